Source: an optimization exercise on an open RTL-to-GDS flow (aim: small area and a short achievable clock period). Production flows keep margins and buffers that such runs may drop.
Where RTL was checked, it was by simulation tests only, not by an equivalence proof against the original.
Order is by start time. A run may have started before the one above it ended, and the first run may already hold edits.
The series may have gaps, and a smaller design here may also do less where the tests do not look.
The RTL of runs 5 to 14, 19 and 25 was laid out without a check of its function.
No driver is modelled on the clock port, so clocking that relies on it looks cheaper here than on a real chip.
Power figures rest on the tool's default switching activity, not on a simulated workload.

==> flow/design.v <==
package tenc_pkg;
    typedef struct packed {
        logic                          eof;
        logic                          bof;
        logic [2-1:0]   data;
    } in_sym_t;
    typedef struct packed {
        logic                          eof;
        logic                          bof;
        logic [6-1:0]   data;
    } res_word_t;
    typedef logic [10-1:0] blocksize_t;
    typedef logic [10-1:0] perm_p_t;
    typedef logic [12-1:0] perm_q_t;
    typedef logic [6-1:0] code_sel_t;
    typedef logic [32-1:0] wb_data_t;
endpackage
module sync_fifo #(
    parameter int  WIDTH     = 8,
    parameter int  ADDR_W    = 4
) (
    input  logic     i_clk,
    input  logic     i_rst,
    input  logic     i_wr,
    input  logic     i_rd,
    input  logic [WIDTH-1:0] i_w_data,
    output logic [WIDTH-1:0] o_r_data,
    output logic     o_empty,
    output logic     o_full
);
    localparam int DEPTH = 1 << ADDR_W;
    logic [WIDTH-1:0] mem [DEPTH];
    logic [ADDR_W:0] wr_ptr;
    logic [ADDR_W:0] rd_ptr;
    logic            wr_en;
    logic            rd_en;
    assign wr_en = i_wr & ~o_full;
    assign rd_en = i_rd & ~o_empty;
    assign o_empty = (wr_ptr == rd_ptr);
    assign o_full  = (wr_ptr[ADDR_W] != rd_ptr[ADDR_W]) &&
                     (wr_ptr[ADDR_W-1:0] == rd_ptr[ADDR_W-1:0]);
    always_ff @(posedge i_clk)
    begin
        if (wr_en)
        begin
            mem[wr_ptr[ADDR_W-1:0]] <= i_w_data;
        end
    end
    always_ff @(posedge i_clk)
    begin
        if (i_rst)
        begin
            wr_ptr <= '0;
            rd_ptr <= '0;
        end
        else
        begin
            if (wr_en)
            begin
                wr_ptr <= wr_ptr + 1'b1;
            end
            if (rd_en)
            begin
                rd_ptr <= rd_ptr + 1'b1;
            end
        end
    end
    assign o_r_data = mem[rd_ptr[ADDR_W-1:0]];
endmodule
module wb_regs
(
    input  logic      i_clk,
    input  logic      i_rst,
    input  logic      i_wb_cyc,
    input  logic      i_wb_stb,
    input  logic      i_wb_we,
    input  tenc_pkg::wb_data_t  i_wb_dat,
    output logic      o_wb_ack,
    output tenc_pkg::wb_data_t  o_wb_dat,
    output logic      o_rx_push,
    output tenc_pkg::in_sym_t   o_rx_sym,
    input  logic      i_rx_empty,
    output logic      o_drain,
    output logic      o_tx_pop,
    input  tenc_pkg::res_word_t i_tx_head,
    input  logic      i_tx_empty,
    input  logic      i_res_eof_accepted
);
    localparam int PUSH_BIT = 15;
    localparam int RDEN_BIT = 13;
    localparam int EOF_BIT  = 7;
    localparam int BOF_BIT  = 6;
    localparam int AVAIL_BIT = 15;
    localparam int ALIVE_BIT = 14;
    logic     req;
    logic     ack;
    logic     rd_en;
    logic     drain;
    logic     readable;
    tenc_pkg::wb_data_t rdata;
    assign req = i_wb_cyc & i_wb_stb;
    assign o_rx_push = req & ~ack & i_wb_we & i_wb_dat[PUSH_BIT];
    assign o_rx_sym.eof  = i_wb_dat[EOF_BIT];
    assign o_rx_sym.bof  = i_wb_dat[BOF_BIT];
    assign o_rx_sym.data = i_wb_dat[1:0];
    assign o_tx_pop = req & ack & rd_en;
    always_ff @(posedge i_clk)
    begin
        if (i_rst)
        begin
            ack <= 1'b0;
        end
        else
        begin
            ack <= req & ~ack;
        end
    end
    always_ff @(posedge i_clk)
    begin
        if (i_rst)
        begin
            rd_en <= 1'b0;
        end
        else if (req & ack)
        begin
            rd_en <= i_wb_dat[RDEN_BIT];
        end
    end
    always_ff @(posedge i_clk)
    begin
        if (i_rst)
        begin
            drain <= 1'b0;
        end
        else if (o_rx_push & i_wb_dat[EOF_BIT])
        begin
            drain <= 1'b1;
        end
        else if (i_rx_empty)
        begin
            drain <= 1'b0;
        end
    end
    always_ff @(posedge i_clk)
    begin
        if (i_rst)
        begin
            readable <= 1'b0;
        end
        else if (i_res_eof_accepted)
        begin
            readable <= 1'b1;
        end
        else if (i_tx_empty)
        begin
            readable <= 1'b0;
        end
    end
    always_comb
    begin
        rdata            = '0;
        rdata[AVAIL_BIT] = readable;
        rdata[ALIVE_BIT] = 1'b1;
        rdata[7:0]       = i_tx_head;
    end
    assign o_wb_ack = ack;
    assign o_wb_dat = rdata;
    assign o_drain  = drain;
endmodule
module code_param_rom
(
    input  logic       i_clk,
    input  logic       i_rst,
    input  tenc_pkg::code_sel_t  i_sel,
    output tenc_pkg::blocksize_t o_blocksize,
    output tenc_pkg::perm_p_t    o_p,
    output tenc_pkg::perm_q_t    o_q0,
    output tenc_pkg::perm_q_t    o_q1,
    output tenc_pkg::perm_q_t    o_q2,
    output tenc_pkg::perm_q_t    o_q3
);
    typedef struct packed {
        tenc_pkg::blocksize_t blocksize;
        tenc_pkg::perm_p_t    p;
        tenc_pkg::perm_q_t    q0;
        tenc_pkg::perm_q_t    q1;
        tenc_pkg::perm_q_t    q2;
        tenc_pkg::perm_q_t    q3;
    } code_entry_t;
    code_entry_t entry;
    function automatic code_entry_t lookup(input tenc_pkg::code_sel_t sel);
        code_entry_t e;
        case (sel)
            6'd0:        e = {10'd14,  10'd9,  12'd3, 12'd11, 12'd51,  12'd19};
            6'd1:        e = {10'd38,  10'd17, 12'd3, 12'd23, 12'd63,  12'd11};
            6'd2:        e = {10'd51,  10'd23, 12'd3, 12'd23, 12'd107, 12'd107};
            6'd3:        e = {10'd55,  10'd23, 12'd3, 12'd43, 12'd131, 12'd115};
            6'd4, 6'd33: e = {10'd59,  10'd23, 12'd3, 12'd11, 12'd23,  12'd219};
            6'd5:        e = {10'd62,  10'd23, 12'd3, 12'd35, 12'd63,  12'd63};
            6'd6:        e = {10'd69,  10'd25, 12'd3, 12'd7,  12'd111, 12'd103};
            6'd7:        e = {10'd84,  10'd23, 12'd3, 12'd7,  12'd83,  12'd71};
            6'd8:        e = {10'd85,  10'd23, 12'd3, 12'd55, 12'd255, 12'd215};
            6'd9:        e = {10'd93,  10'd25, 12'd3, 12'd31, 12'd111, 12'd107};
            6'd10:       e = {10'd96,  10'd25, 12'd3, 12'd11, 12'd103, 12'd107};
            6'd11:       e = {10'd100, 10'd23, 12'd3, 12'd35, 12'd131, 12'd127};
            6'd12:       e = {10'd108, 10'd29, 12'd3, 12'd19, 12'd123, 12'd123};
            6'd13:       e = {10'd115, 10'd29, 12'd3, 12'd23, 12'd239, 12'd239};
            6'd14:       e = {10'd123, 10'd31, 12'd3, 12'd15, 12'd7,   12'd3};
            6'd15:       e = {10'd128, 10'd31, 12'd3, 12'd7,  12'd135, 12'd131};
            6'd16:       e = {10'd130, 10'd31, 12'd3, 12'd7,  12'd11,  12'd3};
            6'd17:       e = {10'd144, 10'd31, 12'd3, 12'd3,  12'd3,   12'd3};
            6'd18:       e = {10'd170, 10'd33, 12'd3, 12'd63, 12'd523, 12'd515};
            6'd19:       e = {10'd175, 10'd37, 12'd3, 12'd11, 12'd3,   12'd11};
            6'd20:       e = {10'd188, 10'd37, 12'd3, 12'd15, 12'd167, 12'd159};
            6'd21:       e = {10'd192, 10'd37, 12'd3, 12'd7,  12'd183, 12'd123};
            6'd22:       e = {10'd194, 10'd39, 12'd3, 12'd3,  12'd319, 12'd319};
            6'd23:       e = {10'd256, 10'd45, 12'd3, 12'd7,  12'd199, 12'd183};
            6'd24:       e = {10'd264, 10'd43, 12'd3, 12'd3,  12'd27,  12'd11};
            6'd25:       e = {10'd298, 10'd49, 12'd3, 12'd15, 12'd23,  12'd3};
            6'd26:       e = {10'd307, 10'd49, 12'd3, 12'd27, 12'd3,   12'd7};
            6'd27:       e = {10'd333, 10'd49, 12'd3, 12'd23, 12'd3,   12'd23};
            6'd28:       e = {10'd355, 10'd53, 12'd3, 12'd19, 12'd239, 12'd223};
            6'd29:       e = {10'd400, 10'd53, 12'd3, 12'd43, 12'd243, 12'd219};
            6'd30:       e = {10'd438, 10'd59, 12'd3, 12'd7,  12'd247, 12'd243};
            6'd31:       e = {10'd444, 10'd59, 12'd3, 12'd35, 12'd731, 12'd715};
            6'd32:       e = {10'd539, 10'd65, 12'd3, 12'd15, 12'd31,  12'd3};
            default:     e = '0;
        endcase
        lookup = e;
    endfunction
    always_ff @(posedge i_clk)
    begin
        if (i_rst)
        begin
            entry <= '0;
        end
        else if (i_sel < 34)
        begin
            entry <= lookup(i_sel);
        end
        else
        begin
            entry <= '0;
        end
    end
    assign o_blocksize = entry.blocksize;
    assign o_p         = entry.p;
    assign o_q0        = entry.q0;
    assign o_q1        = entry.q1;
    assign o_q2        = entry.q2;
    assign o_q3        = entry.q3;
endmodule
module tenc_bridge_top
(
    input  logic       i_clk,
    input  logic       i_rst,
    input  logic       i_wb_cyc,
    input  logic       i_wb_stb,
    input  logic       i_wb_we,
    input  tenc_pkg::wb_data_t   i_wb_dat,
    output logic       o_wb_ack,
    output tenc_pkg::wb_data_t   o_wb_dat,
    input  tenc_pkg::code_sel_t  i_param_sel,
    output logic       o_enc_valid,
    input  logic       i_enc_ready,
    output tenc_pkg::in_sym_t    o_enc_sym,
    input  logic       i_res_valid,
    output logic       o_res_ready,
    input  tenc_pkg::res_word_t  i_res_word,
    output tenc_pkg::blocksize_t o_blocksize,
    output tenc_pkg::perm_p_t    o_p,
    output tenc_pkg::perm_q_t    o_q0,
    output tenc_pkg::perm_q_t    o_q1,
    output tenc_pkg::perm_q_t    o_q2,
    output tenc_pkg::perm_q_t    o_q3
);
    logic      rx_push;
    tenc_pkg::in_sym_t   rx_sym;
    logic      rx_pop;
    logic      rx_empty;
    logic      drain;
    logic      tx_push;
    logic      tx_pop;
    logic      tx_full;
    logic      tx_empty;
    tenc_pkg::res_word_t tx_head;
    logic      res_eof_accepted;
    assign o_enc_valid = drain & ~rx_empty;
    assign rx_pop      = o_enc_valid & i_enc_ready;
    assign o_res_ready      = ~tx_full;
    assign tx_push          = i_res_valid & o_res_ready;
    assign res_eof_accepted = tx_push & i_res_word.eof;
    wb_regs u_regs (
        .i_clk              (i_clk),
        .i_rst              (i_rst),
        .i_wb_cyc           (i_wb_cyc),
        .i_wb_stb           (i_wb_stb),
        .i_wb_we            (i_wb_we),
        .i_wb_dat           (i_wb_dat),
        .o_wb_ack           (o_wb_ack),
        .o_wb_dat           (o_wb_dat),
        .o_rx_push          (rx_push),
        .o_rx_sym           (rx_sym),
        .i_rx_empty         (rx_empty),
        .o_drain            (drain),
        .o_tx_pop           (tx_pop),
        .i_tx_head          (tx_head),
        .i_tx_empty         (tx_empty),
        .i_res_eof_accepted (res_eof_accepted)
    );
    sync_fifo #(
        .WIDTH     (2 + 2),
        .ADDR_W    (4)
    ) u_rx_fifo (
        .i_clk    (i_clk),
        .i_rst    (i_rst),
        .i_wr     (rx_push),
        .i_rd     (rx_pop),
        .i_w_data (rx_sym),
        .o_r_data (o_enc_sym),
        .o_empty  (rx_empty),
        .o_full   ()
    );
    sync_fifo #(
        .WIDTH     (6 + 2),
        .ADDR_W    (8)
    ) u_tx_fifo (
        .i_clk    (i_clk),
        .i_rst    (i_rst),
        .i_wr     (tx_push),
        .i_rd     (tx_pop),
        .i_w_data (i_res_word),
        .o_r_data (tx_head),
        .o_empty  (tx_empty),
        .o_full   (tx_full)
    );
    code_param_rom u_rom (
        .i_clk       (i_clk),
        .i_rst       (i_rst),
        .i_sel       (i_param_sel),
        .o_blocksize (o_blocksize),
        .o_p         (o_p),
        .o_q0        (o_q0),
        .o_q1        (o_q1),
        .o_q2        (o_q2),
        .o_q3        (o_q3)
    );
endmodule
==> flow/run.sh <==
#!/bin/bash
# synth_recipe.tcl (not shown) runs the flow's synth.tcl, then flattens the netlist and writes it again
# the make line also repeats each setting of config.mk as NAME=value (left out here)
make -C /OpenROAD-flow-scripts/flow DESIGN_CONFIG=/design/flow/config.mk WORK_HOME=/design/flow/orfs CLKGATE_MAP_FILE= SYNTH_SCRIPT=/design/flow/synth_recipe.tcl finish
==> flow/config.mk <==
export PLATFORM = sky130hd
export DESIGN_NAME = tenc_bridge_top
export DESIGN_NICKNAME = tenc_bridge_top
export VERILOG_FILES = /design/flow/design.v
export SDC_FILE = /design/flow/constraint.sdc
export NUM_CORES = 4
export LEC_CHECK = 0
export CAP_MARGIN = 20
export CORE_MARGIN = 2
export CORE_UTILIZATION = 40
export SETUP_SLACK_MARGIN = 0.25
export SLEW_MARGIN = 20
==> flow/constraint.sdc <==
create_clock -name core_clock -period 6.0 [get_ports {i_clk}]
set_input_delay 1.2000 -clock core_clock [delete_from_list [all_inputs] [get_ports {i_clk}]]
set_output_delay 1.2000 -clock core_clock [all_outputs]
set_load 0.01 [all_outputs]
==> results of run 1 <==
-- cells in the final DEF, fill, tap and decap left out, types with 17 or more instances in the layout --
cell type / count
a21oi_1: 79
a22o_1: 40
a22oi_1: 139
buf_12: 25
buf_4: 122
clkbuf_1: 59
clkbuf_16: 227
clkdlybuf4s50_1: 76
clkinv_1: 53
clkinv_2: 35
conb_1: 46
dfxtp_1: 73
edfxtp_1: 2112
ha_1: 18
mux2_2: 38
mux2i_1: 121
mux4_2: 464
nand2_1: 110
nand2b_1: 18
nand3_1: 22
nand3_2: 17
nor2_1: 342
nor2b_1: 17
nor3_1: 21
o21ai_0: 38
o221ai_1: 46
o22ai_1: 39
xor2_1: 23
-- stage by stage --
step / total power [mW] / instance area, sq um / hold WS, ns
after detailed placement: 17.7 / 90400 / 0.500
after floorplan: 17.3 / 86300 / 0.461
after global placement: 17.6 / 90400 / 0.495
final: 30.8 / 98200 / 0.511
after CTS: 31.0 / 97900 / 0.508
after global routing: 31.6 / 98200 / 0.527
-- logic make-up (layout without fill, tap and decap cells) --
family / Yosys count / after routing / share of synthesized area [%]
AND/OR/NAND/NOR: 621 / 622 / 3.11
buffers and inverters: 345 / 681 / 2.36
adder cells (fa/ha/maj): 18 / 18 / 0.261
flip-flops: 2190 / 2190 / 75.4
multiplexers: 623 / 623 / 14.0
AO/OA/AOI/OAI: 528 / 528 / 4.43
XOR/XNOR: 36 / 36 / 0.366
other: 2 / 47 / 0.00872
-- worst min path at each step --
stage	to	slack [ns]	cells past startpoint
3_3_place_gp	u_rx_fifo.wr_ptr[4]$_SDFFE_PP0P_	0.50	2
5_1_grt	u_regs.readable$_SDFFE_PP0P_	0.53	2
6_report	u_regs.readable$_SDFFE_PP0P_	0.51	2
2_1_floorplan	u_regs.rd_en$_SDFFE_PP0N_	0.46	2
3_5_place_dp	u_regs.readable$_SDFFE_PP0P_	0.50	2
4_1_cts	u_regs.readable$_SDFFE_PP0P_	0.51	2
-- critical path: cells and delay by family, from the launching register on --
kind	cells	cell delay (ns)
buffers and inverters	5	1.66
and+or+nand+nor	2	0.85
DFF	1	0.49
AOI/OAI and AO/OA	2	0.61
-- flip-flops by register name, summed over array words and instances, names as in the netlist, 5 cells and up, named ones only --
signal and cells:
u_rx_fifo.wr_ptr 5, u_tx_fifo.wr_ptr 9, u_tx_fifo.mem 2048, u_rx_fifo.mem 64, u_rom.entry 34, u_tx_fifo.rd_ptr 9
u_rx_fifo.rd_ptr 5
-- repair_timing --
item	in CTS	in global routing
hold endpoints to repair	0	0
setup buffers	11	1
pin swaps	4	2
setup endpoints to repair	8	8
gates cloned	2	4
resized for setup	52	29
-- per-layer routing --
metal	up-vias	GRT usage [%]	wire length (um)
li1	18255	-	-
met3	320	3.18	13800
met4	0	5.36	5320
met5	-	0	0
met2	1571	30.9	103000
met1	22825	26.1	88200
-- cell type report --
cell class	instances	area share, %
Antenna cell	1	0.00255
Clock buffer	284	5.93
Clock inverter	126	1.26
Inverter	18	0.0688
Multi-Input combinational cell	1873	20.2
Sequential cell	2190	66.2
Tap cell	2838	3.61
Timing Repair Buffer	253	2.74
-- power by group through the flow --
stage / Combinational [mW] / Clock, mW / Sequential (mW)
after global placement: 0.530 / 0 / 17.1
after CTS: 0.550 / 13.7 / 16.8
after global routing: 0.591 / 14.3 / 16.8
final: 0.547 / 13.4 / 16.8
after detailed placement: 0.547 / 0 / 17.1
after floorplan: 0.174 / 0 / 17.1
==> impl_metrics.tcl, run 1 <==
set metrics [dict create \
    dp.cells 7154 \
    worstMarginPinSlew_ns 1.22 \
    finalCritPeriodShare_pct 94.6 \
    ant_nets 0 \
    p_sw_mw 6.30 \
    clk_pin_slew_ns 0.06 \
    internal_power_mw 24.5 \
    relSlewSlack_pct 18.7 \
    finalNetCount 4627 \
    vdd_drop_max_v 0.000273 \
    drive_above_1_share_pct 22.6 \
    synth_edf_count 2112 \
    synth.largest_area_cell "edfxtp_1" \
    path_max_fanout 14 \
    crit_end "o_wb_dat[4]" \
    ys_types 69 \
    ys_async_sr_fraction_pct 0 \
    clockRootBuffer "clkbuf_16" \
    syn_avg_cell_area_sq_um 19.7 \
    min_from "u_regs.readable$_SDFFE_PP0P_" \
    yosysWarnings 4 \
    multi_input_area_sq_mm 0.0199 \
    place_ws_ns 0.308 \
    ys_ff_latch 2190 \
    p_clk_share_pct 43.7 \
    rows 170 \
    period_needed_ns 5.68 \
    drc_errors 0 \
    area_delta_synth_final_pct 14.0 \
    vias 42971 \
    cts_buffers 220 \
    pwr-share-seq_pct 54.5 \
    port_buffers 87 \
    cp-end-kind "output port" \
    drt_iter0_drc 4590 \
    h-tree-depth 4 \
    r2r_cells 6 \
    worstReg2RegEnd "u_tx_fifo.mem[59][5]$_DFFE_PP_" \
    crit_slowest_cell "clkdlybuf4s50_1" \
    tritoncts "done" \
    synth_top_area_share_pct 73.6 \
    max_cap_violations 0 \
    gp_congestion 0.839 \
    insertion_delay_ns 0.88 \
    hold_viol 0 \
    synthFlopType "edfxtp_1" \
    synthCells 4363 \
    num_io_pins 160 \
    grt_max_degree 198 \
    finalMaxSlewViolations 0 \
    setup_slack_ns 0.322 \
    powerDensity_mw_per_mm2 313 \
    cts_buffer_depth 3 \
    avgViaCountPerCell 5.67 \
    synth-seq-area-share_pct 75.4 \
    required_ns 4.80 \
    slowest_delay_ns 0.53 \
    start_util_pct 40.2 \
    die_w_um 468 \
    hold_path.class "flip-flop to flip-flop" \
    routed_wl_um 210000 \
    netlist_top_cells_area "edfxtp_1 74%, mux4_2 12%, dfxtp_1 1.8%" \
    crit_type "flip-flop to output port" \
    critPathMostFrequentCell "buf_4" \
    timing.rr.start "u_tx_fifo.wr_ptr[6]$_SDFFE_PP0P_" \
    crit_arrival_ns 4.48 \
    synth_common_cells "2,112 x edfxtp_1, 464 x mux4_2, 346 x nor2_1" \
    comb_power_share_pct 1.8 \
    synth_most_common_cell "edfxtp_1" \
    swShare_pct 20.5 \
    syn_area_sq_mm 0.0861 \
    outcome "timing/DRC/antenna clean" \
    start_kind "flip-flop" \
    cts.sink_count 2190 \
    grt_pass1_wl_um 302000 \
    seqCellArea_sq_mm 0.0650 \
    timing.fmax_ghz 0.176 \
    grt_pass1_vias 43181 \
    rsz0062_at_grt "yes" \
    routedWlPerCell_um 27.7 \
    grt_antenna_before_repair 5 \
    fp.dieArea_sq_mm 0.219 \
    power_leakage_nw 29.5 \
    final_core_utilization_pct 45.8 \
    grt_overflow_total 0 \
    fin_skew_ns 0.0670 \
    place_hpwl_um 125000 \
    final_cells 7583 \
    grt_usage_pct 18.9 \
    die_h_um 468 \
    worstPathCellList "clkinv_1 > nor2_2 > buf_4 > a21boi_0 > a211oi_2 > buf_4 > nor4_4 > buf_4 > clkdlybuf4s50_1" \
    setup_violations 0 \
    setup_tns_ns 0 \
    drt_first_pass_iters 6 \
    fillers 17969 \
    ff2ff_setup_slack_ns 1.86 \
    core_sq_mm 0.214 \
    cts_hold_buf 0 \
]
==> inputs of run 2 (changes only) <==
--- a/flow/design.v
+++ b/flow/design.v
@@ -28,20 +28,70 @@
     output logic     o_empty,
-    output logic     o_full
+    output logic     o_empty_nxt,
+    output logic     o_not_full
 );
     localparam int DEPTH = 1 << ADDR_W;
-    logic [WIDTH-1:0] mem [DEPTH];
-    logic [ADDR_W:0] wr_ptr;
-    logic [ADDR_W:0] rd_ptr;
-    logic            wr_en;
-    logic            rd_en;
-    assign wr_en = i_wr & ~o_full;
-    assign rd_en = i_rd & ~o_empty;
-    assign o_empty = (wr_ptr == rd_ptr);
-    assign o_full  = (wr_ptr[ADDR_W] != rd_ptr[ADDR_W]) &&
-                     (wr_ptr[ADDR_W-1:0] == rd_ptr[ADDR_W-1:0]);
+    localparam int LO_W  = (ADDR_W >= 4) ? 4 : ADDR_W;
+    localparam int HI_W  = ADDR_W - LO_W;
+    localparam int NLO   = 1 << LO_W;
+    localparam int NHI   = 1 << HI_W;
+    logic [DEPTH-1:0][WIDTH-1:0] mem;
+    logic [WIDTH-1:0]  head;
+    logic [ADDR_W-1:0] wp;
+    logic [NLO-1:0]    rlo;
+    logic [NHI-1:0]    rhi;
+    logic [ADDR_W:0]   cnt;
+    logic              empty_q;
+    logic              one_q;
+    logic              nfull_q;
+    logic              push;
+    logic              pop;
+    logic              inc;
+    logic              dec;
+    logic              empty_n;
+    logic [NLO-1:0]    wlo;
+    logic [NHI-1:0]    whi;
+    logic [NHI-1:0][WIDTH-1:0] grp;
+    logic [WIDTH-1:0]  rd_word;
+    assign push = i_wr & nfull_q;
+    assign pop  = i_rd & ~empty_q;
+    assign inc  = push & ~pop;
+    assign dec  = pop & ~push;
+    assign empty_n = inc ? 1'b0 : (dec ? one_q : empty_q);
+    always_comb
+    begin
+        wlo = NLO'(1) << (wp % NLO);
+        whi = NHI'(1) << (wp / NLO);
+    end
+    always_ff @(posedge i_clk)
+    begin
+        for (int k = 0; k < DEPTH; k++)
+        begin
+            if (whi[k / NLO] & wlo[k % NLO])
+            begin
+                mem[k] <= i_w_data;
+            end
+        end
+    end
+    always_comb
+    begin
+        rd_word = '0;
+        for (int h = 0; h < NHI; h++)
+        begin
+            grp[h] = '0;
+            for (int l = 0; l < NLO; l++)
+            begin
+                grp[h] = grp[h] | (mem[h * NLO + l] & {WIDTH{rlo[l]}});
+            end
+            rd_word = rd_word | (grp[h] & {WIDTH{rhi[h]}});
+        end
+    end
     always_ff @(posedge i_clk)
     begin
-        if (wr_en)
+        if (empty_q | (pop & one_q))
         begin
-            mem[wr_ptr[ADDR_W-1:0]] <= i_w_data;
+            head <= i_w_data;
+        end
+        else if (pop)
+        begin
+            head <= rd_word;
         end
@@ -52,4 +102,9 @@
         begin
-            wr_ptr <= '0;
-            rd_ptr <= '0;
+            wp      <= '0;
+            rlo     <= NLO'(2);
+            rhi     <= NHI'(1);
+            cnt     <= '0;
+            empty_q <= 1'b1;
+            one_q   <= 1'b0;
+            nfull_q <= 1'b1;
         end
@@ -57,13 +112,31 @@
         begin
-            if (wr_en)
+            if (push)
             begin
-                wr_ptr <= wr_ptr + 1'b1;
+                wp <= wp + 1'b1;
             end
-            if (rd_en)
+            if (pop)
             begin
-                rd_ptr <= rd_ptr + 1'b1;
+                rlo <= (rlo << 1) | (rlo >> (NLO - 1));
+                if (rlo[NLO-1])
+                begin
+                    rhi <= (rhi << 1) | (rhi >> (NHI - 1));
+                end
             end
+            if (inc)
+            begin
+                cnt <= cnt + 1'b1;
+            end
+            else if (dec)
+            begin
+                cnt <= cnt - 1'b1;
+            end
+            empty_q <= empty_n;
+            one_q   <= inc ? empty_q : (dec ? (cnt == (ADDR_W+1)'(2)) : one_q);
+            nfull_q <= inc ? (cnt != (ADDR_W+1)'(DEPTH - 1)) : (dec ? 1'b1 : nfull_q);
         end
     end
-    assign o_r_data = mem[rd_ptr[ADDR_W-1:0]];
+    assign o_r_data    = head;
+    assign o_empty     = empty_q;
+    assign o_empty_nxt = i_rst | empty_n;
+    assign o_not_full  = nfull_q;
 endmodule
@@ -82,3 +155,6 @@
     input  logic      i_rx_empty,
-    output logic      o_drain,
+    input  logic      i_rx_empty_nxt,
+    input  logic      i_enc_ready,
+    output logic      o_enc_valid,
+    output logic      o_rx_pop,
     output logic      o_tx_pop,
@@ -98,2 +174,4 @@
     logic     drain;
+    logic     drain_n;
+    logic     enc_valid;
     logic     readable;
@@ -106,2 +184,3 @@
     assign o_tx_pop = req & ack & rd_en;
+    assign o_rx_pop = enc_valid & i_enc_ready;
     always_ff @(posedge i_clk)
@@ -128,2 +207,3 @@
     end
+    assign drain_n = (o_rx_push & i_wb_dat[EOF_BIT]) | (drain & ~i_rx_empty);
     always_ff @(posedge i_clk)
@@ -132,11 +212,9 @@
         begin
-            drain <= 1'b0;
+            drain     <= 1'b0;
+            enc_valid <= 1'b0;
         end
-        else if (o_rx_push & i_wb_dat[EOF_BIT])
-        begin
-            drain <= 1'b1;
-        end
-        else if (i_rx_empty)
+        else
         begin
-            drain <= 1'b0;
+            drain     <= drain_n;
+            enc_valid <= drain_n & ~i_rx_empty_nxt;
         end
@@ -165,5 +243,5 @@
     end
-    assign o_wb_ack = ack;
-    assign o_wb_dat = rdata;
-    assign o_drain  = drain;
+    assign o_wb_ack    = ack;
+    assign o_wb_dat    = rdata;
+    assign o_enc_valid = enc_valid;
 endmodule
@@ -280,6 +358,6 @@
     logic      rx_empty;
-    logic      drain;
+    logic      rx_empty_nxt;
     logic      tx_push;
     logic      tx_pop;
-    logic      tx_full;
+    logic      tx_not_full;
     logic      tx_empty;
@@ -287,6 +365,4 @@
     logic      res_eof_accepted;
-    assign o_enc_valid = drain & ~rx_empty;
-    assign rx_pop      = o_enc_valid & i_enc_ready;
-    assign o_res_ready      = ~tx_full;
-    assign tx_push          = i_res_valid & o_res_ready;
+    assign o_res_ready      = tx_not_full;
+    assign tx_push          = i_res_valid & tx_not_full;
     assign res_eof_accepted = tx_push & i_res_word.eof;
@@ -304,3 +380,6 @@
         .i_rx_empty         (rx_empty),
-        .o_drain            (drain),
+        .i_rx_empty_nxt     (rx_empty_nxt),
+        .i_enc_ready        (i_enc_ready),
+        .o_enc_valid        (o_enc_valid),
+        .o_rx_pop           (rx_pop),
         .o_tx_pop           (tx_pop),
@@ -321,3 +400,4 @@
         .o_empty  (rx_empty),
-        .o_full   ()
+        .o_empty_nxt (rx_empty_nxt),
+        .o_not_full  ()
     );
@@ -334,3 +414,4 @@
         .o_empty  (tx_empty),
-        .o_full   (tx_full)
+        .o_empty_nxt (),
+        .o_not_full  (tx_not_full)
     );
==> run 2 against run 1 <==
Compared with the run above:
- still clean on timing, DRC and antenna
- register-to-register slack better by 0.72 ns
- setup slack better by 1.8 ns
- final area is 4.7% lower
- die area is 2.9% lower
- total power is 0.12% lower
- maximum frequency is 47% higher
- sequential share of layout area is 4.6 points higher
- worst hold slack worse by 0.022 ns
- non-clock buffer count is 83 lower
- combinational power is 25% higher
- critical path type is now input port to flip-flop
==> impl_metrics.tcl, run 2 <==
set metrics [dict create \
    synth-seq-area-share_pct 79.1 \
    outcome "timing/DRC/antenna clean" \
    hold_path.class "flip-flop to flip-flop" \
    yosysWarnings 4 \
    slowest_delay_ns 0.63 \
    largest_reg_flops 2048 \
    crit_family "compound AO/OA/AOI/OAI gates" \
    ff2ff_setup_slack_ns 2.58 \
    period_needed_ns 3.87 \
    timing.fmax_ghz 0.258 \
    start_kind "input port" \
    relSlewSlack_pct 17.1 \
    core_sq_mm 0.207 \
    synth.largest_area_cell "edfxtp_1" \
    grt_pass1_wl_um 343000 \
    grt_pass1_vias 45438 \
    most-common-layout-cells "2,124 x edfxtp_1, 532 x a22o_1, 516 x a221oi_1, 350 x nor2_1, 212 x clkbuf_16" \
    hold_viol 0 \
    syn_avg_cell_area_sq_um 17.4 \
    path_max_fanout 10 \
    h-tree-depth 4 \
    cp-end-kind "flip-flop" \
    fillers 17666 \
    cts.repair.resized 0 \
    final_cells 7807 \
    power_leakage_nw 28.6 \
    dp.cells 7415 \
    synth_common_cells "2,124 x edfxtp_1, 532 x a22o_1, 516 x a221oi_1" \
    place_hpwl_um 138000 \
    rows 167 \
    cts_buffers 211 \
    internal_power_mw 24.3 \
    cts_setup_buffers 0 \
    finalMaxSlewViolations 0 \
    grt_usage_pct 22.5 \
    clk_pin_slew_ns 0.06 \
    die_w_um 461 \
    worstMarginPinSlew_ns 1.24 \
    ys_async_sr_fraction_pct 0 \
    required_ns 6.72 \
    critPathMostFrequentCell "ha_1" \
    setup_tns_ns 0 \
    start_util_pct 40.3 \
    clockRootBuffer "clkbuf_16" \
    min_from "u_tx_fifo.one_q$_SDFFE_PP0P_" \
    worstPathCellList "clkdlybuf4s50_1 > nand4_1 > nor2_2 > clkinv_1 > ha_1 > inv_1 > ha_1 > a21o_1 > a21oi_1 > o21ai_0 > a2111oi_0 > nor3_1 > nand3b_1" \
    crit_cells 13 \
    grt_overflow_total 0 \
    max_cap_violations 0 \
    setup_violations 0 \
    worstReg2RegEnd "u_tx_fifo.head[1]$_DFFE_PP_" \
    min_path_cells 2 \
    p_sw_mw 6.38 \
    timing.rr.start "u_tx_fifo.rlo[9]$_SDFFE_PP0P_" \
    routed_wl_um 244000 \
    crit_arrival_ns 4.59 \
    p_clk_share_pct 41.8 \
    path_buf_inv 3 \
    vdd_drop_max_v 0.000295 \
    drt_first_pass_iters 5 \
    drt_iter0_drc 7135 \
    routedWlPerCell_um 31.2 \
    min_to "u_tx_fifo.empty_q$_SDFFE_PP1P_" \
    drc_errors 0 \
    synth_edf_count 2124 \
    comb_power_share_pct 2.2 \
    ant_nets 0 \
    finalNetCount 4928 \
    swShare_pct 20.8 \
    cts_buffer_depth 3 \
    pwr-share-seq_pct 56.0 \
    synthFlopType "edfxtp_1" \
    area_delta_synth_final_pct 12.0 \
    finalCritPeriodShare_pct 64.6 \
    die_h_um 461 \
    cts_hold_buf 0 \
    drive_above_1_share_pct 8.55 \
    gp_congestion 0.868 \
    synth_most_common_cell "edfxtp_1" \
    rsz0062_at_grt "no" \
    synth_top_area_share_pct 76.3 \
    netlist_top_cells_area "edfxtp_1 76%, a22o_1 5.6%, a221oi_1 5.4%" \
    port_buffers 87 \
    grt_antenna_before_repair 6 \
    tritoncts "done" \
    avgViaCountPerCell 6.18 \
    cts.sink_count 2243 \
    fp.dieArea_sq_mm 0.213 \
    insertion_delay_ns 0.86 \
    vias 48271 \
    synthCells 4800 \
    num_io_pins 160 \
    ys_types 57 \
    crit_slowest_cell "a2111oi_0" \
    r2r_cells 7 \
    syn_area_sq_mm 0.0836 \
    crit_type "input port to flip-flop" \
    fin_skew_ns 0.0408 \
    powerDensity_mw_per_mm2 328 \
    grt_max_degree 158 \
    place_ws_ns 1.26 \
    final_common_cell "edfxtp_1" \
    setup_slack_ns 2.13 \
    ys_ff_latch 2243 \
]
## run 2: metrics by stage
| stage | instance area (sq um) | utilization (%) | hold WS, ns | total power, mW |
|---|---|---|---|---|
| floorplan | 83800 | - | 0.450 | 17.8 |
| global placement | 87100 | 42.0 | 0.481 | 18.2 |
| detailed placement | 87100 | 42.0 | 0.486 | 18.2 |
| CTS | 93600 | 45.1 | 0.494 | 30.8 |
| global route | 93600 | 45.1 | 0.534 | 31.5 |
| finish | 93600 | 45.1 | 0.489 | 30.7 |
## run 2: worst max-delay path by stage
stage / end / slack (ns) / from
2_1_floorplan: u_tx_fifo.cnt[7]$_SDFFE_PP0P_ / 1.96 / i_wb_cyc
3_3_place_gp: u_tx_fifo.cnt[7]$_SDFFE_PP0P_ / 1.28 / i_wb_cyc
3_5_place_dp: u_tx_fifo.cnt[7]$_SDFFE_PP0P_ / 1.26 / i_wb_cyc
4_1_cts: u_tx_fifo.cnt[7]$_SDFFE_PP0P_ / 2.15 / i_wb_cyc
5_1_grt: u_tx_fifo.cnt[7]$_SDFFE_PP0P_ / 1.80 / i_wb_cyc
6_report: u_tx_fifo.cnt[7]$_SDFFE_PP0P_ / 2.13 / i_wb_stb
## run 2: per-layer routing
layer / part of all wire [%] / track usage, % / up-vias
met5: 0.019 / 0 / -
met4: 3.4 / 7.48 / 6
met3: 10 / 4.58 / 430
met2: 46 / 34.8 / 2933
met1: 40 / 31.7 / 24906
li1: - / - / 19996
## run 2: power by group through the flow
stage                     Clock (mW)  Sequential, mW  Combinational [mW]
after detailed placement           0            17.5               0.674
after global placement             0            17.5               0.660
final                           12.8            17.2               0.682
after floorplan                    0            17.5               0.261
after global routing            13.5            17.2               0.730
after CTS                       12.9            17.2               0.676
## run 2: layout make-up
class | instances | area [sq um] | area share, %
Tap cell | 2788 | 3490 | 3.73
Clock inverter | 111 | 955 | 1.02
Timing Repair Buffer | 170 | 1740 | 1.86
Sequential cell | 2243 | 66200 | 70.7
Antenna cell | 2 | 5.00 | 0.00534
Multi-Input combinational cell | 2189 | 15600 | 16.6
Clock buffer | 279 | 5580 | 5.96
Inverter | 25 | 93.8 | 0.100
## run 2: kinds of logic (layout without fill, tap and decap cells)
family	after synthesis	in the layout	share of synthesized area [%]
compound gates	1317	1317	13.2
simple gates	751	751	4.13
buf+inv	412	585	2.55
xor+xnor	17	17	0.178
other cells	2	48	0.00898
flops	2243	2243	79.1
mux	23	23	0.275
fa+ha+maj	35	35	0.542
## run 2: worst register-to-register path: stages, from the launching register on
cell and delay (ns):
dfxtp_4 0.58, buf_4 0.36, a22o_1 0.23, a221oi_1 0.60, nand4_1 0.47, a22o_1 0.36, a221oi_1 0.35, a41oi_1 0.17
==> inputs of run 3 (changes only) <==
--- a/flow/config.mk
+++ b/flow/config.mk
@@ -10,3 +10,3 @@
 export CORE_UTILIZATION = 40
-export SETUP_SLACK_MARGIN = 0.25
+export SETUP_SLACK_MARGIN = 3.0
 export SLEW_MARGIN = 20
==> run 3 against run 2 <==
Compared with the run above:
- still clean on timing, DRC and antenna
- clock power is essentially flat
- synthesized area is the same
- die area is the same
- maximum frequency grew 27%
- synthesized cell count is the same
- clock-buffer cell count shrank 7
- register-to-register slack gained 0.37 ns
- sequential share of layout area shrank 1.1 points
- setup slack gained 0.82 ns
- non-clock buffer count grew 21
- flip-flop and latch count is the same
- final area grew 1.6%
==> impl_metrics.tcl, run 3 <==
set metrics [dict create \
    final_core_utilization_pct 45.8 \
    grt_max_degree 165 \
    hold_path.class "flip-flop to flip-flop" \
    ys_async_sr_fraction_pct 0 \
    hold_viol 0 \
    setup_violations 0 \
    fillers 17591 \
    routedWlPerCell_um 32.1 \
    grt_overflow_total 0 \
    muxShareOfSynthArea_pct 0.275 \
    cp-end-kind "flip-flop" \
    cts_buffer_depth 3 \
    clk_pin_slew_ns 0.07 \
    yosysWarnings 4 \
    p_total_mw 30.9 \
    rows 167 \
    ys_types 57 \
    num_io_pins 160 \
    synth_most_common_cell "edfxtp_1" \
    grt_antenna_before_repair 6 \
    tritoncts "done" \
    drive_above_1_share_pct 13.1 \
    synth_common_cells "2,124 x edfxtp_1, 532 x a22o_1, 516 x a221oi_1" \
    crit_arrival_ns 3.58 \
    path_max_fanout 61 \
    drt_iter0_drc 6985 \
    synth-seq-area-share_pct 79.1 \
    p_clk_share_pct 42.0 \
    synthFlopType "edfxtp_1" \
    synthXorXnorAreaFrac_pct 0.178 \
    fp.dieArea_sq_mm 0.213 \
    fin_skew_ns 0.0563 \
    largest_reg_flops 2048 \
    outcome "timing/DRC/antenna clean" \
    internal_power_mw 24.5 \
    crit_type "flip-flop to flip-flop" \
    cts_buffers 214 \
    die_h_um 461 \
    synth.largest_area_cell "edfxtp_1" \
    vias 48722 \
    insertion_delay_ns 0.86 \
    ys_ff_latch 2243 \
    swShare_pct 20.8 \
    synthAdderAreaFrac_pct 0.542 \
    start_util_pct 40.3 \
    finalMaxSlewViolations 0 \
    synthCells 4800 \
    ant_nets 0 \
    cts.sink_count 2243 \
    finalCritPeriodShare_pct 50.9 \
    area_delta_synth_final_pct 13.8 \
    avgViaCountPerCell 6.22 \
    pwr-share-seq_pct 55.7 \
    synth_compound_area_share_pct 13.2 \
    max_cap_violations 0 \
    period_needed_ns 3.05 \
    gp_congestion 0.854 \
    drt_first_pass_iters 6 \
    relSlewSlack_pct 19.8 \
    most-common-layout-cells "2,124 x edfxtp_1, 530 x a22o_1, 489 x a221oi_1, 230 x nor2_1, 220 x clkbuf_16" \
    yosys.area_share.simple_pct 4.13 \
    power_leakage_nw 29.2 \
    synth_comb_area_leader "compound AO/OA/AOI/OAI gates" \
    vdd_drop_max_v 0.000255 \
    netlist_top_cells_area "edfxtp_1 76%, a22o_1 5.6%, a221oi_1 5.4%" \
    clockRootBuffer "clkbuf_16" \
    p_sw_mw 6.42 \
    place_hpwl_um 137000 \
    finalNetCount 4952 \
    final_common_cell "edfxtp_1" \
    grt_usage_pct 22.8 \
    timing.fmax_ghz 0.328 \
    synth_top_area_share_pct 76.3 \
    required_ns 6.53 \
    grt_pass1_wl_um 348000 \
    h-tree-depth 4 \
    rsz0062_at_grt "yes" \
    die_w_um 461 \
    cts_hold_buf 0 \
    setup_tns_ns 0 \
    syn_avg_cell_area_sq_um 17.4 \
    synth_edf_count 2124 \
    drc_errors 0 \
    core_sq_mm 0.207 \
    worstMarginPinSlew_ns 1.20 \
    start_kind "flip-flop" \
    powerDensity_mw_per_mm2 325 \
    port_buffers 87 \
    comb_power_share_pct 2.3 \
    grt_pass1_vias 45725 \
    routed_wl_um 251000 \
    syn_area_sq_mm 0.0836 \
]
run 3: power groups by stage:
stage / clock, mW / combinational, mW / sequential (mW)
2_1_floorplan: 0 / 0.270 / 17.5
3_3_place_gp: 0 / 0.664 / 17.5
3_5_place_dp: 0 / 0.679 / 17.5
4_1_cts: 13.1 / 0.684 / 17.2
5_1_grt: 13.7 / 0.768 / 17.2
6_report: 13.0 / 0.716 / 17.2
run 3: worst max-delay path, stage by stage, from the launching register on:
cell and delay, ns:
dfxtp_4 0.48, buf_12 0.28, a22o_1 0.29, a221oi_1 0.40, nand4_1 0.39, a22oi_2 0.36
and4_1 0.32, a41oi_1 0.13
run 3: kinds of logic after synthesis:
kind of cell,count (synthesis)
flops,2243
other cells,2
xor+xnor,17
compound gates,1317
mux,23
fa+ha+maj,35
simple gates,751
buf+inv,412
run 3: repair_timing:
action	4_1_cts	5_1_grt
setup buffers	14	10
cloned	1	3
pin swaps	20	30
setup endpoints to repair	834	313
gates resized for setup	155	80
run 3: through the flow:
step	cell area [sq um]	cells	setup WS, ns	hold slack [ns]
final	95100	7838	2.95	0.488
after CTS	94400	7814	2.73	0.469
after detailed placement	87100	7405	1.46	0.490
after global routing	95100	7830	2.89	0.520
after global placement	87100	7404	1.43	0.482
after floorplan	83900	4844	2.54	0.450
run 3: path summary, 6_finish.rpt:
kind                                  start                           to  slack (ns)  cells after the start
min reg2reg           u_regs.ack$_SDFF_PP0_        u_regs.ack$_SDFF_PP0_        0.49                      1
max          u_tx_fifo.rlo[13]$_SDFFE_PP0P_  u_tx_fifo.head[4]$_DFFE_PP_        2.95                      7
min                   u_regs.ack$_SDFF_PP0_        u_regs.ack$_SDFF_PP0_        0.49                      1
max reg2reg  u_tx_fifo.rlo[13]$_SDFFE_PP0P_  u_tx_fifo.head[4]$_DFFE_PP_        2.95                      7
run 3: metal layers:
layer	wire length (um)	GRT usage, %	vias up
met5	0	0	-
met4	8170	6.83	0
met3	27700	5.30	442
met2	115000	35.2	2974
met1	101000	32.1	25270
li1	-	-	20036
run 3: final cells by class:
type | count | area, sq um | area share (%)
well taps | 2788 | 3490 | 3.67
clock inverters | 122 | 955 | 1.00
clock buffers | 272 | 5710 | 6.00
flip-flops and latches | 2243 | 66200 | 69.6
diodes | 8 | 20.0 | 0.0210
multi-input cells | 2189 | 16300 | 17.2
inverters | 25 | 113 | 0.118
repair buffers | 191 | 2290 | 2.40
==> inputs of run 4 (changes only) <==
--- a/flow/config.mk
+++ b/flow/config.mk
@@ -10,3 +10,3 @@
 export CORE_UTILIZATION = 40
-export SETUP_SLACK_MARGIN = 3.0
+export SETUP_SLACK_MARGIN = 3.4
 export SLEW_MARGIN = 20
==> run 4 against run 3 <==
Compared with the run above:
- still clean on timing, DRC and antenna
- first-iteration DRC count is 10% higher
- synthesized area did not move
- via count up 4.3%
- register-to-register slack better by 0.15 ns
- clock skew is 0.019 ns lower
- flip-flop and latch count did not move
- sequential share of layout area down 3.4 points
- non-clock buffer count is 161 higher
- final area increased by 5.1%
- clock power about the same
- critical endpoint is now u_tx_fifo.mem[231]$_DFFE_PP_
==> impl_metrics.tcl, run 4 <==
set metrics [dict create \
    syn_area_sq_mm 0.0836 \
    clk_pin_slew_ns 0.07 \
    hold_viol 0 \
    crit_arrival_ns 3.36 \
    cts_hold_buf 0 \
    ys_types 57 \
    busiest_layer "met2" \
    synth-seq-area-share_pct 79.1 \
    setup_violations 0 \
    start_util_pct 40.3 \
    path_max_fanout 16 \
    cts.sink_count 2243 \
    area_delta_synth_final_pct 19.6 \
    use_met3_pct 6.04 \
    relSlewSlack_pct 24.5 \
    netlist_top_cells_area "edfxtp_1 76%, a22o_1 5.6%, a221oi_1 5.4%" \
    most-common-layout-cells "2,124 x edfxtp_1, 528 x a22o_1, 364 x a221oi_1, 220 x clkbuf_16, 191 x nor2_4" \
    tritoncts "done" \
    dp.cells 7419 \
    place_hpwl_um 140000 \
    synthCells 4800 \
    setup_slack_ns 3.10 \
    fin_hold_ws_ns 0.505 \
    vias 50811 \
    worstMarginPinSlew_ns 1.13 \
    final_core_utilization_pct 48.2 \
    grt_use_met1_pct 34.7 \
    finalMaxSlewViolations 0 \
    ys_async_sr_fraction_pct 0 \
    cp-end-kind "flip-flop" \
    drt_iter0_drc 7695 \
    core_sq_mm 0.207 \
    die_h_um 461 \
    synth.largest_area_cell "edfxtp_1" \
    h-tree-depth 4 \
    synth_most_common_cell "edfxtp_1" \
    fin_skew_ns 0.0372 \
    grt_usage_pct 24.8 \
    start_kind "flip-flop" \
    vdd_drop_max_v 0.000252 \
    grt_antenna_before_repair 10 \
    fillers 17028 \
    drt_first_pass_iters 6 \
    grt_overflow_total 0 \
    max_cap_violations 0 \
    dpl_cell_area_sq_mm 0.0873 \
    powerDensity_mw_per_mm2 312 \
    synth_edf_count 2124 \
    insertion_delay_ns 0.86 \
    synth_common_cells "2,124 x edfxtp_1, 532 x a22o_1, 516 x a221oi_1" \
    outcome "timing/DRC/antenna clean" \
    multi_input_area_sq_mm 0.0188 \
    grt_pass1_wl_um 373000 \
    ant_nets 0 \
    period_needed_ns 2.90 \
    fp.dieArea_sq_mm 0.213 \
    place_ws_ns 1.48 \
    rows 167 \
    required_ns 6.46 \
    power_leakage_nw 30.9 \
    finalNetCount 5113 \
    hold_path.class "flip-flop to flip-flop" \
    synth_top_area_share_pct 76.3 \
    avgViaCountPerCell 6.35 \
    final_common_cell "edfxtp_1" \
    drc_errors 0 \
    yosysWarnings 4 \
    p_total_mw 31.2 \
    routedWlPerCell_um 34.0 \
    drive_above_1_share_pct 22.8 \
    die_w_um 461 \
    routed_wl_um 272000 \
    num_io_pins 160 \
    cts_buffer_depth 3 \
    design_area_sq_mm 0.100 \
    synthFlopType "edfxtp_1" \
    finalCritPeriodShare_pct 48.3 \
    setup_tns_ns 0 \
    clockRootBuffer "clkbuf_16" \
    crit_type "flip-flop to flip-flop" \
    final_cells 7996 \
    cts_buffers 214 \
    gp_congestion 0.858 \
    seqCellArea_sq_mm 0.0662 \
    gr-usage-met2_pct 37.8 \
    rsz0062_at_grt "yes" \
    grt_pass1_vias 47375 \
    largest_reg_flops 2048 \
    timing.fmax_ghz 0.345 \
    syn_avg_cell_area_sq_um 17.4 \
    port_buffers 87 \
    grt_max_degree 177 \
    ys_ff_latch 2243 \
]
run 4: cell counts after synthesis:
Identical to the previous run, type by type.
run 4: kinds of logic after synthesis:
family / after synthesis / share of synthesized area [%]
xor+xnor: 17 / 0.178
flops: 2243 / 79.1
compound gates: 1317 / 13.2
fa+ha+maj: 35 / 0.542
simple gates: 751 / 4.13
mux: 23 / 0.275
buf+inv: 412 / 2.55
other cells: 2 / 0.00898
run 4: final cells by class:
cell class                 count  area share [%]
multi-input combinational   2189            18.8
sequential                  2243            66.3
tap                         2788            3.49
clock inverter               134            1.13
clock buffer                 263            5.64
inverter                      25           0.120
antenna                        2         0.00501
timing repair buffer         352            4.51
run 4: worst paths after layout:
| kind | depth (start not counted) | slack, ns | start | endpoint |
|---|---|---|---|---|
| worst max-delay path | 3 | 3.10 | u_tx_fifo.wp[6]$_SDFFE_PP0P_ | u_tx_fifo.mem[231]$_DFFE_PP_ |
| worst min-delay path | 2 | 0.51 | u_rx_fifo.wp[1]$_SDFFE_PP0P_ | u_rx_fifo.wp[1]$_SDFFE_PP0P_ |
| worst max register to register | 3 | 3.10 | u_tx_fifo.wp[6]$_SDFFE_PP0P_ | u_tx_fifo.mem[231]$_DFFE_PP_ |
| worst min register to register | 2 | 0.51 | u_rx_fifo.wp[1]$_SDFFE_PP0P_ | u_rx_fifo.wp[1]$_SDFFE_PP0P_ |
run 4: report_power, final:
part           switching (mW)  internal [mW]  leakage [nW]  total [mW]
clock network            5.90           7.31          3.31        13.2
registers              0.0434           17.2          20.1        17.2
logic                   0.586          0.192          7.54       0.778
total                    6.53           24.7          30.9        31.2
run 4: worst max-delay path, stage by stage (launching register included):
cell,delay [ns]
dfxtp_1,0.44
nor2_1,0.53
nand2_2,0.57
nor2_1,0.93
run 4: per-layer routing:
metal	wire, um	part of all wire, %	vias up
li1	-	-	20439
met1	106000	39	26409
met2	123000	45	3439
met3	32700	12	516
met4	10200	3.7	8
met5	51	0.019	-
run 4: timing repair:
action / 4_1_cts / 5_1_grt
resized for setup: 863 / 229
setup endpoints to repair: 2039 / 1617
pin swaps: 146 / 73
setup buffers: 129 / 18
cloned: 24 / 3
==> inputs of run 5 (changes only) <==
--- a/flow/design.v
+++ b/flow/design.v
@@ -41,3 +41,2 @@
     logic [NHI-1:0]    rhi;
-    logic [ADDR_W:0]   cnt;
     logic              empty_q;
@@ -53,2 +52,6 @@
     logic [NHI-1:0][WIDTH-1:0] grp;
+    logic              two;
+    logic              f_last;
+    logic [NHI-1:0]    rhi_up;
+    logic [NHI-1:0]    rhi_dn;
     logic [WIDTH-1:0]  rd_word;
@@ -98,2 +101,6 @@
     end
+    assign rhi_up = rlo[NLO-1] ? ((rhi << 1) | (rhi >> (NHI - 1))) : rhi;
+    assign rhi_dn = (rlo[0] | rlo[1]) ? ((rhi >> 1) | (rhi << (NHI - 1))) : rhi;
+    assign two    = (|(wlo & ((rlo << 1) | (rlo >> (NLO - 1))))) & (|(whi & rhi_up));
+    assign f_last = (|(wlo & ((rlo >> 2) | (rlo << (NLO - 2))))) & (|(whi & rhi_dn));
     always_ff @(posedge i_clk)
@@ -105,3 +112,2 @@
             rhi     <= NHI'(1);
-            cnt     <= '0;
             empty_q <= 1'b1;
@@ -124,13 +130,5 @@
             end
-            if (inc)
-            begin
-                cnt <= cnt + 1'b1;
-            end
-            else if (dec)
-            begin
-                cnt <= cnt - 1'b1;
-            end
             empty_q <= empty_n;
-            one_q   <= inc ? empty_q : (dec ? (cnt == (ADDR_W+1)'(2)) : one_q);
-            nfull_q <= inc ? (cnt != (ADDR_W+1)'(DEPTH - 1)) : (dec ? 1'b1 : nfull_q);
+            one_q   <= inc ? empty_q : (dec ? two : one_q);
+            nfull_q <= inc ? ~f_last : (dec ? 1'b1 : nfull_q);
         end
--- a/flow/config.mk
+++ b/flow/config.mk
@@ -9,4 +9,4 @@
 export CORE_MARGIN = 2
-export CORE_UTILIZATION = 40
-export SETUP_SLACK_MARGIN = 3.4
+export CORE_UTILIZATION = 65
+export SETUP_SLACK_MARGIN = 3.3
 export SLEW_MARGIN = 20
==> run 5 against run 4 <==
Compared with the run above:
- register-to-register slack hardly changed
- still clean on timing, DRC and antenna
- critical path type unchanged
- final area fell by 3.4%
- die area down 38%
- maximum frequency grew 0.50%
- setup slack improved by 0.014 ns
- global-route usage up 14 points
- sequential power barely moved
- synthesized area about the same
- clock power is essentially flat
- flip-flop and latch count is 14 lower
==> impl_metrics.tcl, run 5 <==
set metrics [dict create \
    setup_slack_ns 3.11 \
    synth_top_area_share_pct 76.3 \
    synth.largest_area_cell "edfxtp_1" \
    final_cells 6807 \
    synth_edf_count 2124 \
    hold_viol 0 \
    ys_async_sr_fraction_pct 0 \
    h-tree-depth 4 \
    cts_hold_buf 0 \
    wl_met1_um 94600 \
    outcome "timing/DRC/antenna clean" \
    powerDensity_mw_per_mm2 319 \
    routed_wl_um 256000 \
    most-common-layout-cells "2,124 x edfxtp_1, 516 x a22o_1, 399 x a221oi_1, 221 x clkbuf_16, 146 x nor2_2" \
    setup_violations 0 \
    die_w_um 363 \
    yosysWarnings 4 \
    start_kind "flip-flop" \
    grt_max_degree 148 \
    vias 51133 \
    finalNetCount 5041 \
    ys_ff_latch 2229 \
    largest_reg_flops 2048 \
    ant_nets 0 \
    grt_pass1_vias 47030 \
    synthCells 4876 \
    clk_pin_slew_ns 0.06 \
    clockRootBuffer "clkbuf_16" \
    setup_tns_ns 0 \
    synth_common_cells "2,124 x edfxtp_1, 524 x a221oi_1, 520 x a22o_1" \
    relSlewSlack_pct 20.8 \
    crit_arrival_ns 3.42 \
    drive_above_1_share_pct 19.2 \
    avgViaCountPerCell 7.51 \
    cts.sink_count 2229 \
    final_common_cell "edfxtp_1" \
    place_ws_ns 2.08 \
    grt_antenna_before_repair 11 \
    route.met3.wl_um 35400 \
    dp.cells 6309 \
    fp.dieArea_sq_mm 0.132 \
    port_buffers 87 \
    cp-end-kind "flip-flop" \
    grt_usage_pct 38.4 \
    syn_avg_cell_area_sq_um 17.1 \
    crit_type "flip-flop to flip-flop" \
    core_sq_mm 0.128 \
    rsz0062_at_grt "yes" \
    max_cap_violations 0 \
    ys_types 76 \
    routedWlPerCell_um 37.7 \
    hold_path.class "flip-flop to flip-flop" \
    power_leakage_nw 30.0 \
    drc_errors 0 \
    rows 131 \
    routed-wl-met2_um 115000 \
    place_hpwl_um 134000 \
    syn_area_sq_mm 0.0836 \
    grt_overflow_total 0 \
    cts_buffers 211 \
    start_util_pct 65.5 \
    vdd_drop_max_v 0.000331 \
    insertion_delay_ns 0.84 \
    timing.fmax_ghz 0.347 \
    netlist_top_cells_area "edfxtp_1 76%, a221oi_1 5.5%, a22o_1 5.4%" \
    dr.max_layer_used "met5" \
    fin_skew_ns 0.0355 \
    path_max_fanout 11 \
    synth_most_common_cell "edfxtp_1" \
    worstMarginPinSlew_ns 1.19 \
    required_ns 6.53 \
    grt_pass1_wl_um 354000 \
    drt_iter0_drc 9191 \
    die_h_um 363 \
    finalCritPeriodShare_pct 48.1 \
    period_needed_ns 2.89 \
    area_delta_synth_final_pct 15.5 \
    gp_congestion 0.939 \
    tritoncts "done" \
    synthFlopType "edfxtp_1" \
    synth-seq-area-share_pct 78.8 \
    finalMaxSlewViolations 0 \
    cts_buffer_depth 3 \
    drt_first_pass_iters 6 \
    num_io_pins 160 \
]
-- run 5: cell types whose count changed after synthesis, sizes merged, moves of 17 or more --
| cell | change |
|---|---|
| o22ai | +17 |
| nor2 | -17 |
| inv | +21 |
| nand2 | -31 |
| buf | -70 |
| a22oi | +33 |
| clkbuf | +123 |
-- run 5: critical path, cell delays in order (launching register included) --
cell and delay [ns]:
dfxtp_4 0.41, buf_12 0.18, buf_12 0.13, buf_16 0.16, a22o_1 0.20, a221oi_2 0.28
nand4_1 0.30, a22oi_2 0.48, and4_1 0.29, a41oi_2 0.12
-- run 5: metrics by stage --
stage	hold slack [ns]	area [sq um]	total power, mW	utilization, %
detailed placement	0.497	85600	18.0	67.1
finish	0.488	96600	30.8	75.6
global route	0.502	96600	31.4	75.6
CTS	0.485	95500	30.7	74.8
global placement	0.473	85600	18.0	67.1
floorplan	0.463	83800	17.6	-
-- run 5: area by class of cell --
cell class | instances | area [sq um]
Clock inverter | 128 | 1090
Multi-Input combinational cell | 2208 | 18300
Tap cell | 1662 | 2080
Clock buffer | 262 | 5610
Inverter | 43 | 165
Timing Repair Buffer | 272 | 3390
Sequential cell | 2229 | 66000
Fill cell | 7370 | 31100
Antenna cell | 3 | 7.51
-- run 5: routing by layer --
layer	track usage [%]	vias to the layer above
li1	-	20405
met5	0	-
met1	55.3	26017
met2	56.9	4103
met3	10.0	602
met4	15.3	6
-- run 5: final timing paths --
| path | startpoint | to | slack, ns | depth (start not counted) |
|---|---|---|---|---|
| worst max register to register | u_tx_fifo.rlo[9]$_SDFFE_PP0P_ | u_tx_fifo.head[2]$_DFFE_PP_ | 3.11 | 9 |
| worst min-delay path | u_regs.ack$_SDFF_PP0_ | u_regs.ack$_SDFF_PP0_ | 0.49 | 1 |
| worst min register to register | u_regs.ack$_SDFF_PP0_ | u_regs.ack$_SDFF_PP0_ | 0.49 | 1 |
| worst max-delay path | u_tx_fifo.rlo[9]$_SDFFE_PP0P_ | u_tx_fifo.head[2]$_DFFE_PP_ | 3.11 | 9 |
-- run 5: power breakdown --
group / leakage [nW] / switching, mW / internal (mW)
sequential: 20.0 / 0.0335 / 17.1
combinational: 6.70 / 0.497 / 0.125
clock: 3.29 / 5.73 / 7.34
-- run 5: cell families after synthesis --
| group | share of synthesized area, % |
|---|---|
| flip-flops | 78.8 |
| other | 0.00898 |
| multiplexers | 0.477 |
| buffers and inverters | 2.55 |
| XOR/XNOR | 0.0838 |
| AND/OR/NAND/NOR | 4.31 |
| AO/OA/AOI/OAI | 13.4 |
| adder cells (fa/ha/maj) | 0.344 |
-- run 5: what timing repair did --
| item | CTS | global route |
|---|---|---|
| setup buffers | 65 | 26 |
| resized for setup | 611 | 153 |
| pin swaps | 62 | 76 |
| endpoints found under the setup margin | 2154 | 764 |
| gates cloned | 10 | 4 |
==> inputs of run 6 (changes only) <==
--- a/flow/design.v
+++ b/flow/design.v
@@ -36,5 +36,6 @@
     localparam int NHI   = 1 << HI_W;
+    localparam logic [NLO-1:0] LO_FIRST_N = ~(NLO'(1));
+    localparam logic [NHI-1:0] HI_FIRST_N = ~(NHI'(1));
     logic [DEPTH-1:0][WIDTH-1:0] mem;
     logic [WIDTH-1:0]  head;
-    logic [ADDR_W-1:0] wp;
     logic [NLO-1:0]    rlo;
@@ -51,2 +52,4 @@
     logic [NHI-1:0]    whi;
+    logic [NLO-1:0]    wlo_n;
+    logic [NHI-1:0]    whi_n;
     logic [NHI-1:0][WIDTH-1:0] grp;
@@ -62,7 +65,2 @@
     assign empty_n = inc ? 1'b0 : (dec ? one_q : empty_q);
-    always_comb
-    begin
-        wlo = NLO'(1) << (wp % NLO);
-        whi = NHI'(1) << (wp / NLO);
-    end
     always_ff @(posedge i_clk)
@@ -101,2 +99,4 @@
     end
+    assign wlo = ~wlo_n;
+    assign whi = ~whi_n;
     assign rhi_up = rlo[NLO-1] ? ((rhi << 1) | (rhi >> (NHI - 1))) : rhi;
@@ -109,3 +109,4 @@
         begin
-            wp      <= '0;
+            wlo_n   <= LO_FIRST_N;
+            whi_n   <= HI_FIRST_N;
             rlo     <= NLO'(2);
@@ -120,3 +121,7 @@
             begin
-                wp <= wp + 1'b1;
+                wlo_n <= (wlo_n << 1) | (wlo_n >> (NLO - 1));
+                if (~wlo_n[NLO-1])
+                begin
+                    whi_n <= (whi_n << 1) | (whi_n >> (NHI - 1));
+                end
             end
==> run 6 against run 5 <==
Compared with the run above:
- maximum frequency is 2.7% higher
- register-to-register slack better by 0.07 ns
- final area is 1.3% lower
- flip-flop and latch count is 36 higher
- critical path depth is 2 lower
- sequential power increased by 4%
- largest cell class unchanged
- via count is 2.1% lower
- core utilization is 1.2 points lower
- global-route usage fell by 1.8 points
- clock power barely moved
- synthesized area rose by 0.53%
- setup slack improved by 0.075 ns
==> impl_metrics.tcl, run 6 <==
set metrics [dict create \
    timing.fmax_ghz 0.356 \
    synth.largest_area_cell "edfxtp_1" \
    port_buffers 87 \
    swShare_pct 20.9 \
    final_common_cell "edfxtp_1" \
    crit_slowest_cell "a221oi_1" \
    outcome "timing/DRC/antenna clean" \
    slowest_delay_ns 0.51 \
    routed_wl_um 242000 \
    syn_area_sq_mm 0.0841 \
    gp_congestion 0.880 \
    grt_max_degree 153 \
    worstMarginPinSlew_ns 1.19 \
    most-common-layout-cells "2,124 x edfxtp_1, 539 x a22o_1, 449 x a221oi_1, 317 x nor2_1, 215 x clkbuf_16" \
    finalMaxSlewViolations 0 \
    relSlewSlack_pct 20.5 \
    rsz0062_at_grt "yes" \
    largest_reg_flops 2048 \
    insertion_delay_ns 0.86 \
    cp-end-kind "flip-flop" \
    final_core_utilization_pct 74.4 \
    powerDensity_mw_per_mm2 332 \
    syn_avg_cell_area_sq_um 17.0 \
    max_cap_violations 0 \
    vias 50057 \
    grt_antenna_before_repair 7 \
    cts_buffer_depth 3 \
    netlist_top_cells_area "edfxtp_1 76%, a22o_1 5.7%, a221oi_1 5.7%" \
    die_w_um 364 \
    tritoncts "done" \
    fin_skew_ns 0.0362 \
    synth_top_area_share_pct 75.9 \
    start_kind "flip-flop" \
    hold_path.class "flip-flop to flip-flop" \
    grt_pass1_vias 47231 \
    final_cells 6917 \
    clockRootBuffer "clkbuf_16" \
    hold_viol 0 \
    setup_tns_ns 0 \
    p_clk_share_pct 41.6 \
    die_h_um 364 \
    worstPathCellList "buf_12 > buf_6 > a22o_1 > a221oi_1 > nand4_1 > a221oi_2 > a41oi_1" \
    ys_async_sr_fraction_pct 0 \
    rows 131 \
    internal_power_mw 25.0 \
    place_hpwl_um 129000 \
    cts_buffers 213 \
    cts.sink_count 2265 \
    finalNetCount 5060 \
    comb_power_share_pct 2.5 \
    grt_pass1_wl_um 341000 \
    drc_errors 0 \
    ys_ff_latch 2265 \
    p_sw_mw 6.62 \
    synth-seq-area-share_pct 79.2 \
    core_sq_mm 0.128 \
    num_io_pins 160 \
    crit_arrival_ns 3.34 \
    clk_pin_slew_ns 0.07 \
    routedWlPerCell_um 35.0 \
    power_leakage_nw 30.3 \
    synth_edf_count 2124 \
    path_max_fanout 32 \
    synthCells 4933 \
    period_needed_ns 2.81 \
    drt_first_pass_iters 6 \
    grt_usage_pct 36.6 \
    ant_nets 0 \
    pwr-share-seq_pct 55.9 \
    setup_violations 0 \
    ys_types 61 \
    drt_iter0_drc 7673 \
    yosysWarnings 4 \
    required_ns 6.53 \
    area_delta_synth_final_pct 13.4 \
    synth_most_common_cell "edfxtp_1" \
    cts_hold_buf 0 \
    drive_above_1_share_pct 13.4 \
    avgViaCountPerCell 7.24 \
    synth_common_cells "2,124 x edfxtp_1, 544 x a22o_1, 543 x a221oi_1" \
    fp.dieArea_sq_mm 0.132 \
    h-tree-depth 4 \
    finalCritPeriodShare_pct 46.8 \
    start_util_pct 65.7 \
    crit_type "flip-flop to flip-flop" \
    synthFlopType "edfxtp_1" \
    grt_overflow_total 0 \
    vdd_drop_max_v 0.000315 \
    dp.cells 6424 \
]
-- run 6: kinds of logic after synthesis --
logic type,after synthesis,share of synthesized area [%]
AND/OR/NAND/NOR,738,3.99
multiplexers,36,0.435
buffers and inverters,509,2.59
AO/OA/AOI/OAI,1372,13.6
flip-flops,2265,79.2
adder cells (fa/ha/maj),11,0.164
other,2,0.00893
-- run 6: path summary, 6_finish.rpt --
kind                                        from                          end  slack, ns  cells after the start
setup / recovery  u_tx_fifo.rlo[15]$_SDFFE_PP0P_  u_tx_fifo.head[3]$_DFFE_PP_       3.19                      7
hold reg to reg            u_regs.ack$_SDFF_PP0_        u_regs.ack$_SDFF_PP0_       0.47                      1
hold / removal             u_regs.ack$_SDFF_PP0_        u_regs.ack$_SDFF_PP0_       0.47                      1
setup reg to reg  u_tx_fifo.rlo[15]$_SDFFE_PP0P_  u_tx_fifo.head[3]$_DFFE_PP_       3.19                      7
-- run 6: area by class of cell --
class                      count  area, sq um
clock inverter               117         1040
sequential                  2265        66700
tap                         1729         2160
fill                        7534        32700
inverter                      60          236
timing repair buffer         253         3070
clock buffer                 285         5760
antenna                        5         12.5
multi-input combinational   2203        16300
-- run 6: worst max-delay path, delay by kind of cell (launching register included) --
family                 cells  cell delay [ns]
and+or+nand+nor            1             0.29
AOI/OAI and AO/OA          4             1.39
DFF                        1             0.37
buffers and inverters      2             0.39
-- run 6: timing repair --
action | in CTS | in global routing
pin swaps | 35 | 45
setup buffers | 57 | 22
endpoints found under the setup margin | 109 | 35
resized for setup | 281 | 66
gates cloned | 6 | 0
-- run 6: metrics by stage --
stage / power, mW / setup WS, ns / hold slack, ns / instance area (sq um)
3_3_place_gp: 18.8 / 1.56 / 0.457 / 86100
4_1_cts: 31.6 / 3.21 / 0.465 / 94700
3_5_place_dp: 18.8 / 1.51 / 0.473 / 86100
5_1_grt: 32.3 / 3.15 / 0.487 / 95300
2_1_floorplan: 18.3 / 3.35 / 0.444 / 84200
6_report: 31.6 / 3.19 / 0.465 / 95300
-- run 6: routing by layer --
metal	track usage (%)	part of all wire, %	wire, um	vias up
li1	-	-	-	20482
met1	52.2	37	90300	25560
met2	55.7	46	112000	3472
met3	7.83	12	29100	535
met4	15.1	4.3	10400	8
met5	0	0.020	48	-
-- run 6: power by group through the flow --
stage	Combinational (mW)	Sequential [mW]	Clock, mW
after CTS	0.776	17.7	13.2
after floorplan	0.345	17.9	0
final	0.801	17.7	13.2
after global routing	0.845	17.7	13.8
after global placement	0.769	18.0	0
after detailed placement	0.786	18.0	0
==> inputs of run 7 (changes only) <==
--- a/flow/design.v
+++ b/flow/design.v
@@ -19,3 +19,4 @@
     parameter int  WIDTH     = 8,
-    parameter int  ADDR_W    = 4
+    parameter int  ADDR_W    = 4,
+    parameter bit  SPACED_POPS = 1'b0
 ) (
@@ -40,2 +41,5 @@
     logic [WIDTH-1:0]  head;
+    logic [WIDTH-1:0]  head_nxt;
+    logic [WIDTH-1:0]  nxt;
+    logic [WIDTH-1:0]  r_out;
     logic [NLO-1:0]    rlo;
@@ -88,12 +92,20 @@
     end
-    always_ff @(posedge i_clk)
-    begin
-        if (empty_q | (pop & one_q))
-        begin
-            head <= i_w_data;
+    generate
+        if (SPACED_POPS)
+        begin : g_prefetch
+            always_ff @(posedge i_clk)
+            begin
+                nxt <= one_q ? i_w_data : rd_word;
+            end
         end
-        else if (pop)
-        begin
-            head <= rd_word;
+        else
+        begin : g_direct
+            assign nxt = rd_word;
         end
+    endgenerate
+    assign head_nxt = (empty_q | (pop & one_q)) ? i_w_data : (pop ? nxt : head);
+    always_ff @(posedge i_clk)
+    begin
+        head  <= head_nxt;
+        r_out <= head_nxt;
     end
@@ -140,3 +152,3 @@
     end
-    assign o_r_data    = head;
+    assign o_r_data    = r_out;
     assign o_empty     = empty_q;
@@ -408,3 +420,4 @@
         .WIDTH     (6 + 2),
-        .ADDR_W    (8)
+        .ADDR_W    (8),
+        .SPACED_POPS (1'b1)
     ) u_tx_fifo (
==> run 7 against run 6 <==
Compared with the run above:
- largest cell class unchanged
- maximum frequency fell by 5.2%
- core utilization is 0.24 points lower
- clock skew decreased by 0.0011 ns
- critical endpoint is now u_tx_fifo.nxt[7]$_DFF_P_
- critical path type unchanged
- setup slack worse by 0.16 ns
- still clean on timing, DRC and antenna
- largest power group unchanged
- highest routed layer unchanged
==> impl_metrics.tcl, run 7 <==
set metrics [dict create \
    outcome "timing/DRC/antenna clean" \
    num_io_pins 160 \
    routedWlPerCell_um 35.4 \
    netlist_top_cells_area "edfxtp_1 75%, a22o_1 4.5%, a221oi_1 4.4%" \
    finalNetCount 5163 \
    crit_end "u_tx_fifo.nxt[7]$_DFF_P_" \
    worstPathCellList "buf_12 > a22o_1 > a221oi_1 > nand4_1 > a22oi_2 > nand4_1 > o41a_1" \
    period_needed_ns 2.97 \
    largest_reg_flops 2048 \
    multi_input_area_sq_mm 0.0164 \
    synthFlopType "edfxtp_1" \
    critPathMostFrequentCell "nand4_1" \
    yosysWarnings 4 \
    clockRootBuffer "clkbuf_16" \
    synth_common_cells "2,124 x edfxtp_1, 438 x a22o_1, 429 x a221oi_1" \
    syn_area_sq_mm 0.0847 \
    ant_nets 0 \
    setup_tns_ns 0 \
    slowest_delay_ns 0.52 \
    worstMarginPinSlew_ns 1.24 \
    grt_antenna_before_repair 11 \
    tritoncts "done" \
    cts_buffer_depth 3 \
    drt_first_pass_iters 7 \
    synth_most_common_cell "edfxtp_1" \
    drc_errors 0 \
    vias 50816 \
    crit_slowest_cell "o41a_1" \
    ys_ff_latch 2273 \
    synth_edf_count 2124 \
    clk_pin_slew_ns 0.07 \
    cts.sink_count 2273 \
    routed_wl_um 249000 \
    avgViaCountPerCell 7.23 \
    dpl_cell_area_sq_mm 0.0866 \
    grt_pass1_wl_um 347000 \
    cp-startpoint "u_tx_fifo.rlo[14]$_SDFFE_PP0P_" \
    relSlewSlack_pct 16.9 \
    cts_hold_buf 0 \
    max_cap_violations 0 \
    grt_usage_pct 37.1 \
    timing.fmax_ghz 0.337 \
    ys_async_sr_fraction_pct 0 \
    hold_path.class "flip-flop to flip-flop" \
    crit_arrival_ns 3.68 \
    fin_skew_ns 0.0350 \
    ys_types 65 \
    ff2ff_setup_slack_ns 3.03 \
    crit_cells 7 \
    area_delta_synth_final_pct 13.4 \
    grt_max_degree 153 \
    rsz0062_at_grt "yes" \
    grt_overflow_total 0 \
    die_w_um 365 \
    final_common_cell "edfxtp_1" \
    port_buffers 87 \
    syn_avg_cell_area_sq_um 16.9 \
    gp_congestion 0.921 \
    hold_viol 0 \
    path_max_fanout 28 \
    powerDensity_mw_per_mm2 331 \
    start_kind "flip-flop" \
    worstReg2RegEnd "u_tx_fifo.nxt[7]$_DFF_P_" \
    rows 132 \
    most-common-layout-cells "2,124 x edfxtp_1, 437 x a22o_1, 361 x a221oi_1, 309 x nor2_1, 224 x clkbuf_16" \
    cts_buffers 215 \
    crit_type "flip-flop to flip-flop" \
    power_leakage_nw 30.5 \
    synth-seq-area-share_pct 78.8 \
    synthCells 5015 \
    insertion_delay_ns 0.85 \
    seqCellArea_sq_mm 0.0669 \
    start_util_pct 65.4 \
    grt_pass1_vias 47143 \
    setup_violations 0 \
    crit_family "compound AO/OA/AOI/OAI gates" \
    finalMaxSlewViolations 0 \
    timing.rr.start "u_tx_fifo.rlo[14]$_SDFFE_PP0P_" \
    core_sq_mm 0.129 \
    place_hpwl_um 130000 \
    die_h_um 365 \
    path_buf_inv 1 \
    vdd_drop_max_v 0.000301 \
    finalCritPeriodShare_pct 49.4 \
    cp-end-kind "flip-flop" \
    drive_above_1_share_pct 13.0 \
    required_ns 6.71 \
    h-tree-depth 4 \
    synth_top_area_share_pct 75.3 \
    r2r_cells 7 \
    drt_iter0_drc 8727 \
    synth.largest_area_cell "edfxtp_1" \
    fp.dieArea_sq_mm 0.133 \
    design_area_sq_mm 0.0961 \
    fillers 7808 \
]
## run 7: what timing repair did
| action | CTS | global route |
|---|---|---|
| endpoints found under the setup margin | 105 | 26 |
| setup buffers | 76 | 6 |
| resized for setup | 293 | 52 |
| cloned | 13 | 4 |
| pin swaps | 52 | 22 |
## run 7: cell type report
class                   instances  area share, %
inverters                      63          0.254
multi-input cells            2279           17.0
clock inverters               126           1.10
repair buffers                267           3.71
well taps                    1742           2.27
diodes                          4         0.0104
clock buffers                 273           6.03
flip-flops and latches       2273           69.6
## run 7: through the flow
stage	hold WS [ns]	setup WS [ns]	utilization, %	total power, mW	cells
floorplan	0.444	3.32	-	18.3	5059
global placement	0.460	1.90	66.9	18.9	6525
detailed placement	0.471	1.86	66.9	18.9	6525
CTS	0.455	3.18	73.9	31.8	7013
global route	0.476	3.11	74.2	32.5	7023
finish	0.449	3.03	74.2	31.8	7027
## run 7: routing by layer
| metal | vias up | GRT usage, % | share of wire (%) |
|---|---|---|---|
| li1 | 20719 | - | - |
| met1 | 25868 | 53.6 | 38 |
| met2 | 3667 | 55.6 | 46 |
| met3 | 552 | 8.91 | 13 |
| met4 | 10 | 14.4 | 4.1 |
| met5 | - | 0 | 0.027 |
## run 7: kinds of logic after synthesis
logic type / Yosys count / share of synthesized area (%)
simple gates: 781 / 4.23
buf+inv: 507 / 2.91
fa+ha+maj: 11 / 0.162
flops: 2273 / 78.8
compound gates: 1393 / 13.3
mux: 48 / 0.585
other cells: 2 / 0.00886
## run 7: worst min path at each step
stage	start	end	depth (start not counted)
final	u_regs.ack$_SDFF_PP0_	u_regs.ack$_SDFF_PP0_	1
after global routing	u_regs.ack$_SDFF_PP0_	u_regs.ack$_SDFF_PP0_	1
after CTS	u_regs.ack$_SDFF_PP0_	u_regs.ack$_SDFF_PP0_	1
after detailed placement	u_rx_fifo.wlo_n[5]$_SDFFE_PP1P_	u_rx_fifo.wlo_n[6]$_SDFFE_PP1P_	2
after global placement	u_rx_fifo.wlo_n[5]$_SDFFE_PP1P_	u_rx_fifo.wlo_n[6]$_SDFFE_PP1P_	2
after floorplan	u_rx_fifo.nfull_q$_SDFFE_PP1P_	u_rx_fifo.nfull_q$_SDFFE_PP1P_	2
## run 7: where the power goes
group | switching, mW | total (mW) | leakage (nW) | internal [mW]
clock network | 5.75 | 13.3 | 3.34 | 7.52
registers | 0.131 | 17.7 | 20.4 | 17.6
logic | 0.700 | 0.855 | 6.79 | 0.155
total | 6.59 | 31.8 | 30.5 | 25.3
==> inputs of run 8 (changes only) <==
--- a/flow/design.v
+++ b/flow/design.v
@@ -19,4 +19,3 @@
     parameter int  WIDTH     = 8,
-    parameter int  ADDR_W    = 4,
-    parameter bit  SPACED_POPS = 1'b0
+    parameter int  ADDR_W    = 4
 ) (
@@ -41,5 +40,2 @@
     logic [WIDTH-1:0]  head;
-    logic [WIDTH-1:0]  head_nxt;
-    logic [WIDTH-1:0]  nxt;
-    logic [WIDTH-1:0]  r_out;
     logic [NLO-1:0]    rlo;
@@ -92,20 +88,12 @@
     end
-    generate
-        if (SPACED_POPS)
-        begin : g_prefetch
-            always_ff @(posedge i_clk)
-            begin
-                nxt <= one_q ? i_w_data : rd_word;
-            end
-        end
-        else
-        begin : g_direct
-            assign nxt = rd_word;
-        end
-    endgenerate
-    assign head_nxt = (empty_q | (pop & one_q)) ? i_w_data : (pop ? nxt : head);
     always_ff @(posedge i_clk)
     begin
-        head  <= head_nxt;
-        r_out <= head_nxt;
+        if (empty_q | (pop & one_q))
+        begin
+            head <= i_w_data;
+        end
+        else if (pop)
+        begin
+            head <= rd_word;
+        end
     end
@@ -152,3 +140,3 @@
     end
-    assign o_r_data    = r_out;
+    assign o_r_data    = head;
     assign o_empty     = empty_q;
@@ -420,4 +408,3 @@
         .WIDTH     (6 + 2),
-        .ADDR_W    (8),
-        .SPACED_POPS (1'b1)
+        .ADDR_W    (8)
     ) u_tx_fifo (
--- a/flow/config.mk
+++ b/flow/config.mk
@@ -10,2 +10,4 @@
 export CORE_UTILIZATION = 65
+export CTS_CLUSTER_DIAMETER = 100
+export CTS_CLUSTER_SIZE = 30
 export SETUP_SLACK_MARGIN = 3.3
==> run 8 against run 7 <==
Compared with the run above:
- total power shrank 19%
- first-iteration DRC count is 17% lower
- via count is 4.5% lower
- global-route usage shrank 1.6 points
- register-to-register slack improved by 0.19 ns
- maximum frequency increased by 6.9%
- routed wire length is 4.6% lower
- critical path depth unchanged
- flip-flop and latch count shrank 8
==> impl_metrics.tcl, run 8 <==
set metrics [dict create \
    p_clk_share_pct 28.4 \
    max_cap_violations 0 \
    port_buffers 87 \
    finalCritPeriodShare_pct 46.2 \
    cts_buffers 85 \
    ff2ff_setup_slack_ns 3.23 \
    r2r_cells 7 \
    drt_iter0_drc 7207 \
    swShare_pct 20.8 \
    fp.dieArea_sq_mm 0.132 \
    drc_errors 0 \
    grt_antenna_before_repair 4 \
    synth-seq-area-share_pct 79.2 \
    seqCellArea_sq_mm 0.0667 \
    largest_reg_flops 2048 \
    power_leakage_nw 28.1 \
    die_w_um 364 \
    worstMarginPinSlew_ns 1.23 \
    area_delta_synth_final_pct 8.12 \
    finalMaxSlewViolations 0 \
    start_kind "flip-flop" \
    num_io_pins 160 \
    rows 131 \
    hold_path.class "flip-flop to flip-flop" \
    synth_top_area_share_pct 75.9 \
    clk_pin_slew_ns 0.12 \
    hold_viol 0 \
    synth.largest_area_cell "edfxtp_1" \
    synth_most_common_cell "edfxtp_1" \
    multi_input_area_sq_mm 0.0163 \
    start_util_pct 65.7 \
    syn_area_sq_mm 0.0841 \
    yosysWarnings 4 \
    crit_family "compound AO/OA/AOI/OAI gates" \
    grt_pass1_vias 45544 \
    tritoncts "done" \
    cts_buffer_depth 3 \
    cp-startpoint "u_tx_fifo.rlo[4]$_SDFFE_PP0P_" \
    design_area_sq_mm 0.0909 \
    ys_types 61 \
    h-tree-depth 3 \
    place_hpwl_um 129000 \
    final_common_cell "edfxtp_1" \
    ys_async_sr_fraction_pct 0 \
    outcome "timing/DRC/antenna clean" \
    insertion_delay_ns 0.75 \
    ys_ff_latch 2265 \
    finalNetCount 4932 \
    synthFlopType "edfxtp_1" \
    vias 48536 \
    clockRootBuffer "clkbuf_16" \
    timing.fmax_ghz 0.360 \
    routed_wl_um 238000 \
    grt_pass1_wl_um 332000 \
    fillers 8042 \
    path_buf_inv 1 \
    syn_avg_cell_area_sq_um 17.0 \
    most-common-layout-cells "2,124 x edfxtp_1, 539 x a22o_1, 450 x a221oi_1, 317 x nor2_1, 173 x nand2_1" \
    slowest_delay_ns 0.45 \
    comb_power_share_pct 3.1 \
    synth_edf_count 2124 \
    period_needed_ns 2.77 \
    crit_arrival_ns 3.24 \
    vdd_drop_max_v 0.000267 \
    crit_type "flip-flop to flip-flop" \
    gp_congestion 0.880 \
    ant_nets 0 \
    timing.rr.start "u_tx_fifo.rlo[4]$_SDFFE_PP0P_" \
    core_sq_mm 0.128 \
    rsz0062_at_grt "yes" \
    grt_max_degree 153 \
    drive_above_1_share_pct 9.80 \
    grt_usage_pct 35.5 \
    crit_cells 7 \
    required_ns 6.47 \
    dpl_cell_area_sq_mm 0.0861 \
    cts.sink_count 2265 \
    synthCells 4933 \
    crit_slowest_cell "dfxtp_4" \
    setup_tns_ns 0 \
    relSlewSlack_pct 17.8 \
    setup_violations 0 \
    routedWlPerCell_um 35.7 \
    p_sw_mw 5.36 \
    min_path_cells 2 \
    cp-end-kind "flip-flop" \
    internal_power_mw 20.4 \
    powerDensity_mw_per_mm2 284 \
    synth_common_cells "2,124 x edfxtp_1, 544 x a22o_1, 543 x a221oi_1" \
    grt_overflow_total 0 \
    worstPathCellList "buf_4 > a22o_1 > a221oi_1 > nand4_1 > a22oi_2 > and4_2 > a31oi_1" \
    pwr-share-seq_pct 68.5 \
    drt_first_pass_iters 7 \
    avgViaCountPerCell 7.29 \
    crit_end "u_tx_fifo.head[5]$_DFFE_PP_" \
    fin_skew_ns 0.0217 \
    worstReg2RegEnd "u_tx_fifo.head[5]$_DFFE_PP_" \
    die_h_um 364 \
    cts_hold_buf 0 \
    netlist_top_cells_area "edfxtp_1 76%, a22o_1 5.7%, a221oi_1 5.7%" \
    path_max_fanout 33 \
]
## run 8: logic make-up after synthesis
group,after synthesis,synth area share [%]
AOI/OAI and AO/OA,1372,13.6
adders and majority gates,11,0.164
buffers and inverters,509,2.59
DFF,2265,79.2
muxes,36,0.435
other,2,0.00893
and+or+nand+nor,738,3.99
## run 8: per-stage QoR
step	hold WS [ns]	util, %	total power [mW]	std cells	worst slack, ns
after floorplan	0.444	-	18.3	4977	3.35
after global placement	0.457	67.3	18.8	6424	1.56
final	0.486	71.0	25.8	6662	3.23
after CTS	0.491	70.5	25.8	6641	3.06
after global routing	0.522	71.0	26.4	6660	3.19
after detailed placement	0.473	67.3	18.8	6424	1.51
## run 8: worst reg2reg max path: stages (launching register included)
cell and delay (ns):
dfxtp_4 0.45, buf_4 0.32, a22o_1 0.30, a221oi_1 0.28, nand4_1 0.30, a22oi_2 0.33
and4_2 0.39, a31oi_1 0.13
## run 8: layout make-up
cell class / instances / share of cell area (%)
clock buffers: 144 / 2.63
inverters: 60 / 0.267
clock inverters: 6 / 0.0688
repair inverters: 1 / 0.00551
well taps: 1729 / 2.38
diodes: 2 / 0.00551
flip-flops and latches: 2265 / 73.4
repair buffers: 252 / 3.29
multi-input cells: 2203 / 17.9
## run 8: timing repair
item / in CTS / in global routing
pin swaps: 29 / 38
gates resized for setup: 230 / 89
gates cloned: 4 / 5
setup endpoints to repair: 115 / 32
setup buffers: 63 / 14
## run 8: worst min path at each step
| stage | startpoint | to | slack [ns] |
|---|---|---|---|
| 2_1_floorplan | u_rx_fifo.nfull_q$_SDFFE_PP1P_ | u_rx_fifo.nfull_q$_SDFFE_PP1P_ | 0.44 |
| 4_1_cts | u_rx_fifo.wlo_n[15]$_SDFFE_PP1P_ | u_rx_fifo.wlo_n[0]$_SDFFE_PP0P_ | 0.49 |
| 3_5_place_dp | u_rx_fifo.wlo_n[14]$_SDFFE_PP1P_ | u_rx_fifo.wlo_n[14]$_SDFFE_PP1P_ | 0.47 |
| 3_3_place_gp | u_rx_fifo.wlo_n[7]$_SDFFE_PP1P_ | u_rx_fifo.wlo_n[8]$_SDFFE_PP1P_ | 0.46 |
| 5_1_grt | u_regs.ack$_SDFF_PP0_ | u_regs.ack$_SDFF_PP0_ | 0.52 |
| 6_report | u_rx_fifo.wlo_n[15]$_SDFFE_PP1P_ | u_rx_fifo.wlo_n[0]$_SDFFE_PP0P_ | 0.49 |
## run 8: power groups by stage
stage	clock network [mW]	registers (mW)	logic, mW
6_report	7.34	17.7	0.792
5_1_grt	7.83	17.7	0.837
4_1_cts	7.36	17.7	0.772
3_5_place_dp	0	18.0	0.786
3_3_place_gp	0	18.0	0.769
2_1_floorplan	0	17.9	0.345
## run 8: layer usage
| layer | GRT usage (%) | routed length, um | vias to the layer above |
|---|---|---|---|
| met2 | 54.6 | 110000 | 3015 |
| met5 | 0 | 65 | - |
| met3 | 7.10 | 26700 | 509 |
| met4 | 14.1 | 10700 | 8 |
| li1 | - | - | 20057 |
| met1 | 51.0 | 89800 | 24947 |
==> inputs of run 9 (changes only) <==
--- a/flow/design.v
+++ b/flow/design.v
@@ -19,3 +19,4 @@
     parameter int  WIDTH     = 8,
-    parameter int  ADDR_W    = 4
+    parameter int  ADDR_W    = 4,
+    parameter bit  SPACED_POPS = 1'b0
 ) (
@@ -40,2 +41,5 @@
     logic [WIDTH-1:0]  head;
+    logic [WIDTH-1:0]  head_nxt;
+    logic [WIDTH-1:0]  nxt;
+    logic [WIDTH-1:0]  r_out;
     logic [NLO-1:0]    rlo;
@@ -88,12 +92,20 @@
     end
-    always_ff @(posedge i_clk)
-    begin
-        if (empty_q | (pop & one_q))
-        begin
-            head <= i_w_data;
+    generate
+        if (SPACED_POPS)
+        begin : g_prefetch
+            always_ff @(posedge i_clk)
+            begin
+                nxt <= one_q ? i_w_data : rd_word;
+            end
         end
-        else if (pop)
-        begin
-            head <= rd_word;
+        else
+        begin : g_direct
+            assign nxt = rd_word;
         end
+    endgenerate
+    assign head_nxt = (empty_q | (pop & one_q)) ? i_w_data : (pop ? nxt : head);
+    always_ff @(posedge i_clk)
+    begin
+        head  <= head_nxt;
+        r_out <= head_nxt;
     end
@@ -140,3 +152,3 @@
     end
-    assign o_r_data    = head;
+    assign o_r_data    = r_out;
     assign o_empty     = empty_q;
@@ -317,9 +329,5 @@
         end
-        else if (i_sel < 34)
-        begin
-            entry <= lookup(i_sel);
-        end
         else
         begin
-            entry <= '0;
+            entry <= lookup(i_sel);
         end
@@ -408,3 +416,4 @@
         .WIDTH     (6 + 2),
-        .ADDR_W    (8)
+        .ADDR_W    (8),
+        .SPACED_POPS (1'b1)
     ) u_tx_fifo (
==> flow/flow/run.sh (new file) <==
#!/bin/bash
# Layout flow: the standard flow (standard.sh) with different tool options
# for the port buffers and the clock tree. Each ORFS step keeps its own log
# under orfs/logs/; the make output goes to standard_flow.log here.
set -e
cp standard.sh standard_sh_used.txt
# Port buffers: a regular buffer instead of the default pick (a delay cell)
export BUFFER_PORTS_ARGS="-buffer_cell sky130_fd_sc_hd__buf_4"
# Clock tree: larger sink clusters and no dummy loads
export CTS_ARGS="-sink_clustering_enable -repair_clock_nets -sink_clustering_size 30 -sink_clustering_max_diameter 100 -dont_use_dummy_load"
bash standard.sh finish > standard_flow.log 2>&1
==> flow/standard.sh (new file) <==
#!/bin/bash
# synth_recipe.tcl (not shown) runs the flow's synth.tcl, then flattens the netlist and writes it again
# the make line also repeats each setting of config.mk as NAME=value (left out here)
make -C /OpenROAD-flow-scripts/flow DESIGN_CONFIG=/design/flow/config.mk WORK_HOME=/design/flow/orfs CLKGATE_MAP_FILE= SYNTH_SCRIPT=/design/flow/synth_recipe.tcl "${@:-finish}"
removed: flow/run.sh
==> run 9 against run 8 <==
Compared with the run above:
- non-clock buffer count fell by 25
- critical path depth is the same
- still clean
- synthesized area is 0.74% higher
- via count is 0.31% lower
- maximum frequency fell by 2.3%
- critical endpoint is now u_tx_fifo.nxt[3]$_DFF_P_
- clock skew is 0.018 ns higher
- largest cell class unchanged
- die area is 0.73% higher
- sequential power is essentially flat
==> impl_metrics.tcl, run 9 <==
set metrics [dict create \
    outcome "timing/DRC/antenna clean" \
    port_buffers 87 \
    muxShareOfSynthArea_pct 0.635 \
    ys_ff_latch 2273 \
    power_leakage_nw 27.8 \
    synthAdderAreaFrac_pct 0.163 \
    grt_max_degree 150 \
    ant_nets 0 \
    synth-seq-area-share_pct 78.8 \
    routed_wl_um 234000 \
    timing.fmax_ghz 0.352 \
    netlist_top_cells_area "edfxtp_1 75%, a22o_1 4.7%, a221oi_1 4.5%" \
    setup_tns_ns 0 \
    setup_violations 0 \
    required_ns 6.63 \
    max_cap_violations 0 \
    cts_buffers 85 \
    synth_common_cells "2,124 x edfxtp_1, 451 x a22o_1, 438 x a221oi_1" \
    vdd_drop_max_v 0.000257 \
    grt_usage_pct 34.8 \
    synth_compound_area_share_pct 13.4 \
    finalCritPeriodShare_pct 47.3 \
    min_to "u_rx_fifo.wlo_n[0]$_SDFFE_PP0P_" \
    synth.largest_area_cell "edfxtp_1" \
    hold_viol 0 \
    drt_first_pass_iters 9 \
    final_cells 6627 \
    p_total_mw 25.5 \
    timing.rr.start "u_tx_fifo.rlo[1]$_SDFFE_PP1P_" \
    synth_comb_area_leader "compound AO/OA/AOI/OAI gates" \
    grt_overflow_total 0 \
    grt_pass1_wl_um 329000 \
    insertion_delay_ns 0.73 \
    rows 132 \
    grt_antenna_before_repair 5 \
    gp_congestion 0.910 \
    final_core_utilization_pct 69.7 \
    yosysWarnings 4 \
    synth_most_common_cell "edfxtp_1" \
    drt_iter0_drc 7661 \
    ys_types 66 \
    synth_edf_count 2124 \
    avgViaCountPerCell 7.30 \
    path_max_fanout 31 \
    crit_type "flip-flop to flip-flop" \
    syn_avg_cell_area_sq_um 17.0 \
    fin_skew_ns 0.0400 \
    synthFlopType "edfxtp_1" \
    die_w_um 365 \
    synth_top_area_share_pct 75.3 \
    finalNetCount 4949 \
    worstReg2RegEnd "u_tx_fifo.nxt[3]$_DFF_P_" \
    r2r_cells 7 \
    core_sq_mm 0.129 \
    cp-end-kind "flip-flop" \
    routedWlPerCell_um 35.3 \
    rsz0062_at_grt "yes" \
    powerDensity_mw_per_mm2 283 \
    crit_arrival_ns 3.47 \
    grt_pass1_vias 45159 \
    clk_pin_slew_ns 0.12 \
    cts_buffer_depth 3 \
    fp.dieArea_sq_mm 0.133 \
    drive_above_1_share_pct 9.79 \
    ys_async_sr_fraction_pct 0 \
    largest_reg_flops 2048 \
    ff2ff_setup_slack_ns 3.16 \
    place_hpwl_um 129000 \
    drc_errors 0 \
    hold_path.class "flip-flop to flip-flop" \
    final_common_cell "edfxtp_1" \
    start_kind "flip-flop" \
    area_delta_synth_final_pct 6.61 \
    period_needed_ns 2.84 \
    most-common-layout-cells "2,124 x edfxtp_1, 450 x a22o_1, 375 x a221oi_1, 322 x nor2_1, 203 x a22oi_1" \
    synthXorXnorAreaFrac_pct 0.0103 \
    start_util_pct 65.4 \
    dp.cells 6470 \
    finalMaxSlewViolations 0 \
    min_from "u_rx_fifo.wlo_n[15]$_SDFFE_PP1P_" \
    worstMarginPinSlew_ns 1.32 \
    min_path_cells 2 \
    h-tree-depth 3 \
    vias 48386 \
    num_io_pins 160 \
    die_h_um 365 \
    cts.sink_count 2273 \
    clockRootBuffer "clkbuf_16" \
    syn_area_sq_mm 0.0847 \
    tritoncts "done" \
    fin_hold_ws_ns 0.481 \
    synthCells 4974 \
    relSlewSlack_pct 12.1 \
    yosys.area_share.simple_pct 4.00 \
]
==> run 9: cell count changes after synthesis, moves of 25 or more <==
cell	previous run	this run
o21ai_0	35	67
nand2_1	175	136
clkbuf_1	268	169
buf_2	30	128
nand3_1	35	66
a22o_1	544	451
a22oi_1	57	227
a221oi_1	543	438
buf_1	90	65
==> run 9: cell families (layout without fill, tap and decap cells) <==
kind of cell / Yosys count / in the layout
flops: 2273 / 2273
compound gates: 1394 / 1394
simple gates: 738 / 738
buf+inv: 506 / 371
mux: 49 / 49
fa+ha+maj: 11 / 11
other cells: 2 / 48
xor+xnor: 1 / 1
==> run 9: worst max-delay path, cell delays in order (launching register included) <==
cell,delay (ns)
dfxtp_4,0.43
buf_6,0.23
a22o_1,0.25
a221oi_1,0.32
nand4_1,0.32
a22oi_2,0.29
nand4_1,0.41
o41a_1,0.45
==> run 9: final cells by class <==
type	instances	area (sq um)
Antenna cell	2	5.00
Tap cell	1742	2180
Timing Repair Buffer	227	2610
Clock buffer	85	2130
Multi-Input combinational cell	2239	16300
Sequential cell	2273	66800
Fill cell	8414	39200
Inverter	59	223
==> run 9: through the flow <==
step / setup WS [ns] / instance area (sq um)
5_1_grt: 3.20 / 90300
4_1_cts: 3.25 / 89900
3_5_place_dp: 2.30 / 86300
6_report: 3.16 / 90300
2_1_floorplan: 3.25 / 84800
3_3_place_gp: 2.33 / 86300
==> run 9: worst max-delay path by stage <==
| stage | slack [ns] | to | cells past startpoint | startpoint |
|---|---|---|---|---|
| after floorplan | 3.25 | u_rx_fifo.empty_q$_SDFF_PP1_ | 9 | i_enc_ready |
| after global placement | 2.33 | u_tx_fifo.rhi[0]$_SDFFE_PP1P_ | 7 | i_wb_cyc |
| after detailed placement | 2.30 | u_tx_fifo.rhi[0]$_SDFFE_PP1P_ | 7 | i_wb_cyc |
| after CTS | 3.25 | u_tx_fifo.nxt[3]$_DFF_P_ | 7 | u_tx_fifo.rlo[3]$_SDFFE_PP0P_ |
| after global routing | 3.20 | u_tx_fifo.nxt[3]$_DFF_P_ | 7 | u_tx_fifo.rlo[1]$_SDFFE_PP1P_ |
| final | 3.16 | u_tx_fifo.nxt[3]$_DFF_P_ | 7 | u_tx_fifo.rlo[1]$_SDFFE_PP1P_ |
==> run 9: metal layers <==
| layer | track usage (%) | part of all wire, % | up-vias | wire [um] |
|---|---|---|---|---|
| met2 | 53.8 | 46 | 3012 | 109000 |
| met3 | 6.57 | 12 | 357 | 27300 |
| met1 | 51.6 | 39 | 24984 | 90700 |
| met4 | 9.90 | 3.1 | 4 | 7130 |
| li1 | - | - | 20029 | - |
| met5 | 0 | 0.011 | - | 26 |
==> run 9: repair_timing <==
item	4_1_cts	5_1_grt
hold buffers	0	0
pin swaps	38	33
endpoints found under the setup margin	29	14
setup buffers	51	12
endpoints found under the hold margin	0	0
gates resized for setup	127	44
gates cloned	5	1
==> run 9: power breakdown <==
group | total [mW] | internal (mW) | leakage, nW | switching (mW)
logic | 0.784 | 0.157 | 6.32 | 0.627
clock network | 7.02 | 2.57 | 1.05 | 4.45
registers | 17.7 | 17.6 | 20.4 | 0.184
==> inputs of run 10 (changes only) <==
==> flow/run.sh (new file) <==
#!/bin/bash
# synth_recipe.tcl (not shown) runs the flow's synth.tcl, then flattens the netlist and writes it again
# the make line also repeats each setting of config.mk as NAME=value (left out here)
make -C /OpenROAD-flow-scripts/flow DESIGN_CONFIG=/design/flow/config.mk WORK_HOME=/design/flow/orfs CLKGATE_MAP_FILE= SYNTH_SCRIPT=/design/flow/synth_recipe.tcl finish
removed: flow/flow/run.sh
removed: flow/standard.sh
==> run 10 against run 9 <==
Compared with the run above:
- global-route usage rose by 0.70 points
- flip-flop and latch count did not move
- sequential power barely moved
- synthesized area did not move
- worst hold slack improved by 0.0053 ns
- total power rose by 1.2%
- final area rose by 0.77%
- critical path type unchanged
- critical endpoint is now u_tx_fifo.nxt[1]$_DFF_P_
- largest power group unchanged
==> impl_metrics.tcl, run 10 <==
set metrics [dict create \
    synth_most_common_cell "edfxtp_1" \
    design_area_sq_mm 0.0910 \
    synthFlopType "edfxtp_1" \
    rows 132 \
    setup_slack_ns 3.13 \
    largest_reg_flops 2048 \
    setup_tns_ns 0 \
    crit_type "flip-flop to flip-flop" \
    path_buf_inv 2 \
    p_total_mw 25.9 \
    grt_pass1_wl_um 333000 \
    slowest_delay_ns 0.45 \
    drc_errors 0 \
    min_from "u_rx_fifo.wlo_n[15]$_SDFFE_PP1P_" \
    cp-end-kind "flip-flop" \
    dpl_cell_area_sq_mm 0.0865 \
    start_util_pct 65.4 \
    min_to "u_rx_fifo.wlo_n[0]$_SDFFE_PP0P_" \
    yosysWarnings 4 \
    synthCells 4974 \
    h-tree-depth 3 \
    fin_skew_ns 0.0260 \
    max_cap_violations 0 \
    syn_area_sq_mm 0.0847 \
    fp.dieArea_sq_mm 0.133 \
    cts_buffers 85 \
    synthXorXnorAreaFrac_pct 0.0103 \
    area_delta_synth_final_pct 7.43 \
    tritoncts "done" \
    place_hpwl_um 130000 \
    grt_pass1_vias 45090 \
    hold_path.class "flip-flop to flip-flop" \
    ys_async_sr_fraction_pct 0 \
    finalNetCount 4965 \
    rsz0062_at_grt "yes" \
    powerDensity_mw_per_mm2 284 \
    start_kind "flip-flop" \
    ff2ff_setup_slack_ns 3.13 \
    timing.fmax_ghz 0.348 \
    worstMarginPinSlew_ns 1.25 \
    outcome "timing/DRC/antenna clean" \
    worstPathCellList "buf_6 > buf_12 > a22o_1 > a221oi_2 > nand4_1 > a22oi_2 > nand4_1 > o41a_1" \
    finalCritPeriodShare_pct 47.9 \
    period_needed_ns 2.87 \
    routed_wl_um 238000 \
    synth_compound_area_share_pct 13.4 \
    vias 48694 \
    cts_buffer_depth 3 \
    ys_ff_latch 2273 \
    port_buffers 87 \
    crit_slowest_cell "dfxtp_4" \
    clockRootBuffer "clkbuf_16" \
    clk_pin_slew_ns 0.12 \
    yosys.area_share.simple_pct 4.00 \
    gp_congestion 0.901 \
    grt_overflow_total 0 \
    synth_common_cells "2,124 x edfxtp_1, 451 x a22o_1, 438 x a221oi_1" \
    netlist_top_cells_area "edfxtp_1 75%, a22o_1 4.7%, a221oi_1 4.5%" \
    synth.largest_area_cell "edfxtp_1" \
    setup_violations 0 \
    drive_above_1_share_pct 9.41 \
    fillers 8402 \
    ant_nets 0 \
    num_io_pins 160 \
    final_common_cell "edfxtp_1" \
    drt_iter0_drc 7495 \
    drt_first_pass_iters 6 \
    synth-seq-area-share_pct 78.8 \
    critPathMostFrequentCell "nand4_1" \
    finalMaxSlewViolations 0 \
    worstReg2RegEnd "u_tx_fifo.nxt[1]$_DFF_P_" \
    muxShareOfSynthArea_pct 0.635 \
    die_w_um 365 \
    hold_viol 0 \
    ys_types 66 \
    grt_max_degree 149 \
    synthAdderAreaFrac_pct 0.163 \
    routedWlPerCell_um 35.6 \
    power_leakage_nw 28.1 \
    required_ns 6.65 \
    most-common-layout-cells "2,124 x edfxtp_1, 451 x a22o_1, 356 x a221oi_1, 323 x nor2_1, 201 x a22oi_1" \
    insertion_delay_ns 0.75 \
    path_max_fanout 14 \
    synth_top_area_share_pct 75.3 \
    die_h_um 365 \
    grt_usage_pct 35.5 \
    crit_family "compound AO/OA/AOI/OAI gates" \
    place_ws_ns 1.87 \
    vdd_drop_max_v 0.000325 \
    synth_comb_area_leader "compound AO/OA/AOI/OAI gates" \
    crit_arrival_ns 3.52 \
    relSlewSlack_pct 16.5 \
    synth_edf_count 2124 \
    cts.sink_count 2273 \
    min_path_cells 2 \
    core_sq_mm 0.129 \
    timing.rr.start "u_tx_fifo.rlo[15]$_SDFFE_PP0P_" \
    syn_avg_cell_area_sq_um 17.0 \
    grt_antenna_before_repair 6 \
    avgViaCountPerCell 7.27 \
    r2r_cells 8 \
]
-- run 10: changes by cell type in the layout (fill, tap and decap cells not counted), moves of 8 or more --
cell             before  now
clkbuf_1              0   46
buf_12               27   37
buf_2                 0    8
buf_4               144   83
a221oi_1            375  356
dlygate4sd2_1         0   51
a221oi_2             68   89
clkdlybuf4s50_1       0   13
-- run 10: timing repair --
action,CTS,global route
setup buffers,56,17
resized for setup,252,47
pin swaps,51,36
cloned,5,2
setup endpoints to repair,132,45
hold buffers,0,0
-- run 10: where the power goes --
group | switching, mW | internal (mW)
Sequential | 0.145 | 17.6
Combinational | 0.663 | 0.156
Clock | 4.54 | 2.78
-- run 10: per-layer routing --
layer  GRT usage, %  up-vias  wire (um)
met3           5.91      387      26500
met2           55.5     3055     112000
met5              0        -         13
li1               -    20122          -
met1           52.6    25128      92700
met4           9.99        2       7500
-- run 10: how the worst max path moves through the flow --
stage                                    from                             to  slack, ns  cells past startpoint
2_1_floorplan                     i_enc_ready   u_rx_fifo.empty_q$_SDFF_PP1_       3.25                      9
3_3_place_gp                         i_wb_cyc  u_tx_fifo.rhi[0]$_SDFFE_PP1P_       1.95                      7
3_5_place_dp                         i_wb_cyc  u_tx_fifo.rhi[0]$_SDFFE_PP1P_       1.87                      7
4_1_cts        u_tx_fifo.nfull_q$_SDFFE_PP1P_                    o_res_ready       3.00                      1
5_1_grt         u_tx_fifo.rlo[0]$_SDFFE_PP0P_       u_tx_fifo.nxt[4]$_DFF_P_       3.18                      7
6_report       u_tx_fifo.rlo[15]$_SDFFE_PP0P_       u_tx_fifo.nxt[1]$_DFF_P_       3.13                      8
-- run 10: area by class of cell --
class / instances / area, sq um / share of cell area, %
diodes: 4 / 10.0 / 0.0110
inverters: 59 / 228 / 0.250
clock buffers: 134 / 2370 / 2.61
repair buffers: 242 / 2860 / 3.14
flip-flops and latches: 2273 / 66900 / 73.5
multi-input cells: 2240 / 16400 / 18.0
clock inverters: 5 / 51.3 / 0.0564
well taps: 1742 / 2180 / 2.40
-- run 10: logic make-up (layout without fill, tap and decap cells) --
logic type               after synthesis  count (layout)
AO/OA/AOI/OAI                       1394            1394
AND/OR/NAND/NOR                      738             739
adder cells (fa/ha/maj)               11              11
flip-flops                          2273            2273
buffers and inverters                506             440
XOR/XNOR                               1               1
multiplexers                          49              49
other                                  2              50
-- run 10: worst register-to-register path, stage by stage, from the launching register on --
cell and delay (ns):
dfxtp_4 0.45, buf_6 0.21, buf_12 0.17, a22o_1 0.24, a221oi_2 0.25, nand4_1 0.30
a22oi_2 0.37, nand4_1 0.37, o41a_1 0.43
-- run 10: stage by stage --
step                instances  hold slack (ns)  utilization, %
global route             6696            0.504            70.3
floorplan                5018            0.444               -
finish                   6699            0.486            70.3
CTS                      6676            0.478            70.0
detailed placement       6476            0.471            66.8
global placement         6476            0.455            66.8
==> inputs of run 11 (changes only) <==
--- a/flow/design.v
+++ b/flow/design.v
@@ -20,2 +20,3 @@
     parameter int  ADDR_W    = 4,
+    parameter int  LO_BITS   = 4,
     parameter bit  SPACED_POPS = 1'b0
@@ -33,3 +34,3 @@
     localparam int DEPTH = 1 << ADDR_W;
-    localparam int LO_W  = (ADDR_W >= 4) ? 4 : ADDR_W;
+    localparam int LO_W  = (ADDR_W >= LO_BITS) ? LO_BITS : ADDR_W;
     localparam int HI_W  = ADDR_W - LO_W;
@@ -43,2 +44,5 @@
     logic [WIDTH-1:0]  nxt;
+    logic [NHI-1:0][WIDTH-1:0] grp_q;
+    logic [WIDTH-1:0]  last_w;
+    logic              was_one;
     logic [WIDTH-1:0]  r_out;
@@ -81,3 +85,2 @@
     begin
-        rd_word = '0;
         for (int h = 0; h < NHI; h++)
@@ -89,3 +92,2 @@
             end
-            rd_word = rd_word | (grp[h] & {WIDTH{rhi[h]}});
         end
@@ -97,3 +99,14 @@
             begin
-                nxt <= one_q ? i_w_data : rd_word;
+                grp_q   <= grp;
+                last_w  <= i_w_data;
+                was_one <= one_q;
+            end
+            always_comb
+            begin
+                rd_word = '0;
+                for (int h = 0; h < NHI; h++)
+                begin
+                    rd_word = rd_word | (grp_q[h] & {WIDTH{rhi[h]}});
+                end
+                nxt = was_one ? last_w : rd_word;
             end
@@ -102,3 +115,11 @@
         begin : g_direct
-            assign nxt = rd_word;
+            always_comb
+            begin
+                rd_word = '0;
+                for (int h = 0; h < NHI; h++)
+                begin
+                    rd_word = rd_word | (grp[h] & {WIDTH{rhi[h]}});
+                end
+                nxt = rd_word;
+            end
         end
@@ -417,2 +438,3 @@
         .ADDR_W    (8),
+        .LO_BITS   (5),
         .SPACED_POPS (1'b1)
--- a/flow/config.mk
+++ b/flow/config.mk
@@ -11,4 +11,4 @@
 export CTS_CLUSTER_DIAMETER = 100
-export CTS_CLUSTER_SIZE = 30
-export SETUP_SLACK_MARGIN = 3.3
+export CTS_CLUSTER_SIZE = 24
+export SETUP_SLACK_MARGIN = 3.4
 export SLEW_MARGIN = 20
==> run 11 against run 10 <==
Compared with the run above:
- routed wire length up 15%
- flip-flop and latch count grew 81
- setup slack better by 0.12 ns
- highest routed layer unchanged
- die area increased by 1.9%
==> impl_metrics.tcl, run 11 <==
set metrics [dict create \
    hold_viol 0 \
    p_clk_share_pct 30.5 \
    ys_types 66 \
    powerDensity_mw_per_mm2 299 \
    place_hpwl_um 157000 \
    ant_nets 0 \
    vias 52652 \
    relSlewSlack_pct 7.29 \
    min_from "u_tx_fifo.one_q$_SDFFE_PP0P_" \
    cts.sink_count 2354 \
    fin_skew_ns 0.0324 \
    rsz0062_at_grt "yes" \
    p_total_mw 27.7 \
    clk_pin_slew_ns 0.10 \
    grt_pass1_wl_um 378000 \
    cp-startpoint "u_tx_fifo.r_out[4]$_DFFE_PP_" \
    max_cap_violations 0 \
    synthFlopType "edfxtp_1" \
    yosysWarnings 4 \
    finalMaxSlewViolations 0 \
    num_io_pins 160 \
    finalCritPeriodShare_pct 46.0 \
    required_ns 4.80 \
    internal_power_mw 21.8 \
    drive_above_1_share_pct 9.14 \
    pwr-share-seq_pct 66.0 \
    synth_common_cells "2,124 x edfxtp_1, 820 x a22oi_1, 310 x nor2_1" \
    p_sw_mw 5.87 \
    worstMarginPinSlew_ns 1.39 \
    grt_usage_pct 40.2 \
    avgViaCountPerCell 7.49 \
    gp_congestion 0.933 \
    swShare_pct 21.2 \
    cts_buffers 108 \
    synthCells 5207 \
    crit_family "flip-flops" \
    cts_hold_buf 0 \
    synth_top_area_share_pct 73.9 \
    synth_most_common_cell "edfxtp_1" \
    grt_pass1_vias 48934 \
    finalNetCount 5253 \
    setup_violations 0 \
    die_h_um 368 \
    power_leakage_nw 29.0 \
    h-tree-depth 3 \
    grt_max_degree 185 \
    grt_antenna_before_repair 12 \
    core_sq_mm 0.132 \
    cts_buffer_depth 3 \
    vdd_drop_max_v 0.000361 \
    largest_reg_flops 2048 \
    final_common_cell "edfxtp_1" \
    grt_overflow_total 0 \
    worstPathCellList "buf_2" \
    timing.rr.start "u_tx_fifo.rlo[18]$_SDFFE_PP0P_" \
    r2r_cells 5 \
    ys_async_sr_fraction_pct 0 \
    clockRootBuffer "clkbuf_16" \
    insertion_delay_ns 0.79 \
    crit_cells 1 \
    tritoncts "done" \
    synth-seq-area-share_pct 79.3 \
    routedWlPerCell_um 39.1 \
    synth_edf_count 2124 \
    netlist_top_cells_area "edfxtp_1 74%, a22oi_1 7.1%, dfxtp_1 5.3%" \
    synth.largest_area_cell "edfxtp_1" \
    die_w_um 368 \
    timing.fmax_ghz 0.363 \
    comb_power_share_pct 3.4 \
    area_delta_synth_final_pct 7.20 \
    hold_path.class "flip-flop to flip-flop" \
    crit_slowest_cell "edfxtp_1" \
    routed_wl_um 275000 \
    outcome "timing/DRC/antenna clean" \
    crit_type "flip-flop to output port" \
    start_kind "flip-flop" \
    syn_avg_cell_area_sq_um 16.6 \
    port_buffers 87 \
    fp.dieArea_sq_mm 0.136 \
    cp-end-kind "output port" \
    crit_arrival_ns 1.56 \
    path_buf_inv 1 \
    drt_first_pass_iters 8 \
    slowest_delay_ns 0.56 \
    ys_ff_latch 2354 \
    rows 133 \
    period_needed_ns 2.76 \
    syn_area_sq_mm 0.0863 \
    drt_iter0_drc 9917 \
    path_max_fanout 1 \
    start_util_pct 65.5 \
    setup_tns_ns 0 \
    most-common-layout-cells "2,124 x edfxtp_1, 820 x a22oi_1, 266 x nor2_1, 192 x dfxtp_1, 150 x nand2_1" \
    min_path_cells 0 \
    drc_errors 0 \
]
run 11: cell types whose count changed in the layout (fill, tap and decap cells not counted), moves of 28 or more:
cell      previous run  this run
a22o_1             451       145
mux2i_1             38        10
nand3_1             64       146
a21oi_1             71        99
buf_4               83       146
nor2_1             323       266
a221oi_2            89        36
a221oi_1           356       103
clkbuf_1            46        77
nor2_2               2        44
a22oi_1            201       820
dfxtp_1            113       192
or4_1                1        64
run 11: final cells by class:
type / count / area [sq um]
Clock buffer: 187 / 3040
Inverter: 69 / 265
Sequential cell: 2354 / 68500
Fill cell: 8648 / 39200
Clock inverter: 7 / 76.3
Multi-Input combinational cell: 2391 / 15900
Tap cell: 1755 / 2200
Antenna cell: 1 / 2.50
Timing Repair Buffer: 265 / 2420
run 11: cell families after synthesis:
logic type                 count (synthesis)  synth area share (%)
other                                      2               0.00871
AOI/OAI and AO/OA                       1407                  12.6
muxes                                     12                 0.142
DFF                                     2354                  79.3
buffers and inverters                    507                  2.66
adders and majority gates                 11                 0.160
and+or+nand+nor                          914                  5.18
run 11: routing by layer:
layer | track usage, % | part of all wire [%] | up-vias | routed length [um]
met5 | 0 | 0.035 | - | 97
met4 | 16.5 | 5.0 | 14 | 13800
met3 | 9.91 | 14 | 749 | 39300
li1 | - | - | 20834 | -
met1 | 57.2 | 36 | 26632 | 97800
met2 | 60.5 | 45 | 4423 | 124000
run 11: path summary, 6_finish.rpt:
path                                      end  slack [ns]
setup / recovery                  o_wb_dat[4]        3.24
hold / removal      u_tx_fifo.was_one$_DFF_P_        0.39
setup reg to reg  u_tx_fifo.grp_q[15]$_DFF_P_        3.32
hold reg to reg     u_tx_fifo.was_one$_DFF_P_        0.39
run 11: metrics by stage:
stage	cells	cell area (sq um)	util, %	hold WS, ns	setup WS (ns)
after global routing	7028	92500	70.2	0.396	3.22
after global placement	6806	88900	67.5	0.373	1.92
after CTS	7017	92200	70.1	0.384	3.19
after floorplan	5251	86500	-	0.351	3.39
after detailed placement	6813	89000	67.6	0.366	1.93
final	7029	92500	70.3	0.386	3.24
run 11: timing repair:
item,4_1_cts,5_1_grt
resized for setup,184,28
setup buffers,10,4
setup endpoints to repair,167,42
pin swaps,1,3
cloned,0,3
run 11: worst register-to-register path: cells and delay by family, from the launching register on:
family	cells	cell delay, ns
and+or+nand+nor	2	0.92
AOI/OAI and AO/OA	2	0.72
DFF	1	0.56
buffers and inverters	1	0.30
run 11: power by group through the flow:
stage	clock network [mW]	registers [mW]	logic [mW]
after floorplan	0	18.6	0.364
after global placement	0	18.6	0.894
after detailed placement	0	18.6	0.916
after CTS	8.42	18.3	0.907
after global routing	8.95	18.3	0.978
final	8.45	18.3	0.945
==> inputs of run 12 (changes only) <==
==> flow/flow/run.sh (new file) <==
#!/bin/bash
# Layout flow: the standard flow (standard.sh) with different tool options
# for the port buffers and the clock tree. Each ORFS step keeps its own log
# under orfs/logs/; the make output goes to standard_flow.log here.
set -e
cp standard.sh standard_sh_used.txt
# Port buffers: a regular buffer instead of the default pick (a delay cell)
export BUFFER_PORTS_ARGS="-buffer_cell sky130_fd_sc_hd__buf_4"
# Clock tree: larger sink clusters and no dummy loads
export CTS_ARGS="-sink_clustering_enable -repair_clock_nets -sink_clustering_size 24 -sink_clustering_max_diameter 100 -dont_use_dummy_load"
bash standard.sh finish > standard_flow.log 2>&1
==> flow/standard.sh (new file) <==
#!/bin/bash
# synth_recipe.tcl (not shown) runs the flow's synth.tcl, then flattens the netlist and writes it again
# the make line also repeats each setting of config.mk as NAME=value (left out here)
make -C /OpenROAD-flow-scripts/flow DESIGN_CONFIG=/design/flow/config.mk WORK_HOME=/design/flow/orfs CLKGATE_MAP_FILE= SYNTH_SCRIPT=/design/flow/synth_recipe.tcl "${@:-finish}"
removed: flow/run.sh
==> run 12 against run 11 <==
Compared with the run above:
- worst hold slack got worse by 0.011 ns
- total power fell by 1.7%
- first-iteration DRC count shrank 3.6%
- critical path depth unchanged
- setup slack gained 0.035 ns
- maximum frequency is 1.3% higher
- global-route usage grew 0.051 points
- non-clock buffer count down 7
- routed wire length decreased by 0.21%
- synthesized cell count did not move
- core utilization decreased by 0.46 points
- clock skew up 0.024 ns
- largest power group unchanged
- highest routed layer unchanged
==> impl_metrics.tcl, run 12 <==
set metrics [dict create \
    comb_power_share_pct 3.4 \
    gp_congestion 0.920 \
    swShare_pct 20.9 \
    grt_overflow_total 0 \
    avgViaCountPerCell 7.55 \
    ant_nets 0 \
    rsz0062_at_grt "yes" \
    fin_hold_ws_ns 0.376 \
    cts_hold_buf 0 \
    yosysWarnings 4 \
    drive_above_1_share_pct 9.71 \
    r2r_cells 5 \
    syn_area_sq_mm 0.0863 \
    most-common-layout-cells "2,124 x edfxtp_1, 820 x a22oi_1, 272 x nor2_1, 210 x buf_4, 192 x dfxtp_1" \
    p_clk_share_pct 29.3 \
    finalMaxSlewViolations 0 \
    p_sw_mw 5.67 \
    synth_edf_count 2124 \
    ys_async_sr_fraction_pct 0 \
    num_io_pins 160 \
    internal_power_mw 21.5 \
    hold_path.class "flip-flop to flip-flop" \
    final_common_cell "edfxtp_1" \
    largest_reg_flops 2048 \
    timing.fmax_ghz 0.367 \
    syn_avg_cell_area_sq_um 16.6 \
    die_h_um 368 \
    die_w_um 368 \
    min_from "u_tx_fifo.one_q$_SDFFE_PP0P_" \
    powerDensity_mw_per_mm2 296 \
    finalNetCount 5245 \
    required_ns 4.80 \
    routed_wl_um 274000 \
    grt_pass1_wl_um 378000 \
    grt_usage_pct 40.3 \
    grt_antenna_before_repair 8 \
    vdd_drop_max_v 0.000289 \
    synth_top_area_share_pct 73.9 \
    place_hpwl_um 156000 \
    ys_ff_latch 2354 \
    outcome "timing/DRC/antenna clean" \
    crit_arrival_ns 1.52 \
    area_delta_synth_final_pct 6.50 \
    synth_common_cells "2,124 x edfxtp_1, 820 x a22oi_1, 310 x nor2_1" \
    min_path_cells 0 \
    worstPathCellList "buf_6" \
    slowest_delay_ns 0.56 \
    vias 52357 \
    cts_buffer_depth 3 \
    setup_violations 0 \
    fin_skew_ns 0.0559 \
    cts_buffers 108 \
    synth.largest_area_cell "edfxtp_1" \
    timing.rr.start "u_tx_fifo.rlo[26]$_SDFFE_PP0P_" \
    start_util_pct 65.5 \
    synth-seq-area-share_pct 79.3 \
    insertion_delay_ns 0.78 \
    routedWlPerCell_um 39.5 \
    crit_family "flip-flops" \
    fp.dieArea_sq_mm 0.136 \
    ys_types 66 \
    hold_viol 0 \
    ff2ff_setup_slack_ns 3.38 \
    crit_type "flip-flop to output port" \
    path_max_fanout 1 \
    synthCells 5207 \
    synthFlopType "edfxtp_1" \
    max_cap_violations 0 \
    crit_slowest_cell "edfxtp_1" \
    clk_pin_slew_ns 0.10 \
    cp-end-kind "output port" \
    power_leakage_nw 28.7 \
    tritoncts "done" \
    worstReg2RegEnd "u_tx_fifo.grp_q[18]$_DFF_P_" \
    finalCritPeriodShare_pct 45.4 \
    core_sq_mm 0.132 \
    grt_pass1_vias 48644 \
    cts.sink_count 2354 \
    grt_max_degree 171 \
    setup_tns_ns 0 \
    clockRootBuffer "clkbuf_16" \
    worstMarginPinSlew_ns 1.38 \
    path_buf_inv 1 \
    rows 133 \
    drt_iter0_drc 9561 \
    start_kind "flip-flop" \
    port_buffers 87 \
    drt_first_pass_iters 8 \
    netlist_top_cells_area "edfxtp_1 74%, a22oi_1 7.1%, dfxtp_1 5.3%" \
    min_to "u_tx_fifo.was_one$_DFF_P_" \
    synth_most_common_cell "edfxtp_1" \
    drc_errors 0 \
    period_needed_ns 2.72 \
    h-tree-depth 3 \
    relSlewSlack_pct 8.20 \
    pwr-share-seq_pct 67.2 \
]
run 12: cell counts after synthesis:
No cell type changed its count.
run 12: worst max-delay path by stage:
stage / start / to / slack (ns) / depth (start not counted)
2_1_floorplan: i_param_sel[1] / u_rom.entry[26]$_SDFF_PP0_ / 3.39 / 9
3_3_place_gp: i_wb_cyc / u_tx_fifo.one_q$_SDFFE_PP0P_ / 2.30 / 10
3_5_place_dp: i_wb_cyc / u_tx_fifo.one_q$_SDFFE_PP0P_ / 2.30 / 10
4_1_cts: i_wb_cyc / u_tx_fifo.one_q$_SDFFE_PP0P_ / 3.25 / 10
5_1_grt: u_tx_fifo.r_out[3]$_DFFE_PP_ / o_wb_dat[3] / 3.26 / 1
6_report: u_tx_fifo.r_out[1]$_DFFE_PP_ / o_wb_dat[1] / 3.28 / 1
run 12: timing repair:
action,in CTS,in global routing
endpoints found under the setup margin,37,23
pin swaps,0,1
setup buffers,3,2
cloned,1,0
resized for setup,27,10
run 12: cells by family (layout without fill, tap and decap cells):
group                      after synthesis  after routing  synth area share, %
DFF                                   2354           2354                 79.3
AOI/OAI and AO/OA                     1407           1407                 12.6
and+or+nand+nor                        914            914                 5.18
buffers and inverters                  507            435                 2.66
muxes                                   12             12                0.142
adders and majority gates               11             11                0.160
other                                    2             50              0.00871
run 12: cell type report:
type / instances / area, sq um
repair buffers: 258 / 2290
fillers: 8605 / 39800
diodes: 4 / 10.0
multi-input cells: 2390 / 15900
clock buffers: 108 / 2700
well taps: 1755 / 2200
flip-flops and latches: 2354 / 68500
inverters: 69 / 263
run 12: through the flow:
step                      cells  util (%)  setup slack [ns]  power [mW]  area [sq um]
final                      6938      69.8              3.28        27.2         91900
after global routing       6934      69.8              3.26        27.7         91900
after CTS                  6930      69.7              3.25        27.1         91700
after detailed placement   6818      67.5              2.30        19.5         88900
after global placement     6809      67.4              2.30        19.5         88700
after floorplan            5251         -              3.39        18.9         86500
run 12: per-layer routing:
layer / part of all wire, % / global-route usage (%) / up-vias
met3: 14 / 9.54 / 725
met1: 36 / 58.0 / 26600
met2: 45 / 60.6 / 4270
met5: 0.018 / 0 / -
met4: 4.8 / 15.7 / 8
li1: - / - / 20754
run 12: power groups by stage:
stage	registers, mW	clock network [mW]	logic (mW)
CTS	18.3	7.94	0.902
detailed placement	18.6	0	0.897
global route	18.3	8.45	0.968
global placement	18.6	0	0.874
floorplan	18.6	0	0.364
finish	18.3	7.98	0.935
==> inputs of run 13 (changes only) <==
--- a/flow/design.v
+++ b/flow/design.v
@@ -48,2 +48,3 @@
     logic [WIDTH-1:0]  r_out;
+    logic [WIDTH-1:0]  out_nxt;
     logic [NLO-1:0]    rlo;
@@ -127,2 +128,3 @@
     assign head_nxt = (empty_q | (pop & one_q)) ? i_w_data : (pop ? nxt : head);
+    assign out_nxt = pop ? (one_q ? i_w_data : nxt) : (empty_q ? i_w_data : head);
     always_ff @(posedge i_clk)
@@ -130,3 +132,3 @@
         head  <= head_nxt;
-        r_out <= head_nxt;
+        r_out <= out_nxt;
     end
==> run 13 against run 12 <==
Compared with the run above:
- cell count increased by 0.98%
- total power up 0.29%
- worst hold slack improved by 0.099 ns
- sequential power about the same
- synthesized cell count is 1.5% higher
- setup slack gained 0.051 ns
- synthesized area up 0.38%
==> impl_metrics.tcl, run 13 <==
set metrics [dict create \
    setup_violations 0 \
    synthCells 5287 \
    p_total_mw 27.3 \
    vdd_drop_max_v 0.000312 \
    dpl_cell_area_sq_mm 0.0890 \
    yosysWarnings 4 \
    drive_above_1_share_pct 9.21 \
    final_core_utilization_pct 69.9 \
    gp_congestion 0.924 \
    start_kind "flip-flop" \
    area_delta_synth_final_pct 6.44 \
    hold_viol 0 \
    ys_ff_latch 2366 \
    dp.cells 6873 \
    cts_buffers 108 \
    internal_power_mw 21.6 \
    drt_iter0_drc 10151 \
    die_w_um 369 \
    worstReg2RegEnd "u_tx_fifo.grp_q[42]$_DFF_P_" \
    finalMaxSlewViolations 0 \
    netlist_top_cells_area "edfxtp_1 74%, a22oi_1 7.0%, dfxtp_1 5.6%" \
    cp-end-kind "flip-flop" \
    crit_arrival_ns 3.32 \
    synth.largest_area_cell "edfxtp_1" \
    path_max_fanout 37 \
    grt_overflow_total 0 \
    h-tree-depth 3 \
    routed_wl_um 279000 \
    ff2ff_setup_slack_ns 3.33 \
    tritoncts "done" \
    r2r_cells 5 \
    final_common_cell "edfxtp_1" \
    comb_power_share_pct 3.4 \
    synth-seq-area-share_pct 79.3 \
    start_util_pct 65.7 \
    max_cap_violations 0 \
    synth_edf_count 2124 \
    min_from "u_regs.readable$_SDFFE_PP0P_" \
    insertion_delay_ns 0.78 \
    synth_top_area_share_pct 73.7 \
    fin_hold_ws_ns 0.474 \
    finalNetCount 5311 \
    port_buffers 87 \
    rsz0062_at_grt "no" \
    relSlewSlack_pct 9.69 \
    rows 133 \
    grt_pass1_wl_um 382000 \
    outcome "timing/DRC/antenna clean" \
    clk_pin_slew_ns 0.09 \
    powerDensity_mw_per_mm2 296 \
    setup_slack_ns 3.33 \
    vias 53043 \
    fp.dieArea_sq_mm 0.136 \
    ant_nets 0 \
    syn_area_sq_mm 0.0866 \
    finalCritPeriodShare_pct 44.5 \
    ys_types 61 \
    syn_avg_cell_area_sq_um 16.4 \
    hold_path.class "flip-flop to flip-flop" \
    most-common-layout-cells "2,124 x edfxtp_1, 805 x a22oi_1, 254 x nor2_1, 217 x nand2_1, 200 x buf_4" \
    pwr-share-seq_pct 67.4 \
    power_leakage_nw 28.7 \
    p_clk_share_pct 29.2 \
    grt_usage_pct 40.6 \
    ys_async_sr_fraction_pct 0 \
    drc_errors 0 \
    synthFlopType "edfxtp_1" \
    timing.fmax_ghz 0.374 \
    place_ws_ns 1.95 \
    cts_hold_buf 0 \
    worstMarginPinSlew_ns 1.35 \
    clockRootBuffer "clkbuf_16" \
    grt_pass1_vias 48985 \
    routedWlPerCell_um 39.8 \
    core_sq_mm 0.132 \
    p_sw_mw 5.67 \
    avgViaCountPerCell 7.57 \
    grt_max_degree 173 \
    required_ns 6.65 \
    cts.sink_count 2366 \
    fin_skew_ns 0.0588 \
    synth_common_cells "2,124 x edfxtp_1, 805 x a22oi_1, 308 x nor2_1" \
    cts_buffer_depth 3 \
    largest_reg_flops 2048 \
    swShare_pct 20.8 \
    place_hpwl_um 158000 \
    timing.rr.start "u_tx_fifo.rlo[22]$_SDFFE_PP0P_" \
    min_path_cells 2 \
    synth_most_common_cell "edfxtp_1" \
    design_area_sq_mm 0.0922 \
    crit_type "flip-flop to flip-flop" \
    grt_antenna_before_repair 13 \
    period_needed_ns 2.67 \
    setup_tns_ns 0 \
    min_to "u_regs.readable$_SDFFE_PP0P_" \
    final_cells 7006 \
    num_io_pins 160 \
    die_h_um 369 \
    drt_first_pass_iters 6 \
]
==> run 13: cell type report <==
type	instances	area, sq um
Antenna cell	6	15.0
Clock buffer	108	2700
Fill cell	8653	39600
Inverter	62	244
Multi-Input combinational cell	2462	16000
Sequential cell	2366	68800
Tap cell	1755	2200
Timing Repair Buffer	244	2220
Timing Repair inverter	3	15.0
==> run 13: cells by family after synthesis <==
logic type               after synthesis  share of synthesized area [%]
AO/OA/AOI/OAI                       1384                           12.1
XOR/XNOR                               1                         0.0101
adder cells (fa/ha/maj)               12                          0.170
buffers and inverters                503                           2.66
flip-flops                          2366                           79.3
multiplexers                          21                          0.259
other                                  2                        0.00867
AND/OR/NAND/NOR                      998                           5.53
==> run 13: repair_timing <==
action	CTS	global route
gates resized for setup	16	16
gates cloned	1	2
pin swaps	2	0
setup buffers	9	5
setup endpoints to repair	42	18
==> run 13: worst max-delay path by stage <==
stage	start	end	slack, ns	cells after the start
2_1_floorplan	i_wb_cyc	u_tx_fifo.nfull_q$_SDFFE_PP1P_	3.29	9
3_3_place_gp	i_wb_cyc	u_rx_fifo.nfull_q$_SDFFE_PP1P_	2.02	9
3_5_place_dp	i_wb_cyc	u_rx_fifo.nfull_q$_SDFFE_PP1P_	1.95	9
4_1_cts	i_wb_cyc	u_rx_fifo.nfull_q$_SDFFE_PP1P_	3.36	9
5_1_grt	u_tx_fifo.rlo[3]$_SDFFE_PP0P_	u_tx_fifo.grp_q[44]$_DFF_P_	3.41	4
6_report	u_tx_fifo.rlo[22]$_SDFFE_PP0P_	u_tx_fifo.grp_q[42]$_DFF_P_	3.33	5
==> run 13: worst max-delay path, cell delays in order (launching register included) <==
cell,delay (ns)
dfxtp_4,0.59
buf_12,0.33
a22o_1,0.25
a221oi_1,0.46
nand3_1,0.25
or4_1,0.61
==> run 13: layer usage <==
layer	up-vias	share of wire [%]	GRT usage [%]	wire (um)
met5	-	0.037	0	102
met2	4653	44	60.3	123000
met3	818	15	10.3	42100
met4	16	5.8	18.6	16000
li1	20944	-	-	-
met1	26612	35	57.4	96900
==> run 13: power by group through the flow <==
| stage | Clock [mW] | Sequential (mW) | Combinational, mW |
|---|---|---|---|
| after floorplan | 0 | 18.7 | 0.375 |
| after global placement | 0 | 18.7 | 0.875 |
| after detailed placement | 0 | 18.7 | 0.895 |
| after CTS | 7.92 | 18.4 | 0.895 |
| after global routing | 8.44 | 18.4 | 0.973 |
| final | 7.97 | 18.4 | 0.932 |
==> inputs of run 14 (changes only) <==
--- a/flow/config.mk
+++ b/flow/config.mk
@@ -9,3 +9,3 @@
 export CORE_MARGIN = 2
-export CORE_UTILIZATION = 65
+export CORE_UTILIZATION = 80
 export CTS_CLUSTER_DIAMETER = 100
==> run 14 against run 13 <==
Compared with the run above:
- flip-flop and latch count did not move
- cell count fell by 5.3%
- non-clock buffer count fell by 39
- largest power group unchanged
- critical path depth did not move
- critical endpoint is now u_tx_fifo.grp_q[50]$_DFF_P_
- global-route usage rose by 8.8 points
==> impl_metrics.tcl, run 14 <==
set metrics [dict create \
    synthAdderAreaFrac_pct 0.171 \
    outcome "timing/DRC/antenna clean" \
    period_needed_ns 2.69 \
    die_h_um 333 \
    max_cap_violations 0 \
    ys_ff_latch 2366 \
    worstMarginPinSlew_ns 1.38 \
    synth_compound_area_share_pct 12.1 \
    start_kind "flip-flop" \
    num_io_pins 160 \
    synth_common_cells "2,124 x edfxtp_1, 805 x a22oi_1, 308 x nor2_1" \
    yosysWarnings 4 \
    p_sw_mw 5.65 \
    place_hpwl_um 152000 \
    clk_pin_slew_ns 0.10 \
    pwr-share-seq_pct 67.7 \
    cts_buffer_depth 3 \
    hold_viol 0 \
    vias 56200 \
    grt_antenna_before_repair 24 \
    finalNetCount 5273 \
    final_core_utilization_pct 85.4 \
    syn_avg_cell_area_sq_um 16.4 \
    grt_usage_pct 49.5 \
    insertion_delay_ns 0.79 \
    routed_wl_um 278000 \
    die_w_um 333 \
    h-tree-depth 3 \
    synth_comb_area_leader "compound AO/OA/AOI/OAI gates" \
    syn_area_sq_mm 0.0866 \
    final_common_cell "edfxtp_1" \
    synthFlopType "edfxtp_1" \
    grt_overflow_total 0 \
    p_total_mw 27.2 \
    synth_edf_count 2124 \
    port_buffers 87 \
    vdd_drop_max_v 0.000431 \
    ys_types 61 \
    synth_most_common_cell "edfxtp_1" \
    clockRootBuffer "clkbuf_16" \
    area_delta_synth_final_pct 5.67 \
    largest_reg_flops 2048 \
    min_path_cells 2 \
    swShare_pct 20.7 \
    core_sq_mm 0.107 \
    power_leakage_nw 28.6 \
    timing.fmax_ghz 0.372 \
    ff2ff_setup_slack_ns 3.31 \
    path_max_fanout 31 \
    min_from "u_rx_fifo.wlo_n[15]$_SDFFE_PP1P_" \
    min_to "u_rx_fifo.wlo_n[0]$_SDFFE_PP0P_" \
    rsz0062_at_grt "no" \
    rows 120 \
    timing.rr.start "u_tx_fifo.rlo[26]$_SDFFE_PP0P_" \
    ys_async_sr_fraction_pct 0 \
    synthXorXnorAreaFrac_pct 0.0101 \
    muxShareOfSynthArea_pct 0.259 \
    netlist_top_cells_area "edfxtp_1 74%, a22oi_1 7.0%, dfxtp_1 5.6%" \
    synth.largest_area_cell "edfxtp_1" \
    setup_violations 0 \
    comb_power_share_pct 3.2 \
    cts.sink_count 2366 \
    most-common-layout-cells "2,124 x edfxtp_1, 805 x a22oi_1, 274 x nor2_1, 217 x nand2_1, 196 x dfxtp_1" \
    grt_pass1_vias 52522 \
    ant_nets 0 \
    synth-seq-area-share_pct 79.3 \
    worstReg2RegEnd "u_tx_fifo.grp_q[50]$_DFF_P_" \
    grt_max_degree 161 \
    internal_power_mw 21.6 \
    crit_type "flip-flop to flip-flop" \
    start_util_pct 80.8 \
    required_ns 6.64 \
    grt_pass1_wl_um 380000 \
    powerDensity_mw_per_mm2 298 \
    crit_arrival_ns 3.33 \
    drt_first_pass_iters 14 \
    gp_congestion 0.963 \
    fp.dieArea_sq_mm 0.111 \
    fillers 4634 \
    finalMaxSlewViolations 0 \
    drc_errors 0 \
    routedWlPerCell_um 41.9 \
    synth_top_area_share_pct 73.7 \
    avgViaCountPerCell 8.47 \
    cp-end-kind "flip-flop" \
    p_clk_share_pct 29.1 \
    cts_buffers 108 \
    setup_slack_ns 3.31 \
    drt_iter0_drc 13722 \
    finalCritPeriodShare_pct 44.8 \
    setup_tns_ns 0 \
    tritoncts "done" \
    r2r_cells 5 \
    cts_hold_buf 0 \
    hold_path.class "flip-flop to flip-flop" \
    drive_above_1_share_pct 8.35 \
    relSlewSlack_pct 7.75 \
    yosys.area_share.simple_pct 5.53 \
    synthCells 5287 \
    place_ws_ns 2.16 \
    fin_skew_ns 0.0644 \
]
## run 14: cell counts after synthesis
No cell type changed its count.
## run 14: worst max-delay path, stage by stage (launching register included)
cell and delay (ns):
dfxtp_4 0.55, buf_6 0.37, a22o_1 0.26, a221oi_1 0.31, nand3_1 0.35, or4_1 0.64
## run 14: layout make-up
type | instances | area [sq um] | share of cell area [%]
sequential | 2366 | 68800 | 75.1
timing repair buffer | 205 | 1970 | 2.15
tap | 1403 | 1760 | 1.92
clock buffer | 108 | 2700 | 2.95
multi-input combinational | 2462 | 16000 | 17.5
antenna | 22 | 55.1 | 0.0602
inverter | 62 | 254 | 0.278
timing repair inverter | 4 | 20.0 | 0.0219
## run 14: worst max path at each step
stage,to,from,slack (ns),cells past startpoint
after floorplan,u_tx_fifo.nfull_q$_SDFFE_PP1P_,i_wb_cyc,3.29,9
after global placement,u_rx_fifo.nfull_q$_SDFFE_PP1P_,i_wb_cyc,2.17,9
after detailed placement,u_rx_fifo.nfull_q$_SDFFE_PP1P_,i_wb_cyc,2.16,9
after CTS,u_tx_fifo.nfull_q$_SDFFE_PP1P_,u_tx_fifo.rlo[12]$_SDFFE_PP0P_,3.41,6
after global routing,u_tx_fifo.grp_q[15]$_DFF_P_,u_tx_fifo.rlo[16]$_SDFFE_PP0P_,3.39,5
final,u_tx_fifo.grp_q[50]$_DFF_P_,u_tx_fifo.rlo[26]$_SDFFE_PP0P_,3.31,5
## run 14: cell families (layout without fill, tap and decap cells)
| logic type | after synthesis | after routing |
|---|---|---|
| XOR/XNOR | 1 | 1 |
| AND/OR/NAND/NOR | 998 | 998 |
| AO/OA/AOI/OAI | 1384 | 1384 |
| buffers and inverters | 503 | 379 |
| multiplexers | 21 | 21 |
| flip-flops | 2366 | 2366 |
| adder cells (fa/ha/maj) | 12 | 12 |
| other | 2 | 68 |
## run 14: timing repair
action | in CTS | in global routing
setup buffers | 10 | 8
resized for setup | 21 | 21
cloned | 3 | 1
pin swaps | 1 | 0
endpoints found under the setup margin | 41 | 21
## run 14: power by group through the flow
stage	Clock [mW]	Combinational, mW	Sequential (mW)
after floorplan	0	0.375	18.7
after global placement	0	0.778	18.8
after detailed placement	0	0.810	18.8
after CTS	7.77	0.815	18.4
after global routing	8.23	0.891	18.4
final	7.93	0.869	18.4
## run 14: metal layers
metal / share of wire, % / vias up / wire length (um) / GRT usage (%)
met2: 42 / 7071 / 118000 / 69.8
met1: 30 / 26619 / 82100 / 65.6
met5: 0.13 / - / 370 / 1.09
met4: 7.9 / 32 / 22000 / 28.3
met3: 20 / 1590 / 55900 / 20.8
li1: - / 20888 / - / -
## run 14: stage by stage
stage / cell area, sq um / hold WS (ns) / cells
6_report: 91500 / 0.486 / 6632
3_3_place_gp: 88000 / 0.457 / 6469
5_1_grt: 91500 / 0.511 / 6612
4_1_cts: 91100 / 0.486 / 6596
3_5_place_dp: 88200 / 0.466 / 6475
2_1_floorplan: 86800 / 0.389 / 5331
==> inputs of run 15 (changes only) <==
--- a/flow/design.v
+++ b/flow/design.v
@@ -180,2 +180,84 @@
 endmodule
+module sync_fifo_bin #(
+    parameter int  WIDTH     = 4,
+    parameter int  ADDR_W    = 4
+) (
+    input  logic     i_clk,
+    input  logic     i_rst,
+    input  logic     i_wr,
+    input  logic     i_rd,
+    input  logic [WIDTH-1:0] i_w_data,
+    output logic [WIDTH-1:0] o_r_data,
+    output logic     o_empty,
+    output logic     o_empty_nxt,
+    output logic     o_not_full
+);
+    localparam int DEPTH = 1 << ADDR_W;
+    logic [DEPTH-1:0][WIDTH-1:0] mem;
+    logic [WIDTH-1:0]  head;
+    logic [WIDTH-1:0]  head_nxt;
+    logic [WIDTH-1:0]  out_nxt;
+    logic [WIDTH-1:0]  r_out;
+    logic [ADDR_W-1:0] wp;
+    logic [ADDR_W-1:0] rp;
+    logic              empty_q;
+    logic              one_q;
+    logic              nfull_q;
+    logic              push;
+    logic              pop;
+    logic              inc;
+    logic              dec;
+    logic              empty_n;
+    logic              two;
+    logic              f_last;
+    logic [WIDTH-1:0]  rd_word;
+    assign push = i_wr & nfull_q;
+    assign pop  = i_rd & ~empty_q;
+    assign inc  = push & ~pop;
+    assign dec  = pop & ~push;
+    assign empty_n = inc ? 1'b0 : (dec ? one_q : empty_q);
+    always_ff @(posedge i_clk)
+    begin
+        mem[wp] <= i_w_data;
+    end
+    assign rd_word  = mem[rp];
+    assign head_nxt = (empty_q | (pop & one_q)) ? i_w_data : (pop ? rd_word : head);
+    assign out_nxt  = pop ? (one_q ? i_w_data : rd_word) : (empty_q ? i_w_data : head);
+    always_ff @(posedge i_clk)
+    begin
+        head  <= head_nxt;
+        r_out <= out_nxt;
+    end
+    assign two    = (wp == rp + 1'b1);
+    assign f_last = (wp == rp - 2'd2);
+    always_ff @(posedge i_clk)
+    begin
+        if (i_rst)
+        begin
+            wp      <= '0;
+            rp      <= ADDR_W'(1);
+            empty_q <= 1'b1;
+            one_q   <= 1'b0;
+            nfull_q <= 1'b1;
+        end
+        else
+        begin
+            if (push)
+            begin
+                wp <= wp + 1'b1;
+            end
+            if (pop)
+            begin
+                rp <= rp + 1'b1;
+            end
+            empty_q <= empty_n;
+            one_q   <= inc ? empty_q : (dec ? two : one_q);
+            nfull_q <= inc ? ~f_last : (dec ? 1'b1 : nfull_q);
+        end
+    end
+    assign o_r_data    = r_out;
+    assign o_empty     = empty_q;
+    assign o_empty_nxt = i_rst | empty_n;
+    assign o_not_full  = nfull_q;
+endmodule
 module wb_regs
@@ -423,3 +505,3 @@
     );
-    sync_fifo #(
+    sync_fifo_bin #(
         .WIDTH     (2 + 2),
@@ -440,3 +522,3 @@
         .ADDR_W    (8),
-        .LO_BITS   (5),
+        .LO_BITS   (4),
         .SPACED_POPS (1'b1)
--- a/flow/config.mk
+++ b/flow/config.mk
@@ -9,6 +9,6 @@
 export CORE_MARGIN = 2
-export CORE_UTILIZATION = 80
+export CORE_UTILIZATION = 60
 export CTS_CLUSTER_DIAMETER = 100
 export CTS_CLUSTER_SIZE = 24
-export SETUP_SLACK_MARGIN = 3.4
+export SETUP_SLACK_MARGIN = 3.7
 export SLEW_MARGIN = 20
==> run 15 against run 14 <==
Compared with the run above:
- still clean on timing, DRC and antenna
- synthesized cell count fell by 2.6%
- sequential share of layout area fell by 1.3 points
- routed wire length fell by 9.5%
- clock skew fell by 0.014 ns
- global-route usage fell by 16 points
- maximum frequency rose by 8.6%
- sequential power barely moved
- via count fell by 11%
- clock power rose by 2%
- clock-buffer cell count rose by 1
==> impl_metrics.tcl, run 15 <==
set metrics [dict create \
    powerDensity_mw_per_mm2 296 \
    synthFlopType "edfxtp_1" \
    cts_hold_buf 0 \
    drc_errors 0 \
    required_ns 6.60 \
    fin_skew_ns 0.0502 \
    fp.dieArea_sq_mm 0.148 \
    insertion_delay_ns 0.78 \
    period_needed_ns 2.47 \
    grt_usage_pct 33.6 \
    hold_viol 0 \
    rows 139 \
    finalMaxSlewViolations 0 \
    netlist_top_cells_area "edfxtp_1 71%, dfxtp_1 7.6%, a221oi_1 5.5%" \
    worstMarginPinSlew_ns 1.20 \
    setup_violations 0 \
    drt_first_pass_iters 6 \
    start_kind "flip-flop" \
    synthCells 5148 \
    syn_avg_cell_area_sq_um 16.9 \
    yosysWarnings 4 \
    grt_antenna_before_repair 4 \
    synth-seq-area-share_pct 78.7 \
    rsz0062_at_grt "yes" \
    clk_pin_slew_ns 0.11 \
    cts_buffer_depth 3 \
    die_w_um 385 \
    clockRootBuffer "clkbuf_16" \
    synth_most_common_cell "edfxtp_1" \
    synth_edf_count 2060 \
    crit_type "flip-flop to flip-flop" \
    cts.sink_count 2390 \
    cts_buffers 109 \
    ys_ff_latch 2390 \
    synth_top_area_share_pct 71.1 \
    ys_async_sr_fraction_pct 0 \
    tritoncts "done" \
    grt_pass1_vias 46277 \
    ys_types 63 \
    hold_path.class "flip-flop to flip-flop" \
    routedWlPerCell_um 36.4 \
    die_h_um 385 \
    grt_max_degree 153 \
    avgViaCountPerCell 7.22 \
    max_cap_violations 0 \
    ant_nets 0 \
    timing.fmax_ghz 0.404 \
    fillers 10094 \
    finalCritPeriodShare_pct 41.2 \
    most-common-layout-cells "2,060 x edfxtp_1, 543 x a22o_1, 525 x a221oi_1, 288 x nor2_1, 236 x dfxtp_1" \
    outcome "timing/DRC/antenna clean" \
    setup_tns_ns 0 \
    synth.largest_area_cell "edfxtp_1" \
    drt_iter0_drc 7007 \
    p_total_mw 27.5 \
    grt_overflow_total 0 \
    start_util_pct 60.5 \
    core_sq_mm 0.144 \
    num_io_pins 160 \
    vdd_drop_max_v 0.000235 \
    syn_area_sq_mm 0.0870 \
    relSlewSlack_pct 19.5 \
    gp_congestion 0.894 \
    cp-end-kind "flip-flop" \
    finalNetCount 5089 \
    path_max_fanout 20 \
    place_hpwl_um 134000 \
    final_common_cell "edfxtp_1" \
    port_buffers 87 \
    routed_wl_um 252000 \
    largest_reg_flops 2048 \
    grt_pass1_wl_um 351000 \
    vias 49927 \
    area_delta_synth_final_pct 6.79 \
    crit_arrival_ns 3.07 \
    power_leakage_nw 29.1 \
    drive_above_1_share_pct 9.83 \
    synth_common_cells "2,060 x edfxtp_1, 548 x a221oi_1, 544 x a22o_1" \
    h-tree-depth 3 \
]
==> run 15: worst paths after layout <==
path / startpoint / slack (ns) / depth (start not counted) / endpoint
worst max register to register: u_tx_fifo.wlo_n[2]$_SDFFE_PP1P_ / 3.53 / 5 / u_tx_fifo.one_q$_SDFFE_PP0P_
worst min-delay path: u_rx_fifo.mem[30]$_DFF_P_ / 0.46 / 2 / u_rx_fifo.mem[30]$_DFF_P_
worst min register to register: u_rx_fifo.mem[30]$_DFF_P_ / 0.46 / 2 / u_rx_fifo.mem[30]$_DFF_P_
worst max-delay path: u_tx_fifo.wlo_n[2]$_SDFFE_PP1P_ / 3.53 / 5 / u_tx_fifo.one_q$_SDFFE_PP0P_
==> run 15: area by class of cell <==
| type | count | area, sq um | share of cell area, % |
|---|---|---|---|
| antenna | 1 | 2.50 | 0.00269 |
| clock buffer | 109 | 2730 | 2.94 |
| inverter | 27 | 126 | 0.136 |
| multi-input combinational | 2325 | 17000 | 18.3 |
| sequential | 2390 | 68600 | 73.9 |
| tap | 1903 | 2380 | 2.56 |
| timing repair buffer | 164 | 2020 | 2.17 |
==> run 15: logic make-up after synthesis <==
family | after synthesis | synth area share [%]
multiplexers | 94 | 1.36
AO/OA/AOI/OAI | 1366 | 13.0
buffers and inverters | 477 | 2.39
other | 2 | 0.00863
flip-flops | 2390 | 78.7
adder cells (fa/ha/maj) | 19 | 0.273
AND/OR/NAND/NOR | 783 | 4.14
XOR/XNOR | 17 | 0.171
==> run 15: metal layers <==
metal	global-route usage, %	vias to the layer above	part of all wire [%]
li1	-	20516	-
met1	49.8	26045	40
met2	51.4	2951	46
met3	5.65	413	10
met4	11.0	2	3.5
met5	0	-	0.0052
==> run 15: repair_timing <==
item | 4_1_cts | 5_1_grt
setup buffers | 13 | 4
resized for setup | 147 | 45
pin swaps | 9 | 5
endpoints found under the setup margin | 191 | 106
gates cloned | 3 | 1
==> run 15: power breakdown <==
part	switching, mW	internal (mW)	total [mW]
logic	0.694	0.210	0.904
clock network	4.84	3.24	8.08
registers	0.226	18.3	18.6
==> run 15: worst max-delay path, stage by stage (launching register included) <==
cell and delay (ns):
dfxtp_2 1.13, nor2b_1 0.09, a2111oi_0 0.50, nand4_1 0.25, nor4_1 0.27, nor4_1 0.10
==> run 15: stage by stage <==
| stage | instances | hold slack (ns) | instance area, sq um | util, % | setup WS, ns |
|---|---|---|---|---|---|
| detailed placement | 6787 | 0.442 | 89100 | 62.0 | 2.38 |
| global placement | 6786 | 0.432 | 89100 | 62.0 | 2.38 |
| CTS | 6912 | 0.465 | 92700 | 64.4 | 3.49 |
| floorplan | 5192 | 0.373 | 87400 | - | 3.02 |
| finish | 6919 | 0.460 | 92900 | 64.6 | 3.53 |
| global route | 6918 | 0.490 | 92900 | 64.6 | 3.49 |
==> inputs of run 16 (changes only) <==
--- a/flow/config.mk
+++ b/flow/config.mk
@@ -9,3 +9,3 @@
 export CORE_MARGIN = 2
-export CORE_UTILIZATION = 60
+export CORE_UTILIZATION = 50
 export CTS_CLUSTER_DIAMETER = 100
==> run 16 against run 15 <==
Compared with the run above:
- first-iteration DRC count up 0.94%
- total power up 0.32%
- flip-flop and latch count unchanged
- clock skew up 0.034 ns
- critical path depth down 4
- largest power group unchanged
- combinational power down 2%
- setup slack worse by 0.053 ns
- still clean
- die area up 20%
- cell count up 6.5%
- routed wire length up 0.87%
==> impl_metrics.tcl, run 16 <==
set metrics [dict create \
    dr.max_layer_used "met5" \
    insertion_delay_ns 0.81 \
    tritoncts "done" \
    synth_edf_count 2060 \
    drt_first_pass_iters 6 \
    start_kind "flip-flop" \
    synth_common_cells "2,060 x edfxtp_1, 548 x a221oi_1, 544 x a22o_1" \
    final_cells 7371 \
    synthCells 5148 \
    path_max_fanout 9 \
    area_delta_synth_final_pct 7.47 \
    yosysWarnings 4 \
    period_needed_ns 2.53 \
    cts_buffers 110 \
    avgViaCountPerCell 6.71 \
    grt_max_degree 149 \
    synth.largest_area_cell "edfxtp_1" \
    required_ns 4.80 \
    vdd_drop_max_v 0.000273 \
    path_buf_inv 1 \
    place_hpwl_um 138000 \
    route.met3.wl_um 25300 \
    largest_reg_flops 2048 \
    crit_slowest_cell "dfxtp_4" \
    finalCritPeriodShare_pct 42.1 \
    grt_usage_pct 27.9 \
    crit_family "flip-flops" \
    cts.sink_count 2390 \
    synth-seq-area-share_pct 78.7 \
    grt_pass1_wl_um 355000 \
    vias 49453 \
    finalMaxSlewViolations 0 \
    timing.fmax_ghz 0.396 \
    syn_avg_cell_area_sq_um 16.9 \
    final_common_cell "edfxtp_1" \
    grt_pass1_vias 46581 \
    die_h_um 421 \
    setup_violations 0 \
    hold_path.class "flip-flop to flip-flop" \
    routedWlPerCell_um 34.4 \
    synth_top_area_share_pct 71.1 \
    worstMarginPinSlew_ns 1.25 \
    powerDensity_mw_per_mm2 295 \
    drt_iter0_drc 7073 \
    fp.dieArea_sq_mm 0.177 \
    die_w_um 421 \
    netlist_top_cells_area "edfxtp_1 71%, dfxtp_1 7.6%, a221oi_1 5.5%" \
    crit_arrival_ns 1.33 \
    dp.cells 7219 \
    drive_above_1_share_pct 10.6 \
    core_sq_mm 0.173 \
    h-tree-depth 3 \
    grt_antenna_before_repair 5 \
    num_io_pins 160 \
    start_util_pct 50.2 \
    setup_slack_ns 3.47 \
    drc_errors 0 \
    synthFlopType "edfxtp_1" \
    crit_type "flip-flop to output port" \
    cts_hold_buf 0 \
    grt_overflow_total 0 \
    fillers 13717 \
    hold_viol 0 \
    ys_async_sr_fraction_pct 0 \
    max_cap_violations 0 \
    ant_nets 0 \
    finalNetCount 5118 \
    final_core_utilization_pct 53.9 \
    syn_area_sq_mm 0.0870 \
    cp-end-kind "output port" \
    rows 153 \
    fin_skew_ns 0.0845 \
    synth_most_common_cell "edfxtp_1" \
    wl_met1_um 102000 \
    port_buffers 87 \
    clockRootBuffer "clkbuf_16" \
    power_leakage_nw 29.2 \
    rsz0062_at_grt "yes" \
    place_ws_ns 2.31 \
    setup_tns_ns 0 \
    most-common-layout-cells "2,060 x edfxtp_1, 542 x a22o_1, 530 x a221oi_1, 275 x nor2_1, 236 x dfxtp_1" \
    routed_wl_um 254000 \
    worstPathCellList "buf_4" \
    gp_congestion 0.868 \
    outcome "timing/DRC/antenna clean" \
    ys_ff_latch 2390 \
    relSlewSlack_pct 16.8 \
    routed-wl-met2_um 119000 \
    ys_types 63 \
    slowest_delay_ns 0.38 \
    clk_pin_slew_ns 0.10 \
    cts_buffer_depth 3 \
]
## run 16: cell counts after synthesis
No cell type changed its count.
## run 16: repair_timing
item,4_1_cts,5_1_grt
endpoints found under the setup margin,234,152
pin swaps,8,6
gates cloned,1,0
setup buffers,13,20
resized for setup,139,52
## run 16: cell type report
cell class	count	area (sq um)	area share, %
diodes	2	5.00	0.00535
repair inverters	1	7.51	0.00803
well taps	2325	2910	3.11
clock buffers	110	2750	2.94
inverters	27	128	0.137
flip-flops and latches	2390	68600	73.4
multi-input cells	2325	17000	18.2
repair buffers	191	2050	2.19
## run 16: logic make-up after synthesis
| kind of cell | count (synthesis) | synth area share, % |
|---|---|---|
| multiplexers | 94 | 1.36 |
| flip-flops | 2390 | 78.7 |
| XOR/XNOR | 17 | 0.171 |
| AO/OA/AOI/OAI | 1366 | 13.0 |
| adder cells (fa/ha/maj) | 19 | 0.273 |
| other | 2 | 0.00863 |
| AND/OR/NAND/NOR | 783 | 4.14 |
| buffers and inverters | 477 | 2.39 |
## run 16: through the flow
step                hold WS, ns  power [mW]  instance area, sq um
CTS                       0.453        27.7                 93100
floorplan                 0.373        19.2                 87400
global route              0.473        28.3                 93500
global placement          0.430        19.7                 89700
detailed placement        0.443        19.8                 89700
finish                    0.453        27.6                 93500
## run 16: metal layers
metal	track usage [%]	vias up
li1	-	20571
met1	39.7	25775
met2	44.3	2696
met3	4.94	405
met4	8.34	6
met5	0	-
## run 16: worst paths after layout
| kind | endpoint | from | depth (start not counted) | slack (ns) |
|---|---|---|---|---|
| worst max-delay path | o_p[0] | u_rom.entry[48]$_SDFF_PP0_ | 1 | 3.47 |
| worst min-delay path | u_tx_fifo.grp_q[79]$_DFF_P_ | u_tx_fifo.mem[1167]$_DFFE_PP_ | 2 | 0.45 |
| worst max register to register | u_tx_fifo.one_q$_SDFFE_PP0P_ | u_tx_fifo.wlo_n[4]$_SDFFE_PP1P_ | 5 | 3.53 |
| worst min register to register | u_tx_fifo.grp_q[79]$_DFF_P_ | u_tx_fifo.mem[1167]$_DFFE_PP_ | 2 | 0.45 |
## run 16: power by group
part | total [mW] | internal (mW) | switching [mW]
Sequential | 18.6 | 18.3 | 0.237
Combinational | 0.885 | 0.206 | 0.678
Clock | 8.18 | 3.27 | 4.91
==> inputs of run 17 (changes only) <==
--- a/flow/flow/run.sh
+++ b/flow/flow/run.sh
@@ -2,4 +2,4 @@
 # Layout flow: the standard flow (standard.sh) with different tool options
-# for the port buffers and the clock tree. Each ORFS step keeps its own log
-# under orfs/logs/; the make output goes to standard_flow.log here.
+# for the port buffers, the clock tree and net fanout. Each ORFS step keeps
+# its own log under orfs/logs/; the make output goes to standard_flow.log here.
 set -e
@@ -10,2 +10,7 @@
 export CTS_ARGS="-sink_clustering_enable -repair_clock_nets -sink_clustering_size 24 -sink_clustering_max_diameter 100 -dont_use_dummy_load"
+# Fanout cap before each step that repairs the design
+export PRE_GLOBAL_PLACE_TCL="$PWD/flow/fanout.tcl"
+export PRE_RESIZE_TCL="$PWD/flow/fanout.tcl"
+export PRE_CTS_TCL="$PWD/flow/fanout.tcl"
+export PRE_GLOBAL_ROUTE_TCL="$PWD/flow/fanout.tcl"
 bash standard.sh finish > standard_flow.log 2>&1
==> flow/flow/fanout.tcl (new file) <==
# Cap signal fanout so the repair steps split the wide write-data and
# pointer nets into smaller nets
set_max_fanout 40 [current_design]
--- a/flow/config.mk
+++ b/flow/config.mk
@@ -9,3 +9,3 @@
 export CORE_MARGIN = 2
-export CORE_UTILIZATION = 50
+export CORE_UTILIZATION = 60
 export CTS_CLUSTER_DIAMETER = 100
==> run 17 against run 16 <==
Compared with the run above:
- setup slack improved by 0.072 ns
- sequential power is essentially flat
- maximum frequency is 2.9% higher
- die area fell by 17%
- critical endpoint is now o_res_ready
- clock-buffer cell count shrank 1
==> impl_metrics.tcl, run 17 <==
set metrics [dict create \
    drt_first_pass_iters 6 \
    num_io_pins 160 \
    multi_input_area_sq_mm 0.0171 \
    slowest_delay_ns 0.39 \
    crit_type "flip-flop to output port" \
    gp_congestion 0.901 \
    fillers 10098 \
    synth.largest_area_cell "edfxtp_1" \
    ant_nets 0 \
    grt_max_degree 41 \
    start_kind "flip-flop" \
    path_buf_inv 1 \
    netlist_top_cells_area "edfxtp_1 71%, dfxtp_1 7.6%, a221oi_1 5.5%" \
    hold_path.class "flip-flop to flip-flop" \
    rows 139 \
    synthFlopType "edfxtp_1" \
    ys_ff_latch 2390 \
    finalMaxSlewViolations 0 \
    r2r_cells 5 \
    crit_family "flip-flops" \
    setup_tns_ns 0 \
    power_leakage_nw 29.4 \
    ys_types 63 \
    fin_hold_ws_ns 0.462 \
    routed_wl_um 247000 \
    die_h_um 385 \
    outcome "timing/DRC/antenna clean" \
    synthCells 5148 \
    max_cap_violations 0 \
    min_path_cells 2 \
    grt_overflow_total 0 \
    avgViaCountPerCell 7.09 \
    finalNetCount 5190 \
    grt_pass1_vias 46927 \
    worstPathCellList "buf_6" \
    fp.dieArea_sq_mm 0.148 \
    syn_area_sq_mm 0.0870 \
    grt_pass1_wl_um 348000 \
    port_buffers 87 \
    worstMarginPinSlew_ns 1.22 \
    place_hpwl_um 145000 \
    timing.rr.start "u_tx_fifo.wlo_n[8]$_SDFFE_PP1P_" \
    drive_above_1_share_pct 11.5 \
    finalCritPeriodShare_pct 40.9 \
    rsz0062_at_grt "yes" \
    hold_viol 0 \
    final_common_cell "edfxtp_1" \
    min_to "u_rx_fifo.mem[12]$_DFF_P_" \
    crit_slowest_cell "dfxtp_4" \
    path_max_fanout 4 \
    drc_errors 0 \
    relSlewSlack_pct 18.4 \
    yosysWarnings 4 \
    timing.fmax_ghz 0.407 \
    ff2ff_setup_slack_ns 3.56 \
    area_delta_synth_final_pct 7.10 \
    seqCellArea_sq_mm 0.0686 \
    ys_async_sr_fraction_pct 0 \
    setup_violations 0 \
    cp-end-kind "output port" \
    powerDensity_mw_per_mm2 295 \
    period_needed_ns 2.45 \
    grt_usage_pct 33.1 \
    synth_most_common_cell "edfxtp_1" \
    most-common-layout-cells "2,060 x edfxtp_1, 539 x a22o_1, 530 x a221oi_1, 276 x nor2_1, 252 x dfxtp_1" \
    fin_skew_ns 0.0400 \
    syn_avg_cell_area_sq_um 16.9 \
    start_util_pct 60.5 \
    insertion_delay_ns 0.76 \
    grt_antenna_before_repair 10 \
    synth_edf_count 2060 \
    cts_hold_buf 0 \
    vdd_drop_max_v 0.000280 \
    tritoncts "done" \
    drt_iter0_drc 6804 \
    die_w_um 385 \
    synth_top_area_share_pct 71.1 \
    cts_buffers 109 \
    clk_pin_slew_ns 0.10 \
    synth-seq-area-share_pct 78.7 \
    routedWlPerCell_um 35.2 \
    largest_reg_flops 2048 \
    vias 49780 \
    cts.sink_count 2390 \
    worstReg2RegEnd "u_tx_fifo.one_q$_SDFFE_PP0P_" \
    required_ns 4.80 \
    crit_cells 1 \
    crit_arrival_ns 1.25 \
    core_sq_mm 0.144 \
    min_from "u_rx_fifo.mem[12]$_DFF_P_" \
    synth_common_cells "2,060 x edfxtp_1, 548 x a221oi_1, 544 x a22o_1" \
]
run 17: cell families after synthesis:
logic type | share of synthesized area, %
AOI/OAI and AO/OA | 13.0
xor gates and xnor gates | 0.171
adders and majority gates | 0.273
buffers and inverters | 2.39
DFF | 78.7
muxes | 1.36
other | 0.00863
and+or+nand+nor | 4.14
run 17: how the worst max path moves through the flow:
| stage | from | end | slack [ns] |
|---|---|---|---|
| after floorplan | i_wb_stb | u_tx_fifo.one_q$_SDFFE_PP0P_ | 3.02 |
| after global placement | i_wb_stb | u_tx_fifo.one_q$_SDFFE_PP0P_ | 2.23 |
| after detailed placement | i_wb_stb | u_tx_fifo.one_q$_SDFFE_PP0P_ | 2.29 |
| after CTS | u_tx_fifo.nfull_q$_SDFFE_PP1P_ | o_res_ready | 3.49 |
| after global routing | u_rom.entry[48]$_SDFF_PP0_ | o_q0[1] | 3.50 |
| final | u_tx_fifo.nfull_q$_SDFFE_PP1P_ | o_res_ready | 3.55 |
run 17: metal layers:
metal | global-route usage, % | share of wire [%]
met5 | 0 | 0.026
met3 | 6.10 | 10
met1 | 48.3 | 40
met2 | 51.7 | 47
met4 | 9.43 | 2.8
run 17: layout make-up:
class	instances	share of cell area, %
flip-flops and latches	2390	73.6
multi-input cells	2325	18.3
clock buffers	109	2.93
well taps	1903	2.56
repair buffers	264	2.43
inverters	27	0.140
repair inverters	1	0.00537
diodes	1	0.00269
run 17: timing repair:
| item | CTS | global route |
|---|---|---|
| setup buffers | 7 | 2 |
| gates cloned | 1 | 0 |
| pin swaps | 7 | 8 |
| resized for setup | 146 | 55 |
| setup endpoints to repair | 234 | 197 |
run 17: metrics by stage:
| stage | worst slack (ns) | cell area (sq um) | power [mW] | utilization [%] | cells |
|---|---|---|---|---|---|
| floorplan | 3.02 | 87400 | 19.2 | - | 5192 |
| finish | 3.55 | 93200 | 27.5 | 64.8 | 7020 |
| global placement | 2.23 | 89600 | 19.7 | 62.3 | 6893 |
| CTS | 3.49 | 92900 | 27.5 | 64.6 | 7012 |
| detailed placement | 2.29 | 89600 | 19.8 | 62.3 | 6895 |
| global route | 3.50 | 93200 | 28.2 | 64.8 | 7019 |
run 17: worst register-to-register path, stage by stage, from the launching register on:
cell and delay, ns:
dfxtp_2 1.15, inv_1 0.20, a2111oi_0 0.48, nand4_1 0.20
nor4_1 0.21, nor4_1 0.08
run 17: where the power goes:
part | switching [mW] | internal (mW) | total, mW
sequential | 0.277 | 18.3 | 18.6
combinational | 0.637 | 0.218 | 0.855
clock | 4.80 | 3.24 | 8.04
total | 5.71 | 21.8 | 27.5
==> inputs of run 18 (changes only) <==
--- a/flow/flow/run.sh
+++ b/flow/flow/run.sh
@@ -9,3 +9,3 @@
 # Clock tree: larger sink clusters and no dummy loads
-export CTS_ARGS="-sink_clustering_enable -repair_clock_nets -sink_clustering_size 24 -sink_clustering_max_diameter 100 -dont_use_dummy_load"
+export CTS_ARGS="-sink_clustering_enable -repair_clock_nets -sink_clustering_size 16 -sink_clustering_max_diameter 60 -dont_use_dummy_load"
 # Fanout cap before each step that repairs the design
--- a/flow/config.mk
+++ b/flow/config.mk
@@ -10,4 +10,4 @@
 export CORE_UTILIZATION = 60
-export CTS_CLUSTER_DIAMETER = 100
-export CTS_CLUSTER_SIZE = 24
+export CTS_CLUSTER_DIAMETER = 60
+export CTS_CLUSTER_SIZE = 16
 export SETUP_SLACK_MARGIN = 3.7
==> run 18 against run 17 <==
Compared with the run above:
- synthesized cell count is the same
- final area grew 1.7%
- still clean
- clock skew is 0.0062 ns higher
- non-clock buffer count is the same
- maximum frequency fell by 2.5%
- worst hold slack got worse by 0.0074 ns
- sequential share of layout area shrank 1.2 points
- critical endpoint is now u_tx_fifo.one_q$_SDFFE_PP0P_
- sequential power about the same
- largest cell class unchanged
- register-to-register slack worse by 0.08 ns
==> impl_metrics.tcl, run 18 <==
set metrics [dict create \
    crit_arrival_ns 3.17 \
    dp.cells 6895 \
    drc_errors 0 \
    grt_max_degree 41 \
    area_delta_synth_final_pct 8.88 \
    drt_first_pass_iters 6 \
    vias 50143 \
    hold_viol 0 \
    start_util_pct 60.5 \
    die_w_um 385 \
    place_hpwl_um 145000 \
    syn_area_sq_mm 0.0870 \
    grt_usage_pct 33.4 \
    synthCells 5148 \
    synth_most_common_cell "edfxtp_1" \
    synth.largest_area_cell "edfxtp_1" \
    max_cap_violations 0 \
    ys_ff_latch 2390 \
    grt_use_met1_pct 48.5 \
    start_kind "flip-flop" \
    timing.fmax_ghz 0.397 \
    multi_input_area_sq_mm 0.0171 \
    ys_async_sr_fraction_pct 0 \
    gr-usage-met2_pct 51.7 \
    gp_congestion 0.901 \
    cts.sink_count 2390 \
    powerDensity_mw_per_mm2 313 \
    avgViaCountPerCell 7.08 \
    crit_type "flip-flop to flip-flop" \
    routed_wl_um 248000 \
    fp.dieArea_sq_mm 0.148 \
    relSlewSlack_pct 17.3 \
    ant_nets 0 \
    drive_above_1_share_pct 12.5 \
    rsz0062_at_grt "yes" \
    tritoncts "done" \
    routedWlPerCell_um 35.0 \
    vdd_drop_max_v 0.000275 \
    synth_edf_count 2060 \
    clk_pin_slew_ns 0.07 \
    fillers 9931 \
    insertion_delay_ns 0.82 \
    drt_iter0_drc 7152 \
    rows 139 \
    synth-seq-area-share_pct 78.7 \
    seqCellArea_sq_mm 0.0686 \
    setup_violations 0 \
    worstMarginPinSlew_ns 1.24 \
    grt_antenna_before_repair 8 \
    cts_buffers 171 \
    finalMaxSlewViolations 0 \
    cp-end-kind "flip-flop" \
    synthFlopType "edfxtp_1" \
    syn_avg_cell_area_sq_um 16.9 \
    outcome "timing/DRC/antenna clean" \
    final_cells 7084 \
    ys_types 63 \
    hold_path.class "flip-flop to flip-flop" \
    final_common_cell "edfxtp_1" \
    synth_common_cells "2,060 x edfxtp_1, 548 x a221oi_1, 544 x a22o_1" \
    grt_pass1_wl_um 350000 \
    fin_skew_ns 0.0462 \
    largest_reg_flops 2048 \
    grt_pass1_vias 47510 \
    port_buffers 87 \
    netlist_top_cells_area "edfxtp_1 71%, dfxtp_1 7.6%, a221oi_1 5.5%" \
    required_ns 6.65 \
    grt_overflow_total 0 \
    final_core_utilization_pct 65.9 \
    period_needed_ns 2.52 \
    busiest_layer "met2" \
    path_max_fanout 37 \
    most-common-layout-cells "2,060 x edfxtp_1, 542 x a22o_1, 529 x a221oi_1, 276 x nor2_1, 252 x dfxtp_1" \
    finalNetCount 5252 \
    yosysWarnings 4 \
    dpl_cell_area_sq_mm 0.0896 \
    power_leakage_nw 30.2 \
    core_sq_mm 0.144 \
    use_met3_pct 6.72 \
    finalCritPeriodShare_pct 42.0 \
    setup_tns_ns 0 \
    design_area_sq_mm 0.0947 \
    die_h_um 385 \
    num_io_pins 160 \
    synth_top_area_share_pct 71.1 \
]
## run 18: cell counts after synthesis
No cell type changed its count.
## run 18: layout make-up
type,instances,share of cell area [%]
Timing Repair inverter,1,0.00528
Sequential cell,2390,72.4
Tap cell,1903,2.51
Timing Repair Buffer,264,2.39
Inverter,27,0.135
Antenna cell,3,0.00793
Clock buffer,171,4.52
Multi-Input combinational cell,2325,18.0
## run 18: metal layers
layer  routed length (um)  part of all wire (%)
met5                   57                 0.023
met4                 7260                   2.9
met1                98700                    40
met2               116000                    47
met3                26500                    11
## run 18: through the flow
stage / setup WS, ns / total power [mW] / hold WS, ns
2_1_floorplan: 3.02 / 19.2 / 0.373
3_3_place_gp: 2.23 / 19.7 / 0.433
3_5_place_dp: 2.29 / 19.8 / 0.444
4_1_cts: 3.46 / 29.7 / 0.461
5_1_grt: 3.46 / 30.4 / 0.486
6_report: 3.48 / 29.7 / 0.455
## run 18: final timing paths
check / endpoint / depth (start not counted) / startpoint / slack (ns)
worst max-delay path: u_tx_fifo.one_q$_SDFFE_PP0P_ / 6 / u_tx_fifo.rlo[15]$_SDFFE_PP0P_ / 3.48
worst min-delay path: u_rx_fifo.mem[7]$_DFF_P_ / 2 / u_rx_fifo.mem[7]$_DFF_P_ / 0.46
worst max register to register: u_tx_fifo.one_q$_SDFFE_PP0P_ / 6 / u_tx_fifo.rlo[15]$_SDFFE_PP0P_ / 3.48
worst min register to register: u_rx_fifo.mem[7]$_DFF_P_ / 2 / u_rx_fifo.mem[7]$_DFF_P_ / 0.46
## run 18: timing repair
item                                    CTS  global route
pin swaps                                10             7
endpoints found under the setup margin  226           229
hold buffers                              0             0
setup buffers                             5             4
gates resized for setup                 141            53
cloned                                    0             1
## run 18: worst max-delay path: stages, from the launching register on
cell	delay, ns
dfxtp_2	0.63
buf_8	0.38
mux2i_1	0.24
o22ai_1	0.10
or4_1	0.55
nor4_1	0.35
nor4_1	0.10
## run 18: logic make-up after synthesis
logic type	Yosys count	synth area share [%]
AOI/OAI and AO/OA	1366	13.0
xor gates and xnor gates	17	0.171
adders and majority gates	19	0.273
buffers and inverters	477	2.39
DFF	2390	78.7
muxes	94	1.36
other	2	0.00863
and+or+nand+nor	783	4.14
## run 18: power by group
group / switching (mW) / internal [mW] / total [mW]
sequential: 0.276 / 18.3 / 18.6
clock: 5.19 / 5.02 / 10.2
combinational: 0.637 / 0.220 / 0.857
total: 6.10 / 23.6 / 29.7
==> inputs of run 19 (changes only) <==
--- a/flow/design.v
+++ b/flow/design.v
@@ -40,2 +40,4 @@
     localparam logic [NHI-1:0] HI_FIRST_N = ~(NHI'(1));
+    localparam logic [NLO-1:0] LO_FIRST   = NLO'(1);
+    localparam logic [NHI-1:0] HI_FIRST   = NHI'(1);
     logic [DEPTH-1:0][WIDTH-1:0] mem;
@@ -63,2 +65,4 @@
     logic [NHI-1:0]    whi_n;
+    logic [NLO-1:0]    wlo_p;
+    logic [NHI-1:0]    whi_p;
     logic [NHI-1:0][WIDTH-1:0] grp;
@@ -78,6 +82,4 @@
         begin
-            if (whi[k / NLO] & wlo[k % NLO])
-            begin
-                mem[k] <= i_w_data;
-            end
+            mem[k] <= (i_w_data & {WIDTH{~(whi_n[k / NLO] | wlo_n[k % NLO])}}) |
+                      (mem[k] & {WIDTH{~(whi_p[k / NLO] & wlo_p[k % NLO])}});
         end
@@ -146,2 +148,4 @@
             whi_n   <= HI_FIRST_N;
+            wlo_p   <= LO_FIRST;
+            whi_p   <= HI_FIRST;
             rlo     <= NLO'(2);
@@ -161,2 +165,7 @@
                 end
+                wlo_p <= (wlo_p << 1) | (wlo_p >> (NLO - 1));
+                if (wlo_p[NLO-1])
+                begin
+                    whi_p <= (whi_p << 1) | (whi_p >> (NHI - 1));
+                end
             end
--- a/flow/flow/run.sh
+++ b/flow/flow/run.sh
@@ -9,3 +9,3 @@
 # Clock tree: larger sink clusters and no dummy loads
-export CTS_ARGS="-sink_clustering_enable -repair_clock_nets -sink_clustering_size 16 -sink_clustering_max_diameter 60 -dont_use_dummy_load"
+export CTS_ARGS="-sink_clustering_enable -repair_clock_nets -sink_clustering_size 24 -sink_clustering_max_diameter 100 -dont_use_dummy_load"
 # Fanout cap before each step that repairs the design
--- a/flow/config.mk
+++ b/flow/config.mk
@@ -10,4 +10,4 @@
 export CORE_UTILIZATION = 60
-export CTS_CLUSTER_DIAMETER = 60
-export CTS_CLUSTER_SIZE = 16
+export CTS_CLUSTER_DIAMETER = 100
+export CTS_CLUSTER_SIZE = 24
 export SETUP_SLACK_MARGIN = 3.7
==> run 19 against run 18 <==
Compared with the run above:
- core utilization decreased by 2.0 points
- sequential power increased by 25%
- critical endpoint is now o_res_ready
- clock skew decreased by 0.0043 ns
- worst hold slack got worse by 0.053 ns
==> impl_metrics.tcl, run 19 <==
set metrics [dict create \
    outcome "timing/DRC/antenna clean" \
    grt_usage_pct 42.9 \
    fin_hold_ws_ns 0.402 \
    finalCritPeriodShare_pct 42.6 \
    path_max_fanout 3 \
    relSlewSlack_pct 9.69 \
    gp_congestion 0.958 \
    crit_arrival_ns 1.36 \
    synth_top_area_share_pct 55.1 \
    cp-end-kind "output port" \
    fin_skew_ns 0.0419 \
    ys_async_sr_fraction_pct 0 \
    final_common_cell "a22o_1" \
    most-common-layout-cells "2,592 x a22o_1, 2,316 x dfxtp_1, 526 x nand2_1, 514 x a221oi_1, 326 x nor2_1" \
    cp-startpoint "u_tx_fifo.nfull_q$_SDFFE_PP1P_" \
    place_ws_ns 2.70 \
    worstMarginPinSlew_ns 1.35 \
    clk_pin_slew_ns 0.10 \
    fp.dieArea_sq_mm 0.149 \
    max_cap_violations 0 \
    synth_edf_count 12 \
    synth_most_common_cell "a22o_1" \
    syn_avg_cell_area_sq_um 11.0 \
    synth_comb_area_leader "compound AO/OA/AOI/OAI gates" \
    pwr-share-seq_pct 62.2 \
    internal_power_mw 27.3 \
    yosys.area_share.simple_pct 5.73 \
    vdd_drop_max_v 0.000253 \
    vias 73249 \
    synthFlopType "dfxtp_1" \
    insertion_delay_ns 0.79 \
    comb_power_share_pct 15.7 \
    muxShareOfSynthArea_pct 0.984 \
    timing.rr.start "u_tx_fifo.rlo[7]$_SDFFE_PP0P_" \
    drive_above_1_share_pct 7.81 \
    ant_nets 0 \
    grt_max_degree 41 \
    p_clk_share_pct 22.1 \
    drt_first_pass_iters 6 \
    rows 140 \
    cts_hold_buf 0 \
    ys_ff_latch 2422 \
    grt_pass1_wl_um 478000 \
    tritoncts "done" \
    syn_area_sq_mm 0.0876 \
    synthCells 7931 \
    synth-seq-area-share_pct 55.5 \
    drc_errors 0 \
    required_ns 4.80 \
    grt_antenna_before_repair 17 \
    start_kind "flip-flop" \
    port_buffers 87 \
    setup_tns_ns 0 \
    synth.largest_area_cell "dfxtp_1" \
    area_delta_synth_final_pct 5.96 \
    ys_types 69 \
    fillers 11692 \
    grt_overflow_total 0 \
    largest_reg_flops 2048 \
    crit_slowest_cell "dfxtp_4" \
    timing.fmax_ghz 0.391 \
    synthXorXnorAreaFrac_pct 0.191 \
    synth_compound_area_share_pct 33.6 \
    setup_violations 0 \
    crit_type "flip-flop to output port" \
    synthAdderAreaFrac_pct 0.297 \
    cts.sink_count 2422 \
    hold_path.class "flip-flop to flip-flop" \
    setup_slack_ns 3.44 \
    rsz0062_at_grt "yes" \
    routed_wl_um 332000 \
    period_needed_ns 2.56 \
    p_sw_mw 10.2 \
    swShare_pct 27.3 \
    core_sq_mm 0.145 \
    hold_viol 0 \
    finalNetCount 7677 \
    min_from "u_tx_fifo.one_q$_SDFFE_PP0P_" \
    slowest_delay_ns 0.44 \
    num_io_pins 160 \
    finalMaxSlewViolations 0 \
    power_leakage_nw 35.3 \
    path_buf_inv 1 \
    place_hpwl_um 208000 \
    routedWlPerCell_um 34.8 \
    netlist_top_cells_area "dfxtp_1 55%, a22o_1 26%, a221oi_1 5.5%" \
    grt_pass1_vias 67351 \
    die_h_um 386 \
    start_util_pct 60.3 \
    cts_buffers 110 \
    powerDensity_mw_per_mm2 404 \
    synth_common_cells "2,592 x a22o_1, 2,410 x dfxtp_1, 618 x clkbuf_1" \
    worstPathCellList "buf_6" \
    die_w_um 386 \
    crit_family "flip-flops" \
    avgViaCountPerCell 7.69 \
    drt_iter0_drc 11052 \
    yosysWarnings 4 \
]
## run 19: cells by family after synthesis
group,count (synthesis)
compound gates,3462
xor+xnor,17
fa+ha+maj,21
buf+inv,790
flops,2422
mux,64
other cells,2
simple gates,1153
## run 19: cell type report
type | count | area [sq um] | area share (%)
Clock buffer | 110 | 2750 | 2.96
Timing Repair Buffer | 275 | 2380 | 2.57
Sequential cell | 2422 | 48800 | 52.5
Multi-Input combinational cell | 4763 | 36400 | 39.2
Tap cell | 1917 | 2400 | 2.58
Antenna cell | 12 | 30.0 | 0.0323
Inverter | 32 | 139 | 0.150
## run 19: timing repair
item | CTS | global route
setup buffers | 4 | 3
pin swaps | 16 | 8
gates resized for setup | 156 | 57
endpoints found under the setup margin | 227 | 130
## run 19: path summary, 6_finish.rpt
kind	to	slack [ns]	cells after the start
worst max-delay path	o_res_ready	3.44	1
worst min-delay path	u_tx_fifo.was_one$_DFF_P_	0.40	0
worst min register to register	u_tx_fifo.was_one$_DFF_P_	0.40	0
worst max register to register	u_tx_fifo.grp_q[49]$_DFF_P_	3.59	5
## run 19: per-layer routing
| metal | vias to the layer above | wire, um | global-route usage, % |
|---|---|---|---|
| met5 | - | 143 | 0 |
| met4 | 20 | 18500 | 20.8 |
| met3 | 927 | 40900 | 10.6 |
| met2 | 5331 | 141000 | 62.4 |
| met1 | 36610 | 132000 | 59.7 |
| li1 | 30361 | - | - |
## run 19: metrics by stage
step	instance area (sq um)	util [%]	power, mW	instances
6_report	92900	63.9	37.5	9531
5_1_grt	92800	63.8	38.7	9519
4_1_cts	92600	63.7	37.2	9516
3_5_place_dp	89300	61.4	29.1	9402
3_3_place_gp	89300	61.4	28.8	9402
2_1_floorplan	88000	-	26.9	7975
## run 19: power by group through the flow
stage / clock network [mW] / logic (mW) / registers, mW
after CTS: 8.31 / 5.76 / 23.1
after global routing: 8.85 / 6.24 / 23.7
after global placement: 0 / 5.52 / 23.3
after floorplan: 0 / 4.50 / 22.4
after detailed placement: 0 / 5.69 / 23.4
final: 8.32 / 5.88 / 23.3
==> inputs of run 20 (changes only) <==
--- a/flow/design.v
+++ b/flow/design.v
@@ -40,4 +40,2 @@
     localparam logic [NHI-1:0] HI_FIRST_N = ~(NHI'(1));
-    localparam logic [NLO-1:0] LO_FIRST   = NLO'(1);
-    localparam logic [NHI-1:0] HI_FIRST   = NHI'(1);
     logic [DEPTH-1:0][WIDTH-1:0] mem;
@@ -65,4 +63,2 @@
     logic [NHI-1:0]    whi_n;
-    logic [NLO-1:0]    wlo_p;
-    logic [NHI-1:0]    whi_p;
     logic [NHI-1:0][WIDTH-1:0] grp;
@@ -82,4 +78,6 @@
         begin
-            mem[k] <= (i_w_data & {WIDTH{~(whi_n[k / NLO] | wlo_n[k % NLO])}}) |
-                      (mem[k] & {WIDTH{~(whi_p[k / NLO] & wlo_p[k % NLO])}});
+            if (whi[k / NLO] & wlo[k % NLO])
+            begin
+                mem[k] <= i_w_data;
+            end
         end
@@ -148,4 +146,2 @@
             whi_n   <= HI_FIRST_N;
-            wlo_p   <= LO_FIRST;
-            whi_p   <= HI_FIRST;
             rlo     <= NLO'(2);
@@ -165,7 +161,2 @@
                 end
-                wlo_p <= (wlo_p << 1) | (wlo_p >> (NLO - 1));
-                if (wlo_p[NLO-1])
-                begin
-                    whi_p <= (whi_p << 1) | (whi_p >> (NHI - 1));
-                end
             end
--- a/flow/config.mk
+++ b/flow/config.mk
@@ -12,3 +12,3 @@
 export CTS_CLUSTER_SIZE = 24
-export SETUP_SLACK_MARGIN = 3.7
+export SETUP_SLACK_MARGIN = 4.0
 export SLEW_MARGIN = 20
==> run 20 against run 19 <==
Compared with the run above:
- cell count is 26% lower
- setup slack better by 0.058 ns
- non-clock buffer count is 5 higher
- routed wire length is 25% lower
- maximum frequency is 2.3% higher
- core utilization is 1.9 points higher
- highest routed layer unchanged
- critical endpoint unchanged
- first-iteration DRC count is 43% lower
- clock-buffer cell count is 1 lower
- sequential share of layout area is 20 points higher
- die area is 0.72% lower
- register-to-register slack better by 0.07 ns
- still clean
==> impl_metrics.tcl, run 20 <==
set metrics [dict create \
    crit_arrival_ns 1.30 \
    vias 50179 \
    gp_congestion 0.913 \
    cts_buffers 109 \
    final_core_utilization_pct 65.8 \
    grt_pass1_vias 47051 \
    period_needed_ns 2.50 \
    relSlewSlack_pct 19.8 \
    finalNetCount 5206 \
    tritoncts "done" \
    path_buf_inv 1 \
    cp-end-kind "output port" \
    final_cells 7035 \
    routedWlPerCell_um 35.4 \
    setup_tns_ns 0 \
    netlist_top_cells_area "edfxtp_1 71%, dfxtp_1 7.6%, a221oi_1 5.5%" \
    synthCells 5148 \
    max_cap_violations 0 \
    core_sq_mm 0.144 \
    worstMarginPinSlew_ns 1.20 \
    die_h_um 385 \
    vdd_drop_max_v 0.000304 \
    ys_async_sr_fraction_pct 0 \
    synth.largest_area_cell "edfxtp_1" \
    fillers 9957 \
    hold_path.class "flip-flop to flip-flop" \
    num_io_pins 160 \
    min_path_cells 2 \
    clk_pin_slew_ns 0.10 \
    power_leakage_nw 29.9 \
    ys_types 63 \
    required_ns 4.80 \
    drive_above_1_share_pct 14.3 \
    grt_pass1_wl_um 349000 \
    cts_hold_buf 0 \
    yosysWarnings 4 \
    r2r_cells 4 \
    hold_viol 0 \
    place_hpwl_um 147000 \
    finalMaxSlewViolations 0 \
    ant_nets 0 \
    start_kind "flip-flop" \
    powerDensity_mw_per_mm2 291 \
    place_ws_ns 2.28 \
    diodes 0 \
    rows 139 \
    multi_input_area_sq_mm 0.0177 \
    worstPathCellList "buf_6" \
    drt_iter0_drc 6278 \
    port_buffers 87 \
    seqCellArea_sq_mm 0.0687 \
    cts.sink_count 2390 \
    synth_top_area_share_pct 71.1 \
    ys_ff_latch 2390 \
    synth-seq-area-share_pct 78.7 \
    insertion_delay_ns 0.78 \
    crit_type "flip-flop to output port" \
    grt_usage_pct 33.2 \
    start_util_pct 60.5 \
    die_w_um 385 \
    area_delta_synth_final_pct 8.73 \
    setup_violations 0 \
    path_max_fanout 2 \
    dpl_cell_area_sq_mm 0.0898 \
    drt_first_pass_iters 6 \
    grt_antenna_before_repair 6 \
    fp.dieArea_sq_mm 0.148 \
    p_total_mw 27.5 \
    finalCritPeriodShare_pct 41.6 \
    final_common_cell "edfxtp_1" \
    synth_common_cells "2,060 x edfxtp_1, 548 x a221oi_1, 544 x a22o_1" \
    syn_avg_cell_area_sq_um 16.9 \
    ff2ff_setup_slack_ns 3.66 \
    crit_family "flip-flops" \
    fin_skew_ns 0.0597 \
    grt_max_degree 41 \
    routed_wl_um 249000 \
    slowest_delay_ns 0.43 \
    syn_area_sq_mm 0.0870 \
    timing.fmax_ghz 0.400 \
    grt_overflow_total 0 \
    rsz0062_at_grt "yes" \
    largest_reg_flops 2048 \
    avgViaCountPerCell 7.13 \
    fin_hold_ws_ns 0.459 \
    crit_slowest_cell "dfxtp_4" \
    most-common-layout-cells "2,060 x edfxtp_1, 532 x a22o_1, 505 x a221oi_1, 239 x nor2_1, 237 x dfxtp_1" \
    synth_edf_count 2060 \
    drc_errors 0 \
    synth_most_common_cell "edfxtp_1" \
    dp.cells 6888 \
    synthFlopType "edfxtp_1" \
    setup_slack_ns 3.50 \
    outcome "timing/DRC/antenna clean" \
    crit_cells 1 \
    design_area_sq_mm 0.0946 \
]
==> run 20: cell types whose count changed after synthesis, moves of 13 or more <==
cell      change
clkbuf_1    -310
nand2_1     -323
a22o_1     -2048
o21ai_0      -24
nand2b_1     -14
nor2_1       -27
dfxtp_1    -2080
a211o_1      +13
mux2_2       +18
a21oi_1      -29
edfxtp_1   +2048
==> run 20: layout make-up <==
type	count	area share (%)
Sequential cell	2390	72.6
Multi-Input combinational cell	2326	18.8
Timing Repair Buffer	280	3.11
Clock buffer	109	2.88
Tap cell	1903	2.52
Inverter	27	0.136
==> run 20: where the power goes <==
part	internal [mW]	total, mW	switching (mW)
logic	0.242	0.919	0.677
clock network	3.24	8.04	4.80
registers	18.3	18.6	0.262
total	21.8	27.5	5.74
==> run 20: timing repair <==
action	in CTS	in global routing
cloned	1	4
endpoints found under the setup margin	1069	600
resized for setup	338	130
pin swaps	37	43
setup buffers	18	15
==> run 20: worst paths after layout <==
path | endpoint | startpoint
max | o_res_ready | u_tx_fifo.nfull_q$_SDFFE_PP1P_
min | u_rx_fifo.mem[31]$_DFF_P_ | u_rx_fifo.mem[31]$_DFF_P_
max reg2reg | u_tx_fifo.one_q$_SDFFE_PP0P_ | u_tx_fifo.whi_n[9]$_SDFFE_PP1P_
min reg2reg | u_rx_fifo.mem[31]$_DFF_P_ | u_rx_fifo.mem[31]$_DFF_P_
==> run 20: kinds of logic (layout without fill, tap and decap cells) <==
kind of cell	after synthesis	count (layout)	share of synthesized area, %
other	2	46	0.00863
and+or+nand+nor	783	784	4.14
AOI/OAI and AO/OA	1366	1366	13.0
DFF	2390	2390	78.7
buffers and inverters	477	416	2.39
muxes	94	94	1.36
xor gates and xnor gates	17	17	0.171
adders and majority gates	19	19	0.273
==> run 20: layer usage <==
layer  vias to the layer above  share of wire [%]  global-route usage, %
met4                         4                3.9                   11.1
li1                      20772                  -                      -
met1                     26093                 40                   47.9
met2                      2844                 46                   51.9
met3                       466                 10                   5.85
met5                         -              0.011                      0
==> inputs of run 21 (changes only) <==
--- a/flow/flow/run.sh
+++ b/flow/flow/run.sh
@@ -9,3 +9,3 @@
 # Clock tree: larger sink clusters and no dummy loads
-export CTS_ARGS="-sink_clustering_enable -repair_clock_nets -sink_clustering_size 24 -sink_clustering_max_diameter 100 -dont_use_dummy_load"
+export CTS_ARGS="-sink_clustering_enable -repair_clock_nets -sink_clustering_size 28 -sink_clustering_max_diameter 80 -dont_use_dummy_load"
 # Fanout cap before each step that repairs the design
--- a/flow/config.mk
+++ b/flow/config.mk
@@ -10,5 +10,5 @@
 export CORE_UTILIZATION = 60
-export CTS_CLUSTER_DIAMETER = 100
-export CTS_CLUSTER_SIZE = 24
-export SETUP_SLACK_MARGIN = 4.0
+export CTS_CLUSTER_DIAMETER = 80
+export CTS_CLUSTER_SIZE = 28
+export SETUP_SLACK_MARGIN = 3.7
 export SLEW_MARGIN = 20
==> run 21 against run 20 <==
Compared with the run above:
- global-route usage decreased by 0.13 points
- first-iteration DRC count increased by 7.4%
- combinational power decreased by 6.7%
- clock skew about the same
- sequential power about the same
- sequential share of layout area increased by 1.1 points
- flip-flop and latch count unchanged
- die area unchanged
- synthesized area unchanged
- cell count decreased by 0.26%
- critical path depth increased by 10
- largest power group unchanged
==> impl_metrics.tcl, run 21 <==
set metrics [dict create \
    ant_nets 0 \
    num_io_pins 160 \
    cts_hold_buf 0 \
    cts.sink_count 2390 \
    setup_tns_ns 0 \
    crit_slowest_cell "or3_1" \
    ys_async_sr_fraction_pct 0 \
    syn_avg_cell_area_sq_um 16.9 \
    avgViaCountPerCell 7.07 \
    grt_pass1_vias 46912 \
    gp_congestion 0.901 \
    vdd_drop_max_v 0.000308 \
    finalCritPeriodShare_pct 41.6 \
    crit_type "input port to flip-flop" \
    start_util_pct 60.5 \
    ys_types 63 \
    fin_hold_ws_ns 0.454 \
    start_kind "input port" \
    path_buf_inv 3 \
    crit_arrival_ns 3.12 \
    rsz0062_at_grt "yes" \
    synthCells 5148 \
    clk_pin_slew_ns 0.09 \
    netlist_top_cells_area "edfxtp_1 71%, dfxtp_1 7.6%, a221oi_1 5.5%" \
    powerDensity_mw_per_mm2 295 \
    period_needed_ns 2.49 \
    yosysWarnings 4 \
    grt_pass1_wl_um 348000 \
    max_cap_violations 0 \
    relSlewSlack_pct 18.4 \
    place_hpwl_um 145000 \
    timing.fmax_ghz 0.401 \
    synth_edf_count 2060 \
    rows 139 \
    drt_first_pass_iters 8 \
    grt_usage_pct 33.1 \
    power_leakage_nw 29.4 \
    worstPathCellList "buf_4 > nand4_1 > buf_4 > nor2_4 > clkinv_4 > ha_4 > a21oi_2 > o21ai_1 > or3_1 > nor4_1 > nor4_1" \
    swShare_pct 20.8 \
    synth-seq-area-share_pct 78.7 \
    die_w_um 385 \
    p_clk_share_pct 29.0 \
    comb_power_share_pct 3.1 \
    cp-end-kind "flip-flop" \
    vias 49624 \
    crit_family "simple AND/OR/NAND/NOR gates" \
    grt_antenna_before_repair 5 \
    hold_path.class "flip-flop to flip-flop" \
    p_sw_mw 5.71 \
    synth_most_common_cell "edfxtp_1" \
    fp.dieArea_sq_mm 0.148 \
    synth_top_area_share_pct 71.1 \
    cts_buffers 106 \
    routedWlPerCell_um 35.2 \
    required_ns 6.62 \
    internal_power_mw 21.7 \
    synth_common_cells "2,060 x edfxtp_1, 548 x a221oi_1, 544 x a22o_1" \
    fillers 10117 \
    drt_iter0_drc 6742 \
    finalMaxSlewViolations 0 \
    grt_max_degree 41 \
    ff2ff_setup_slack_ns 3.51 \
    largest_reg_flops 2048 \
    final_common_cell "edfxtp_1" \
    path_max_fanout 17 \
    slowest_delay_ns 0.32 \
    die_h_um 385 \
    grt_overflow_total 0 \
    synth.largest_area_cell "edfxtp_1" \
    area_delta_synth_final_pct 6.98 \
    drc_errors 0 \
    ys_ff_latch 2390 \
    insertion_delay_ns 0.79 \
    drive_above_1_share_pct 11.5 \
    pwr-share-seq_pct 67.9 \
    routed_wl_um 247000 \
    hold_viol 0 \
    most-common-layout-cells "2,060 x edfxtp_1, 541 x a22o_1, 529 x a221oi_1, 275 x nor2_1, 251 x dfxtp_1" \
    syn_area_sq_mm 0.0870 \
    port_buffers 87 \
    finalNetCount 5187 \
    worstMarginPinSlew_ns 1.22 \
    tritoncts "done" \
    core_sq_mm 0.144 \
    setup_violations 0 \
    synthFlopType "edfxtp_1" \
    outcome "timing/DRC/antenna clean" \
    fin_skew_ns 0.0595 \
]
[run 21: worst paths after layout]
path                                        start                            to  cells past startpoint
setup / recovery                         i_wb_cyc  u_tx_fifo.one_q$_SDFFE_PP0P_                     11
hold / removal          u_rx_fifo.mem[12]$_DFF_P_     u_rx_fifo.mem[12]$_DFF_P_                      2
setup reg to reg  u_tx_fifo.wlo_n[8]$_SDFFE_PP1P_  u_tx_fifo.one_q$_SDFFE_PP0P_                      5
hold reg to reg         u_rx_fifo.mem[12]$_DFF_P_     u_rx_fifo.mem[12]$_DFF_P_                      2
[run 21: final cells by class]
class                   count  area (sq um)  area share, %
clock buffers             106          2650           2.85
well taps                1903          2380           2.56
flip-flops and latches   2390         68600           73.7
repair buffers            264          2260           2.43
repair inverters            1          5.00        0.00538
multi-input cells        2325         17000           18.3
inverters                  27           130          0.140
diodes                      1          2.50        0.00269
[run 21: through the flow]
step           utilization, %  area, sq um  instances  setup WS [ns]  total power [mW]
2_1_floorplan               -        87400       5192           3.02              19.2
3_3_place_gp             62.3        89600       6893           2.23              19.7
3_5_place_dp             62.3        89600       6895           2.29              19.8
4_1_cts                  64.5        92800       7009           3.48              27.4
5_1_grt                  64.7        93100       7016           3.47              28.1
6_report                 64.7        93100       7017           3.51              27.4
[run 21: timing repair]
action,CTS,global route
setup buffers,7,3
setup endpoints to repair,239,183
pin swaps,10,7
cloned,1,0
resized for setup,143,49
[run 21: worst register-to-register path, delay by kind of cell, from the launching register on]
kind,cells,cell delay (ns)
flip-flops,1,1.16
AO/OA/AOI/OAI,1,0.47
buffers and inverters,1,0.21
AND/OR/NAND/NOR,3,0.51
[run 21: cell families after synthesis]
family | after synthesis | share of synthesized area, %
other | 2 | 0.00863
AND/OR/NAND/NOR | 783 | 4.14
multiplexers | 94 | 1.36
adder cells (fa/ha/maj) | 19 | 0.273
buffers and inverters | 477 | 2.39
AO/OA/AOI/OAI | 1366 | 13.0
flip-flops | 2390 | 78.7
XOR/XNOR | 17 | 0.171
[run 21: metal layers]
metal / GRT usage [%] / vias up / wire, um
met3: 5.85 / 356 / 24100
li1: - / 20690 / -
met1: 48.5 / 25921 / 100000
met5: 0 / - / 23
met2: 51.8 / 2653 / 115000
met4: 8.96 / 4 / 7240
[run 21: power by group through the flow]
stage	clock network [mW]	logic (mW)	registers (mW)
2_1_floorplan	0	0.427	18.8
3_3_place_gp	0	0.803	18.9
3_5_place_dp	0	0.822	19.0
4_1_cts	8.01	0.846	18.6
5_1_grt	8.52	0.917	18.6
6_report	7.95	0.857	18.6
==> inputs of run 22 (changes only) <==
--- a/flow/flow/run.sh
+++ b/flow/flow/run.sh
@@ -9,3 +9,3 @@
 # Clock tree: larger sink clusters and no dummy loads
-export CTS_ARGS="-sink_clustering_enable -repair_clock_nets -sink_clustering_size 28 -sink_clustering_max_diameter 80 -dont_use_dummy_load"
+export CTS_ARGS="-sink_clustering_enable -repair_clock_nets -sink_clustering_size 24 -sink_clustering_max_diameter 100 -dont_use_dummy_load"
 # Fanout cap before each step that repairs the design
--- a/flow/config.mk
+++ b/flow/config.mk
@@ -9,6 +9,6 @@
 export CORE_MARGIN = 2
-export CORE_UTILIZATION = 60
-export CTS_CLUSTER_DIAMETER = 80
-export CTS_CLUSTER_SIZE = 28
-export SETUP_SLACK_MARGIN = 3.7
+export CORE_UTILIZATION = 55
+export CTS_CLUSTER_DIAMETER = 100
+export CTS_CLUSTER_SIZE = 24
+export SETUP_SLACK_MARGIN = 3.8
 export SLEW_MARGIN = 20
==> run 22 against run 21 <==
Compared with the run above:
- still clean on timing, DRC and antenna
- die area up 9.0%
- highest routed layer is now met4
- total power grew 0.61%
- first-iteration DRC count is 3.7% higher
==> impl_metrics.tcl, run 22 <==
set metrics [dict create \
    routedWlPerCell_um 35.1 \
    outcome "timing/DRC/antenna clean" \
    ff2ff_setup_slack_ns 3.67 \
    port_buffers 87 \
    ys_ff_latch 2390 \
    crit_arrival_ns 1.29 \
    grt_pass1_vias 47381 \
    grt_overflow_total 0 \
    path_buf_inv 1 \
    grt_antenna_before_repair 5 \
    required_ns 4.80 \
    timing.rr.start "u_tx_fifo.whi_n[4]$_SDFFE_PP1P_" \
    synth-seq-area-share_pct 78.7 \
    cp-end-kind "output port" \
    timing.fmax_ghz 0.402 \
    r2r_cells 4 \
    start_kind "flip-flop" \
    routed_wl_um 252000 \
    fp.dieArea_sq_mm 0.161 \
    power_leakage_nw 29.6 \
    most-common-layout-cells "2,060 x edfxtp_1, 535 x a22o_1, 514 x a221oi_1, 278 x nor2_1, 241 x dfxtp_1" \
    die_w_um 402 \
    hold_path.class "flip-flop to flip-flop" \
    design_area_sq_mm 0.0938 \
    crit_end "o_wb_dat[15]" \
    synth_top_area_share_pct 71.1 \
    crit_cells 1 \
    synthFlopType "edfxtp_1" \
    period_needed_ns 2.49 \
    avgViaCountPerCell 6.94 \
    finalCritPeriodShare_pct 41.5 \
    final_core_utilization_pct 59.9 \
    largest_reg_flops 2048 \
    clk_pin_slew_ns 0.11 \
    tritoncts "done" \
    dpl_cell_area_sq_mm 0.0899 \
    gp_congestion 0.883 \
    relSlewSlack_pct 13.6 \
    hold_viol 0 \
    core_sq_mm 0.157 \
    rsz0062_at_grt "yes" \
    finalNetCount 5189 \
    drt_iter0_drc 6992 \
    syn_area_sq_mm 0.0870 \
    setup_violations 0 \
    powerDensity_mw_per_mm2 294 \
    wl_met1_um 103000 \
    synth.largest_area_cell "edfxtp_1" \
    finalMaxSlewViolations 0 \
    cts_hold_buf 0 \
    syn_avg_cell_area_sq_um 16.9 \
    grt_pass1_wl_um 356000 \
    vdd_drop_max_v 0.000286 \
    num_io_pins 160 \
    synth_common_cells "2,060 x edfxtp_1, 548 x a221oi_1, 544 x a22o_1" \
    fin_skew_ns 0.0490 \
    drt_first_pass_iters 6 \
    grt_max_degree 41 \
    ant_nets 0 \
    place_hpwl_um 147000 \
    path_max_fanout 2 \
    die_h_um 402 \
    crit_family "flip-flops" \
    insertion_delay_ns 0.78 \
    ys_async_sr_fraction_pct 0 \
    drive_above_1_share_pct 12.4 \
    worstMarginPinSlew_ns 1.30 \
    drc_errors 0 \
    worstReg2RegEnd "u_tx_fifo.one_q$_SDFFE_PP0P_" \
    rows 145 \
    synthCells 5148 \
    cts_buffers 109 \
    vias 49827 \
    cts.sink_count 2390 \
    ys_types 63 \
    route.met3.wl_um 24900 \
    cp-startpoint "u_regs.readable$_SDFFE_PP0P_" \
    netlist_top_cells_area "edfxtp_1 71%, dfxtp_1 7.6%, a221oi_1 5.5%" \
    yosysWarnings 4 \
    area_delta_synth_final_pct 7.86 \
    worstPathCellList "buf_6" \
    synth_edf_count 2060 \
    start_util_pct 55.6 \
    crit_type "flip-flop to output port" \
    crit_slowest_cell "dfxtp_4" \
    setup_tns_ns 0 \
    max_cap_violations 0 \
    grt_usage_pct 30.8 \
    synth_most_common_cell "edfxtp_1" \
    dr.max_layer_used "met4" \
    final_common_cell "edfxtp_1" \
    slowest_delay_ns 0.41 \
    routed-wl-met2_um 116000 \
]
run 22: stage by stage:
step                      total power [mW]  worst slack (ns)  hold slack, ns  cells
after floorplan                       19.2              3.02           0.373   5192
after global placement                19.8              2.34           0.432   7041
after detailed placement              19.8              2.31           0.442   7044
after CTS                             27.6              3.47           0.466   7162
after global routing                  28.2              3.47           0.495   7173
final                                 27.6              3.51           0.460   7177
run 22: worst min-delay path by stage:
stage | from | endpoint | slack [ns] | cells past startpoint
floorplan | u_tx_fifo.one_q$_SDFFE_PP0P_ | u_tx_fifo.was_one$_DFF_P_ | 0.37 | 0
global placement | u_rx_fifo.mem[63]$_DFF_P_ | u_rx_fifo.mem[63]$_DFF_P_ | 0.43 | 2
detailed placement | u_rx_fifo.mem[60]$_DFF_P_ | u_rx_fifo.mem[60]$_DFF_P_ | 0.44 | 2
CTS | u_rx_fifo.mem[60]$_DFF_P_ | u_rx_fifo.mem[60]$_DFF_P_ | 0.47 | 2
global route | u_tx_fifo.head[2]$_DFFE_PP_ | u_tx_fifo.r_out[2]$_DFF_P_ | 0.50 | 2
finish | u_rx_fifo.mem[60]$_DFF_P_ | u_rx_fifo.mem[60]$_DFF_P_ | 0.46 | 2
run 22: cell type report:
type	instances	area, sq um
Tap cell	2058	2570
Timing Repair Buffer	264	2470
Antenna cell	4	10.0
Inverter	27	126
Clock buffer	109	2730
Fill cell	11593	62700
Sequential cell	2390	68600
Multi-Input combinational cell	2325	17300
run 22: kinds of logic (layout without fill, tap and decap cells):
logic type	Yosys count	count (layout)	synth area share, %
fa+ha+maj	19	19	0.273
mux	94	94	1.36
other cells	2	50	0.00863
compound gates	1366	1366	13.0
flops	2390	2390	78.7
simple gates	783	783	4.14
xor+xnor	17	17	0.171
buf+inv	477	400	2.39
run 22: where the power goes:
group          switching (mW)  internal, mW
logic                   0.675         0.236
clock network            4.84          3.24
registers               0.270          18.3
total                    5.78          21.8
run 22: what timing repair did:
item / CTS / global route
cloned: 0 / 1
endpoints found under the setup margin: 309 / 325
setup buffers: 9 / 8
pin swaps: 16 / 13
resized for setup: 207 / 83
run 22: per-layer routing:
metal	GRT usage, %	up-vias
met5	0	-
met4	8.59	0
met3	5.24	363
met2	47.7	2673
met1	45.4	26069
li1	-	20722
==> inputs of run 23 (changes only) <==
--- a/flow/config.mk
+++ b/flow/config.mk
@@ -9,3 +9,3 @@
 export CORE_MARGIN = 2
-export CORE_UTILIZATION = 55
+export CORE_UTILIZATION = 50
 export CTS_CLUSTER_DIAMETER = 100
==> run 23 against run 22 <==
Compared with the run above:
- synthesized area did not move
- combinational power is essentially flat
- worst hold slack got worse by 0.014 ns
- synthesized cell count unchanged
==> impl_metrics.tcl, run 23 <==
set metrics [dict create \
    rsz0062_at_grt "yes" \
    worstPathCellList "buf_6" \
    dp.cells 7310 \
    synthFlopType "edfxtp_1" \
    rows 153 \
    hold_viol 0 \
    grt_pass1_vias 47382 \
    setup_violations 0 \
    largest_reg_flops 2048 \
    synth_comb_area_leader "compound AO/OA/AOI/OAI gates" \
    cp-end-kind "output port" \
    synthAdderAreaFrac_pct 0.273 \
    ys_types 63 \
    grt_pass1_wl_um 356000 \
    fillers 13739 \
    gr-usage-met2_pct 43.5 \
    vdd_drop_max_v 0.000279 \
    hold_path.class "flip-flop to flip-flop" \
    tritoncts "done" \
    finalMaxSlewViolations 0 \
    ys_ff_latch 2390 \
    syn_area_sq_mm 0.0870 \
    cts_hold_buf 0 \
    relSlewSlack_pct 21.5 \
    avgViaCountPerCell 6.67 \
    drive_above_1_share_pct 12.3 \
    powerDensity_mw_per_mm2 293 \
    grt_overflow_total 0 \
    crit_arrival_ns 1.34 \
    seqCellArea_sq_mm 0.0686 \
    design_area_sq_mm 0.0942 \
    cts_buffers 110 \
    ant_nets 0 \
    core_sq_mm 0.173 \
    setup_slack_ns 3.46 \
    muxShareOfSynthArea_pct 1.36 \
    netlist_top_cells_area "edfxtp_1 71%, dfxtp_1 7.6%, a221oi_1 5.5%" \
    crit_family "flip-flops" \
    vias 49694 \
    grt_usage_pct 27.7 \
    p_total_mw 27.6 \
    fin_skew_ns 0.0728 \
    slowest_delay_ns 0.42 \
    finalNetCount 5201 \
    period_needed_ns 2.54 \
    synth_compound_area_share_pct 13.0 \
    synth_edf_count 2060 \
    routedWlPerCell_um 33.7 \
    synth_common_cells "2,060 x edfxtp_1, 548 x a221oi_1, 544 x a22o_1" \
    grt_use_met1_pct 39.7 \
    clk_pin_slew_ns 0.11 \
    synthCells 5148 \
    die_w_um 421 \
    num_io_pins 160 \
    final_core_utilization_pct 54.3 \
    timing.rr.start "u_tx_fifo.rlo[7]$_SDFFE_PP0P_" \
    synth_most_common_cell "edfxtp_1" \
    dpl_cell_area_sq_mm 0.0902 \
    fp.dieArea_sq_mm 0.177 \
    r2r_cells 5 \
    setup_tns_ns 0 \
    finalCritPeriodShare_pct 42.4 \
    yosys.area_share.simple_pct 4.14 \
    ys_async_sr_fraction_pct 0 \
    power_leakage_nw 29.6 \
    synth_top_area_share_pct 71.1 \
    fin_hold_ws_ns 0.446 \
    area_delta_synth_final_pct 8.28 \
    max_cap_violations 0 \
    insertion_delay_ns 0.80 \
    synth-seq-area-share_pct 78.7 \
    place_ws_ns 2.32 \
    worstMarginPinSlew_ns 1.17 \
    drc_errors 0 \
    final_cells 7455 \
    timing.fmax_ghz 0.393 \
    place_hpwl_um 147000 \
    synth.largest_area_cell "edfxtp_1" \
    routed_wl_um 251000 \
    die_h_um 421 \
    required_ns 4.80 \
    ff2ff_setup_slack_ns 3.76 \
    path_buf_inv 1 \
    busiest_layer "met2" \
    start_kind "flip-flop" \
    yosysWarnings 4 \
    cp-startpoint "u_tx_fifo.nfull_q$_SDFFE_PP1P_" \
    path_max_fanout 2 \
    outcome "timing/DRC/antenna clean" \
    most-common-layout-cells "2,060 x edfxtp_1, 540 x a22o_1, 515 x a221oi_1, 280 x nor2_1, 242 x dfxtp_1" \
    grt_antenna_before_repair 5 \
    crit_slowest_cell "dfxtp_4" \
    syn_avg_cell_area_sq_um 16.9 \
    crit_end "o_res_ready" \
    synthXorXnorAreaFrac_pct 0.171 \
    worstReg2RegEnd "u_tx_fifo.grp_q[55]$_DFF_P_" \
    gp_congestion 0.857 \
    start_util_pct 50.2 \
    final_common_cell "edfxtp_1" \
    cts.sink_count 2390 \
    crit_cells 1 \
    multi_input_area_sq_mm 0.0172 \
    use_met3_pct 5.26 \
    drt_first_pass_iters 5 \
    drt_iter0_drc 6841 \
    grt_max_degree 41 \
    crit_type "flip-flop to output port" \
    port_buffers 87 \
]
[run 23: cell families after synthesis]
family	count (synthesis)
AOI/OAI and AO/OA	1366
adders and majority gates	19
and+or+nand+nor	783
buffers and inverters	477
other	2
muxes	94
xor gates and xnor gates	17
DFF	2390
[run 23: worst register-to-register path, delay by kind of cell (launching register included)]
| kind | cells | cell delay [ns] |
|---|---|---|
| buffers and inverters | 2 | 0.55 |
| AOI/OAI and AO/OA | 2 | 0.55 |
| and+or+nand+nor | 1 | 0.50 |
| DFF | 1 | 0.31 |
[run 23: metal layers]
layer  wire length [um]  part of all wire, %
met5                  0                    0
met4               7850                  3.1
met3              24200                  9.6
met2             117000                   47
met1             102000                   41
[run 23: layout make-up]
| type | count | share of cell area (%) |
|---|---|---|
| tap | 2325 | 3.09 |
| inverter | 27 | 0.141 |
| timing repair buffer | 275 | 2.68 |
| sequential | 2390 | 72.9 |
| clock buffer | 110 | 2.92 |
| antenna | 3 | 0.00797 |
| multi-input combinational | 2325 | 18.3 |
[run 23: how the worst min path moves through the flow]
stage | startpoint | slack [ns] | cells past startpoint | endpoint
2_1_floorplan | u_tx_fifo.one_q$_SDFFE_PP0P_ | 0.37 | 0 | u_tx_fifo.was_one$_DFF_P_
3_3_place_gp | u_rx_fifo.mem[28]$_DFF_P_ | 0.43 | 2 | u_rx_fifo.mem[28]$_DFF_P_
3_5_place_dp | u_rx_fifo.mem[47]$_DFF_P_ | 0.44 | 2 | u_rx_fifo.mem[47]$_DFF_P_
4_1_cts | u_tx_fifo.mem[33]$_DFFE_PP_ | 0.45 | 2 | u_tx_fifo.grp_q[1]$_DFF_P_
5_1_grt | u_tx_fifo.mem[105]$_DFFE_PP_ | 0.46 | 2 | u_tx_fifo.grp_q[1]$_DFF_P_
6_report | u_tx_fifo.head[7]$_DFFE_PP_ | 0.45 | 2 | u_tx_fifo.r_out[7]$_DFF_P_
[run 23: repair_timing]
action	4_1_cts	5_1_grt
hold endpoints to repair	0	0
resized for setup	193	91
pin swaps	15	14
setup buffers	7	18
endpoints found under the setup margin	299	121
[run 23: report_power, final]
part | internal, mW | switching, mW
clock | 3.27 | 4.87
sequential | 18.3 | 0.252
combinational | 0.229 | 0.684
==> inputs of run 24 (changes only) <==
--- a/flow/flow/run.sh
+++ b/flow/flow/run.sh
@@ -8,4 +8,4 @@
 export BUFFER_PORTS_ARGS="-buffer_cell sky130_fd_sc_hd__buf_4"
-# Clock tree: larger sink clusters and no dummy loads
-export CTS_ARGS="-sink_clustering_enable -repair_clock_nets -sink_clustering_size 24 -sink_clustering_max_diameter 100 -dont_use_dummy_load"
+# Clock tree: larger sink clusters, smaller leaf buffers and no dummy loads
+export CTS_ARGS="-sink_clustering_enable -repair_clock_nets -sink_clustering_size 18 -sink_clustering_max_diameter 70 -dont_use_dummy_load -sink_clustering_buffer sky130_fd_sc_hd__clkbuf_8"
 # Fanout cap before each step that repairs the design
--- a/flow/config.mk
+++ b/flow/config.mk
@@ -9,5 +9,5 @@
 export CORE_MARGIN = 2
-export CORE_UTILIZATION = 50
-export CTS_CLUSTER_DIAMETER = 100
-export CTS_CLUSTER_SIZE = 24
+export CORE_UTILIZATION = 55
+export CTS_CLUSTER_DIAMETER = 70
+export CTS_CLUSTER_SIZE = 18
 export SETUP_SLACK_MARGIN = 3.8
==> run 24 against run 23 <==
Compared with the run above:
- core utilization grew 5.2 points
- clock-buffer cell count grew 44
- synthesized cell count is the same
- critical path depth grew 4
- setup slack gained 0.049 ns
- routed wire length grew 0.49%
- first-iteration DRC count shrank 3.7%
- non-clock buffer count shrank 13
- combinational power shrank 1%
- register-to-register slack lost 0.25 ns
- via count grew 0.38%
- clock power shrank 8.5%
- largest power group unchanged
==> impl_metrics.tcl, run 24 <==
set metrics [dict create \
    timing.fmax_ghz 0.401 \
    drc_errors 0 \
    cts_hold_buf 0 \
    synthFlopType "edfxtp_1" \
    route.met3.wl_um 24600 \
    rsz0062_at_grt "yes" \
    core_sq_mm 0.157 \
    p_clk_share_pct 27.6 \
    routedWlPerCell_um 35.0 \
    dpl_cell_area_sq_mm 0.0899 \
    place_hpwl_um 147000 \
    ys_async_sr_fraction_pct 0 \
    start_kind "flip-flop" \
    internal_power_mw 21.1 \
    ys_ff_latch 2390 \
    grt_usage_pct 31.0 \
    ant_nets 0 \
    outcome "timing/DRC/antenna clean" \
    fin_skew_ns 0.0627 \
    powerDensity_mw_per_mm2 289 \
    grt_overflow_total 0 \
    gp_congestion 0.883 \
    comb_power_share_pct 3.4 \
    die_h_um 402 \
    required_ns 6.65 \
    drt_iter0_drc 6589 \
    synth-seq-area-share_pct 78.7 \
    worstMarginPinSlew_ns 1.28 \
    final_common_cell "edfxtp_1" \
    netlist_top_cells_area "edfxtp_1 71%, dfxtp_1 7.6%, a221oi_1 5.5%" \
    finalMaxSlewViolations 0 \
    grt_pass1_wl_um 358000 \
    hold_viol 0 \
    finalCritPeriodShare_pct 41.6 \
    synth_edf_count 2060 \
    cp-end-kind "flip-flop" \
    design_area_sq_mm 0.0932 \
    synth_most_common_cell "edfxtp_1" \
    p_sw_mw 5.79 \
    insertion_delay_ns 0.80 \
    tritoncts "done" \
    swShare_pct 21.5 \
    most-common-layout-cells "2,060 x edfxtp_1, 541 x a22o_1, 517 x a221oi_1, 278 x nor2_1, 244 x dfxtp_1" \
    drive_above_1_share_pct 12.9 \
    hold_path.class "flip-flop to flip-flop" \
    path_max_fanout 21 \
    num_io_pins 160 \
    drt_first_pass_iters 5 \
    grt_antenna_before_repair 5 \
    power_leakage_nw 29.4 \
    cts_buffers 154 \
    period_needed_ns 2.49 \
    port_buffers 87 \
    pwr-share-seq_pct 69.0 \
    largest_reg_flops 2048 \
    synthCells 5148 \
    setup_tns_ns 0 \
    rows 145 \
    finalNetCount 5232 \
    routed_wl_um 253000 \
    start_util_pct 55.6 \
    yosysWarnings 4 \
    syn_area_sq_mm 0.0870 \
    die_w_um 402 \
    relSlewSlack_pct 14.4 \
    grt_max_degree 41 \
    wl_met1_um 104000 \
    clk_pin_slew_ns 0.11 \
    synth_common_cells "2,060 x edfxtp_1, 548 x a221oi_1, 544 x a22o_1" \
    dr.max_layer_used "met4" \
    setup_violations 0 \
    area_delta_synth_final_pct 7.18 \
    fp.dieArea_sq_mm 0.161 \
    ys_types 63 \
    avgViaCountPerCell 6.91 \
    vdd_drop_max_v 0.000278 \
    max_cap_violations 0 \
    cts.sink_count 2390 \
    crit_arrival_ns 3.14 \
    synth_top_area_share_pct 71.1 \
    vias 49884 \
    grt_pass1_vias 47674 \
    routed-wl-met2_um 117000 \
    synth.largest_area_cell "edfxtp_1" \
    crit_type "flip-flop to flip-flop" \
    syn_avg_cell_area_sq_um 16.9 \
]
## run 24: what timing repair did
item	in CTS	in global routing
hold endpoints to repair	0	0
cloned	0	0
setup buffers	7	9
setup endpoints to repair	309	279
gates resized for setup	195	68
pin swaps	12	12
## run 24: power groups by stage
stage / combinational, mW / sequential [mW] / clock, mW
final: 0.902 / 18.6 / 7.44
after global routing: 0.961 / 18.6 / 8.03
after CTS: 0.888 / 18.6 / 7.51
after detailed placement: 0.861 / 19.0 / 0
after global placement: 0.837 / 18.9 / 0
after floorplan: 0.434 / 18.8 / 0
## run 24: cells by family (layout without fill, tap and decap cells)
logic type / after synthesis / in the layout / synth area share, %
flip-flops: 2390 / 2390 / 78.7
multiplexers: 94 / 94 / 1.36
XOR/XNOR: 17 / 17 / 0.171
other: 2 / 50 / 0.00863
AO/OA/AOI/OAI: 1366 / 1366 / 13.0
AND/OR/NAND/NOR: 783 / 783 / 4.14
adder cells (fa/ha/maj): 19 / 19 / 0.273
buffers and inverters: 477 / 443 / 2.39
## run 24: per-layer routing
layer	global-route usage [%]	vias to the layer above
met2	47.9	2743
met1	45.9	26025
met3	5.38	366
li1	-	20750
met5	0	-
met4	8.38	0
## run 24: area by class of cell
cell class	count	area [sq um]
inverters	27	126
diodes	4	10.0
clock buffers	154	2310
multi-input cells	2325	17200
well taps	2058	2570
repair buffers	262	2410
fillers	11701	63300
flip-flops and latches	2390	68600
## run 24: final timing paths
path                                    from                            to  slack, ns  cells past startpoint
max          u_tx_fifo.wlo_n[2]$_SDFFE_PP1P_  u_tx_fifo.one_q$_SDFFE_PP0P_       3.51                      5
min                u_rx_fifo.mem[60]$_DFF_P_     u_rx_fifo.mem[60]$_DFF_P_       0.46                      2
max reg2reg  u_tx_fifo.wlo_n[2]$_SDFFE_PP1P_  u_tx_fifo.one_q$_SDFFE_PP0P_       3.51                      5
min reg2reg        u_rx_fifo.mem[60]$_DFF_P_     u_rx_fifo.mem[60]$_DFF_P_       0.46                      2
## run 24: worst max-delay path, stage by stage, from the launching register on
cell and delay (ns):
dfxtp_2 1.20, nor2b_1 0.10, a2111oi_0 0.56, nand4_1 0.20
nor4_1 0.22, nor4_1 0.09
## run 24: metrics by stage
stage | setup WS, ns | utilization [%] | power [mW] | cells | hold slack [ns]
2_1_floorplan | 3.02 | - | 19.2 | 5192 | 0.373
3_3_place_gp | 2.34 | 57.4 | 19.8 | 7041 | 0.432
3_5_place_dp | 2.31 | 57.4 | 19.8 | 7044 | 0.442
4_1_cts | 3.45 | 59.3 | 27.0 | 7205 | 0.466
5_1_grt | 3.44 | 59.5 | 27.6 | 7216 | 0.482
6_report | 3.51 | 59.6 | 26.9 | 7220 | 0.460
==> inputs of run 25 (changes only) <==
--- a/flow/design.v
+++ b/flow/design.v
@@ -38,4 +38,2 @@
     localparam int NHI   = 1 << HI_W;
-    localparam logic [NLO-1:0] LO_FIRST_N = ~(NLO'(1));
-    localparam logic [NHI-1:0] HI_FIRST_N = ~(NHI'(1));
     logic [DEPTH-1:0][WIDTH-1:0] mem;
@@ -61,4 +59,3 @@
     logic [NHI-1:0]    whi;
-    logic [NLO-1:0]    wlo_n;
-    logic [NHI-1:0]    whi_n;
+    logic [ADDR_W-1:0] wp;
     logic [NHI-1:0][WIDTH-1:0] grp;
@@ -134,4 +131,4 @@
     end
-    assign wlo = ~wlo_n;
-    assign whi = ~whi_n;
+    assign wlo = NLO'(1) << (wp % NLO);
+    assign whi = NHI'(1) << (wp / NLO);
     assign rhi_up = rlo[NLO-1] ? ((rhi << 1) | (rhi >> (NHI - 1))) : rhi;
@@ -144,4 +141,3 @@
         begin
-            wlo_n   <= LO_FIRST_N;
-            whi_n   <= HI_FIRST_N;
+            wp      <= '0;
             rlo     <= NLO'(2);
@@ -156,7 +152,3 @@
             begin
-                wlo_n <= (wlo_n << 1) | (wlo_n >> (NLO - 1));
-                if (~wlo_n[NLO-1])
-                begin
-                    whi_n <= (whi_n << 1) | (whi_n >> (NHI - 1));
-                end
+                wp <= wp + 1'b1;
             end
--- a/flow/flow/run.sh
+++ b/flow/flow/run.sh
@@ -8,4 +8,4 @@
 export BUFFER_PORTS_ARGS="-buffer_cell sky130_fd_sc_hd__buf_4"
-# Clock tree: larger sink clusters, smaller leaf buffers and no dummy loads
-export CTS_ARGS="-sink_clustering_enable -repair_clock_nets -sink_clustering_size 18 -sink_clustering_max_diameter 70 -dont_use_dummy_load -sink_clustering_buffer sky130_fd_sc_hd__clkbuf_8"
+# Clock tree: larger sink clusters and no dummy loads
+export CTS_ARGS="-sink_clustering_enable -repair_clock_nets -sink_clustering_size 24 -sink_clustering_max_diameter 100 -dont_use_dummy_load"
 # Fanout cap before each step that repairs the design
--- a/flow/config.mk
+++ b/flow/config.mk
@@ -10,4 +10,4 @@
 export CORE_UTILIZATION = 55
-export CTS_CLUSTER_DIAMETER = 70
-export CTS_CLUSTER_SIZE = 18
+export CTS_CLUSTER_DIAMETER = 100
+export CTS_CLUSTER_SIZE = 24
 export SETUP_SLACK_MARGIN = 3.8
==> run 25 against run 24 <==
Compared with the run above:
- still clean on timing, DRC and antenna
- synthesized cell count shrank 0.43%
- clock skew shrank 0.021 ns
- setup slack lost 0.0054 ns
- clock power grew 8.1%
- sequential power shrank 3%
- total power shrank 0.55%
- non-clock buffer count grew 248
- sequential share of layout area shrank 5.1 points
- die area shrank 0.43%
- global-route usage is essentially flat
- register-to-register slack gained 0.25 ns
- critical path type is now flip-flop to output port
- highest routed layer is now met5
==> impl_metrics.tcl, run 25 <==
set metrics [dict create \
    drive_above_1_share_pct 21.3 \
    ys_types 79 \
    synthFlopType "edfxtp_1" \
    relSlewSlack_pct 43.4 \
    fin_hold_ws_ns 0.427 \
    most-common-layout-cells "2,060 x edfxtp_1, 547 x a22o_1, 526 x a221oi_1, 265 x buf_4, 262 x nor2_4" \
    synthCells 5126 \
    crit_arrival_ns 1.30 \
    die_h_um 401 \
    port_buffers 87 \
    path_buf_inv 1 \
    hold_path.class "flip-flop to flip-flop" \
    die_w_um 401 \
    gp_congestion 0.925 \
    finalCritPeriodShare_pct 41.6 \
    syn_area_sq_mm 0.0866 \
    yosysWarnings 4 \
    slowest_delay_ns 0.43 \
    start_kind "flip-flop" \
    synth_most_common_cell "edfxtp_1" \
    largest_reg_flops 2048 \
    hold_viol 0 \
    ys_ff_latch 2366 \
    start_util_pct 55.4 \
    drt_first_pass_iters 6 \
    setup_violations 0 \
    syn_avg_cell_area_sq_um 16.9 \
    grt_max_degree 41 \
    timing.fmax_ghz 0.400 \
    grt_overflow_total 0 \
    grt_pass1_vias 48260 \
    crit_type "flip-flop to output port" \
    power_leakage_nw 30.9 \
    route.met3.wl_um 22900 \
    synth_common_cells "2,060 x edfxtp_1, 550 x a221oi_1, 547 x a22o_1" \
    drc_errors 0 \
    synth-seq-area-share_pct 78.5 \
    netlist_top_cells_area "edfxtp_1 71%, dfxtp_1 7.1%, a221oi_1 5.6%" \
    area_delta_synth_final_pct 14.8 \
    place_ws_ns 2.25 \
    grt_usage_pct 31.0 \
    routed_wl_um 255000 \
    synth_top_area_share_pct 71.4 \
    fin_skew_ns 0.0419 \
    synth_edf_count 2060 \
    fillers 10981 \
    grt_antenna_before_repair 5 \
    crit_family "flip-flops" \
    max_cap_violations 0 \
    tritoncts "done" \
    required_ns 4.80 \
    fp.dieArea_sq_mm 0.161 \
    core_sq_mm 0.156 \
    worstMarginPinSlew_ns 0.848 \
    powerDensity_mw_per_mm2 270 \
    vdd_drop_max_v 0.000306 \
    num_io_pins 160 \
    dr.max_layer_used "met5" \
    cts.sink_count 2366 \
    clk_pin_slew_ns 0.10 \
    insertion_delay_ns 0.78 \
    rsz0062_at_grt "yes" \
    final_core_utilization_pct 63.6 \
    cts_buffers 108 \
    routedWlPerCell_um 34.4 \
    design_area_sq_mm 0.0994 \
    rows 145 \
    routed-wl-met2_um 120000 \
    wl_met1_um 103000 \
    vias 51604 \
    finalMaxSlewViolations 0 \
    final_common_cell "edfxtp_1" \
    dpl_cell_area_sq_mm 0.0896 \
    ys_async_sr_fraction_pct 0 \
    cp-end-kind "output port" \
    outcome "timing/DRC/antenna clean" \
    grt_pass1_wl_um 359000 \
    cts_hold_buf 0 \
    worstPathCellList "buf_6" \
    synth.largest_area_cell "edfxtp_1" \
    ant_nets 0 \
    avgViaCountPerCell 6.95 \
    finalNetCount 5439 \
    setup_slack_ns 3.50 \
    crit_slowest_cell "dfxtp_4" \
    period_needed_ns 2.50 \
    drt_iter0_drc 6676 \
    path_max_fanout 4 \
    setup_tns_ns 0 \
    place_hpwl_um 151000 \
]
## run 25: cell count changes after synthesis, moves of 7 or more
cell	delta
o211ai_1	-9
buf_1	-25
nand4_1	+7
mux2i_1	-18
nor2b_1	-29
a211o_1	-16
nor2_1	+18
a21oi_1	-8
dfxtp_1	-24
o21ai_0	+11
buf_2	-8
clkbuf_1	+16
o22ai_1	-13
## run 25: kinds of logic (layout without fill, tap and decap cells)
kind of cell    after synthesis  in the layout  synth area share (%)
buf+inv                     464            651                  2.31
other cells                   2             51               0.00867
flops                      2366           2366                  78.5
mux                          87             87                  1.36
fa+ha+maj                    25             25                 0.361
compound gates             1359           1359                  13.0
simple gates                799            801                  4.26
xor+xnor                     24             24                 0.243
## run 25: area by class of cell
cell class,instances,area (sq um),area share [%]
antenna,5,12.5,0.0126
multi-input combinational,2342,19700,19.8
tap,2058,2570,2.59
inverter,33,156,0.157
clock buffer,108,2700,2.72
sequential,2366,68100,68.5
timing repair buffer,510,6130,6.17
## run 25: timing repair
action | 4_1_cts | 5_1_grt
gates cloned | 2 | 2
setup buffers | 173 | 95
gates resized for setup | 768 | 65
setup endpoints to repair | 2430 | 1381
pin swaps | 114 | 88
## run 25: metal layers
layer / track usage, % / vias to the layer above
met5: 0 / -
met4: 9.94 / 2
met3: 4.79 / 423
met2: 48.7 / 2869
met1: 44.8 / 27045
li1: - / 21265
## run 25: path summary, 6_finish.rpt
path | to | slack (ns) | start | cells after the start
worst min-delay path | u_tx_fifo.was_one$_DFF_P_ | 0.43 | u_tx_fifo.one_q$_SDFFE_PP0P_ | 0
worst min register to register | u_tx_fifo.was_one$_DFF_P_ | 0.43 | u_tx_fifo.one_q$_SDFFE_PP0P_ | 0
worst max register to register | u_tx_fifo.grp_q[82]$_DFF_P_ | 3.76 | u_tx_fifo.rlo[4]$_SDFFE_PP0P_ | 5
worst max-delay path | o_res_ready | 3.50 | u_tx_fifo.nfull_q$_SDFFE_PP1P_ | 1
## run 25: metrics by stage
step,cells,power (mW)
6_report,7422,26.8
5_1_grt,7417,27.4
4_1_cts,7320,26.8
3_5_place_dp,7037,19.0
3_3_place_gp,7037,19.0
2_1_floorplan,5170,18.6
## run 25: report_power, final
group	internal (mW)	switching [mW]
Sequential	17.9	0.0496
Combinational	0.215	0.575
Clock	3.21	4.83

[re-timing with driven ports]
How much do the figures lean on ideal ports? The routed layouts below were timed once more, with nothing changed but the port constraints. Step 1 sets driving cells, clkbuf_16 on the clock port and buf_2 on the other inputs (assumed; they add their load-dependent delay and slew). Step 2, shift: input delay + t, output delay - t, t = (earliest + latest rising clock arrival at the registers) / 2. This alone moves slack from input paths to output paths. Slacks: no drivers / after step 1 / after step 2; pairs: no drivers / after step 1.
run | t (ns) | setup slack, ns | hold slack, ns | worst setup path after step 2 | worst data-port slew with drivers (ns)
run 1 | 0.949 | 0.322 / 0.230 / 0.968 | 0.511 / 0.511 / 0.511 | input to register | 0.15
run 2 | 0.938 | 2.126 / 2.188 / 1.250 | 0.489 / 0.489 / 0.489 | input to register | 0.04
run 3 | 0.919 | 2.949 / 2.949 / 2.181 | 0.488 / 0.488 / 0.488 | input to register | 0.11
run 4 | 0.929 | 3.100 / 3.100 / 2.378 | 0.505 / 0.505 / 0.505 | input to register | 0.05
run 5 | 0.913 | 3.114 / 3.114 / 2.511 | 0.488 / 0.488 / 0.488 | input to register | 0.04
run 6 | 0.923 | 3.189 / 3.130 / 2.571 | 0.465 / 0.465 / 0.465 | input to register | 0.05
run 7 | 0.914 | 3.034 / 3.034 / 2.491 | 0.449 / 0.449 / 0.449 | input to register | 0.05
run 8 | 0.826 | 3.225 / 3.204 / 2.627 | 0.486 / 0.486 / 0.486 | input to register | 0.05
run 9 | 0.799 | 3.159 / 3.159 / 2.752 | 0.481 / 0.481 / 0.481 | input to register | 0.12
run 10 | 0.825 | 3.127 / 3.127 / 2.640 | 0.486 / 0.486 / 0.486 | input to register | 0.18
run 11 | 0.857 | 3.243 / 3.155 / 2.663 | 0.386 / 0.386 / 0.386 | input to register | 0.15
run 12 | 0.843 | 3.278 / 3.191 / 2.551 | 0.376 / 0.376 / 0.376 | input to register | 0.14
run 13 | 0.837 | 3.329 / 3.329 / 2.721 | 0.474 / 0.474 / 0.474 | input to register | 0.05
run 14 | 0.842 | 3.313 / 3.313 / 2.720 | 0.486 / 0.486 / 0.486 | input to register | 0.04
run 15 | 0.834 | 3.526 / 3.450 / 2.856 | 0.460 / 0.460 / 0.460 | input to register | 0.05
run 16 | 0.858 | 3.473 / 3.384 / 2.832 | 0.453 / 0.453 / 0.453 | input to register | 0.05
run 17 | 0.824 | 3.545 / 3.463 / 2.823 | 0.462 / 0.462 / 0.462 | input to register | 0.07
run 18 | 0.876 | 3.482 / 3.406 / 2.745 | 0.455 / 0.455 / 0.455 | input to register | 0.07
run 19 | 0.864 | 3.443 / 3.350 / 2.866 | 0.402 / 0.402 / 0.402 | input to register | 0.04
run 20 | 0.834 | 3.502 / 3.414 / 2.853 | 0.459 / 0.459 / 0.459 | input to register | 0.08
run 21 | 0.825 | 3.507 / 3.431 / 2.732 | 0.454 / 0.454 / 0.454 | input to register | 0.06
run 22 | 0.841 | 3.512 / 3.424 / 2.885 | 0.460 / 0.460 / 0.460 | input to register | 0.04
run 23 | 0.851 | 3.457 / 3.371 / 3.038 | 0.446 / 0.446 / 0.446 | input to register | 0.06
run 24 | 0.851 | 3.507 / 3.421 / 2.750 | 0.460 / 0.460 / 0.460 | input to register | 0.04
run 25 | 0.845 | 3.501 / 3.410 / 2.940 | 0.427 / 0.427 / 0.427 | input to register | 0.04
After both steps every run listed still meets setup and hold. The setup slack of run 2, which loses most, moves by +0.062 ns with the drivers and by -0.876 ns with both steps.
